Context: an optimization exercise on an open-source flow, tuned for small area. The choices shown serve that exercise and are no tape-out recipe. At most, simulation tests tie the RTL to the original design; equivalence was not proved. The runs stand in the order in which they began. Some may have run side by side, so a run need not build on the results above it, and the first need not be the original design. The series may have gaps, and a smaller design here may also do less where the tests do not look. For runs 3 to 5, only the layout was checked, not whether the RTL still works. Power is estimated from default activity; no workload was simulated.

### flow/config.mk
export PLATFORM = sky130hd
export DESIGN_NAME = img_controller
export DESIGN_NICKNAME = img_controller
export VERILOG_FILES = /design/flow/design.v
export SDC_FILE = /design/flow/constraint.sdc
export NUM_CORES = 4
export LEC_CHECK = 0
export CAP_MARGIN = 20
export CORE_MARGIN = 2
export CORE_UTILIZATION = 40
export SLEW_MARGIN = 20
### flow/constraint.sdc
create_clock -name core_clock -period 10.0 [get_ports {clk}]
set_input_delay 2.0000 -clock core_clock [delete_from_list [all_inputs] [get_ports {clk}]]
set_output_delay 2.0000 -clock core_clock [all_outputs]
set_load 0.01 [all_outputs]
### flow/design.v
package img_pkg;
    localparam int IMG_WIDTH  = 8;
    localparam int IMG_HEIGHT = 8;
    localparam int IMG_PIXELS = IMG_WIDTH * IMG_HEIGHT;
    localparam int PIXEL_BITS = 12;
    localparam int WORD_BITS  = 16;
    localparam int HEADER_WORDS   = 4;
    localparam int CHECKSUM_WORDS = 2;
    localparam int PADDING_WORDS  = 2;
    localparam int STAT_BITS  = 18;
    localparam int ADDR_BITS  = $clog2(IMG_PIXELS);
    localparam int COUNT_BITS = ADDR_BITS + 1;
    localparam int SKIP_BITS  = 2;
    typedef logic [WORD_BITS-1:0] pixel_word_t;
    typedef struct packed {
        logic                 en;
        logic [ADDR_BITS-1:0] addr;
        pixel_word_t          data;
    } pixel_wr_t;
    typedef struct packed {
        logic [COUNT_BITS-1:0] pixel_count;
        logic [STAT_BITS-1:0]  highlight_count;
        logic [STAT_BITS-1:0]  shadow_count;
    } capture_stats_t;
    typedef struct packed {
        pixel_word_t [HEADER_WORDS-1:0] words;
    } header_t;
endpackage
`timescale 1ns/1ns
module fletcher_checksum (
    input  logic                   clk,
    input  logic                   rst,
    input  logic                   clear,
    input  logic                   en,
    input  img_pkg::pixel_word_t            din,
    output logic [2*img_pkg::WORD_BITS-1:0] sum
);
    logic [img_pkg::WORD_BITS-1:0] a;
    logic [img_pkg::WORD_BITS-1:0] b;
    logic [img_pkg::WORD_BITS-1:0] a_next;
    function automatic logic [img_pkg::WORD_BITS-1:0] add_mod(
        input logic [img_pkg::WORD_BITS-1:0] lhs,
        input logic [img_pkg::WORD_BITS-1:0] rhs
    );
        logic [img_pkg::WORD_BITS:0] s;
        s = {1'b0, lhs} + {1'b0, rhs};
        if (s >= {1'b0, {img_pkg::WORD_BITS{1'b1}}}) begin
            s = s - {1'b0, {img_pkg::WORD_BITS{1'b1}}};
        end
        add_mod = s[img_pkg::WORD_BITS-1:0];
    endfunction
    assign a_next = add_mod(a, din);
    assign sum    = {b, a};
    always_ff @(posedge clk) begin
        if (rst || clear) begin
            a <= '0;
            b <= '0;
        end else if (en) begin
            a <= a_next;
            b <= add_mod(b, a_next);
        end
    end
endmodule
`timescale 1ns/1ns
module frame_decoder (
    input  logic                  clk,
    input  logic                  rst,
    input  logic                  cmd_capture,
    input  logic [img_pkg::SKIP_BITS-1:0]  cmd_skip_count,
    input  logic [img_pkg::PIXEL_BITS-1:0] img_pixel,
    input  logic                  img_fv,
    input  logic                  img_lv,
    output img_pkg::pixel_wr_t             pix_wr,
    output img_pkg::capture_stats_t        status_stats,
    output logic                  status_capture_done
);
    enum logic [2:0] {
        ST_IDLE,
        ST_ARM,
        ST_WAIT_FRAME,
        ST_SKIP_CHECK,
        ST_CAPTURE
    } state;
    logic                 capture_prev;
    logic                 capture_cmd;
    logic                 fv_prev;
    logic                 lv_prev;
    logic                 frame_start;
    logic [1:0]           x;
    logic [1:0]           y;
    logic [img_pkg::SKIP_BITS-1:0] skip_count;
    logic [img_pkg::ADDR_BITS-1:0] wr_addr;
    logic                 stat_point;
    logic [6:0]           px_top;
    assign capture_cmd = cmd_capture ^ capture_prev;
    assign frame_start = img_fv && !fv_prev;
    assign stat_point = img_lv && (x == 2'd0) && (y == 2'd0);
    assign px_top     = img_pixel[img_pkg::PIXEL_BITS-1 -: 7];
    always_ff @(posedge clk) begin
        pix_wr.data <= {img_pixel[7:0], 4'b0000, img_pixel[img_pkg::PIXEL_BITS-1:8]};
        pix_wr.addr <= wr_addr;
        if (rst) begin
            state               <= ST_IDLE;
            capture_prev        <= 1'b0;
            fv_prev             <= 1'b0;
            lv_prev             <= 1'b0;
            x                   <= '0;
            y                   <= '0;
            skip_count          <= '0;
            wr_addr             <= '0;
            pix_wr.en           <= 1'b0;
            status_stats        <= '0;
            status_capture_done <= 1'b0;
        end else begin
            capture_prev <= cmd_capture;
            fv_prev      <= img_fv;
            lv_prev      <= img_lv;
            pix_wr.en    <= 1'b0;
            if (!img_lv) begin
                x <= '0;
            end else begin
                x <= x + 1'b1;
            end
            if (!img_fv) begin
                y <= '0;
            end else if (lv_prev && !img_lv) begin
                y <= y + 1'b1;
            end
            if (pix_wr.en) begin
                status_stats.pixel_count <= status_stats.pixel_count + 1'b1;
            end
            case (state)
                ST_ARM: begin
                    status_stats <= '0;
                    skip_count   <= cmd_skip_count;
                    wr_addr      <= '0;
                    state        <= ST_WAIT_FRAME;
                end
                ST_WAIT_FRAME: begin
                    if (frame_start) begin
                        state <= ST_SKIP_CHECK;
                    end
                end
                ST_SKIP_CHECK: begin
                    if (skip_count != '0) begin
                        skip_count <= skip_count - 1'b1;
                        state      <= ST_WAIT_FRAME;
                    end else begin
                        state <= ST_CAPTURE;
                    end
                end
                ST_CAPTURE: begin
                    if (img_fv) begin
                        pix_wr.en <= img_lv;
                        if (img_lv) begin
                            wr_addr <= wr_addr + 1'b1;
                        end
                        if (stat_point && (px_top == 7'h7f)) begin
                            status_stats.highlight_count <=
                                status_stats.highlight_count + 1'b1;
                        end
                        if (stat_point && (px_top == 7'h00)) begin
                            status_stats.shadow_count <= status_stats.shadow_count + 1'b1;
                        end
                    end else begin
                        status_capture_done <= !status_capture_done;
                        state               <= ST_IDLE;
                    end
                end
                default: begin
                end
            endcase
            if (capture_cmd) begin
                state <= ST_ARM;
            end
        end
    end
endmodule
`timescale 1ns/1ns
module pixel_store (
    input  logic                 clk,
    input  img_pkg::pixel_wr_t            pix_wr,
    input  logic [img_pkg::ADDR_BITS-1:0] rd_addr,
    output img_pkg::pixel_word_t          rd_data
);
    img_pkg::pixel_word_t mem [img_pkg::IMG_PIXELS];
    always_ff @(posedge clk) begin
        if (pix_wr.en) begin
            mem[pix_wr.addr] <= pix_wr.data;
        end
    end
    always_ff @(posedge clk) begin
        rd_data <= mem[rd_addr];
    end
endmodule
`timescale 1ns/1ns
module readout_sequencer (
    input  logic                 clk,
    input  logic                 rst,
    input  logic                 cmd_readout,
    input  img_pkg::header_t              cmd_header,
    output logic [img_pkg::ADDR_BITS-1:0] rd_addr,
    input  img_pkg::pixel_word_t          rd_data,
    output logic                 readout_start,
    output logic                 readout_ready,
    input  logic                 readout_trigger,
    output img_pkg::pixel_word_t          readout_data
);
    enum logic [2:0] {
        ST_IDLE,
        ST_START,
        ST_HEADER,
        ST_PIXEL,
        ST_TRAILER_LOAD,
        ST_TRAILER
    } state;
    logic                   readout_prev;
    logic                   readout_cmd;
    img_pkg::header_t                hdr_shift;
    logic [img_pkg::COUNT_BITS-1:0]  word_left;
    logic [img_pkg::ADDR_BITS-1:0]   next_addr;
    logic                   pending;
    logic                   can_load;
    logic                   xfer;
    logic                   cks_clear;
    logic                   cks_en;
    img_pkg::pixel_word_t            cks_din;
    logic [2*img_pkg::WORD_BITS-1:0] cks_sum;
    img_pkg::pixel_word_t            trailer_word;
    assign readout_cmd = cmd_readout ^ readout_prev;
    assign can_load = !readout_ready || readout_trigger;
    assign xfer     = readout_ready && readout_trigger;
    assign rd_addr = can_load ? next_addr : next_addr - img_pkg::ADDR_BITS'(1);
    assign cks_clear = (state == ST_START);
    assign cks_en    = xfer && (state != ST_TRAILER);
    assign cks_din   = {readout_data[7:0], readout_data[15:8]};
    fletcher_checksum fletcher_i (
        .clk   (clk),
        .rst   (rst),
        .clear (cks_clear),
        .en    (cks_en),
        .din   (cks_din),
        .sum   (cks_sum)
    );
    always_comb begin
        trailer_word = '0;
        if (word_left == img_pkg::COUNT_BITS'(img_pkg::CHECKSUM_WORDS + img_pkg::PADDING_WORDS)) begin
            trailer_word = {cks_sum[7:0], cks_sum[15:8]};
        end else if (word_left == img_pkg::COUNT_BITS'(img_pkg::CHECKSUM_WORDS + img_pkg::PADDING_WORDS - 1)) begin
            trailer_word = {cks_sum[23:16], cks_sum[31:24]};
        end
    end
    always_ff @(posedge clk) begin
        if (rst) begin
            state         <= ST_IDLE;
            readout_prev  <= 1'b0;
            readout_start <= 1'b0;
            readout_ready <= 1'b0;
            word_left     <= '0;
            next_addr     <= '0;
            pending       <= 1'b0;
        end else begin
            readout_prev <= cmd_readout;
            case (state)
                ST_START: begin
                    hdr_shift     <= cmd_header;
                    word_left     <= img_pkg::COUNT_BITS'(img_pkg::HEADER_WORDS);
                    next_addr     <= '0;
                    pending       <= 1'b0;
                    readout_ready <= 1'b0;
                    readout_start <= !readout_start;
                    state         <= ST_HEADER;
                end
                ST_HEADER: begin
                    if (can_load) begin
                        if (word_left != '0) begin
                            readout_data  <= hdr_shift.words[img_pkg::HEADER_WORDS-1];
                            hdr_shift     <= img_pkg::header_t'(hdr_shift << img_pkg::WORD_BITS);
                            readout_ready <= 1'b1;
                            word_left     <= word_left - 1'b1;
                        end else begin
                            readout_ready <= 1'b0;
                            word_left     <= img_pkg::COUNT_BITS'(img_pkg::IMG_PIXELS);
                            state         <= ST_PIXEL;
                        end
                    end
                end
                ST_PIXEL: begin
                    if (can_load) begin
                        readout_ready <= pending;
                        if (pending) begin
                            readout_data <= rd_data;
                        end
                        if (word_left != '0) begin
                            pending   <= 1'b1;
                            next_addr <= next_addr + 1'b1;
                            word_left <= word_left - 1'b1;
                        end else begin
                            pending <= 1'b0;
                            state   <= ST_TRAILER_LOAD;
                        end
                    end
                end
                ST_TRAILER_LOAD: begin
                    if (can_load) begin
                        readout_ready <= 1'b0;
                        word_left     <= img_pkg::COUNT_BITS'(img_pkg::CHECKSUM_WORDS + img_pkg::PADDING_WORDS);
                        state         <= ST_TRAILER;
                    end
                end
                ST_TRAILER: begin
                    if (can_load) begin
                        if (word_left != '0) begin
                            readout_data  <= trailer_word;
                            readout_ready <= 1'b1;
                            word_left     <= word_left - 1'b1;
                        end else begin
                            readout_ready <= 1'b0;
                            state         <= ST_IDLE;
                        end
                    end
                end
                default: begin
                end
            endcase
            if (readout_cmd) begin
                state <= ST_START;
            end
        end
    end
endmodule
`timescale 1ns/1ns
module img_controller (
    input  logic                  clk,
    input  logic                  rst,
    input  logic                  cmd_capture,
    input  logic                  cmd_readout,
    input  logic [img_pkg::SKIP_BITS-1:0]  cmd_skip_count,
    input  img_pkg::header_t               cmd_header,
    input  logic [img_pkg::PIXEL_BITS-1:0] img_pixel,
    input  logic                  img_fv,
    input  logic                  img_lv,
    output logic                  status_capture_done,
    output img_pkg::capture_stats_t        status_stats,
    output logic                  readout_start,
    output logic                  readout_ready,
    input  logic                  readout_trigger,
    output img_pkg::pixel_word_t           readout_data
);
    img_pkg::pixel_wr_t            pix_wr;
    logic [img_pkg::ADDR_BITS-1:0] rd_addr;
    img_pkg::pixel_word_t          rd_data;
    frame_decoder frame_decoder_i (
        .clk                 (clk),
        .rst                 (rst),
        .cmd_capture         (cmd_capture),
        .cmd_skip_count      (cmd_skip_count),
        .img_pixel           (img_pixel),
        .img_fv              (img_fv),
        .img_lv              (img_lv),
        .pix_wr              (pix_wr),
        .status_stats        (status_stats),
        .status_capture_done (status_capture_done)
    );
    pixel_store pixel_store_i (
        .clk     (clk),
        .pix_wr  (pix_wr),
        .rd_addr (rd_addr),
        .rd_data (rd_data)
    );
    readout_sequencer readout_sequencer_i (
        .clk             (clk),
        .rst             (rst),
        .cmd_readout     (cmd_readout),
        .cmd_header      (cmd_header),
        .rd_addr         (rd_addr),
        .rd_data         (rd_data),
        .readout_start   (readout_start),
        .readout_ready   (readout_ready),
        .readout_trigger (readout_trigger),
        .readout_data    (readout_data)
    );
endmodule
### flow/run.sh
#!/bin/bash
# synth_recipe.tcl (not shown) runs the flow's synth.tcl, then flattens the netlist and writes it again
# the make line also repeats each setting of config.mk as NAME=value (left out here)
make -C /OpenROAD-flow-scripts/flow DESIGN_CONFIG=/design/flow/config.mk WORK_HOME=/design/flow/orfs CLKGATE_MAP_FILE= SYNTH_SCRIPT=/design/flow/synth_recipe.tcl finish
==> results of run 1 <==
[stage by stage]
| stage | setup WS, ps | total power [mW] | hold slack (ps) | utilization, % |
|---|---|---|---|---|
| after global routing | 2170 | 9.19 | 361 | 46.8 |
| after detailed placement | 2680 | 5.14 | 367 | 43.5 |
| after floorplan | 2330 | 4.96 | 349 | - |
| after CTS | 2670 | 8.99 | 350 | 46.8 |
| final | 2550 | 8.90 | 355 | 46.8 |
| after global placement | 2820 | 5.13 | 361 | 43.5 |
[cell families after synthesis]
group / Yosys count / synth area share, %
and+or+nand+nor: 562 / 6.63
muxes: 309 / 15.2
DFF: 993 / 68.4
adders and majority gates: 47 / 1.45
xor gates and xnor gates: 90 / 1.90
AOI/OAI and AO/OA: 309 / 4.99
buffers and inverters: 144 / 1.42
[final cells by class]
cell class / instances / area [um^2] / share of cell area, %
Inverter: 25 / 93.8 / 0.194
Timing Repair Buffer: 206 / 1960 / 4.06
Multi-Input combinational cell: 1317 / 12700 / 26.3
Clock buffer: 125 / 2680 / 5.54
Clock inverter: 68 / 756 / 1.56
Sequential cell: 993 / 28400 / 58.8
Tap cell: 1380 / 1730 / 3.57
[final timing paths]
kind         slack (ps)                                 from                                    to
max                2550  readout_sequencer_i.fletcher_i.a[0]  readout_sequencer_i.fletcher_i.b[14]
max reg2reg        2550  readout_sequencer_i.fletcher_i.a[0]  readout_sequencer_i.fletcher_i.b[14]
min                 360           frame_decoder_i.wr_addr[5]            frame_decoder_i.pix_wr[21]
min reg2reg         360           frame_decoder_i.wr_addr[5]            frame_decoder_i.pix_wr[21]
[layer usage]
layer | global-route usage [%] | routed length (um) | up-vias
met3 | 2.87 | 6230 | 135
met5 | 0 | 0 | -
met4 | 4.87 | 1940 | 0
li1 | - | - | 10200
met2 | 31.0 | 49900 | 759
met1 | 27.5 | 44800 | 12200
[critical path, cell delays in order, from the launching register on]
cell      delay, ps
dfxtp_1         360
ha_1            200
inv_1            60
fa_1            430
nand2b_1        190
a21oi_1         300
o211a_1         230
o211ai_1        200
or4_1           540
or4_1           640
o21ai_4         330
xor2_1          230
ha_1            260
inv_1            80
fa_1            430
nand2b_1        200
a21oi_1         190
xnor2_1         150
nor3_1          500
nand4_1         430
nor4_4          600
a21oi_1         210
or3_1           380
a32o_1          250
[cell usage after synthesis, types with 13 or more instances]
| cell | n | area share, % |
|---|---|---|
| edfxtp_1 | 848 | 61 |
| mux4_2 | 252 | 14 |
| nor2_1 | 204 | 1.8 |
| dfxtp_1 | 145 | 7.0 |
| nand2_1 | 97 | 0.88 |
| clkbuf_1 | 84 | 0.76 |
| a21oi_1 | 83 | 1.0 |
| o21ai_0 | 73 | 0.88 |
| xor2_1 | 52 | 1.1 |
| mux2_2 | 49 | 1.3 |
| nand3_1 | 48 | 0.58 |
| ha_1 | 45 | 1.4 |
| xnor2_1 | 38 | 0.80 |
| nor2b_1 | 35 | 0.53 |
| nor3_1 | 35 | 0.42 |
| inv_1 | 25 | 0.23 |
| nand2b_1 | 24 | 0.36 |
| buf_2 | 22 | 0.27 |
| nand4_1 | 22 | 0.33 |
| and3_1 | 19 | 0.29 |
| o211ai_1 | 17 | 0.31 |
| and2_1 | 16 | 0.24 |
| or3_1 | 16 | 0.24 |
| a221o_1 | 13 | 0.31 |
[registers in the layout (all words and copies together), names as in the netlist, 2 cells and up]
| name | count |
|---|---|
| readout_sequencer_i.next_addr | 6 |
| frame_decoder_i.pix_wr | 19 |
| frame_decoder_i.wr_addr | 6 |
| readout_sequencer_i.readout_data | 16 |
| frame_decoder_i.skip_count | 2 |
| readout_sequencer_i.fletcher_i.a | 16 |
| pixel_store_i.mem | 768 |
| pixel_store_i.rd_data | 12 |
| readout_sequencer_i.state | 3 |
| frame_decoder_i.y | 2 |
| frame_decoder_i.status_stats | 43 |
| frame_decoder_i.state | 3 |
| readout_sequencer_i.hdr_shift | 64 |
| readout_sequencer_i.fletcher_i.b | 16 |
| frame_decoder_i.x | 2 |
| readout_sequencer_i.word_left | 7 |
[report_power, final]
part           total (mW)  internal, mW  leakage (nW)  switching, mW
combinational       0.465         0.196          5.41          0.269
sequential           4.58          4.53          8.82         0.0521
clock                3.85          2.23          1.65           1.62
total                8.90          6.96          15.9           1.95
==> metrics.csv, run 1 <==
stage,metric,value,unit
status,outcome,"complete, no violations",
drt,Via Count,23200,
yosys,Cell variety after synth,78,
timing,final worst path period share,74.5,%
cts,worst-case clock buffer depth,3,
global_route,gr usage total,19.2,%
drt,First-pass DRT Iterations,6,
final_layout,"most common cell after layout, fill and taps aside",edfxtp_1,
cts,CTS clock-pin slew for the worst setup and hold paths,60,ps
yosys,Synth Register Bits,993,
critical_path,crit path max fanout,8,
floorplanning,DIE AREA,106000,um^2
yosys,Syn Inst Count,2454,
final_layout,# fillers,8672,
drt,Total Wirelength,103,mm
final_layout,Ant. Diodes,0,
timing,Slew @ Worst Pin,1050,ps
timing,final setup vio count,0,
timing,Final Hold Vio Count,0,
drt,drc violations,0,
final_layout,Final nets,2777,
floorplanning,# IOs,147,
cts,CTS tree,built,
flow_run,Max-cap violations,0,
critical_path,Reg2Reg Depth,23,
timing,TNS Setup,0,ps
cts,CTS buffer count,102,
timing,Slew Limit Fails,0,
cts,root buf cell,clkbuf_16,
power,PwrDens,184,nW/um^2
place,# port buffers,146,
floorplanning,initial core utilization,40.2,%
hold_path,hold path depth,0,
critical_path,Crit path required time,10580,ps
cts,Sink Count,993,
drt,ANT nets after route,0,
critical_path,WS Path Type,reg2reg,
yosys,Synth Cell Area,41500,um^2
timing,Max Freq,134,MHz
yosys,dominant synthesized flop cell,edfxtp_1,
yosys,Synth Warn #,4,
cts,CTS-repair resized insts,0,
global_route,vias in the first global route,23500,
global_route,first-pass GRT wire length,153,mm
place,dpl hpwl,64.6,mm
floorplanning,Core ar.,103000,um^2
yosys,"EDFF count, synth",848,
global_route,pin count of the biggest net entering global routing,104,
timing,RSZ-0062 raised after global routing,no,
yosys,sequential area share after synthesis,68.4,%
cts,Worst-Skew Late Latency,690,ps
yosys,"Async S/R FF share, synth",0,%
global_route,GR Overflow Total,0,
drt,vias per cell,5.65,
critical_path,worst path arrival time,8020,ps
cts,postcts setup bufs,0,
place,GP Congestion,0.942,
global_route,initial antenna violation count,2,
final_layout,share of cells above drive strength 1,21.6,%
final_layout,Post-Layout Cell Count,4114,
final_layout,area grow syn2layout,16.5,%
floorplanning,row count,118,
floorplanning,die height,326,um
final_layout,most frequent cells in the layout,"edfxtp_1, mux4_2, nor2_1",
timing,relative slew slack,29.6,%
drt,initial DRC count,2371,
timing,clk_skew,55.9,ps
cts,htree depth,3,
timing,Tmin final,7450,ps
power,Lkg Pwr,15.9,nW
hold_path,HP Class,reg2reg,
drt,wire per inst,25.0,um
final_layout,finished layout cell area,48300,um^2
critical_path,Startpoint Class,register,
power,VDD IR max,154,uV
cts,hold-fix buffers at CTS,0,
place,placed cells,3921,
place,DP Area,44900,um^2
yosys,synthesized area per cell,16.9,um^2
critical_path,Setup crit end kind,register,
floorplanning,Die X,326,um
==> run 2: changes to the inputs <==
==> flow/design.v (replaced) <==
package img_pkg;
    localparam int IMG_WIDTH  = 8;
    localparam int IMG_HEIGHT = 8;
    localparam int IMG_PIXELS = IMG_WIDTH * IMG_HEIGHT;
    localparam int PIXEL_BITS = 12;
    localparam int WORD_BITS  = 16;
    localparam int HEADER_WORDS   = 4;
    localparam int CHECKSUM_WORDS = 2;
    localparam int PADDING_WORDS  = 2;
    localparam int STAT_BITS  = 18;
    localparam int ADDR_BITS  = $clog2(IMG_PIXELS);
    localparam int COUNT_BITS = ADDR_BITS + 1;
    localparam int SKIP_BITS  = 2;
    typedef logic [WORD_BITS-1:0] pixel_word_t;
    typedef struct packed {
        logic                 en;
        logic [ADDR_BITS-1:0] addr;
        pixel_word_t          data;
    } pixel_wr_t;
    typedef struct packed {
        logic [COUNT_BITS-1:0] pixel_count;
        logic [STAT_BITS-1:0]  highlight_count;
        logic [STAT_BITS-1:0]  shadow_count;
    } capture_stats_t;
    typedef struct packed {
        pixel_word_t [HEADER_WORDS-1:0] words;
    } header_t;
endpackage
`timescale 1ns/1ns
module fletcher_checksum (
    input  logic                   clk,
    input  logic                   rst,
    input  logic                   clear,
    input  logic                   en,
    input  img_pkg::pixel_word_t            din,
    output logic [2*img_pkg::WORD_BITS-1:0] sum
);
    logic [img_pkg::WORD_BITS-1:0] a;
    logic [img_pkg::WORD_BITS-1:0] b;
    logic [img_pkg::WORD_BITS-1:0] a_next;
    function automatic logic [img_pkg::WORD_BITS-1:0] add_mod(
        input logic [img_pkg::WORD_BITS-1:0] lhs,
        input logic [img_pkg::WORD_BITS-1:0] rhs
    );
        logic [img_pkg::WORD_BITS:0] s;
        s = {1'b0, lhs} + {1'b0, rhs};
        if (s >= {1'b0, {img_pkg::WORD_BITS{1'b1}}}) begin
            s = s - {1'b0, {img_pkg::WORD_BITS{1'b1}}};
        end
        add_mod = s[img_pkg::WORD_BITS-1:0];
    endfunction
    assign a_next = add_mod(a, din);
    assign sum    = {b, a};
    always_ff @(posedge clk) begin
        if (rst || clear) begin
            a <= '0;
            b <= '0;
        end else if (en) begin
            a <= a_next;
            b <= add_mod(b, a_next);
        end
    end
endmodule
`timescale 1ns/1ns
module frame_decoder (
    input  logic                  clk,
    input  logic                  rst,
    input  logic                  cmd_capture,
    input  logic [img_pkg::SKIP_BITS-1:0]  cmd_skip_count,
    input  logic [img_pkg::PIXEL_BITS-1:0] img_pixel,
    input  logic                  img_fv,
    input  logic                  img_lv,
    output logic                  wr_en,
    output logic                  wr_first,
    output logic [2:0]            wr_y,
    output img_pkg::capture_stats_t        status_stats,
    output logic                  status_capture_done
);
    localparam logic [1:0] ST_IDLE = 2'd0;
    localparam logic [1:0] ST_ARM  = 2'd1;    
    localparam logic [1:0] ST_SKIP = 2'd2;    
    localparam logic [1:0] ST_CAPT = 2'd3;    
    logic [1:0] state;
    logic       capture_prev;
    logic       capture_cmd;
    logic [1:0] skipped;
    logic [2:0] x;
    logic [2:0] y;
    logic       valid;
    logic [2:0] hi;
    logic [2:0] lo;
    logic       stat_point;
    logic [6:0] px_top;
    assign capture_cmd = cmd_capture ^ capture_prev;
    assign wr_en       = (state == ST_CAPT) && img_lv;
    assign wr_first    = wr_en && (x == 3'd0);
    assign wr_y        = y;
    assign stat_point  = wr_en && (x[1:0] == 2'd0) && (y[1:0] == 2'd0);
    assign px_top      = img_pixel[img_pkg::PIXEL_BITS-1 -: 7];
    assign status_stats.pixel_count     = {valid, 6'd0};
    assign status_stats.highlight_count = {15'd0, hi};
    assign status_stats.shadow_count    = {15'd0, lo};
    always_ff @(posedge clk) begin
        if (rst) begin
            state               <= ST_IDLE;
            capture_prev        <= 1'b0;
            skipped             <= '0;
            x                   <= '0;
            y                   <= '0;
            valid               <= 1'b0;
            hi                  <= '0;
            lo                  <= '0;
            status_capture_done <= 1'b0;
        end else begin
            capture_prev <= cmd_capture;
            x <= img_lv ? x + 1'b1 : 3'd0;
            if (wr_en && x == 3'd7) begin
                y <= y + 1'b1;
            end
            if (stat_point && px_top == 7'h7f) hi <= hi + 1'b1;
            if (stat_point && px_top == 7'h00) lo <= lo + 1'b1;
            case (state)
                ST_ARM: begin
                    if (img_fv) begin
                        state <= (skipped == cmd_skip_count) ? ST_CAPT : ST_SKIP;
                    end
                end
                ST_SKIP: begin
                    if (!img_fv) begin
                        skipped <= skipped + 1'b1;
                        state   <= ST_ARM;
                    end
                end
                ST_CAPT: begin
                    if (!img_fv) begin
                        status_capture_done <= !status_capture_done;
                        state               <= ST_IDLE;
                    end
                end
                default: ;
            endcase
            if (capture_cmd) begin
                state   <= ST_ARM;
                skipped <= '0;
                y       <= '0;
                valid   <= 1'b1;
                hi      <= '0;
                lo      <= '0;
            end
        end
    end
endmodule
`timescale 1ns/1ns
module pixel_store (
    input  logic                                clk,
    input  logic                                wr_en,
    input  logic                                wr_first,
    input  logic [2:0]                          wr_y,
    input  logic [img_pkg::PIXEL_BITS-1:0]      wr_data,
    input  logic [2:0]                          rd_y,
    input  logic [2:0]                          rd_x,
    output logic                                rd_hit,
    output logic [img_pkg::PIXEL_BITS-1:0]      rd_data
);
    logic [7:0][7:0][img_pkg::PIXEL_BITS-1:0] ring;
    logic [7:1][2:0]                          ph;
    logic [2:0]                               phase;
    logic [2:0]                               rd_ph;
    always_ff @(posedge clk) begin
        for (int y = 0; y < 8; y++) begin
            for (int s = 1; s < 8; s++) begin
                ring[y][s] <= ring[y][s-1];
            end
            ring[y][0] <= (wr_en && wr_y == 3'(y)) ? wr_data : ring[y][7];
        end
    end
    always_ff @(posedge clk) begin
        if (wr_first && wr_y == 3'd0) begin
            phase <= 3'd1;
        end else begin
            phase <= phase + 1'b1;
        end
        for (int y = 1; y < 8; y++) begin
            if (wr_first && wr_y == 3'(y)) begin
                ph[y] <= phase;
            end
        end
    end
    assign rd_ph   = (rd_y == 3'd0) ? 3'd0 : ph[rd_y];
    assign rd_hit  = (phase == 3'(rd_ph + rd_x));
    assign rd_data = ring[rd_y][7];
endmodule
`timescale 1ns/1ns
module readout_sequencer (
    input  logic                 clk,
    input  logic                 rst,
    input  logic                 cmd_readout,
    input  img_pkg::header_t              cmd_header,
    output logic [2:0]           rd_y,
    output logic [2:0]           rd_x,
    input  logic                 rd_hit,
    input  logic [img_pkg::PIXEL_BITS-1:0] rd_data,
    output logic                 readout_start,
    output logic                 readout_ready,
    input  logic                 readout_trigger,
    output img_pkg::pixel_word_t          readout_data
);
    logic                   readout_prev;
    logic                   readout_cmd;
    logic [6:0]             q;
    logic [6:0]             f;
    logic                   avail;
    logic                   can_load;
    logic                   xfer;
    logic [img_pkg::PIXEL_BITS-1:0] hold;
    logic                   is_hdr;
    logic                   is_pix;
    img_pkg::pixel_word_t   hdr_word;
    logic [2*img_pkg::WORD_BITS-1:0] cks_sum;
    logic                   cks_en;
    assign readout_cmd = cmd_readout ^ readout_prev;
    assign can_load    = !readout_ready || readout_trigger;
    assign xfer        = readout_ready && readout_trigger;
    assign f     = q + 7'(readout_ready);
    assign rd_y  = f[5:3];
    assign rd_x  = f[2:0];
    assign avail = f[6] ? rd_hit : (f[5:2] == 4'b1111 || f[5:2] == 4'b0000);
    assign is_hdr   = !q[6] && (q[5:2] == 4'b1111);
    assign is_pix   = q[6];
    assign hdr_word = cmd_header.words[2'd3 - q[1:0]];
    always_comb begin
        readout_data = '0;
        if (is_pix) begin
            readout_data = {hold[7:0], 4'b0000, hold[11:8]};
        end else if (is_hdr) begin
            readout_data = hdr_word;
        end else if (q[6:1] == 6'd0) begin
            readout_data = q[0] ? {cks_sum[23:16], cks_sum[31:24]}
                                : {cks_sum[7:0], cks_sum[15:8]};
        end
    end
    assign cks_en = xfer && (is_hdr || is_pix);
    fletcher_checksum fletcher_i (
        .clk   (clk),
        .rst   (rst),
        .clear (readout_cmd),
        .en    (cks_en),
        .din   ({readout_data[7:0], readout_data[15:8]}),
        .sum   (cks_sum)
    );
    always_ff @(posedge clk) begin
        if (can_load && f[6] && rd_hit) begin
            hold <= rd_data;
        end
    end
    always_ff @(posedge clk) begin
        if (rst) begin
            readout_prev  <= 1'b0;
            readout_start <= 1'b0;
            readout_ready <= 1'b0;
            q             <= 7'd4;
        end else begin
            readout_prev <= cmd_readout;
            if (readout_cmd) begin
                readout_start <= !readout_start;
                readout_ready <= 1'b1;
                q             <= 7'd60;
            end else if (can_load) begin
                readout_ready <= avail;
                q             <= f;
            end
        end
    end
endmodule
`timescale 1ns/1ns
module img_controller (
    input  logic                  clk,
    input  logic                  rst,
    input  logic                  cmd_capture,
    input  logic                  cmd_readout,
    input  logic [img_pkg::SKIP_BITS-1:0]  cmd_skip_count,
    input  img_pkg::header_t               cmd_header,
    input  logic [img_pkg::PIXEL_BITS-1:0] img_pixel,
    input  logic                  img_fv,
    input  logic                  img_lv,
    output logic                  status_capture_done,
    output img_pkg::capture_stats_t        status_stats,
    output logic                  readout_start,
    output logic                  readout_ready,
    input  logic                  readout_trigger,
    output img_pkg::pixel_word_t           readout_data
);
    logic                            wr_en;
    logic                            wr_first;
    logic [2:0]                      wr_y;
    logic [2:0]                      rd_y;
    logic [2:0]                      rd_x;
    logic                            rd_hit;
    logic [img_pkg::PIXEL_BITS-1:0]  rd_data;
    frame_decoder frame_decoder_i (
        .clk                 (clk),
        .rst                 (rst),
        .cmd_capture         (cmd_capture),
        .cmd_skip_count      (cmd_skip_count),
        .img_pixel           (img_pixel),
        .img_fv              (img_fv),
        .img_lv              (img_lv),
        .wr_en               (wr_en),
        .wr_first            (wr_first),
        .wr_y                (wr_y),
        .status_stats        (status_stats),
        .status_capture_done (status_capture_done)
    );
    pixel_store pixel_store_i (
        .clk      (clk),
        .wr_en    (wr_en),
        .wr_first (wr_first),
        .wr_y     (wr_y),
        .wr_data  (img_pixel),
        .rd_y     (rd_y),
        .rd_x     (rd_x),
        .rd_hit   (rd_hit),
        .rd_data  (rd_data)
    );
    readout_sequencer readout_sequencer_i (
        .clk             (clk),
        .rst             (rst),
        .cmd_readout     (cmd_readout),
        .cmd_header      (cmd_header),
        .rd_y            (rd_y),
        .rd_x            (rd_x),
        .rd_hit          (rd_hit),
        .rd_data         (rd_data),
        .readout_start   (readout_start),
        .readout_ready   (readout_ready),
        .readout_trigger (readout_trigger),
        .readout_data    (readout_data)
    );
endmodule
==> metrics.csv, run 2 <==
stage,metric,value,unit,change
yosys,sequential area share after synthesis,63.8,%,was 68.4%
final_layout,largest register by flop count,pixel_store_i.ring,,was pixel_store_i.mem
yosys,area fraction of the dominant cell type after synthesis,60.2,%,was 61.4%
yosys,Syn Inst Count,2088,,was 2454
floorplanning,Die X,267,um,was 326 um
drt,vias per cell,4.97,,was 5.65
yosys,"Async S/R FF share, synth",0,%,unchanged
final_layout,Final Util,47.2,%,was 46.8%
cts,CTS clock-pin slew for the worst setup and hold paths,60,ps,about the same
final_layout,area grow syn2layout,17.0,%,was 16.5%
place,GP Congestion,0.881,,was 0.942
timing,TNS Setup,0,ps,unchanged
final_layout,# fillers,6037,,was 8672
final_layout,Ant. Diodes,0,,unchanged
critical_path,R2R setup slack,1760,ps,was 2550 ps
global_route,vias in the first global route,16500,,was 23500
cts,worst-case clock buffer depth,3,,unchanged
yosys,Synth top cells by count,"dfxtp_1, nor2_1, mux4_2, mux2_2, nand2_1",,"was edfxtp_1, mux4_2, nor2_1, dfxtp_1, nand2_1"
cts,postcts setup bufs,0,,unchanged
final_layout,Post-Layout Cell Count,3212,,was 4114
final_layout,finished layout cell area,32400,um^2,was 48300 um^2
global_route,initial antenna violation count,1,,was 2
final_layout,Multi-input gate area,9390,um^2,was 12700 um^2
cts,CTS buffer count,82,,was 102
yosys,synthesized area per cell,13.3,um^2,was 16.9 um^2
place,dpl ws,556,ps,was 2680 ps
drt,First-pass DRT Iterations,6,,unchanged
timing,Final Worst Setup Slack,1040,ps,was 2550 ps
cts,htree depth,3,,unchanged
drt,ANT nets after route,0,,unchanged
final_layout,"most common cell after layout, fill and taps aside",dfxtp_1,,was edfxtp_1
yosys,Yosys top cell by area,dfxtp_1,,was edfxtp_1
critical_path,Reg2Reg Depth,27,,was 23
critical_path,crit-path cells,clkdlybuf4s50_1 -> mux4_2 -> a211oi_1 -> a21oi_1 -> ha_1 -> a2111oi_2 -> o21ai_1 -> a311oi_1 -> o21bai_1 -> xor2_1 -> nand3_1 -> o41a_1 -> mux2i_1 -> inv_1 -> ha_1 -> a211oi_1 -> o21ai_2 -> xor2_1 -> nand4b_1 -> nor4b_4 -> nand4b_2 -> o21ai_2 -> nor3_1 -> or3_1,,was ha_1 -> inv_1 -> fa_1 -> nand2b_1 -> a21oi_1 -> o211a_1 -> o211ai_1 -> or4_1 -> or4_1 -> o21ai_4 -> xor2_1 -> ha_1 -> inv_1 -> fa_1 -> nand2b_1 -> a21oi_1 -> xnor2_1 -> nor3_1 -> nand4_1 -> nor4_4 -> a21oi_1 -> or3_1 -> a32o_1
hold_path,HP Class,reg2reg,,unchanged
power,Pwr Total,7.06,mW,was 8.90 mW
final_layout,Final nets,2369,,was 2777
global_route,GR Overflow Total,0,,unchanged
timing,final worst path period share,89.6,%,was 74.5%
critical_path,WS Path Type,in2reg,,was reg2reg
drt,wire per inst,18.9,um,was 25.0 um
timing,relative slew slack,26.3,%,was 29.6%
final_layout,max FFs per register,768,,unchanged
critical_path,crit path max fanout,7,,was 8
critical_path,RR Startpoint,readout_sequencer_i.q[3],,was readout_sequencer_i.fletcher_i.a[0]
cts,root buf cell,clkbuf_16,,unchanged
power,Lkg Pwr,12.7,nW,was 15.9 nW
critical_path,reg2reg end,readout_sequencer_i.fletcher_i.b[11],,was readout_sequencer_i.fletcher_i.b[14]
global_route,gr usage total,17.0,%,was 19.2%
floorplanning,row count,96,,was 118
status,outcome,"complete, no violations",,unchanged
final_layout,largest registers,"pixel_store_i.ring x768, pixel_store_i.ph x21",,"was pixel_store_i.mem x768, readout_sequencer_i.hdr_shift x64, frame_decoder_i.status_stats x43"
floorplanning,Core ar.,68600,um^2,was 103000 um^2
drt,drc violations,0,,unchanged
power,VDD IR max,141,uV,was 154 uV
flow_run,Max-cap violations,0,,unchanged
global_route,first-pass GRT wire length,94.2,mm,was 153 mm
yosys,Synth Register Bits,865,,was 993
critical_path,cell family with most CP delay,compound AO/OA/AOI/OAI gates,,was simple AND/OR/NAND/NOR gates
floorplanning,DIE AREA,71300,um^2,was 106000 um^2
timing,Final Hold Vio Count,0,,unchanged
timing,Tmin final,8960,ps,was 7450 ps
yosys,Synth Cell Area,27700,um^2,was 41500 um^2
timing,Slew Limit Fails,0,,unchanged
drt,Via Count,16000,,was 23200
final_layout,register area,17600,um^2,was 28400 um^2
cts,Worst-Skew Late Latency,620,ps,was 690 ps
place,dpl hpwl,41.3,mm,was 64.6 mm
critical_path,Crit path required time,10490,ps,was 10580 ps
timing,Max Freq,112,MHz,was 134 MHz
final_layout,most frequent cells in the layout,"dfxtp_1, nor2_1, clkdlybuf4s50_1",,"was edfxtp_1, mux4_2, nor2_1"
cts,CTS-repair resized insts,0,,unchanged
cts,Sink Count,865,,was 993
floorplanning,initial core utilization,40.4,%,was 40.2%
final_layout,share of cells above drive strength 1,16.6,%,was 21.6%
timing,hold_ws,310,ps,was 355 ps
yosys,Synth Warn #,4,,unchanged
cts,CTS tree,built,,unchanged
hold_path,hold path depth,0,,unchanged
timing,clk_skew,25.8,ps,was 55.9 ps
timing,final setup vio count,0,,unchanged
yosys,most common cell in the synthesized netlist,dfxtp_1,,was edfxtp_1
critical_path,Slowest cell on crit path,o41a_1,,was or4_1
place,# port buffers,110,,was 146
hold_path,HP Start,pixel_store_i.ring[326],,was frame_decoder_i.wr_addr[5]
critical_path,Setup crit end kind,register,,unchanged
yosys,dominant synthesized flop cell,dfxtp_1,,was edfxtp_1
timing,RSZ-0062 raised after global routing,no,,unchanged
place,placed cells,3063,,was 3921
yosys,Cell variety after synth,83,,was 78
yosys,"top cells by area, synth","dfxtp_1, mux4_2, mux2_2, edfxtp_1, ha_1",,"was edfxtp_1, mux4_2, dfxtp_1, nor2_1, ha_1"
cts,hold-fix buffers at CTS,0,,unchanged
critical_path,Buf/Inv on CP,2,,unchanged
place,DP Area,29700,um^2,was 44900 um^2
floorplanning,die height,267,um,was 326 um
timing,Slew @ Worst Pin,1100,ps,was 1050 ps
floorplanning,# IOs,147,,unchanged
critical_path,Startpoint Class,primary input,,was register
power,PwrDens,218,nW/um^2,was 184 nW/um^2
critical_path,worst path arrival time,9440,ps,was 8020 ps
yosys,"EDFF count, synth",33,,was 848
drt,initial DRC count,808,,was 2371
global_route,pin count of the biggest net entering global routing,62,,was 104
critical_path,Worst path max stage delay,610,ps,was 640 ps
drt,Total Wirelength,60.6,mm,was 103 mm
hold_path,sink of the worst hold path,pixel_store_i.ring[338],,was frame_decoder_i.pix_wr[21]
-- run 2: cell count changes after synthesis, moves of 28 or more --
cell      before  now
edfxtp_1     848   33
dfxtp_1      145  832
mux4_2       252  102
nor2_1       204  111
mux2_2        49  100
o21ai_0       73   34
buf_4          0   38
mux2i_1        8   46
clkbuf_1      84   56
inv_1         25   53
-- run 2: how the worst max path moves through the flow --
stage	from	to	slack, ps	cells after the start
6_report	cmd_header[30]	readout_sequencer_i.fletcher_i.b[11]	1040	24
5_1_grt	cmd_header[13]	readout_sequencer_i.fletcher_i.b[11]	410	23
4_1_cts	cmd_header[8]	readout_sequencer_i.fletcher_i.b[11]	1180	26
3_5_place_dp	cmd_header[8]	readout_sequencer_i.fletcher_i.b[11]	560	26
3_3_place_gp	cmd_header[9]	readout_sequencer_i.fletcher_i.b[11]	680	26
2_1_floorplan	cmd_header[8]	readout_sequencer_i.fletcher_i.b[11]	1770	28
-- run 2: area by class of cell --
type	instances	area share [%]
sequential	865	54.5
multi-input combinational	1083	29.0
clock buffer	120	7.28
timing repair buffer	131	3.91
tap	931	3.60
clock inverter	29	1.10
inverter	53	0.614
-- run 2: power breakdown --
part,leakage [nW],switching [mW],internal (mW)
Combinational,4.32,0.255,0.193
Sequential,7.03,0.0349,3.52
Clock,1.33,1.28,1.78
Total,12.7,1.57,5.49
-- run 2: metal layers --
| metal | GRT usage [%] | vias up | share of wire [%] |
|---|---|---|---|
| met4 | 5.86 | 0 | 2.3 |
| met3 | 2.60 | 83 | 4.2 |
| li1 | - | 7646 | - |
| met5 | 0 | - | 0 |
| met1 | 22.8 | 7870 | 46 |
| met2 | 28.2 | 375 | 47 |
-- run 2: cell families after synthesis --
group,count (synthesis),synth area share (%)
adders and majority gates,68,3.24
and+or+nand+nor,404,7.40
DFF,865,63.8
AOI/OAI and AO/OA,265,6.58
other,1,0.0135
buffers and inverters,175,2.94
muxes,248,14.0
xor gates and xnor gates,62,2.04
==> run 3: changes to the inputs <==
--- a/flow/design.v
+++ b/flow/design.v
@@ -163,5 +163,5 @@
     output logic [img_pkg::PIXEL_BITS-1:0]      rd_data
 );
-    logic [7:0][7:0][img_pkg::PIXEL_BITS-1:0] ring;
+    logic [8*img_pkg::PIXEL_BITS-1:0]         ring [8];
     logic [7:1][2:0]                          ph;
     logic [2:0]                               phase;
@@ -169,8 +169,7 @@
     always_ff @(posedge clk) begin
         for (int y = 0; y < 8; y++) begin
-            for (int s = 1; s < 8; s++) begin
-                ring[y][s] <= ring[y][s-1];
-            end
-            ring[y][0] <= (wr_en && wr_y == 3'(y)) ? wr_data : ring[y][7];
+            ring[y] <= {ring[y][7*img_pkg::PIXEL_BITS-1:0],
+                        (wr_en && wr_y == 3'(y)) ? wr_data
+                                                 : ring[y][8*img_pkg::PIXEL_BITS-1 -: img_pkg::PIXEL_BITS]};
         end
     end
@@ -189,5 +188,10 @@
     assign rd_ph   = (rd_y == 3'd0) ? 3'd0 : ph[rd_y];
     assign rd_hit  = (phase == 3'(rd_ph + rd_x));
-    assign rd_data = ring[rd_y][7];
+    always_comb begin
+        rd_data = '0;
+        for (int y = 0; y < 8; y++) begin
+            if (rd_y == 3'(y)) rd_data = ring[y][8*img_pkg::PIXEL_BITS-1 -: img_pkg::PIXEL_BITS];
+        end
+    end
 endmodule
 `timescale 1ns/1ns
--- a/flow/config.mk
+++ b/flow/config.mk
@@ -8,4 +8,5 @@
 export CAP_MARGIN = 20
 export CORE_MARGIN = 2
-export CORE_UTILIZATION = 40
+export CORE_UTILIZATION = 60
+export CTS_BUF_LIST = sky130_fd_sc_hd__clkbuf_4
 export SLEW_MARGIN = 20
==> metrics.csv, run 3 <==
stage,metric,value,unit,change
global_route,GR Overflow Total,0,,unchanged
global_route,gr usage total,23.5,%,was 17.0%
power,Lkg Pwr,12.3,nW,was 12.7 nW
power,PwrDens,216,nW/um^2,was 218 nW/um^2
timing,Final Hold Vio Count,0,,unchanged
critical_path,worst path arrival time,9880,ps,was 9440 ps
yosys,synthesized area per cell,12.8,um^2,was 13.3 um^2
drt,Via Count,15200,,was 16000
critical_path,Worst path max stage delay,620,ps,was 610 ps
global_route,pin count of the biggest net entering global routing,35,,was 62
critical_path,Buf/Inv on CP,2,,unchanged
timing,final worst path period share,90.6,%,was 89.6%
yosys,Synth Register Bits,865,,unchanged
critical_path,Startpoint Class,primary input,,unchanged
final_layout,area grow syn2layout,15.2,%,was 17.0%
final_layout,share of cells above drive strength 1,19.9,%,was 16.6%
yosys,simple-gate share of the synthesized area,7.33,%,was 7.40%
place,placed cells,2603,,was 3063
cts,worst-case clock buffer depth,3,,unchanged
power,VDD IR max,176,uV,was 141 uV
cts,CTS buffer count,193,,was 82
drt,wire per inst,17.4,um,was 18.9 um
yosys,"top cells by area, synth","dfxtp_1, mux2_2, edfxtp_1, ha_1, a21oi_1",,"was dfxtp_1, mux4_2, mux2_2, edfxtp_1, ha_1"
place,dpl hpwl,33.4,mm,was 41.3 mm
yosys,Adder-Cell Fraction of Synth Area,3.25,%,was 3.24%
cts,CTS-repair resized insts,0,,unchanged
yosys,Cell variety after synth,84,,was 83
global_route,first-pass GRT wire length,80.6,mm,was 94.2 mm
final_layout,"most common cell after layout, fill and taps aside",dfxtp_1,,unchanged
cts,hold-fix buffers at CTS,0,,unchanged
drt,First-pass DRT Iterations,5,,was 6
critical_path,cell family with most CP delay,compound AO/OA/AOI/OAI gates,,unchanged
timing,Slew Limit Fails,0,,unchanged
cts,root buf cell,clkbuf_4,,was clkbuf_16
yosys,largest family of logic cells by synthesized area,compound AO/OA/AOI/OAI gates,,was multiplexers
yosys,Synth Warn #,5,,was 4
place,GP Congestion,0.907,,was 0.881
cts,Sink Count,865,,unchanged
timing,Max Freq,110,MHz,was 112 MHz
status,outcome,"complete, no violations",,unchanged
drt,initial DRC count,834,,was 808
yosys,sequential area share after synthesis,68.4,%,was 63.8%
floorplanning,Core ar.,42200,um^2,was 68600 um^2
floorplanning,die height,211,um,was 267 um
drt,vias per cell,5.19,,was 4.97
yosys,complex-gate fraction of the synthesized area,8.14,%,was 6.58%
drt,ANT nets after route,0,,unchanged
cts,CTS clock-pin slew for the worst setup and hold paths,70,ps,was 60 ps
yosys,"EDFF count, synth",33,,unchanged
critical_path,Crit path required time,10820,ps,was 10490 ps
yosys,Synth Cell Area,25800,um^2,was 27700 um^2
timing,clk_skew,56.7,ps,was 25.8 ps
floorplanning,initial core utilization,61.1,%,was 40.4%
cts,htree depth,4,,was 3
critical_path,most frequent CP cell,a211oi_1,,
yosys,most common cell in the synthesized netlist,dfxtp_1,,unchanged
flow_run,Max-cap violations,0,,unchanged
floorplanning,# IOs,147,,unchanged
final_layout,most frequent cells in the layout,"dfxtp_1, clkbuf_4, nand2_1",,"was dfxtp_1, nor2_1, clkdlybuf4s50_1"
cts,CTS tree,built,,unchanged
critical_path,Setup crit end kind,register,,unchanged
hold_path,HP Class,reg2reg,,unchanged
final_layout,max FFs per register,768,,unchanged
critical_path,crit path max fanout,9,,was 7
timing,relative slew slack,25.3,%,was 26.3%
final_layout,Final nets,2408,,was 2369
yosys,Yosys top cell by area,dfxtp_1,,unchanged
final_layout,largest registers,"pixel_store_i.ring x768, pixel_store_i.ph x21",,unchanged
cts,Worst-Skew Late Latency,930,ps,was 620 ps
timing,Tmin final,9060,ps,was 8960 ps
yosys,"Async S/R FF share, synth",0,%,unchanged
cts,postcts setup bufs,0,,unchanged
final_layout,Post-Layout Cell Count,2937,,was 3212
yosys,area fraction of the dominant cell type after synthesis,64.6,%,was 60.2%
yosys,dominant synthesized flop cell,dfxtp_1,,unchanged
timing,Slew @ Worst Pin,1120,ps,was 1100 ps
timing,RSZ-0062 raised after global routing,no,,unchanged
floorplanning,Die X,211,um,was 267 um
global_route,initial antenna violation count,2,,was 1
critical_path,WS Path Type,in2reg,,unchanged
floorplanning,row count,75,,was 96
critical_path,Slowest cell on crit path,a31oi_1,,was o41a_1
drt,Total Wirelength,51.0,mm,was 60.6 mm
final_layout,largest register by flop count,pixel_store_i.ring,,unchanged
timing,final setup vio count,0,,unchanged
yosys,Synth top cells by count,"dfxtp_1, nand2_1, a21oi_1, mux2_2, nor2_1",,"was dfxtp_1, nor2_1, mux4_2, mux2_2, nand2_1"
yosys,Syn Inst Count,2014,,was 2088
floorplanning,DIE AREA,44700,um^2,was 71300 um^2
global_route,vias in the first global route,15500,,was 16500
yosys,post-synthesis mux area share,7.60,%,was 14.0%
drt,drc violations,0,,unchanged
place,# port buffers,110,,unchanged
yosys,xor/xnor share of the synthesized area,2.20,%,was 2.04%
timing,TNS Setup,0,ps,unchanged
run 3: cell count changes after synthesis, moves of 9 or more:
cell,delta
inv_1,-11
nand2b_1,+9
mux2i_1,-10
a31oi_1,+12
nor3_1,-17
nor2b_1,-11
o21ai_0,+11
a22oi_1,+9
mux4_2,-80
nor2_1,-18
a21oi_1,+31
nand2_1,+49
run 3: where the power goes:
group          switching, mW  internal (mW)  total, mW
Sequential            0.0334           3.51       3.55
Clock                   1.26           1.32       2.58
Combinational          0.156          0.125      0.281
run 3: worst paths after layout:
kind / slack (ps) / cells after the start / from / endpoint
worst min-delay path: 270 / 0 / pixel_store_i.ring[6][36] / pixel_store_i.ring[6][48]
worst min register to register: 270 / 0 / pixel_store_i.ring[6][36] / pixel_store_i.ring[6][48]
worst max-delay path: 940 / 25 / cmd_header[40] / readout_sequencer_i.fletcher_i.b[5]
worst max register to register: 1460 / 24 / readout_sequencer_i.q[0] / readout_sequencer_i.fletcher_i.b[5]
run 3: final cells by class:
class / instances / area, um^2
antenna: 2 / 5.00
clock buffer: 287 / 2150
clock inverter: 45 / 226
fill: 3013 / 12500
inverter: 45 / 169
multi-input combinational: 1020 / 7540
sequential: 865 / 17600
tap: 539 / 674
timing repair buffer: 134 / 1280
run 3: logic make-up (layout without fill, tap and decap cells):
logic type,after synthesis,count (layout)
and+or+nand+nor,387,387
adders and majority gates,64,64
other,1,38
AOI/OAI and AO/OA,314,314
xor gates and xnor gates,63,63
muxes,156,156
DFF,865,865
buffers and inverters,164,511
run 3: routing by layer:
metal  part of all wire [%]  global-route usage (%)  vias up
met2                     46                    36.4      340
li1                       -                       -     7485
met4                    2.4                    10.2        0
met1                     47                    30.9     7338
met3                    4.9                    6.60       79
met5                      0                       0        -
run 3: per-stage QoR:
step / power, mW / area [um^2] / utilization, % / hold WS (ps) / setup WS [ps]
CTS: 6.50 / 29700 / 70.3 / 269 / 1160
global placement: 3.90 / 27300 / 64.7 / 310 / 339
floorplan: 3.80 / 25900 / - / 310 / 1580
finish: 6.41 / 29700 / 70.3 / 270 / 945
detailed placement: 3.91 / 27300 / 64.7 / 312 / 135
global route: 6.71 / 29700 / 70.3 / 281 / 562
==> run 4: changes to the inputs <==
--- a/flow/config.mk
+++ b/flow/config.mk
@@ -9,4 +9,6 @@
 export CORE_MARGIN = 2
 export CORE_UTILIZATION = 60
-export CTS_BUF_LIST = sky130_fd_sc_hd__clkbuf_4
+export CTS_BUF_LIST = sky130_fd_sc_hd__clkbuf_16
+export CTS_CLUSTER_DIAMETER = 100
+export CTS_CLUSTER_SIZE = 30
 export SLEW_MARGIN = 20
==> metrics.csv, run 4 <==
stage,metric,value,unit,change
timing,TNS Setup,0,ps,unchanged
floorplanning,# IOs,147,,unchanged
yosys,Synth Warn #,5,,unchanged
yosys,most common cell in the synthesized netlist,dfxtp_1,,unchanged
yosys,Syn Inst Count,2014,,unchanged
timing,relative slew slack,26.8,%,was 25.3%
critical_path,Reg2Reg Depth,24,,unchanged
final_layout,area grow syn2layout,9.78,%,was 15.2%
cts,Worst-Skew Late Latency,580,ps,was 930 ps
timing,RSZ-0062 raised after global routing,no,,unchanged
critical_path,WS Path Type,in2reg,,unchanged
critical_path,Setup crit end kind,register,,unchanged
place,# port buffers,110,,unchanged
critical_path,worst path arrival time,9930,ps,was 9880 ps
yosys,Yosys top cell by area,dfxtp_1,,unchanged
final_layout,register area,17600,um^2,unchanged
global_route,GR Overflow Total,0,,unchanged
cts,root buf cell,clkbuf_16,,was clkbuf_4
drt,ANT nets after route,0,,unchanged
floorplanning,initial core utilization,61.1,%,unchanged
critical_path,Worst path max stage delay,600,ps,was 620 ps
yosys,synthesized area per cell,12.8,um^2,unchanged
critical_path,Slowest cell on crit path,a2111oi_4,,was a31oi_1
yosys,"Async S/R FF share, synth",0,%,unchanged
critical_path,crit path max fanout,9,,unchanged
critical_path,WP depth,25,,unchanged
critical_path,Buf/Inv on CP,2,,unchanged
timing,Slew @ Worst Pin,1090,ps,was 1120 ps
final_layout,# fillers,3101,,was 3013
final_layout,Ant. Diodes,0,,was 2
critical_path,R2R setup slack,1370,ps,was 1460 ps
timing,Final Hold Vio Count,0,,unchanged
drt,drc violations,0,,unchanged
yosys,sequential area share after synthesis,68.4,%,unchanged
critical_path,Startpoint Class,primary input,,unchanged
final_layout,largest register by flop count,pixel_store_i.ring,,unchanged
final_layout,"most common cell after layout, fill and taps aside",dfxtp_1,,unchanged
cts,Sink Count,865,,unchanged
timing,final worst path period share,94.4,%,was 90.6%
critical_path,cell family with most CP delay,compound AO/OA/AOI/OAI gates,,unchanged
drt,wire per inst,18.4,um,was 17.4 um
final_layout,share of cells above drive strength 1,10.2,%,was 19.9%
yosys,area fraction of the dominant cell type after synthesis,64.6,%,unchanged
cts,CTS tree,built,,unchanged
cts,worst-case clock buffer depth,3,,unchanged
global_route,vias in the first global route,13800,,was 15500
cts,htree depth,2,,was 4
drt,Total Wirelength,48.7,mm,was 51.0 mm
cts,CTS-repair resized insts,0,,unchanged
drt,vias per cell,5.38,,was 5.19
cts,CTS buffer count,35,,was 193
yosys,"top cells by area, synth","dfxtp_1, mux2_2, edfxtp_1, ha_1, a21oi_1",,unchanged
drt,First-pass DRT Iterations,5,,unchanged
cts,CTS clock-pin slew for the worst setup and hold paths,100,ps,was 70 ps
yosys,"EDFF count, synth",33,,unchanged
power,Lkg Pwr,11.4,nW,was 12.3 nW
hold_path,HP Class,reg2reg,,unchanged
place,dpl hpwl,33.4,mm,unchanged
floorplanning,Core ar.,42200,um^2,unchanged
final_layout,Multi-input gate area,7540,um^2,unchanged
drt,initial DRC count,839,,was 834
cts,postcts setup bufs,0,,unchanged
final_layout,max FFs per register,768,,unchanged
global_route,initial antenna violation count,0,,was 2
yosys,Synth Register Bits,865,,unchanged
critical_path,RR Startpoint,readout_sequencer_i.q[0],,unchanged
final_layout,most frequent cells in the layout,"dfxtp_1, nand2_1, clkdlybuf4s50_1",,"was dfxtp_1, clkbuf_4, nand2_1"
yosys,dominant synthesized flop cell,dfxtp_1,,unchanged
final_layout,Final nets,2250,,was 2408
flow_run,Max-cap violations,0,,unchanged
timing,clk_skew,24.6,ps,was 56.7 ps
global_route,pin count of the biggest net entering global routing,35,,unchanged
final_layout,finished layout cell area,28300,um^2,was 29700 um^2
critical_path,Crit path required time,10490,ps,was 10820 ps
timing,Slew Limit Fails,0,,unchanged
yosys,Cell variety after synth,84,,unchanged
timing,final setup vio count,0,,unchanged
status,outcome,"complete, no violations",,unchanged
yosys,Synth Cell Area,25800,um^2,unchanged
global_route,gr usage total,22.0,%,was 23.5%
place,GP Congestion,0.907,,unchanged
global_route,first-pass GRT wire length,76.1,mm,was 80.6 mm
power,VDD IR max,182,uV,was 176 uV
timing,Max Freq,106,MHz,was 110 MHz
floorplanning,row count,75,,unchanged
floorplanning,die height,211,um,unchanged
yosys,Synth top cells by count,"dfxtp_1, nand2_1, a21oi_1, mux2_2, nor2_1",,unchanged
floorplanning,Die X,211,um,unchanged
critical_path,Worst Setup EP,readout_sequencer_i.fletcher_i.b[5],,unchanged
timing,Tmin final,9440,ps,was 9060 ps
power,PwrDens,194,nW/um^2,was 216 nW/um^2
timing,hold_ws,314,ps,was 270 ps
critical_path,reg2reg end,readout_sequencer_i.fletcher_i.b[5],,unchanged
drt,Via Count,14300,,was 15200
critical_path,critical path launch point,cmd_header[40],,unchanged
final_layout,largest registers,"pixel_store_i.ring x768, pixel_store_i.ph x21",,unchanged
cts,hold-fix buffers at CTS,0,,unchanged
floorplanning,DIE AREA,44700,um^2,unchanged
place,DP Area,27300,um^2,unchanged
final_layout,Final Util,67.0,%,was 70.3%
## run 4: cell counts after synthesis
Identical to the previous run, type by type.
## run 4: cell families after synthesis
kind of cell | after synthesis | synth area share, %
compound gates | 314 | 8.14
flops | 865 | 68.4
mux | 156 | 7.60
simple gates | 387 | 7.33
xor+xnor | 63 | 2.20
fa+ha+maj | 64 | 3.25
buf+inv | 164 | 3.04
other cells | 1 | 0.0145
## run 4: per-stage QoR
| stage | std cells | power [mW] | setup slack [ps] |
|---|---|---|---|
| after floorplan | 2049 | 3.80 | 1580 |
| after CTS | 2651 | 5.54 | 737 |
| after global routing | 2651 | 5.68 | 143 |
| final | 2651 | 5.49 | 558 |
| after detailed placement | 2603 | 3.91 | 135 |
| after global placement | 2603 | 3.90 | 339 |
## run 4: final cells by class
type	count	area share [%]
multi-input combinational	1020	26.6
timing repair buffer	134	4.53
tap	539	2.38
sequential	865	62.3
clock buffer	36	3.18
inverter	45	0.597
clock inverter	12	0.354
## run 4: worst min-delay path by stage
stage | start | endpoint | cells after the start
5_1_grt | pixel_store_i.ring[4][43] | pixel_store_i.ring[4][55] | 0
2_1_floorplan | pixel_store_i.ring[0][0] | pixel_store_i.ring[0][12] | 0
3_3_place_gp | pixel_store_i.ring[6][46] | pixel_store_i.ring[6][58] | 0
4_1_cts | pixel_store_i.ring[3][43] | pixel_store_i.ring[3][55] | 0
3_5_place_dp | pixel_store_i.ring[1][81] | pixel_store_i.ring[1][93] | 0
6_report | pixel_store_i.ring[3][43] | pixel_store_i.ring[3][55] | 0
## run 4: layer usage
metal  up-vias  share of wire (%)  global-route usage (%)
met5         -                  0                       0
met4         0                2.3                    6.24
met3        55                3.8                    2.94
met2       227                 46                    35.3
met1      6956                 48                    31.4
li1       7012                  -                       -
## run 4: power breakdown
group | total [mW] | leakage, nW | internal, mW | switching, mW
logic | 0.282 | 3.86 | 0.125 | 0.156
registers | 3.55 | 7.01 | 3.51 | 0.0342
clock network | 1.66 | 0.513 | 0.670 | 0.990
total | 5.49 | 11.4 | 4.31 | 1.18
==> run 5: changes to the inputs <==
--- a/flow/config.mk
+++ b/flow/config.mk
@@ -9,6 +9,6 @@
 export CORE_MARGIN = 2
 export CORE_UTILIZATION = 60
-export CTS_BUF_LIST = sky130_fd_sc_hd__clkbuf_16
-export CTS_CLUSTER_DIAMETER = 100
-export CTS_CLUSTER_SIZE = 30
+export CTS_BUF_LIST = sky130_fd_sc_hd__clkbuf_8
+export CTS_CLUSTER_DIAMETER = 60
+export CTS_CLUSTER_SIZE = 18
 export SLEW_MARGIN = 20
==> metrics.csv, run 5 <==
stage,metric,value,unit,change
status,outcome,"complete, no violations",,unchanged
power,switching share of power,22.4,%,was 21.5%
power,PwrDens,193,nW/um^2,was 194 nW/um^2
place,dpl hpwl,33.4,mm,unchanged
timing,Slew @ Worst Pin,1080,ps,was 1090 ps
power,Clock power frac,30.0,%,was 30.2%
cts,Worst-Skew Late Latency,680,ps,was 580 ps
critical_path,Crit path required time,10590,ps,was 10490 ps
cts,CTS-repair resized insts,0,,unchanged
global_route,GR Overflow Total,0,,unchanged
global_route,pin count of the biggest net entering global routing,35,,unchanged
critical_path,crit path max fanout,9,,unchanged
place,GP Congestion,0.907,,unchanged
timing,clk_skew,23.7,ps,was 24.6 ps
yosys,Cell variety after synth,84,,unchanged
final_layout,# fillers,3136,,was 3101
timing,Final Hold Vio Count,0,,unchanged
final_layout,largest register by flop count,pixel_store_i.ring,,unchanged
yosys,Syn Inst Count,2014,,unchanged
power,Lkg Pwr,11.4,nW,about the same
final_layout,max FFs per register,768,,unchanged
global_route,initial antenna violation count,0,,unchanged
global_route,first-pass GRT wire length,76.0,mm,was 76.1 mm
hold_path,HP Class,reg2reg,,unchanged
final_layout,area grow syn2layout,9.83,%,was 9.78%
cts,CTS tree,built,,unchanged
critical_path,WS Path Type,in2reg,,unchanged
cts,CTS clock-pin slew for the worst setup and hold paths,100,ps,about the same
cts,hold-fix buffers at CTS,0,,unchanged
timing,final worst path period share,92.7,%,was 94.4%
drt,wire per inst,18.3,um,was 18.4 um
power,sw power,1.22,mW,was 1.18 mW
timing,Tmin final,9270,ps,was 9440 ps
cts,Sink Count,865,,unchanged
floorplanning,DIE AREA,44700,um^2,unchanged
flow_run,Max-cap violations,0,,unchanged
final_layout,"most common cell after layout, fill and taps aside",dfxtp_1,,unchanged
power,Combinational Power Share,5.1,%,about the same
critical_path,Slowest cell on crit path,a2111oi_4,,unchanged
global_route,gr usage total,22.0,%,about the same
yosys,Synth top cells by count,"dfxtp_1, nand2_1, a21oi_1, mux2_2, nor2_1",,unchanged
cts,CTS buffer count,58,,was 35
final_layout,register area,17600,um^2,unchanged
timing,final setup vio count,0,,unchanged
cts,worst-case clock buffer depth,3,,unchanged
floorplanning,# IOs,147,,unchanged
final_layout,Final nets,2273,,was 2250
power,VDD IR max,203,uV,was 182 uV
place,DP Area,27300,um^2,unchanged
yosys,most common cell in the synthesized netlist,dfxtp_1,,unchanged
timing,Max Freq,108,MHz,was 106 MHz
power,internal power,4.24,mW,was 4.31 mW
yosys,"Async S/R FF share, synth",0,%,unchanged
final_layout,finished layout cell area,28300,um^2,about the same
final_layout,share of cells above drive strength 1,11.5,%,was 10.2%
final_layout,Ant. Diodes,0,,unchanged
yosys,Synth Warn #,5,,unchanged
drt,First-pass DRT Iterations,7,,was 5
timing,Slew Limit Fails,0,,unchanged
drt,ANT nets after route,0,,unchanged
drt,initial DRC count,813,,was 839
final_layout,Multi-input gate area,7540,um^2,unchanged
yosys,"EDFF count, synth",33,,unchanged
critical_path,Setup crit end kind,register,,unchanged
cts,postcts setup bufs,0,,unchanged
floorplanning,Die X,211,um,unchanged
timing,relative slew slack,27.9,%,was 26.8%
drt,Via Count,14300,,about the same
critical_path,worst path arrival time,9860,ps,was 9930 ps
cts,htree depth,2,,unchanged
floorplanning,Core ar.,42200,um^2,unchanged
final_layout,largest registers,"pixel_store_i.ring x768, pixel_store_i.ph x21",,unchanged
cts,root buf cell,clkbuf_8,,was clkbuf_16
yosys,Yosys top cell by area,dfxtp_1,,unchanged
yosys,synthesized area per cell,12.8,um^2,unchanged
drt,Total Wirelength,49.0,mm,was 48.7 mm
yosys,"top cells by area, synth","dfxtp_1, mux2_2, edfxtp_1, ha_1, a21oi_1",,unchanged
yosys,Synth Cell Area,25800,um^2,unchanged
yosys,area fraction of the dominant cell type after synthesis,64.6,%,unchanged
global_route,vias in the first global route,14000,,was 13800
power,sequential share of power,64.8,%,was 64.6%
drt,vias per cell,5.33,,was 5.38
place,# port buffers,110,,unchanged
final_layout,most frequent cells in the layout,"dfxtp_1, nand2_1, clkdlybuf4s50_1",,unchanged
yosys,sequential area share after synthesis,68.4,%,unchanged
timing,TNS Setup,0,ps,unchanged
drt,drc violations,0,,unchanged
timing,RSZ-0062 raised after global routing,no,,unchanged
critical_path,Worst path max stage delay,610,ps,was 600 ps
critical_path,Startpoint Class,primary input,,unchanged
yosys,Synth Register Bits,865,,unchanged
floorplanning,die height,211,um,unchanged
floorplanning,row count,75,,unchanged
yosys,dominant synthesized flop cell,dfxtp_1,,unchanged
floorplanning,initial core utilization,61.1,%,unchanged
==> run 5: metrics by stage <==
| stage | total power, mW | worst slack, ps | instances | hold slack (ps) | utilization [%] |
|---|---|---|---|---|---|
| floorplan | 3.80 | 1580 | 2049 | 310 | - |
| global placement | 3.90 | 339 | 2603 | 310 | 64.7 |
| detailed placement | 3.91 | 135 | 2603 | 312 | 64.7 |
| CTS | 5.53 | 860 | 2681 | 325 | 67.1 |
| global route | 5.67 | 274 | 2681 | 326 | 67.1 |
| finish | 5.47 | 732 | 2681 | 326 | 67.1 |
==> run 5: final cells by class <==
class | instances | area share (%)
flip-flops and latches | 865 | 62.3
multi-input cells | 1020 | 26.6
repair buffers | 134 | 4.52
clock buffers | 58 | 2.82
well taps | 539 | 2.38
clock inverters | 20 | 0.764
inverters | 45 | 0.596
==> run 5: worst paths after layout <==
path,start,end,slack [ps],cells after the start
setup / recovery,cmd_header[40],readout_sequencer_i.fletcher_i.b[5],730,25
hold reg to reg,pixel_store_i.ring[4][43],pixel_store_i.ring[4][55],330,0
hold / removal,pixel_store_i.ring[4][43],pixel_store_i.ring[4][55],330,0
setup reg to reg,readout_sequencer_i.q[0],readout_sequencer_i.fletcher_i.b[5],1470,24
==> run 5: layer usage <==
layer	wire length [um]	up-vias	track usage, %
met3	2370	88	4.09
met4	1440	0	7.02
met5	0	-	0
li1	-	7049	-
met1	23200	6854	31.1
met2	22000	302	34.5
==> run 5: power groups by stage <==
stage                     sequential [mW]  clock [mW]  combinational [mW]
after floorplan                      3.61           0               0.192
after global placement               3.62           0               0.275
after detailed placement             3.63           0               0.279
after CTS                            3.55        1.70               0.281
after global routing                 3.55        1.81               0.309
final                                3.55        1.64               0.280
==> run 5: worst max-delay path, delay by kind of cell <==
family | cells | cell delay, ps
xor gates and xnor gates | 3 | 760
muxes | 1 | 500
adders and majority gates | 3 | 1190
buffers and inverters | 2 | 680
and+or+nand+nor | 5 | 1380
AOI/OAI and AO/OA | 11 | 3350
==> run 5: cell families after synthesis <==
kind of cell / share of synthesized area [%]
other: 0.0145
buffers and inverters: 3.04
xor gates and xnor gates: 2.20
adders and majority gates: 3.25
AOI/OAI and AO/OA: 8.14
and+or+nand+nor: 7.33
muxes: 7.60
DFF: 68.4
==> run 6: changes to the inputs <==
--- a/flow/design.v
+++ b/flow/design.v
@@ -30,35 +30,39 @@
 module fletcher_checksum (
     input  logic                   clk,
-    input  logic                   rst,
-    input  logic                   clear,
-    input  logic                   en,
-    input  img_pkg::pixel_word_t            din,
+    input  logic                   clear,    
+    input  logic                   first,    
+    input  logic                   act,      
+    input  logic                   add,      
+    input  logic                   digit0,
+    input  logic [3:0]             din,      
     output logic [2*img_pkg::WORD_BITS-1:0] sum
 );
     logic [img_pkg::WORD_BITS-1:0] a;
     logic [img_pkg::WORD_BITS-1:0] b;
-    logic [img_pkg::WORD_BITS-1:0] a_next;
-    function automatic logic [img_pkg::WORD_BITS-1:0] add_mod(
-        input logic [img_pkg::WORD_BITS-1:0] lhs,
-        input logic [img_pkg::WORD_BITS-1:0] rhs
-    );
-        logic [img_pkg::WORD_BITS:0] s;
-        s = {1'b0, lhs} + {1'b0, rhs};
-        if (s >= {1'b0, {img_pkg::WORD_BITS{1'b1}}}) begin
-            s = s - {1'b0, {img_pkg::WORD_BITS{1'b1}}};
-        end
-        add_mod = s[img_pkg::WORD_BITS-1:0];
-    endfunction
-    assign a_next = add_mod(a, din);
-    assign sum    = {b, a};
-    always_ff @(posedge clk) begin
-        if (rst || clear) begin
-            a <= '0;
-            b <= '0;
-        end else if (en) begin
-            a <= a_next;
-            b <= add_mod(b, a_next);
+    logic                          ca;
+    logic [1:0]                    cb;
+    logic [3:0]                    a_d;
+    logic [3:0]                    b_d;
+    logic [4:0]                    a_s;
+    logic [5:0]                    b_s;
+    assign a_d = first ? 4'd0 : a[3:0];
+    assign b_d = first ? 4'd0 : b[3:0];
+    assign a_s = {1'b0, a_d} + {1'b0, (add ? din : 4'd0)} + 5'(ca);
+    assign b_s = {2'b0, b_d} + {2'b0, (add ? a_s[3:0] : 4'd0)} + 6'(cb)
+               + 6'(digit0 & ca);
+    always_ff @(posedge clk) begin
+        if (clear) begin
+            ca <= 1'b0;
+            cb <= 2'd0;
+        end else if (act) begin
+            ca <= a_s[4];
+            cb <= b_s[5:4];
+        end
+        if (act) begin
+            a <= {a_s[3:0], a[img_pkg::WORD_BITS-1:4]};
+            b <= {b_s[3:0], b[img_pkg::WORD_BITS-1:4]};
         end
     end
+    assign sum = {(&b) ? 16'd0 : b, (&a) ? 16'd0 : a};
 endmodule
 `timescale 1ns/1ns
@@ -213,24 +217,32 @@
     logic                   readout_cmd;
     logic [6:0]             q;
-    logic [6:0]             f;
-    logic                   avail;
-    logic                   can_load;
-    logic                   xfer;
-    logic [img_pkg::PIXEL_BITS-1:0] hold;
+    logic                   taken;
+    logic                   pass;
+    logic [1:0]             dg;
+    logic                   last_dg;
     logic                   is_hdr;
     logic                   is_pix;
+    logic                   is_cks;
+    logic                   is_pad;
+    logic                   waiting;
+    logic                   load;
+    logic [img_pkg::PIXEL_BITS-1:0] hold;
     img_pkg::pixel_word_t   hdr_word;
+    img_pkg::pixel_word_t   cks_word;
+    logic [15:0]            host;
+    logic [3:0]             din;
     logic [2*img_pkg::WORD_BITS-1:0] cks_sum;
-    logic                   cks_en;
     assign readout_cmd = cmd_readout ^ readout_prev;
-    assign can_load    = !readout_ready || readout_trigger;
-    assign xfer        = readout_ready && readout_trigger;
-    assign f     = q + 7'(readout_ready);
-    assign rd_y  = f[5:3];
-    assign rd_x  = f[2:0];
-    assign avail = f[6] ? rd_hit : (f[5:2] == 4'b1111 || f[5:2] == 4'b0000);
-    assign is_hdr   = !q[6] && (q[5:2] == 4'b1111);
-    assign is_pix   = q[6];
+    assign is_hdr  = !q[6] && (q[5:2] == 4'b1111);
+    assign is_pix  = q[6];
+    assign is_cks  = (q[6:1] == 6'd0);
+    assign is_pad  = (q[6:1] == 6'd1);
+    assign last_dg = (dg == 2'd3);
+    assign rd_y = q[5:3];
+    assign rd_x = q[2:0];
+    assign waiting = !readout_ready && !taken;
+    assign load    = waiting && (is_hdr || is_pad || (is_pix && rd_hit));
     assign hdr_word = cmd_header.words[2'd3 - q[1:0]];
+    assign cks_word = q[0] ? cks_sum[31:16] : cks_sum[15:0];
     always_comb begin
         readout_data = '0;
@@ -239,20 +251,22 @@
         end else if (is_hdr) begin
             readout_data = hdr_word;
-        end else if (q[6:1] == 6'd0) begin
-            readout_data = q[0] ? {cks_sum[23:16], cks_sum[31:24]}
-                                : {cks_sum[7:0], cks_sum[15:8]};
+        end else if (is_cks) begin
+            readout_data = {cks_word[7:0], cks_word[15:8]};
         end
     end
-    assign cks_en = xfer && (is_hdr || is_pix);
+    assign host = {readout_data[7:0], readout_data[15:8]};
+    assign din  = host[4*dg +: 4];
     fletcher_checksum fletcher_i (
-        .clk   (clk),
-        .rst   (rst),
-        .clear (readout_cmd),
-        .en    (cks_en),
-        .din   ({readout_data[7:0], readout_data[15:8]}),
-        .sum   (cks_sum)
+        .clk    (clk),
+        .clear  (readout_cmd),
+        .first  (q == 7'd60),
+        .act    (pass),
+        .add    (!is_cks),
+        .digit0 (dg == 2'd0),
+        .din    (din),
+        .sum    (cks_sum)
     );
     always_ff @(posedge clk) begin
-        if (can_load && f[6] && rd_hit) begin
+        if (waiting && is_pix && rd_hit) begin
             hold <= rd_data;
         end
@@ -263,14 +277,42 @@
             readout_start <= 1'b0;
             readout_ready <= 1'b0;
+            taken         <= 1'b0;
+            pass          <= 1'b0;
+            dg            <= 2'd0;
             q             <= 7'd4;
         end else begin
             readout_prev <= cmd_readout;
+            if (pass) begin
+                dg <= dg + 1'b1;
+                if (last_dg) begin
+                    pass <= 1'b0;
+                end
+            end
             if (readout_cmd) begin
                 readout_start <= !readout_start;
-                readout_ready <= 1'b1;
+                readout_ready <= 1'b0;
+                taken         <= 1'b0;
+                pass          <= 1'b0;
+                dg            <= 2'd0;
                 q             <= 7'd60;
-            end else if (can_load) begin
-                readout_ready <= avail;
-                q             <= f;
+            end else if (readout_ready) begin
+                if (readout_trigger) begin
+                    readout_ready <= 1'b0;
+                    taken         <= 1'b1;
+                end
+            end else if (taken) begin
+                if (!pass) begin
+                    taken <= 1'b0;
+                    q     <= q + 1'b1;
+                end
+            end else if (is_cks) begin
+                if (!pass) begin
+                    pass <= 1'b1;
+                end else if (last_dg) begin
+                    readout_ready <= 1'b1;
+                end
+            end else if (load) begin
+                readout_ready <= 1'b1;
+                pass          <= !is_pad;
             end
         end
==> metrics.csv, run 6 <==
stage,metric,value,unit,change
status,outcome,"complete, no violations",,unchanged
yosys,most common cell in the synthesized netlist,dfxtp_1,,unchanged
critical_path,R2R setup slack,3380,ps,was 1470 ps
critical_path,critical path launch point,readout_sequencer_i.q[3],,was cmd_header[40]
floorplanning,Die X,204,um,was 211 um
cts,CTS clock-pin slew for the worst setup and hold paths,110,ps,was 100 ps
timing,Max Freq,151,MHz,was 108 MHz
floorplanning,DIE AREA,41600,um^2,was 44700 um^2
cts,CTS tree,built,,unchanged
global_route,gr usage total,20.8,%,was 22.0%
floorplanning,# IOs,147,,unchanged
final_layout,Final Util,66.3,%,was 67.1%
timing,Tmin final,6620,ps,was 9270 ps
critical_path,WS Path Type,reg2reg,,was in2reg
yosys,Syn Inst Count,1634,,was 2014
critical_path,Startpoint Class,register,,was primary input
critical_path,Reg2Reg Depth,16,,was 24
place,DP Area,25400,um^2,was 27300 um^2
timing,final setup vio count,0,,unchanged
cts,worst-case clock buffer depth,3,,unchanged
hold_path,hold path depth,0,,unchanged
timing,relative slew slack,30.1,%,was 27.9%
timing,RSZ-0062 raised after global routing,no,,unchanged
yosys,"top cells by area, synth","dfxtp_1, edfxtp_1, mux2_2, mux4_2, ha_1",,"was dfxtp_1, mux2_2, edfxtp_1, ha_1, a21oi_1"
cts,root buf cell,clkbuf_8,,unchanged
hold_path,HP Class,reg2reg,,unchanged
critical_path,RR Startpoint,readout_sequencer_i.q[3],,was readout_sequencer_i.q[0]
yosys,Synth Cell Area,24000,um^2,was 25800 um^2
timing,Slew Limit Fails,0,,unchanged
cts,CTS-repair resized insts,0,,unchanged
hold_path,sink of the worst hold path,pixel_store_i.ring[6][33],,was pixel_store_i.ring[4][55]
floorplanning,die height,204,um,was 211 um
yosys,area fraction of the dominant cell type after synthesis,67.3,%,was 64.6%
power,PwrDens,206,nW/um^2,was 193 nW/um^2
global_route,pin count of the biggest net entering global routing,45,,was 35
yosys,Cell variety after synth,64,,was 84
flow_run,Max-cap violations,0,,unchanged
timing,TNS Setup,0,ps,unchanged
critical_path,Crit path required time,10300,ps,was 10590 ps
final_layout,share of cells above drive strength 1,12.1,%,was 11.5%
cts,postcts setup bufs,0,,unchanged
drt,Via Count,11700,,was 14300
final_layout,Final nets,1881,,was 2273
yosys,synthesized area per cell,14.7,um^2,was 12.8 um^2
cts,Worst-Skew Late Latency,670,ps,was 680 ps
power,Lkg Pwr,10.4,nW,was 11.4 nW
timing,Final Hold Vio Count,0,,unchanged
power,VDD IR max,194,uV,was 203 uV
yosys,Synth Register Bits,872,,was 865
drt,Total Wirelength,42.3,mm,was 49.0 mm
final_layout,largest register by flop count,pixel_store_i.ring,,unchanged
cts,Sink Count,872,,was 865
final_layout,Ant. Diodes,0,,unchanged
final_layout,most frequent cells in the layout,"dfxtp_1, clkdlybuf4s50_1, mux2_2",,"was dfxtp_1, nand2_1, clkdlybuf4s50_1"
yosys,"Async S/R FF share, synth",0,%,unchanged
yosys,"EDFF count, synth",65,,was 33
critical_path,crit path max fanout,28,,was 9
critical_path,Setup crit end kind,register,,unchanged
yosys,Synth Warn #,5,,unchanged
global_route,vias in the first global route,11800,,was 14000
floorplanning,row count,73,,was 75
drt,ANT nets after route,0,,unchanged
final_layout,largest registers,"pixel_store_i.ring x768, pixel_store_i.ph x21",,unchanged
hold_path,HP Start,pixel_store_i.ring[6][21],,was pixel_store_i.ring[4][43]
final_layout,"most common cell after layout, fill and taps aside",dfxtp_1,,unchanged
timing,Final Worst Setup Slack,3380,ps,was 732 ps
floorplanning,initial core utilization,60.5,%,was 61.1%
timing,final worst path period share,66.2,%,was 92.7%
cts,CTS buffer count,55,,was 58
place,# port buffers,110,,unchanged
global_route,GR Overflow Total,0,,unchanged
drt,First-pass DRT Iterations,5,,was 7
timing,hold_ws,323,ps,was 326 ps
drt,initial DRC count,489,,was 813
critical_path,reg2reg end,readout_sequencer_i.hold[6],,was readout_sequencer_i.fletcher_i.b[5]
floorplanning,Core ar.,39600,um^2,was 42200 um^2
yosys,sequential area share after synthesis,75.4,%,was 68.4%
place,GP Congestion,0.847,,was 0.907
global_route,first-pass GRT wire length,66.4,mm,was 76.0 mm
timing,clk_skew,21.9,ps,was 23.7 ps
final_layout,max FFs per register,768,,unchanged
place,dpl hpwl,28.5,mm,was 33.4 mm
place,dpl ws,3410,ps,was 135 ps
drt,drc violations,0,,unchanged
yosys,Yosys top cell by area,dfxtp_1,,unchanged
critical_path,worst path arrival time,6920,ps,was 9860 ps
cts,htree depth,2,,unchanged
cts,hold-fix buffers at CTS,0,,unchanged
final_layout,finished layout cell area,26300,um^2,was 28300 um^2
global_route,initial antenna violation count,0,,unchanged
yosys,Synth top cells by count,"dfxtp_1, mux2_2, nor2_1, edfxtp_1, a21oi_1",,"was dfxtp_1, nand2_1, a21oi_1, mux2_2, nor2_1"
final_layout,area grow syn2layout,9.46,%,was 9.83%
timing,Slew @ Worst Pin,1050,ps,was 1080 ps
drt,wire per inst,18.5,um,was 18.3 um
yosys,dominant synthesized flop cell,dfxtp_1,,unchanged
drt,vias per cell,5.10,,was 5.33
run 6: cell types whose count changed after synthesis, moves of 16 or more:
| cell | delta |
|---|---|
| dfxtp_1 | -25 |
| ha_1 | -23 |
| a21oi_1 | -57 |
| edfxtp_1 | +32 |
| clkbuf_1 | -21 |
| nor2_1 | -27 |
| nand3_1 | -28 |
| a221oi_1 | +24 |
| xnor2_1 | -16 |
| o21ai_0 | -18 |
| nand2_1 | -86 |
run 6: report_power, final:
part,switching (mW),total (mW),internal [mW]
clock,0.980,1.53,0.551
combinational,0.157,0.288,0.130
sequential,0.0339,3.59,3.56
total,1.17,5.41,4.24
run 6: cells by family after synthesis:
logic type / after synthesis / share of synthesized area [%]
multiplexers: 152 / 7.98
buffers and inverters: 141 / 3.22
XOR/XNOR: 31 / 1.13
AO/OA/AOI/OAI: 184 / 5.42
adder cells (fa/ha/maj): 44 / 2.54
flip-flops: 872 / 75.4
other: 1 / 0.0156
AND/OR/NAND/NOR: 209 / 4.24
run 6: stage by stage:
stage	std cells	total power, mW
6_report	2290	5.41
3_3_place_gp	2220	3.96
3_5_place_dp	2220	3.96
2_1_floorplan	1669	3.87
4_1_cts	2290	5.47
5_1_grt	2290	5.62
run 6: cell type report:
type	count	area [um^2]
Timing Repair Buffer	122	1190
Fill cell	2921	13400
Clock inverter	13	100
Clock buffer	57	785
Tap cell	525	657
Multi-Input combinational cell	656	5260
Inverter	45	169
Sequential cell	872	18100
run 6: routing by layer:
metal	track usage, %	wire length [um]	vias to the layer above
met2	32.1	18300	268
met3	4.00	2160	73
met4	6.81	1150	0
met1	29.8	20600	5631
met5	0	0	-
li1	-	-	5705
run 6: worst max-delay path by stage:
stage          slack, ps  cells after the start                                   end
6_report            3380                     16           readout_sequencer_i.hold[6]
5_1_grt             2880                     16           readout_sequencer_i.hold[2]
4_1_cts             3390                     16          readout_sequencer_i.hold[11]
3_5_place_dp        3410                     16           readout_sequencer_i.hold[4]
3_3_place_gp        3430                     16           readout_sequencer_i.hold[4]
2_1_floorplan       4390                     16  readout_sequencer_i.fletcher_i.cb[1]
run 6: worst max-delay path: stages (launching register included):
cell and delay [ps]:
dfxtp_1 880, inv_2 280, ha_1 360, buf_4 360, inv_1 180, fa_1 920, mux4_2 570, a221oi_1 300
or3_2 170, a21oi_1 60, nor2_1 160, fa_1 440, xor2_1 160, and3_1 180, or2b_1 230, mux2_4 290
nor3_2 680
==> run 7: changes to the inputs <==
==> flow/flow/run.sh (new file) <==
#!/bin/bash
# Standard layout, unchanged; full log kept beside the run.
bash standard.sh > standard.log 2>&1
==> flow/standard.sh (new file) <==
#!/bin/bash
# synth_recipe.tcl (not shown) runs the flow's synth.tcl, then flattens the netlist and writes it again
# the make line also repeats each setting of config.mk as NAME=value (left out here)
make -C /OpenROAD-flow-scripts/flow DESIGN_CONFIG=/design/flow/config.mk WORK_HOME=/design/flow/orfs CLKGATE_MAP_FILE= SYNTH_SCRIPT=/design/flow/synth_recipe.tcl "${@:-finish}"
removed: flow/run.sh
==> metrics.csv, run 7 <==
stage,metric,value,unit,change
cts,Worst-Skew Late Latency,670,ps,about the same
critical_path,Buf/Inv on CP,3,,unchanged
power,Lkg Pwr,10.4,nW,unchanged
yosys,Synth Register Bits,872,,unchanged
place,DP Area,25400,um^2,unchanged
yosys,Syn Inst Count,1634,,unchanged
place,dpl hpwl,28.5,mm,unchanged
final_layout,share of cells above drive strength 1,12.1,%,unchanged
drt,Via Count,11700,,unchanged
final_layout,area grow syn2layout,9.46,%,unchanged
cts,Sink Count,872,,unchanged
global_route,GRT busiest layer,met2,,unchanged
drt,Total Wirelength,42.3,mm,unchanged
floorplanning,initial core utilization,60.5,%,unchanged
critical_path,Setup crit end kind,register,,unchanged
yosys,Synth Cell Area,24000,um^2,unchanged
critical_path,cell family with most CP delay,adder cells,,unchanged
power,PwrDens,206,nW/um^2,unchanged
yosys,dominant synthesized flop cell,dfxtp_1,,unchanged
final_layout,finished layout cell area,26300,um^2,unchanged
yosys,Yosys top cell by area,dfxtp_1,,unchanged
drt,drc violations,0,,unchanged
timing,final setup vio count,0,,unchanged
power,Pwr Total,5.41,mW,unchanged
timing,TNS Setup,0,ps,unchanged
global_route,global-route met3 utilization,4.00,%,unchanged
drt,First-pass DRT Iterations,5,,unchanged
global_route,met1 Use GR,29.8,%,unchanged
critical_path,crit-path cells,inv_2 -> ha_1 -> buf_4 -> inv_1 -> fa_1 -> mux4_2 -> a221oi_1 -> or3_2 -> a21oi_1 -> nor2_1 -> fa_1 -> xor2_1 -> and3_1 -> or2b_1 -> mux2_4 -> nor3_2,,unchanged
final_layout,largest register by flop count,pixel_store_i.ring,,unchanged
global_route,initial antenna violation count,0,,unchanged
final_layout,most frequent cells in the layout,"dfxtp_1, clkdlybuf4s50_1, mux2_2",,unchanged
critical_path,WS Path Type,reg2reg,,unchanged
hold_path,HP Class,reg2reg,,unchanged
cts,CTS tree,built,,unchanged
yosys,area fraction of the dominant cell type after synthesis,67.3,%,unchanged
critical_path,Worst path max stage delay,920,ps,about the same
global_route,first-pass GRT wire length,66.4,mm,unchanged
drt,wire per inst,18.5,um,unchanged
global_route,vias in the first global route,11800,,unchanged
timing,Final Hold Vio Count,0,,unchanged
drt,vias per cell,5.10,,unchanged
cts,hold-fix buffers at CTS,0,,unchanged
final_layout,"most common cell after layout, fill and taps aside",dfxtp_1,,unchanged
cts,CTS buffer count,55,,unchanged
global_route,GR Overflow Total,0,,unchanged
final_layout,Final nets,1881,,unchanged
global_route,gr usage total,20.8,%,unchanged
yosys,synthesized area per cell,14.7,um^2,unchanged
critical_path,Slowest cell on crit path,fa_1,,unchanged
cts,CTS clock-pin slew for the worst setup and hold paths,110,ps,about the same
floorplanning,Core ar.,39600,um^2,unchanged
yosys,Synth Warn #,5,,unchanged
drt,initial DRC count,489,,unchanged
critical_path,WP depth,16,,unchanged
final_layout,Ant. Diodes,0,,unchanged
floorplanning,die height,204,um,unchanged
timing,hold_ws,323,ps,unchanged
place,GP Congestion,0.847,,unchanged
final_layout,max FFs per register,768,,unchanged
cts,worst-case clock buffer depth,3,,unchanged
final_layout,Final Util,66.3,%,unchanged
status,outcome,"complete, no violations",,unchanged
global_route,pin count of the biggest net entering global routing,45,,unchanged
drt,ANT nets after route,0,,unchanged
critical_path,Crit path required time,10300,ps,about the same
timing,RSZ-0062 raised after global routing,no,,unchanged
timing,Slew Limit Fails,0,,unchanged
cts,CTS-repair resized insts,0,,unchanged
timing,Slew @ Worst Pin,1050,ps,unchanged
critical_path,Startpoint Class,register,,unchanged
timing,Max Freq,151,MHz,unchanged
floorplanning,Die X,204,um,unchanged
power,VDD IR max,194,uV,unchanged
yosys,"top cells by area, synth","dfxtp_1, edfxtp_1, mux2_2, mux4_2, ha_1",,unchanged
global_route,met2 global-route usage,32.1,%,unchanged
yosys,Cell variety after synth,64,,unchanged
critical_path,crit path max fanout,28,,unchanged
critical_path,Reg2Reg Depth,16,,unchanged
yosys,Synth top cells by count,"dfxtp_1, mux2_2, nor2_1, edfxtp_1, a21oi_1",,unchanged
timing,Tmin final,6620,ps,unchanged
flow_run,Max-cap violations,0,,unchanged
cts,postcts setup bufs,0,,unchanged
yosys,"EDFF count, synth",65,,unchanged
timing,clk_skew,21.9,ps,unchanged
critical_path,most frequent CP cell,fa_1,,unchanged
floorplanning,row count,73,,unchanged
cts,root buf cell,clkbuf_8,,unchanged
yosys,most common cell in the synthesized netlist,dfxtp_1,,unchanged
floorplanning,DIE AREA,41600,um^2,unchanged
place,# port buffers,110,,unchanged
timing,relative slew slack,30.1,%,unchanged
critical_path,worst path arrival time,6920,ps,about the same
final_layout,largest registers,"pixel_store_i.ring x768, pixel_store_i.ph x21",,unchanged
floorplanning,# IOs,147,,unchanged
yosys,"Async S/R FF share, synth",0,%,unchanged
cts,htree depth,2,,unchanged
yosys,sequential area share after synthesis,75.4,%,unchanged
hold_path,hold path depth,0,,unchanged
timing,final worst path period share,66.2,%,unchanged
-- run 7: cell counts after synthesis --
No cell type changed its count.
-- run 7: kinds of logic (layout without fill, tap and decap cells) --
logic type	Yosys count	after routing	synth area share (%)
compound gates	184	184	5.42
xor+xnor	31	31	1.13
fa+ha+maj	44	44	2.54
mux	152	152	7.98
simple gates	209	209	4.24
flops	872	872	75.4
other cells	1	36	0.0156
buf+inv	141	237	3.22
-- run 7: cell type report --
type / instances / area (um^2)
Clock buffer: 57 / 785
Clock inverter: 13 / 100
Fill cell: 2921 / 13400
Inverter: 45 / 169
Multi-Input combinational cell: 656 / 5260
Sequential cell: 872 / 18100
Tap cell: 525 / 657
Timing Repair Buffer: 122 / 1190
-- run 7: path summary, 6_finish.rpt --
path / startpoint / to / slack, ps
max: readout_sequencer_i.q[3] / readout_sequencer_i.hold[6] / 3380
min: pixel_store_i.ring[6][21] / pixel_store_i.ring[6][33] / 320
max reg2reg: readout_sequencer_i.q[3] / readout_sequencer_i.hold[6] / 3380
min reg2reg: pixel_store_i.ring[6][21] / pixel_store_i.ring[6][33] / 320
-- run 7: metal layers --
metal  wire [um]  up-vias  part of all wire (%)
met5           0        -                     0
met4        1150        0                   2.7
met3        2160       73                   5.1
met2       18300      268                    43
met1       20600     5631                    49
li1            -     5705                     -
-- run 7: through the flow --
| step | std cells | setup slack [ps] |
|---|---|---|
| after floorplan | 1669 | 4390 |
| after global placement | 2220 | 3430 |
| after detailed placement | 2220 | 3410 |
| after CTS | 2290 | 3390 |
| after global routing | 2290 | 2880 |
| final | 2290 | 3380 |
-- run 7: where the power goes --
part	internal [mW]	switching (mW)
clock	0.551	0.980
combinational	0.130	0.157
sequential	3.56	0.0339
==> run 8: changes to the inputs <==
==> flow/flow/run.sh (replaced) <==
#!/bin/bash
# Standard layout with two changes: the port buffers are the smallest buffer
# cell, and clock tree synthesis inserts no dummy loads. Full log beside the run.
bash standard.sh \
  "BUFFER_PORTS_ARGS=-buffer_cell sky130_fd_sc_hd__buf_1" \
  "CTS_ARGS=-sink_clustering_enable -repair_clock_nets -sink_clustering_size 18 -sink_clustering_max_diameter 60 -buf_list sky130_fd_sc_hd__clkbuf_8 -dont_use_dummy_load" \
  finish > standard.log 2>&1
==> metrics.csv, run 8 <==
stage,metric,value,unit,change
place,GP Congestion,0.891,,was 0.847
cts,CTS-repair resized insts,0,,unchanged
floorplanning,# IOs,147,,unchanged
floorplanning,die height,204,um,unchanged
timing,Max Freq,153,MHz,was 151 MHz
flow_run,Max-cap violations,0,,unchanged
final_layout,largest registers,"pixel_store_i.ring x768, pixel_store_i.ph x21",,unchanged
yosys,Synth Cell Area,24000,um^2,unchanged
yosys,sequential area share after synthesis,75.4,%,unchanged
yosys,Cell variety after synth,64,,unchanged
cts,CTS buffer count,56,,was 55
cts,CTS clock-pin slew for the worst setup and hold paths,100,ps,was 110 ps
cts,CTS tree,built,,unchanged
timing,Tmin final,6540,ps,was 6620 ps
drt,drc violations,0,,unchanged
cts,Sink Count,872,,unchanged
power,PwrDens,208,nW/um^2,was 206 nW/um^2
floorplanning,Core ar.,39600,um^2,unchanged
timing,Slew @ Worst Pin,1050,ps,about the same
cts,root buf cell,clkbuf_8,,unchanged
power,Pwr Total,5.32,mW,was 5.41 mW
hold_path,HP Class,reg2reg,,unchanged
yosys,Synth Warn #,5,,unchanged
global_route,first-pass GRT wire length,65.0,mm,was 66.4 mm
cts,postcts setup bufs,0,,unchanged
yosys,dominant synthesized flop cell,dfxtp_1,,unchanged
final_layout,Final Util,64.4,%,was 66.3%
timing,final worst path period share,65.4,%,was 66.2%
final_layout,share of cells above drive strength 1,12.2,%,was 12.1%
power,VDD IR max,215,uV,was 194 uV
final_layout,"most common cell after layout, fill and taps aside",dfxtp_1,,unchanged
timing,TNS Setup,0,ps,unchanged
yosys,"EDFF count, synth",65,,unchanged
critical_path,crit path max fanout,28,,unchanged
cts,htree depth,2,,unchanged
drt,ANT nets after route,0,,unchanged
timing,relative slew slack,29.7,%,was 30.1%
drt,Via Count,11600,,was 11700
drt,First-pass DRT Iterations,4,,was 5
drt,wire per inst,18.3,um,was 18.5 um
timing,final setup vio count,0,,unchanged
critical_path,R2R setup slack,3460,ps,was 3380 ps
yosys,most common cell in the synthesized netlist,dfxtp_1,,unchanged
cts,worst-case clock buffer depth,3,,unchanged
critical_path,Setup crit end kind,register,,unchanged
place,dpl ws,3390,ps,was 3410 ps
floorplanning,initial core utilization,60.5,%,unchanged
global_route,vias in the first global route,11600,,was 11800
floorplanning,row count,73,,unchanged
global_route,pin count of the biggest net entering global routing,45,,unchanged
timing,Final Hold Vio Count,0,,unchanged
yosys,Synth top cells by count,"dfxtp_1, mux2_2, nor2_1, edfxtp_1, a21oi_1",,unchanged
drt,Total Wirelength,41.8,mm,was 42.3 mm
final_layout,most frequent cells in the layout,"dfxtp_1, buf_1, mux2_2",,"was dfxtp_1, clkdlybuf4s50_1, mux2_2"
final_layout,Ant. Diodes,0,,unchanged
place,# port buffers,110,,unchanged
timing,RSZ-0062 raised after global routing,no,,unchanged
final_layout,Final nets,1890,,was 1881
drt,initial DRC count,486,,was 489
critical_path,Startpoint Class,register,,unchanged
yosys,Synth Register Bits,872,,unchanged
final_layout,largest register by flop count,pixel_store_i.ring,,unchanged
yosys,synthesized area per cell,14.7,um^2,unchanged
floorplanning,DIE AREA,41600,um^2,unchanged
timing,clk_skew,76.4,ps,was 21.9 ps
critical_path,Crit path required time,10310,ps,was 10300 ps
global_route,gr usage total,20.5,%,was 20.8%
cts,Worst-Skew Late Latency,670,ps,about the same
yosys,Syn Inst Count,1634,,unchanged
yosys,area fraction of the dominant cell type after synthesis,67.3,%,unchanged
global_route,GR Overflow Total,0,,unchanged
yosys,"top cells by area, synth","dfxtp_1, edfxtp_1, mux2_2, mux4_2, ha_1",,unchanged
critical_path,worst path arrival time,6850,ps,was 6920 ps
floorplanning,Die X,204,um,unchanged
final_layout,area grow syn2layout,6.37,%,was 9.46%
power,Lkg Pwr,10.1,nW,was 10.4 nW
place,dpl hpwl,28.0,mm,was 28.5 mm
yosys,Yosys top cell by area,dfxtp_1,,unchanged
yosys,"Async S/R FF share, synth",0,%,unchanged
global_route,initial antenna violation count,0,,unchanged
timing,Slew Limit Fails,0,,unchanged
timing,Final Worst Setup Slack,3460,ps,was 3380 ps
drt,vias per cell,5.09,,was 5.10
critical_path,WS Path Type,reg2reg,,unchanged
status,outcome,"complete, no violations",,unchanged
cts,hold-fix buffers at CTS,0,,unchanged
final_layout,max FFs per register,768,,unchanged
[run 8: cell count changes in the layout (fill, tap and decap cells not counted), sizes merged]
cell and delta:
buf +118, clkdlybuf4s50 -110, bufinv -1, clkbuf -1, inv -12
[run 8: per-layer routing]
layer  vias to the layer above  track usage (%)  routed length [um]  share of wire, %
met5                         -                0                   0                 0
met4                         0             7.45                1210               2.9
met3                        76             3.33                2000               4.8
met2                       264             31.2               18000                43
met1                      5591             29.7               20600                49
li1                       5698                -                   -                 -
[run 8: cells by family (layout without fill, tap and decap cells)]
family	count (synthesis)	count (layout)	share of synthesized area [%]
xor gates and xnor gates	31	31	1.13
muxes	152	152	7.98
AOI/OAI and AO/OA	184	184	5.42
DFF	872	872	75.4
buffers and inverters	141	231	3.22
and+or+nand+nor	209	209	4.24
other	1	36	0.0156
adders and majority gates	44	44	2.54
[run 8: critical path: stages, from the launching register on]
cell      delay [ps]
dfxtp_1          860
inv_2            280
ha_1             360
buf_4            360
inv_1            190
fa_1             950
mux4_2           580
a221oi_1         310
or3_2            160
a21oi_1           50
nor2_1           160
fa_1             450
xor2_1           160
and3_1           180
or2b_1           220
mux2_4           290
nor3_2           630
[run 8: metrics by stage]
stage	hold WS (ps)	instance area, um^2	cells
floorplan	310	24100	1669
global placement	309	24800	2228
detailed placement	312	24800	2228
CTS	290	25500	2284
global route	302	25500	2284
finish	296	25500	2284
[run 8: final cells by class]
| type | instances | area [um^2] |
|---|---|---|
| timing repair buffer | 130 | 563 |
| tap | 525 | 657 |
| sequential | 872 | 18100 |
| clock buffer | 56 | 771 |
| fill | 3036 | 14100 |
| multi-input combinational | 656 | 5260 |
| inverter | 45 | 169 |
[run 8: worst paths after layout]
kind | from | to | depth (start not counted)
setup / recovery | readout_sequencer_i.q[3] | readout_sequencer_i.hold[6] | 16
hold / removal | pixel_store_i.ring[6][44] | pixel_store_i.ring[6][56] | 0
setup reg to reg | readout_sequencer_i.q[3] | readout_sequencer_i.hold[6] | 16
hold reg to reg | pixel_store_i.ring[6][44] | pixel_store_i.ring[6][56] | 0
[run 8: where the power goes]
part	internal [mW]	switching, mW	leakage [nW]	total (mW)
logic	0.108	0.160	2.60	0.268
registers	3.56	0.0320	7.09	3.59
clock network	0.503	0.955	0.403	1.46
total	4.17	1.15	10.1	5.32
==> run 9: changes to the inputs <==
==> flow/flow/run.sh (replaced) <==
#!/bin/bash
# Standard layout with two changes: the port buffers are the smallest buffer
# cell, and clock tree synthesis inserts no dummy loads. Full log beside the run.
bash standard.sh \
  "BUFFER_PORTS_ARGS=-buffer_cell sky130_fd_sc_hd__buf_1" \
  "CTS_ARGS=-sink_clustering_enable -repair_clock_nets -sink_clustering_size 10 -sink_clustering_max_diameter 50 -buf_list sky130_fd_sc_hd__clkbuf_4 -dont_use_dummy_load" \
  finish > standard.log 2>&1
==> metrics.csv, run 9 <==
stage,metric,value,unit,change
yosys,"top cells by area, synth","dfxtp_1, edfxtp_1, mux2_2, mux4_2, ha_1",,unchanged
final_layout,max FFs per register,768,,unchanged
drt,wire per inst,18.0,um,was 18.3 um
global_route,gr usage total,20.7,%,was 20.5%
timing,Final Worst Setup Slack,3480,ps,was 3460 ps
timing,relative slew slack,30.5,%,was 29.7%
power,internal power,4.12,mW,was 4.17 mW
critical_path,crit-path cells,inv_2 -> ha_1 -> buf_4 -> inv_1 -> fa_1 -> mux4_2 -> a221oi_1 -> or3_2 -> a21oi_1 -> nor2_1 -> fa_1 -> xor2_1 -> and3_1 -> or2b_1 -> mux2_4 -> nor3_2,,unchanged
place,dpl hpwl,28.0,mm,unchanged
power,Lkg Pwr,10.2,nW,was 10.1 nW
yosys,Synth top cells by count,"dfxtp_1, mux2_2, nor2_1, edfxtp_1, a21oi_1",,unchanged
power,PwrDens,207,nW/um^2,was 208 nW/um^2
critical_path,worst path arrival time,6950,ps,was 6850 ps
timing,Slew @ Worst Pin,1040,ps,was 1050 ps
final_layout,# fillers,3075,,was 3036
final_layout,largest register by flop count,pixel_store_i.ring,,unchanged
final_layout,Final Util,64.3,%,was 64.4%
power,sequential share of power,68.1,%,was 67.5%
cts,postcts setup bufs,0,,unchanged
yosys,"EDFF count, synth",65,,unchanged
yosys,area fraction of the dominant cell type after synthesis,67.3,%,unchanged
drt,First-pass DRT Iterations,4,,unchanged
drt,drc violations,0,,unchanged
final_layout,area grow syn2layout,6.28,%,was 6.37%
yosys,Synth Register Bits,872,,unchanged
power,switching share of power,21.9,%,was 21.6%
drt,initial DRC count,447,,was 486
drt,Via Count,11800,,was 11600
power,Clock power frac,26.8,%,was 27.4%
timing,Slew Limit Fails,0,,unchanged
floorplanning,Die X,204,um,unchanged
timing,Tmin final,6520,ps,was 6540 ps
timing,final worst path period share,65.2,%,was 65.4%
timing,TNS Setup,0,ps,unchanged
yosys,sequential area share after synthesis,75.4,%,unchanged
drt,vias per cell,5.08,,was 5.09
timing,Max Freq,153,MHz,about the same
critical_path,Startpoint Class,register,,unchanged
yosys,Synth Warn #,5,,unchanged
critical_path,cell family with most CP delay,adder cells,,unchanged
yosys,dominant synthesized flop cell,dfxtp_1,,unchanged
cts,CTS tree,built,,unchanged
yosys,"Async S/R FF share, synth",0,%,unchanged
floorplanning,initial core utilization,60.5,%,unchanged
floorplanning,DIE AREA,41600,um^2,unchanged
place,dpl ws,3390,ps,unchanged
yosys,most common cell in the synthesized netlist,dfxtp_1,,unchanged
global_route,GR Overflow Total,0,,unchanged
cts,CTS buffer count,99,,was 56
critical_path,Worst path max stage delay,950,ps,about the same
critical_path,Setup crit end kind,register,,unchanged
hold_path,HP Class,reg2reg,,unchanged
critical_path,Slowest cell on crit path,fa_1,,unchanged
status,outcome,"complete, no violations",,unchanged
final_layout,register area,18100,um^2,unchanged
yosys,Syn Inst Count,1634,,unchanged
cts,worst-case clock buffer depth,3,,unchanged
place,placed cells,2228,,unchanged
final_layout,"most common cell after layout, fill and taps aside",dfxtp_1,,unchanged
global_route,vias in the first global route,12000,,was 11600
cts,Worst-Skew Late Latency,800,ps,was 670 ps
final_layout,Final nets,1933,,was 1890
power,sw power,1.15,mW,about the same
timing,final setup vio count,0,,unchanged
power,Combinational Power Share,5.1,%,was 5.0%
yosys,Synth Cell Area,24000,um^2,unchanged
place,# port buffers,110,,unchanged
final_layout,Multi-input gate area,5260,um^2,unchanged
cts,CTS-repair resized insts,0,,unchanged
flow_run,Max-cap violations,0,,unchanged
cts,hold-fix buffers at CTS,0,,unchanged
cts,Sink Count,872,,unchanged
final_layout,share of cells above drive strength 1,14.3,%,was 12.2%
critical_path,most frequent CP cell,fa_1,,unchanged
final_layout,most frequent cells in the layout,"dfxtp_1, buf_1, mux2_2",,unchanged
final_layout,Post-Layout Cell Count,2329,,was 2284
global_route,initial antenna violation count,2,,was 0
critical_path,Crit path required time,10420,ps,was 10310 ps
final_layout,largest registers,"pixel_store_i.ring x768, pixel_store_i.ph x21",,unchanged
floorplanning,die height,204,um,unchanged
timing,clk_skew,67.4,ps,was 76.4 ps
drt,ANT nets after route,0,,unchanged
timing,Final Hold Vio Count,0,,unchanged
floorplanning,# IOs,147,,unchanged
floorplanning,row count,73,,unchanged
critical_path,Buf/Inv on CP,3,,unchanged
cts,htree depth,3,,was 2
floorplanning,Core ar.,39600,um^2,unchanged
yosys,Yosys top cell by area,dfxtp_1,,unchanged
yosys,Cell variety after synth,64,,unchanged
place,GP Congestion,0.891,,unchanged
cts,root buf cell,clkbuf_4,,was clkbuf_8
cts,CTS clock-pin slew for the worst setup and hold paths,100,ps,about the same
yosys,synthesized area per cell,14.7,um^2,unchanged
drt,Total Wirelength,41.9,mm,was 41.8 mm
global_route,first-pass GRT wire length,65.7,mm,was 65.0 mm
critical_path,WS Path Type,reg2reg,,unchanged
global_route,pin count of the biggest net entering global routing,45,,unchanged
critical_path,crit path max fanout,28,,unchanged
timing,RSZ-0062 raised after global routing,no,,unchanged
power,VDD IR max,177,uV,was 215 uV
timing,hold_ws,285,ps,was 296 ps
## run 9: cell counts after synthesis
No cell type changed its count.
## run 9: final timing paths
path | start | end | slack, ps | depth (start not counted)
worst max-delay path | readout_sequencer_i.q[3] | readout_sequencer_i.hold[2] | 3480 | 16
worst min-delay path | pixel_store_i.ring[5][58] | pixel_store_i.ring[5][70] | 280 | 0
worst max register to register | readout_sequencer_i.q[3] | readout_sequencer_i.hold[2] | 3480 | 16
worst min register to register | pixel_store_i.ring[5][58] | pixel_store_i.ring[5][70] | 280 | 0
## run 9: power by group through the flow
| stage | Sequential [mW] | Clock (mW) | Combinational, mW |
|---|---|---|---|
| floorplan | 3.66 | 0 | 0.211 |
| global placement | 3.67 | 0 | 0.267 |
| detailed placement | 3.67 | 0 | 0.269 |
| CTS | 3.59 | 1.48 | 0.270 |
| global route | 3.60 | 1.62 | 0.297 |
| finish | 3.59 | 1.42 | 0.269 |
## run 9: cell families (layout without fill, tap and decap cells)
| kind of cell | Yosys count | count (layout) | synth area share [%] |
|---|---|---|---|
| flops | 872 | 872 | 75.4 |
| other cells | 1 | 38 | 0.0156 |
| fa+ha+maj | 44 | 44 | 2.54 |
| mux | 152 | 152 | 7.98 |
| simple gates | 209 | 209 | 4.24 |
| compound gates | 184 | 184 | 5.42 |
| xor+xnor | 31 | 31 | 1.13 |
| buf+inv | 141 | 274 | 3.22 |
## run 9: per-layer routing
layer	track usage, %	vias to the layer above	part of all wire (%)	routed length, um
li1	-	5830	-	-
met1	29.2	5647	49	20400
met2	31.5	287	43	18200
met3	3.92	77	5.0	2100
met4	8.67	0	2.8	1180
met5	0	-	0	0
## run 9: cell type report
class                   instances  share of cell area [%]
flip-flops and latches        872                    71.0
multi-input cells             656                    20.6
clock buffers                  99                    2.91
well taps                     525                    2.58
repair buffers                130                    2.21
inverters                      45                   0.662
diodes                          2                  0.0196
## run 9: metrics by stage
stage                     instance area, um^2  power (mW)
after detailed placement                24800        3.94
after global placement                  24800        3.94
after CTS                               25500        5.35
after floorplan                         24100        3.87
after global routing                    25500        5.52
final                                   25500        5.28
==> run 10: changes to the inputs <==
--- a/flow/design.v
+++ b/flow/design.v
@@ -64,5 +64,5 @@
         end
     end
-    assign sum = {(&b) ? 16'd0 : b, (&a) ? 16'd0 : a};
+    assign sum = {b, a};
 endmodule
 `timescale 1ns/1ns
@@ -251,5 +251,5 @@
         end else if (is_hdr) begin
             readout_data = hdr_word;
-        end else if (is_cks) begin
+        end else if (is_cks && !(&cks_word)) begin
             readout_data = {cks_word[7:0], cks_word[15:8]};
         end
==> metrics.csv, run 10 <==
stage,metric,value,unit,change
drt,vias per cell,5.14,,was 5.08
drt,ANT nets after route,0,,unchanged
hold_path,hold path depth,0,,unchanged
final_layout,largest registers,"pixel_store_i.ring x768, pixel_store_i.ph x21",,unchanged
timing,final setup vio count,0,,unchanged
final_layout,most frequent cells in the layout,"dfxtp_1, buf_1, mux2_2",,unchanged
cts,Worst-Skew Late Latency,800,ps,about the same
timing,final worst path period share,69.2,%,was 65.2%
drt,First-pass DRT Iterations,6,,was 4
cts,CTS clock-pin slew for the worst setup and hold paths,100,ps,about the same
yosys,Cell variety after synth,62,,was 64
flow_run,Max-cap violations,0,,unchanged
yosys,Yosys top cell by area,dfxtp_1,,unchanged
critical_path,Reg2Reg Depth,14,,was 16
final_layout,# fillers,3066,,was 3075
yosys,synthesized area per cell,14.5,um^2,was 14.7 um^2
critical_path,Crit path required time,10350,ps,was 10420 ps
yosys,Synth top cells by count,"dfxtp_1, mux2_2, nor2_1, edfxtp_1, nand2_1",,"was dfxtp_1, mux2_2, nor2_1, edfxtp_1, a21oi_1"
drt,initial DRC count,678,,was 447
cts,postcts setup bufs,0,,unchanged
global_route,pin count of the biggest net entering global routing,46,,was 45
floorplanning,DIE AREA,41400,um^2,was 41600 um^2
status,outcome,"complete, no violations",,unchanged
cts,CTS buffer count,98,,was 99
yosys,Syn Inst Count,1650,,was 1634
global_route,gr usage total,21.4,%,was 20.7%
critical_path,crit-path cells,inv_2 -> ha_1 -> inv_1 -> fa_1 -> nand2b_1 -> a2111oi_0 -> nand2_1 -> a22o_1 -> fa_1 -> xor2_1 -> xnor2_1 -> or3_1 -> a21o_1 -> nor3_2,,was inv_2 -> ha_1 -> buf_4 -> inv_1 -> fa_1 -> mux4_2 -> a221oi_1 -> or3_2 -> a21oi_1 -> nor2_1 -> fa_1 -> xor2_1 -> and3_1 -> or2b_1 -> mux2_4 -> nor3_2
cts,htree depth,3,,unchanged
floorplanning,initial core utilization,60.4,%,was 60.5%
power,Combinational Power Share,5.2,%,was 5.1%
timing,TNS Setup,0,ps,unchanged
critical_path,Worst path max stage delay,1080,ps,was 950 ps
cts,CTS-repair resized insts,0,,unchanged
floorplanning,Core ar.,39500,um^2,was 39600 um^2
cts,CTS tree,built,,unchanged
drt,drc violations,0,,unchanged
hold_path,HP Class,reg2reg,,unchanged
power,sw power,1.17,mW,was 1.15 mW
power,Clock power frac,26.9,%,was 26.8%
final_layout,largest register by flop count,pixel_store_i.ring,,unchanged
critical_path,Setup crit end kind,register,,unchanged
critical_path,most frequent CP cell,fa_1,,unchanged
yosys,Synth Cell Area,23900,um^2,was 24000 um^2
critical_path,R2R setup slack,3080,ps,was 3480 ps
power,Pwr Total,5.30,mW,was 5.28 mW
timing,Max Freq,145,MHz,was 153 MHz
global_route,initial antenna violation count,2,,unchanged
drt,Total Wirelength,43.5,mm,was 41.9 mm
place,# port buffers,110,,unchanged
drt,Via Count,12000,,was 11800
cts,worst-case clock buffer depth,3,,unchanged
yosys,"EDFF count, synth",65,,unchanged
power,switching share of power,22.1,%,was 21.9%
power,PwrDens,209,nW/um^2,was 207 nW/um^2
yosys,"top cells by area, synth","dfxtp_1, edfxtp_1, mux2_2, mux4_2, ha_1",,unchanged
floorplanning,die height,203,um,was 204 um
final_layout,"most common cell after layout, fill and taps aside",dfxtp_1,,unchanged
critical_path,Startpoint Class,register,,unchanged
final_layout,share of cells above drive strength 1,13.5,%,was 14.3%
cts,Sink Count,872,,unchanged
critical_path,Slowest cell on crit path,ha_1,,was fa_1
timing,relative slew slack,28.1,%,was 30.5%
cts,hold-fix buffers at CTS,0,,unchanged
power,VDD IR max,165,uV,was 177 uV
floorplanning,Die X,203,um,was 204 um
global_route,vias in the first global route,11900,,was 12000
power,internal power,4.13,mW,was 4.12 mW
final_layout,max FFs per register,768,,unchanged
timing,clk_skew,111,ps,was 67.4 ps
critical_path,WS Path Type,reg2reg,,unchanged
place,GP Congestion,0.864,,was 0.891
global_route,GR Overflow Total,0,,unchanged
critical_path,reg2reg end,readout_sequencer_i.hold[8],,was readout_sequencer_i.hold[2]
place,dpl hpwl,28.8,mm,was 28.0 mm
timing,RSZ-0062 raised after global routing,no,,unchanged
power,sequential share of power,67.9,%,was 68.1%
critical_path,crit path max fanout,25,,was 28
global_route,first-pass GRT wire length,66.6,mm,was 65.7 mm
yosys,dominant synthesized flop cell,dfxtp_1,,unchanged
critical_path,RR Startpoint,readout_sequencer_i.q[3],,unchanged
timing,Tmin final,6920,ps,was 6520 ps
final_layout,area grow syn2layout,6.42,%,was 6.28%
timing,Final Hold Vio Count,0,,unchanged
yosys,Synth Register Bits,872,,unchanged
critical_path,worst path arrival time,7270,ps,was 6950 ps
critical_path,critical path launch point,readout_sequencer_i.q[3],,unchanged
timing,Slew Limit Fails,0,,unchanged
yosys,area fraction of the dominant cell type after synthesis,67.7,%,was 67.3%
floorplanning,# IOs,147,,unchanged
yosys,Synth Warn #,5,,unchanged
floorplanning,row count,73,,unchanged
power,Lkg Pwr,9.97,nW,was 10.2 nW
yosys,sequential area share after synthesis,75.8,%,was 75.4%
timing,Slew @ Worst Pin,1080,ps,was 1040 ps
critical_path,Worst Setup EP,readout_sequencer_i.hold[8],,was readout_sequencer_i.hold[2]
yosys,most common cell in the synthesized netlist,dfxtp_1,,unchanged
final_layout,Final nets,1941,,was 1933
cts,root buf cell,clkbuf_4,,unchanged
drt,wire per inst,18.6,um,was 18.0 um
yosys,"Async S/R FF share, synth",0,%,unchanged
-- run 10: changes by cell type after synthesis, moves of 7 or more --
cell	delta
buf_1	+9
nand2_1	+22
a221oi_1	-13
o21ai_0	+20
nor2_1	+7
a22o_1	-13
inv_1	-12
a221o_1	+9
-- run 10: cell type report --
cell class / instances / area (um^2) / share of cell area [%]
diodes: 4 / 10.0 / 0.0394
inverters: 34 / 128 / 0.502
clock buffers: 98 / 736 / 2.89
flip-flops and latches: 872 / 18100 / 71.3
repair buffers: 124 / 518 / 2.04
multi-input cells: 682 / 5260 / 20.7
well taps: 525 / 657 / 2.58
-- run 10: worst min path at each step --
stage                                    from  slack, ps                         to
detailed placement  pixel_store_i.ring[4][83]        310  pixel_store_i.ring[4][95]
global route         pixel_store_i.ring[2][8]        210  pixel_store_i.ring[2][20]
global placement    pixel_store_i.ring[2][57]        310  pixel_store_i.ring[2][69]
finish               pixel_store_i.ring[2][8]        240  pixel_store_i.ring[2][20]
floorplan            pixel_store_i.ring[0][0]        310  pixel_store_i.ring[0][12]
CTS                  pixel_store_i.ring[2][8]        210  pixel_store_i.ring[2][20]
-- run 10: per-layer routing --
layer	GRT usage, %	part of all wire, %
met1	30.3	48
met2	32.7	45
met3	4.30	4.3
met4	7.98	2.8
met5	0	0
-- run 10: worst max-delay path: cells and delay by family, from the launching register on --
family	cells	cell delay, ps
compound gates	3	1010
xor+xnor	2	340
fa+ha+maj	3	2530
buf+inv	2	520
flops	1	790
simple gates	4	1310
-- run 10: through the flow --
stage          cells  area (um^2)  hold slack (ps)  setup slack [ps]  utilization (%)
2_1_floorplan   1685        24000              310              4420                -
3_3_place_gp    2237        24700              310              3250             62.4
3_5_place_dp    2237        24700              312              3150             62.4
4_1_cts         2335        25400              215              3070             64.2
5_1_grt         2338        25400              208              2480             64.3
6_report        2339        25400              237              3080             64.3
-- run 10: power groups by stage --
stage | Sequential, mW | Clock, mW | Combinational, mW
final | 3.60 | 1.43 | 0.274
after global routing | 3.61 | 1.62 | 0.302
after CTS | 3.60 | 1.49 | 0.274
after detailed placement | 3.69 | 0 | 0.272
after global placement | 3.68 | 0 | 0.270
after floorplan | 3.67 | 0 | 0.206
-- run 10: kinds of logic after synthesis --
group | Yosys count | share of synthesized area, %
other | 1 | 0.0157
adders and majority gates | 44 | 2.56
AOI/OAI and AO/OA | 176 | 4.77
xor gates and xnor gates | 32 | 1.17
and+or+nand+nor | 242 | 4.79
DFF | 872 | 75.8
buffers and inverters | 131 | 2.76
muxes | 152 | 8.11
==> run 11: changes to the inputs <==
--- a/flow/design.v
+++ b/flow/design.v
@@ -34,7 +34,8 @@
     input  logic                   act,      
     input  logic                   add,      
+    input  logic                   move,     
     input  logic                   digit0,
     input  logic [3:0]             din,      
-    output logic [2*img_pkg::WORD_BITS-1:0] sum
+    output logic [img_pkg::WORD_BITS-1:0] sum
 );
     logic [img_pkg::WORD_BITS-1:0] a;
@@ -60,9 +61,9 @@
         end
         if (act) begin
-            a <= {a_s[3:0], a[img_pkg::WORD_BITS-1:4]};
+            a <= {move ? b_s[3:0] : a_s[3:0], a[img_pkg::WORD_BITS-1:4]};
             b <= {b_s[3:0], b[img_pkg::WORD_BITS-1:4]};
         end
     end
-    assign sum = {b, a};
+    assign sum = a;
 endmodule
 `timescale 1ns/1ns
@@ -195,5 +196,6 @@
         rd_data = '0;
         for (int y = 0; y < 8; y++) begin
-            if (rd_y == 3'(y)) rd_data = ring[y][8*img_pkg::PIXEL_BITS-1 -: img_pkg::PIXEL_BITS];
+            rd_data = rd_data | (ring[y][8*img_pkg::PIXEL_BITS-1 -: img_pkg::PIXEL_BITS]
+                               & {img_pkg::PIXEL_BITS{rd_y == 3'(y)}});
         end
     end
@@ -232,5 +234,5 @@
     logic [15:0]            host;
     logic [3:0]             din;
-    logic [2*img_pkg::WORD_BITS-1:0] cks_sum;
+    img_pkg::pixel_word_t   cks_sum;
     assign readout_cmd = cmd_readout ^ readout_prev;
     assign is_hdr  = !q[6] && (q[5:2] == 4'b1111);
@@ -243,6 +245,11 @@
     assign waiting = !readout_ready && !taken;
     assign load    = waiting && (is_hdr || is_pad || (is_pix && rd_hit));
-    assign hdr_word = cmd_header.words[2'd3 - q[1:0]];
-    assign cks_word = q[0] ? cks_sum[31:16] : cks_sum[15:0];
+    always_comb begin
+        hdr_word = '0;
+        for (int i = 0; i < 4; i++) begin
+            hdr_word = hdr_word | (cmd_header.words[3-i] & {16{q[1:0] == 2'(i)}});
+        end
+    end
+    assign cks_word = cks_sum;
     always_comb begin
         readout_data = '0;
@@ -263,4 +270,5 @@
         .act    (pass),
         .add    (!is_cks),
+        .move   (is_cks && q[0]),
         .digit0 (dg == 2'd0),
         .din    (din),
==> metrics.csv, run 11 <==
stage,metric,value,unit,change
place,dpl ws,3150,ps,about the same
timing,RSZ-0062 raised after global routing,no,,unchanged
timing,final setup vio count,0,,unchanged
cts,worst-case clock buffer depth,3,,unchanged
yosys,dominant synthesized flop cell,dfxtp_1,,unchanged
final_layout,Final nets,1893,,was 1941
cts,root buf cell,clkbuf_4,,unchanged
yosys,synthesized area per cell,14.7,um^2,was 14.5 um^2
flow_run,Max-cap violations,0,,unchanged
critical_path,Startpoint Class,register,,unchanged
hold_path,HP Start,pixel_store_i.ring[5][38],,was pixel_store_i.ring[2][8]
critical_path,Worst path max stage delay,820,ps,was 1080 ps
status,outcome,"complete, no violations",,unchanged
place,GP Congestion,0.899,,was 0.864
critical_path,Crit path required time,10390,ps,was 10350 ps
drt,Total Wirelength,42.6,mm,was 43.5 mm
place,dpl hpwl,27.3,mm,was 28.8 mm
cts,CTS clock-pin slew for the worst setup and hold paths,100,ps,about the same
hold_path,HP Class,reg2reg,,unchanged
global_route,GR Overflow Total,0,,unchanged
yosys,Syn Inst Count,1597,,was 1650
power,PwrDens,210,nW/um^2,was 209 nW/um^2
place,DP Area,24300,um^2,was 24700 um^2
cts,CTS-repair resized insts,0,,unchanged
timing,final worst path period share,65.7,%,was 69.2%
timing,TNS Setup,0,ps,unchanged
timing,relative slew slack,28.2,%,was 28.1%
yosys,Yosys top cell by area,dfxtp_1,,unchanged
final_layout,# fillers,2886,,was 3066
floorplanning,row count,72,,was 73
floorplanning,die height,202,um,was 203 um
yosys,"Async S/R FF share, synth",0,%,unchanged
power,VDD IR max,151,uV,was 165 uV
cts,CTS buffer count,98,,unchanged
floorplanning,# IOs,147,,unchanged
timing,hold_ws,286,ps,was 237 ps
floorplanning,initial core utilization,60.9,%,was 60.4%
timing,Slew Limit Fails,0,,unchanged
floorplanning,Core ar.,38600,um^2,was 39500 um^2
final_layout,largest register by flop count,pixel_store_i.ring,,unchanged
yosys,sequential area share after synthesis,76.9,%,was 75.8%
global_route,first-pass GRT wire length,65.6,mm,was 66.6 mm
place,placed cells,2180,,was 2237
drt,wire per inst,18.7,um,was 18.6 um
power,Lkg Pwr,9.88,nW,was 9.97 nW
critical_path,RR Startpoint,readout_sequencer_i.q[3],,unchanged
hold_path,sink of the worst hold path,pixel_store_i.ring[5][50],,was pixel_store_i.ring[2][20]
final_layout,largest registers,"pixel_store_i.ring x768, pixel_store_i.ph x21",,unchanged
floorplanning,Die X,202,um,was 203 um
critical_path,crit path max fanout,20,,was 25
final_layout,"most common cell after layout, fill and taps aside",dfxtp_1,,unchanged
global_route,gr usage total,21.2,%,was 21.4%
global_route,initial antenna violation count,1,,was 2
yosys,most common cell in the synthesized netlist,dfxtp_1,,unchanged
final_layout,Final Util,64.8,%,was 64.3%
yosys,area fraction of the dominant cell type after synthesis,68.6,%,was 67.7%
final_layout,max FFs per register,768,,unchanged
timing,Tmin final,6570,ps,was 6920 ps
yosys,Synth Cell Area,23500,um^2,was 23900 um^2
final_layout,most frequent cells in the layout,"dfxtp_1, buf_1, mux2_2",,unchanged
critical_path,R2R setup slack,3430,ps,was 3080 ps
hold_path,hold path depth,0,,unchanged
final_layout,Post-Layout Cell Count,2279,,was 2339
timing,Final Hold Vio Count,0,,unchanged
yosys,Cell variety after synth,59,,was 62
power,Pwr Total,5.26,mW,was 5.30 mW
yosys,Synth top cells by count,"dfxtp_1, mux2_2, edfxtp_1, a22oi_1, a21oi_1",,"was dfxtp_1, mux2_2, nor2_1, edfxtp_1, nand2_1"
cts,Sink Count,872,,unchanged
drt,initial DRC count,629,,was 678
critical_path,Reg2Reg Depth,17,,was 14
timing,Final Worst Setup Slack,3430,ps,was 3080 ps
cts,hold-fix buffers at CTS,0,,unchanged
yosys,"EDFF count, synth",65,,unchanged
timing,Slew @ Worst Pin,1070,ps,was 1080 ps
cts,Worst-Skew Late Latency,800,ps,about the same
critical_path,worst path arrival time,6960,ps,was 7270 ps
cts,htree depth,3,,unchanged
cts,postcts setup bufs,0,,unchanged
final_layout,finished layout cell area,25000,um^2,was 25400 um^2
yosys,Synth Warn #,5,,unchanged
critical_path,crit-path cells,clkinv_1 -> ha_2 -> buf_4 -> inv_1 -> fa_1 -> mux4_2 -> nor2_1 -> or4_1 -> a211oi_1 -> ha_1 -> inv_1 -> fa_1 -> xor2_1 -> xnor2_1 -> and4_1 -> o2111ai_1 -> nor3_2,,was inv_2 -> ha_1 -> inv_1 -> fa_1 -> nand2b_1 -> a2111oi_0 -> nand2_1 -> a22o_1 -> fa_1 -> xor2_1 -> xnor2_1 -> or3_1 -> a21o_1 -> nor3_2
drt,vias per cell,5.07,,was 5.14
cts,CTS tree,built,,unchanged
yosys,"top cells by area, synth","dfxtp_1, edfxtp_1, mux2_2, a22oi_1, ha_1",,"was dfxtp_1, edfxtp_1, mux2_2, mux4_2, ha_1"
final_layout,share of cells above drive strength 1,14.0,%,was 13.5%
drt,ANT nets after route,0,,unchanged
global_route,pin count of the biggest net entering global routing,46,,unchanged
critical_path,reg2reg end,readout_sequencer_i.hold[2],,was readout_sequencer_i.hold[8]
critical_path,WS Path Type,reg2reg,,unchanged
drt,First-pass DRT Iterations,5,,was 6
critical_path,Slowest cell on crit path,dfxtp_1,,was ha_1
yosys,Synth Register Bits,872,,unchanged
drt,Via Count,11600,,was 12000
place,# port buffers,110,,unchanged
global_route,vias in the first global route,11500,,was 11900
timing,clk_skew,94.7,ps,was 111 ps
critical_path,Setup crit end kind,register,,unchanged
drt,drc violations,0,,unchanged
floorplanning,DIE AREA,40800,um^2,was 41400 um^2
timing,Max Freq,152,MHz,was 145 MHz
final_layout,area grow syn2layout,6.41,%,was 6.42%
==> run 11: cell types whose count changed after synthesis, moves of 11 or more <==
cell     previous run  this run
nor2_1             73        47
a221o_1            11         0
a22oi_1            17        64
mux4_2             23         8
nor3_1             25        10
o21ai_0            47        16
nand2_1            64        45
==> run 11: worst max path at each step <==
stage	endpoint	slack, ps	from	depth (start not counted)
4_1_cts	readout_sequencer_i.hold[2]	3150	readout_sequencer_i.q[3]	15
5_1_grt	readout_sequencer_i.hold[2]	3000	readout_sequencer_i.q[3]	17
3_3_place_gp	readout_sequencer_i.hold[2]	3170	readout_sequencer_i.q[3]	15
3_5_place_dp	readout_sequencer_i.hold[2]	3150	readout_sequencer_i.q[3]	15
6_report	readout_sequencer_i.hold[2]	3430	readout_sequencer_i.q[3]	17
2_1_floorplan	readout_sequencer_i.hold[0]	4350	readout_sequencer_i.q[5]	19
==> run 11: critical path: cells and delay by family (launching register included) <==
kind / cells / cell delay (ps)
adder cells (fa/ha/maj): 4 / 1620
AND/OR/NAND/NOR: 4 / 1390
buffers and inverters: 4 / 1240
flip-flops: 1 / 820
AO/OA/AOI/OAI: 2 / 490
XOR/XNOR: 2 / 340
multiplexers: 1 / 310
==> run 11: logic make-up after synthesis <==
logic type	share of synthesized area, %
adder cells (fa/ha/maj)	2.70
other	0.0159
AND/OR/NAND/NOR	4.03
multiplexers	6.74
flip-flops	76.9
XOR/XNOR	1.12
AO/OA/AOI/OAI	5.78
buffers and inverters	2.69
==> run 11: area by class of cell <==
| class | instances | area, um^2 | area share [%] |
|---|---|---|---|
| Timing Repair Buffer | 121 | 495 | 1.98 |
| Antenna cell | 1 | 2.50 | 0.00999 |
| Sequential cell | 872 | 18100 | 72.3 |
| Clock buffer | 98 | 736 | 2.94 |
| Inverter | 32 | 120 | 0.480 |
| Multi-Input combinational cell | 637 | 4940 | 19.7 |
| Tap cell | 518 | 648 | 2.59 |
==> run 11: power breakdown <==
group | internal, mW | switching, mW | total [mW]
Combinational | 0.0953 | 0.148 | 0.243
Sequential | 3.56 | 0.0353 | 3.60
Clock | 0.451 | 0.965 | 1.42
Total | 4.11 | 1.15 | 5.26
==> run 11: per-layer routing <==
metal  track usage (%)  wire, um  vias to the layer above
met2              33.5     19200                      298
met5                 0         0                        -
li1                  -         -                     5662
met4              6.93       749                        0
met3              4.29      2090                       56
met1              29.5     20600                     5537
==> run 12: changes to the inputs <==
--- a/flow/design.v
+++ b/flow/design.v
@@ -35,5 +35,5 @@
     input  logic                   add,      
     input  logic                   move,     
-    input  logic                   digit0,
+    input  logic [1:0]             digit,
     input  logic [3:0]             din,      
     output logic [img_pkg::WORD_BITS-1:0] sum
@@ -48,8 +48,10 @@
     logic [5:0]                    b_s;
     assign a_d = first ? 4'd0 : a[3:0];
-    assign b_d = first ? 4'd0 : b[3:0];
+    assign b_d = (act && first) ? 4'd0 : b[3:0];
     assign a_s = {1'b0, a_d} + {1'b0, (add ? din : 4'd0)} + 5'(ca);
-    assign b_s = {2'b0, b_d} + {2'b0, (add ? a_s[3:0] : 4'd0)} + 6'(cb)
-               + 6'(digit0 & ca);
+    assign b_s = {2'b0, b_d}
+               + {2'b0, ((act && add) ? a_s[3:0] : 4'd0)}
+               + 6'(act ? cb : 2'd0)
+               + 6'(act && digit == 2'd0 && ca);
     always_ff @(posedge clk) begin
         if (clear) begin
@@ -62,6 +64,6 @@
         if (act) begin
             a <= {move ? b_s[3:0] : a_s[3:0], a[img_pkg::WORD_BITS-1:4]};
-            b <= {b_s[3:0], b[img_pkg::WORD_BITS-1:4]};
         end
+        b <= {b_s[3:0], b[img_pkg::WORD_BITS-1:4]};
     end
     assign sum = a;
@@ -76,4 +78,6 @@
     input  logic                  img_fv,
     input  logic                  img_lv,
+    input  logic                  wr_x4,
+    output logic                  clear,
     output logic                  wr_en,
     output logic                  wr_first,
@@ -90,6 +94,6 @@
     logic       capture_cmd;
     logic [1:0] skipped;
-    logic [2:0] x;
-    logic [2:0] y;
+    logic       lv_prev;
+    logic [3:0] y;         
     logic       valid;
     logic [2:0] hi;
@@ -99,7 +103,9 @@
     assign capture_cmd = cmd_capture ^ capture_prev;
     assign wr_en       = (state == ST_CAPT) && img_lv;
-    assign wr_first    = wr_en && (x == 3'd0);
-    assign wr_y        = y;
-    assign stat_point  = wr_en && (x[1:0] == 2'd0) && (y[1:0] == 2'd0);
+    assign wr_first    = wr_en && !lv_prev;
+    assign wr_y        = y[2:0];
+    assign clear       = (state == ST_ARM) || (state == ST_SKIP)
+                      || (state == ST_CAPT && y == 4'd0 && !lv_prev);
+    assign stat_point  = wr_en && (y[1:0] == 2'd0) && (!lv_prev || wr_x4);
     assign px_top      = img_pixel[img_pkg::PIXEL_BITS-1 -: 7];
     assign status_stats.pixel_count     = {valid, 6'd0};
@@ -111,5 +117,5 @@
             capture_prev        <= 1'b0;
             skipped             <= '0;
-            x                   <= '0;
+            lv_prev             <= 1'b0;
             y                   <= '0;
             valid               <= 1'b0;
@@ -119,6 +125,6 @@
         end else begin
             capture_prev <= cmd_capture;
-            x <= img_lv ? x + 1'b1 : 3'd0;
-            if (wr_en && x == 3'd7) begin
+            lv_prev <= img_lv;
+            if (state == ST_CAPT && lv_prev && !img_lv) begin
                 y <= y + 1'b1;
             end
@@ -159,4 +165,5 @@
 module pixel_store (
     input  logic                                clk,
+    input  logic                                clear,
     input  logic                                wr_en,
     input  logic                                wr_first,
@@ -166,5 +173,7 @@
     input  logic [2:0]                          rd_x,
     output logic                                rd_hit,
-    output logic [img_pkg::PIXEL_BITS-1:0]      rd_data
+    output logic [img_pkg::PIXEL_BITS-1:0]      rd_data,
+    output logic [1:0]                          digit,
+    output logic                                wr_x4       
 );
     logic [8*img_pkg::PIXEL_BITS-1:0]         ring [8];
@@ -175,6 +184,7 @@
         for (int y = 0; y < 8; y++) begin
             ring[y] <= {ring[y][7*img_pkg::PIXEL_BITS-1:0],
-                        (wr_en && wr_y == 3'(y)) ? wr_data
-                                                 : ring[y][8*img_pkg::PIXEL_BITS-1 -: img_pkg::PIXEL_BITS]};
+                        (wr_data & {img_pkg::PIXEL_BITS{wr_en && wr_y == 3'(y)}})
+                        | (ring[y][8*img_pkg::PIXEL_BITS-1 -: img_pkg::PIXEL_BITS]
+                           & {img_pkg::PIXEL_BITS{!clear}})};
         end
     end
@@ -191,4 +201,6 @@
         end
     end
+    assign digit   = phase[1:0];
+    assign wr_x4   = (phase == {!(wr_y[2] && ph[4][2]), wr_y[2] ? ph[4][1:0] : 2'd0});
     assign rd_ph   = (rd_y == 3'd0) ? 3'd0 : ph[rd_y];
     assign rd_hit  = (phase == 3'(rd_ph + rd_x));
@@ -211,4 +223,5 @@
     input  logic                 rd_hit,
     input  logic [img_pkg::PIXEL_BITS-1:0] rd_data,
+    input  logic [1:0]           digit,
     output logic                 readout_start,
     output logic                 readout_ready,
@@ -221,5 +234,6 @@
     logic                   taken;
     logic                   pass;
-    logic [1:0]             dg;
+    logic                   want;
+    logic                   req;
     logic                   last_dg;
     logic                   is_hdr;
@@ -240,5 +254,5 @@
     assign is_cks  = (q[6:1] == 6'd0);
     assign is_pad  = (q[6:1] == 6'd1);
-    assign last_dg = (dg == 2'd3);
+    assign last_dg = (digit == 2'd3);
     assign rd_y = q[5:3];
     assign rd_x = q[2:0];
@@ -263,5 +277,5 @@
     end
     assign host = {readout_data[7:0], readout_data[15:8]};
-    assign din  = host[4*dg +: 4];
+    assign din  = host[4*digit +: 4];
     fletcher_checksum fletcher_i (
         .clk    (clk),
@@ -271,5 +285,5 @@
         .add    (!is_cks),
         .move   (is_cks && q[0]),
-        .digit0 (dg == 2'd0),
+        .digit  (digit),
         .din    (din),
         .sum    (cks_sum)
@@ -280,4 +294,6 @@
         end
     end
+    assign req = (load && !is_pad)
+              || (waiting && is_cks && !pass && !want);
     always_ff @(posedge clk) begin
         if (rst) begin
@@ -287,13 +303,13 @@
             taken         <= 1'b0;
             pass          <= 1'b0;
-            dg            <= 2'd0;
+            want          <= 1'b0;
             q             <= 7'd4;
         end else begin
             readout_prev <= cmd_readout;
-            if (pass) begin
-                dg <= dg + 1'b1;
-                if (last_dg) begin
-                    pass <= 1'b0;
-                end
+            if (last_dg) begin
+                pass <= want || req;
+                want <= 1'b0;
+            end else if (req) begin
+                want <= 1'b1;
             end
             if (readout_cmd) begin
@@ -302,5 +318,5 @@
                 taken         <= 1'b0;
                 pass          <= 1'b0;
-                dg            <= 2'd0;
+                want          <= 1'b0;
                 q             <= 7'd60;
             end else if (readout_ready) begin
@@ -310,17 +326,14 @@
                 end
             end else if (taken) begin
-                if (!pass) begin
+                if (!pass && !want) begin
                     taken <= 1'b0;
                     q     <= q + 1'b1;
                 end
             end else if (is_cks) begin
-                if (!pass) begin
-                    pass <= 1'b1;
-                end else if (last_dg) begin
+                if (pass && last_dg) begin
                     readout_ready <= 1'b1;
                 end
             end else if (load) begin
                 readout_ready <= 1'b1;
-                pass          <= !is_pad;
             end
         end
@@ -345,4 +358,6 @@
     output img_pkg::pixel_word_t           readout_data
 );
+    logic                            clear;
+    logic                            wr_x4;
     logic                            wr_en;
     logic                            wr_first;
@@ -352,4 +367,5 @@
     logic                            rd_hit;
     logic [img_pkg::PIXEL_BITS-1:0]  rd_data;
+    logic [1:0]                      digit;
     frame_decoder frame_decoder_i (
         .clk                 (clk),
@@ -360,4 +376,6 @@
         .img_fv              (img_fv),
         .img_lv              (img_lv),
+        .wr_x4               (wr_x4),
+        .clear               (clear),
         .wr_en               (wr_en),
         .wr_first            (wr_first),
@@ -368,4 +386,5 @@
     pixel_store pixel_store_i (
         .clk      (clk),
+        .clear    (clear),
         .wr_en    (wr_en),
         .wr_first (wr_first),
@@ -375,5 +394,7 @@
         .rd_x     (rd_x),
         .rd_hit   (rd_hit),
-        .rd_data  (rd_data)
+        .rd_data  (rd_data),
+        .digit    (digit),
+        .wr_x4    (wr_x4)
     );
     readout_sequencer readout_sequencer_i (
@@ -386,4 +407,5 @@
         .rd_hit          (rd_hit),
         .rd_data         (rd_data),
+        .digit           (digit),
         .readout_start   (readout_start),
         .readout_ready   (readout_ready),
==> metrics.csv, run 12 <==
stage,metric,value,unit,change
final_layout,largest register by flop count,pixel_store_i.ring,,unchanged
place,GP Congestion,0.918,,was 0.899
cts,Worst-Skew Late Latency,800,ps,about the same
timing,Slew Limit Fails,0,,unchanged
cts,worst-case clock buffer depth,3,,unchanged
cts,CTS clock-pin slew for the worst setup and hold paths,90,ps,was 100 ps
place,dpl hpwl,27.6,mm,was 27.3 mm
cts,CTS tree,built,,unchanged
yosys,sequential area share after synthesis,77.2,%,was 76.9%
cts,root buf cell,clkbuf_4,,unchanged
floorplanning,Core ar.,38400,um^2,was 38600 um^2
timing,RSZ-0062 raised after global routing,no,,unchanged
yosys,Synth top cells by count,"dfxtp_1, a22o_1, a22oi_1, clkbuf_1, a21oi_1",,"was dfxtp_1, mux2_2, edfxtp_1, a22oi_1, a21oi_1"
timing,Tmin final,6320,ps,was 6570 ps
timing,Max Freq,158,MHz,was 152 MHz
cts,postcts setup bufs,0,,unchanged
global_route,GR Overflow Total,0,,unchanged
timing,relative slew slack,23.6,%,was 28.2%
timing,Final Hold Vio Count,0,,unchanged
critical_path,Setup crit end kind,register,,unchanged
yosys,Synth Cell Area,23200,um^2,was 23500 um^2
timing,Slew @ Worst Pin,1150,ps,was 1070 ps
drt,vias per cell,5.26,,was 5.07
yosys,dominant synthesized flop cell,dfxtp_1,,unchanged
global_route,vias in the first global route,12100,,was 11500
drt,initial DRC count,763,,was 629
yosys,synthesized area per cell,14.3,um^2,was 14.7 um^2
flow_run,Max-cap violations,0,,unchanged
yosys,"Async S/R FF share, synth",0,%,unchanged
timing,final setup vio count,0,,unchanged
yosys,Synth Warn #,5,,unchanged
critical_path,worst path arrival time,6730,ps,was 6960 ps
cts,hold-fix buffers at CTS,0,,unchanged
global_route,pin count of the biggest net entering global routing,63,,was 46
drt,drc violations,0,,unchanged
drt,ANT nets after route,0,,unchanged
cts,Sink Count,870,,was 872
yosys,"EDFF count, synth",49,,was 65
floorplanning,# IOs,147,,unchanged
drt,First-pass DRT Iterations,5,,unchanged
final_layout,most frequent cells in the layout,"dfxtp_1, buf_1, clkbuf_4",,"was dfxtp_1, buf_1, mux2_2"
status,outcome,"complete, no violations",,unchanged
floorplanning,Die X,201,um,was 202 um
final_layout,share of cells above drive strength 1,7.64,%,was 14.0%
final_layout,# fillers,2940,,was 2886
floorplanning,DIE AREA,40200,um^2,was 40800 um^2
yosys,most common cell in the synthesized netlist,dfxtp_1,,unchanged
global_route,initial antenna violation count,4,,was 1
timing,clk_skew,67.8,ps,was 94.7 ps
power,VDD IR max,193,uV,was 151 uV
cts,htree depth,3,,unchanged
floorplanning,row count,72,,unchanged
final_layout,"most common cell after layout, fill and taps aside",dfxtp_1,,unchanged
critical_path,WS Path Type,reg2reg,,unchanged
final_layout,area grow syn2layout,6.44,%,was 6.41%
timing,TNS Setup,0,ps,unchanged
power,Lkg Pwr,9.62,nW,was 9.88 nW
global_route,first-pass GRT wire length,68.3,mm,was 65.6 mm
drt,Via Count,12000,,was 11600
hold_path,HP Class,reg2reg,,unchanged
yosys,Yosys top cell by area,dfxtp_1,,unchanged
yosys,"top cells by area, synth","dfxtp_1, edfxtp_1, a22o_1, a22oi_1, ha_1",,"was dfxtp_1, edfxtp_1, mux2_2, a22oi_1, ha_1"
yosys,Synth Register Bits,870,,was 872
timing,hold_ws,289,ps,was 286 ps
drt,Total Wirelength,44.1,mm,was 42.6 mm
drt,wire per inst,19.3,um,was 18.7 um
yosys,Syn Inst Count,1621,,was 1597
final_layout,Final nets,1896,,was 1893
critical_path,Crit path required time,10410,ps,was 10390 ps
yosys,area fraction of the dominant cell type after synthesis,70.9,%,was 68.6%
floorplanning,initial core utilization,60.4,%,was 60.9%
floorplanning,die height,201,um,was 202 um
critical_path,crit path max fanout,27,,was 20
final_layout,largest registers,"pixel_store_i.ring x768, pixel_store_i.ph x21",,unchanged
global_route,gr usage total,22.2,%,was 21.2%
timing,final worst path period share,63.2,%,was 65.7%
place,# port buffers,110,,unchanged
critical_path,Startpoint Class,register,,unchanged
cts,CTS buffer count,99,,was 98
yosys,Cell variety after synth,64,,was 59
cts,CTS-repair resized insts,0,,unchanged
final_layout,max FFs per register,768,,unchanged
power,PwrDens,215,nW/um^2,was 210 nW/um^2
## run 12: layout make-up
cell class | instances | area [um^2] | share of cell area (%)
Multi-Input combinational cell | 640 | 4730 | 19.2
Inverter | 35 | 131 | 0.532
Tap cell | 518 | 648 | 2.63
Clock buffer | 99 | 743 | 3.01
Antenna cell | 6 | 15.0 | 0.0608
Sequential cell | 870 | 17900 | 72.5
Timing Repair Buffer | 123 | 510 | 2.07
## run 12: through the flow
stage                     worst slack (ps)  total power, mW  cells  area (um^2)  utilization, %
after global routing                  3090             5.53   2291        24700            64.3
final                                 3680             5.30   2291        24700            64.3
after global placement                3310             3.95   2186        23900            62.3
after floorplan                       3650             3.85   1656        23300               -
after CTS                             3310             5.36   2285        24700            64.3
after detailed placement              3300             3.95   2186        23900            62.3
## run 12: metal layers
layer	part of all wire [%]	vias to the layer above	wire (um)	global-route usage, %
met5	0	-	0	0
met4	2.7	0	1210	8.36
met3	5.4	94	2380	4.51
met2	44	361	19400	34.1
met1	48	5772	21200	31.3
li1	-	5813	-	-
## run 12: worst max-delay path: stages, from the launching register on
cell and delay [ps]:
dfxtp_1 750, clkinv_1 510, ha_1 430, buf_4 340, inv_1 150, fa_1 850, mux4_2 560, a221oi_1 310
or3_1 160, a21oi_1 60, nor2_1 150, fa_1 440, xor2_1 130, and3_1 180, and2_1 140, and2_1 130
mux2i_1 130, a21boi_2 520
## run 12: power breakdown
group	internal (mW)	switching [mW]	total [mW]	leakage, nW
logic	0.0999	0.200	0.299	2.10
registers	3.53	0.0410	3.57	7.06
clock network	0.455	0.973	1.43	0.456
total	4.09	1.21	5.30	9.62
## run 12: final timing paths
| kind | from | endpoint | slack (ps) | cells after the start |
|---|---|---|---|---|
| max | readout_sequencer_i.q[3] | readout_sequencer_i.hold[6] | 3680 | 17 |
| max reg2reg | readout_sequencer_i.q[3] | readout_sequencer_i.hold[6] | 3680 | 17 |
| min reg2reg | pixel_store_i.ring[6][64] | pixel_store_i.ring[6][76] | 290 | 0 |
| min | pixel_store_i.ring[6][64] | pixel_store_i.ring[6][76] | 290 | 0 |
## run 12: cell families (layout without fill, tap and decap cells)
kind of cell	count (synthesis)	in the layout	synth area share [%]
XOR/XNOR	32	32	1.21
AND/OR/NAND/NOR	183	183	4.18
buffers and inverters	146	257	3.06
multiplexers	34	34	1.82
adder cells (fa/ha/maj)	42	42	2.53
AO/OA/AOI/OAI	313	313	9.97
flip-flops	870	870	77.2
other	1	42	0.0162
==> run 13: changes to the inputs <==
==> flow/flow/run.sh (replaced) <==
#!/bin/bash
# Standard layout with two changes: the port buffers are the smallest buffer
# cell, and clock tree synthesis inserts no dummy loads. Full log beside the run.
bash standard.sh \
  "BUFFER_PORTS_ARGS=-buffer_cell sky130_fd_sc_hd__buf_1" \
  "CTS_ARGS=-sink_clustering_enable -repair_clock_nets -sink_clustering_size 20 -sink_clustering_max_diameter 60 -buf_list sky130_fd_sc_hd__clkbuf_8 -dont_use_dummy_load" \
  finish > standard.log 2>&1
==> metrics.csv, run 13 <==
stage,metric,value,unit,change
drt,initial DRC count,687,,was 763
drt,wl on met1,21.3,mm,was 21.2 mm
hold_path,sink of the worst hold path,pixel_store_i.ring[6][76],,unchanged
floorplanning,DIE AREA,40200,um^2,unchanged
place,GP Congestion,0.918,,unchanged
yosys,Syn Inst Count,1621,,unchanged
yosys,area fraction of the dominant cell type after synthesis,70.9,%,unchanged
final_layout,largest registers,"pixel_store_i.ring x768, pixel_store_i.ph x21",,unchanged
yosys,"Async S/R FF share, synth",0,%,unchanged
timing,hold_ws,294,ps,was 289 ps
drt,ANT nets after route,0,,unchanged
floorplanning,row count,72,,unchanged
cts,hold-fix buffers at CTS,0,,unchanged
timing,Max Freq,157,MHz,was 158 MHz
global_route,initial antenna violation count,1,,was 4
cts,CTS-repair resized insts,0,,unchanged
timing,Tmin final,6360,ps,was 6320 ps
critical_path,Buf/Inv on CP,3,,unchanged
global_route,GR Overflow Total,0,,unchanged
cts,root buf cell,clkbuf_8,,was clkbuf_4
timing,final worst path period share,63.6,%,was 63.2%
critical_path,R2R setup slack,3640,ps,was 3680 ps
final_layout,Ant. Diodes,0,,was 6
cts,Worst-Skew Late Latency,670,ps,was 800 ps
floorplanning,# IOs,147,,unchanged
global_route,vias in the first global route,11600,,was 12100
yosys,Synth Warn #,5,,unchanged
critical_path,RR Startpoint,readout_sequencer_i.q[3],,unchanged
global_route,first-pass GRT wire length,67.4,mm,was 68.3 mm
power,VDD IR max,203,uV,was 193 uV
final_layout,share of cells above drive strength 1,5.12,%,was 7.64%
critical_path,Reg2Reg Depth,17,,unchanged
timing,final setup vio count,0,,unchanged
cts,postcts setup bufs,0,,unchanged
timing,clk_skew,88.1,ps,was 67.8 ps
cts,CTS clock-pin slew for the worst setup and hold paths,100,ps,was 90 ps
drt,vias per cell,5.24,,was 5.26
hold_path,hold path depth,0,,unchanged
yosys,"EDFF count, synth",49,,unchanged
yosys,Synth Cell Area,23200,um^2,unchanged
critical_path,Slowest cell on crit path,fa_1,,unchanged
critical_path,worst path arrival time,6590,ps,was 6730 ps
drt,First-pass DRT Iterations,5,,unchanged
flow_run,Max-cap violations,0,,unchanged
critical_path,critical path launch point,readout_sequencer_i.q[3],,unchanged
final_layout,largest register by flop count,pixel_store_i.ring,,unchanged
timing,TNS Setup,0,ps,unchanged
cts,worst-case clock buffer depth,3,,unchanged
drt,drc violations,0,,unchanged
cts,Sink Count,870,,unchanged
cts,CTS buffer count,52,,was 99
critical_path,crit-path cells,clkinv_1 -> ha_1 -> buf_4 -> inv_1 -> fa_1 -> mux4_2 -> a221oi_1 -> or3_1 -> a21oi_1 -> nor2_1 -> fa_1 -> xor2_1 -> and3_1 -> and2_1 -> and2_1 -> mux2i_1 -> a21boi_2,,unchanged
critical_path,cell family with most CP delay,adder cells,,unchanged
power,PwrDens,214,nW/um^2,was 215 nW/um^2
final_layout,"most common cell after layout, fill and taps aside",dfxtp_1,,unchanged
timing,RSZ-0062 raised after global routing,no,,unchanged
yosys,"top cells by area, synth","dfxtp_1, edfxtp_1, a22o_1, a22oi_1, ha_1",,unchanged
critical_path,Startpoint Class,register,,unchanged
final_layout,max FFs per register,768,,unchanged
yosys,dominant synthesized flop cell,dfxtp_1,,unchanged
timing,Final Hold Vio Count,0,,unchanged
floorplanning,initial core utilization,60.4,%,unchanged
yosys,Cell variety after synth,64,,unchanged
critical_path,Crit path required time,10230,ps,was 10410 ps
place,dpl hpwl,27.6,mm,unchanged
floorplanning,Core ar.,38400,um^2,unchanged
drt,max layer used,met4,,unchanged
critical_path,Worst path max stage delay,850,ps,about the same
cts,htree depth,2,,was 3
drt,Total Wirelength,43.7,mm,was 44.1 mm
yosys,sequential area share after synthesis,77.2,%,unchanged
critical_path,crit path max fanout,27,,unchanged
power,Lkg Pwr,9.54,nW,was 9.62 nW
floorplanning,die height,201,um,unchanged
critical_path,Setup crit end kind,register,,unchanged
yosys,most common cell in the synthesized netlist,dfxtp_1,,unchanged
critical_path,reg2reg end,readout_sequencer_i.hold[6],,unchanged
timing,Slew @ Worst Pin,1150,ps,about the same
drt,wire per inst,19.5,um,was 19.3 um
drt,Routed met3 length,1.95,mm,was 2.38 mm
floorplanning,Die X,201,um,unchanged
final_layout,most frequent cells in the layout,"dfxtp_1, buf_1, a22o_1",,"was dfxtp_1, buf_1, clkbuf_4"
yosys,Yosys top cell by area,dfxtp_1,,unchanged
critical_path,WS Path Type,reg2reg,,unchanged
final_layout,area grow syn2layout,6.26,%,was 6.44%
cts,CTS tree,built,,unchanged
hold_path,HP Class,reg2reg,,unchanged
global_route,gr usage total,21.9,%,was 22.2%
place,# port buffers,110,,unchanged
yosys,Synth top cells by count,"dfxtp_1, a22o_1, a22oi_1, clkbuf_1, a21oi_1",,unchanged
timing,Slew Limit Fails,0,,unchanged
global_route,pin count of the biggest net entering global routing,63,,unchanged
drt,Via Count,11700,,was 12000
hold_path,HP Start,pixel_store_i.ring[6][64],,unchanged
timing,relative slew slack,23.3,%,was 23.6%
yosys,synthesized area per cell,14.3,um^2,unchanged
drt,met2 wire length,19.3,mm,was 19.4 mm
yosys,Synth Register Bits,870,,unchanged
final_layout,Final nets,1849,,was 1896
status,outcome,"complete, no violations",,unchanged
run 13: how the worst max path moves through the flow:
stage                                             end  slack (ps)  depth (start not counted)
final                     readout_sequencer_i.hold[6]        3640                         17
after global routing      readout_sequencer_i.hold[6]        3080                         17
after CTS                 readout_sequencer_i.hold[6]        3290                         17
after detailed placement  readout_sequencer_i.hold[0]        3300                         17
after global placement    readout_sequencer_i.hold[0]        3310                         17
after floorplan           readout_sequencer_i.hold[0]        3650                         20
run 13: stage by stage:
stage                     power [mW]  utilization, %  instance area (um^2)  std cells  worst slack (ps)
after floorplan                 3.85               -                 23300       1656              3650
after global placement          3.95            62.3                 23900       2186              3310
after detailed placement        3.95            62.3                 23900       2186              3300
after CTS                       5.33            64.2                 24600       2238              3290
after global routing            5.49            64.2                 24600       2238              3080
final                           5.28            64.2                 24600       2238              3640
run 13: cell type report:
class / instances / area, um^2
multi-input combinational: 640 / 4730
fill: 2914 / 13700
timing repair buffer: 123 / 510
sequential: 870 / 17900
tap: 518 / 648
clock buffer: 52 / 716
inverter: 35 / 131
run 13: logic make-up after synthesis:
kind of cell,share of synthesized area [%]
mux,1.82
other cells,0.0162
compound gates,9.97
xor+xnor,1.21
fa+ha+maj,2.53
flops,77.2
buf+inv,3.06
simple gates,4.18
run 13: layer usage:
layer | track usage [%] | vias up
met5 | 0 | -
met4 | 7.65 | 0
met3 | 3.47 | 79
met2 | 34.1 | 311
met1 | 31.5 | 5663
li1 | - | 5673
run 13: power by group:
part | switching, mW | leakage, nW | internal, mW | total [mW]
clock network | 0.934 | 0.374 | 0.469 | 1.40
logic | 0.200 | 2.10 | 0.0999 | 0.299
registers | 0.0415 | 7.06 | 3.53 | 3.58
total | 1.17 | 9.54 | 4.10 | 5.28
==> run 14: changes to the inputs <==
--- a/flow/flow/run.sh
+++ b/flow/flow/run.sh
@@ -5,3 +5,4 @@
   "BUFFER_PORTS_ARGS=-buffer_cell sky130_fd_sc_hd__buf_1" \
   "CTS_ARGS=-sink_clustering_enable -repair_clock_nets -sink_clustering_size 20 -sink_clustering_max_diameter 60 -buf_list sky130_fd_sc_hd__clkbuf_8 -dont_use_dummy_load" \
+  SKIP_REPAIR_TIE_FANOUT=1 \
   finish > standard.log 2>&1
==> metrics.csv, run 14 <==
stage,metric,value,unit,change
status,outcome,"complete, no violations",,unchanged
cts,postcts setup bufs,0,,unchanged
global_route,initial antenna violation count,3,,was 1
cts,CTS tree,built,,unchanged
yosys,sequential area share after synthesis,77.2,%,unchanged
final_layout,largest registers,"pixel_store_i.ring x768, pixel_store_i.ph x21",,unchanged
drt,wl on met1,20.9,mm,was 21.3 mm
place,GP Congestion,0.939,,was 0.918
global_route,vias in the first global route,11600,,about the same
cts,CTS-repair resized insts,0,,unchanged
timing,Slew @ Worst Pin,1190,ps,was 1150 ps
power,VDD IR max,188,uV,was 203 uV
drt,met2 wire length,18.9,mm,was 19.3 mm
final_layout,Final nets,1817,,was 1849
flow_run,Max-cap violations,0,,unchanged
power,PwrDens,216,nW/um^2,was 214 nW/um^2
floorplanning,# IOs,147,,unchanged
global_route,pin count of the biggest net entering global routing,54,,was 63
final_layout,max FFs per register,768,,unchanged
drt,ANT nets after route,0,,unchanged
cts,root buf cell,clkbuf_8,,unchanged
timing,Final Worst Setup Slack,3400,ps,was 3640 ps
global_route,gr usage total,21.9,%,about the same
yosys,area fraction of the dominant cell type after synthesis,70.9,%,unchanged
timing,final worst path period share,66.0,%,was 63.6%
hold_path,HP Class,reg2reg,,unchanged
timing,clk_skew,64.1,ps,was 88.1 ps
cts,Worst-Skew Late Latency,670,ps,about the same
drt,wire per inst,19.9,um,was 19.5 um
power,Lkg Pwr,9.44,nW,was 9.54 nW
cts,htree depth,2,,unchanged
final_layout,"most common cell after layout, fill and taps aside",dfxtp_1,,unchanged
floorplanning,Die X,201,um,unchanged
drt,Via Count,11700,,about the same
yosys,most common cell in the synthesized netlist,dfxtp_1,,unchanged
yosys,Synth top cells by count,"dfxtp_1, a22o_1, a22oi_1, clkbuf_1, a21oi_1",,unchanged
timing,TNS Setup,0,ps,unchanged
place,# port buffers,110,,unchanged
yosys,"top cells by area, synth","dfxtp_1, edfxtp_1, a22o_1, a22oi_1, ha_1",,unchanged
floorplanning,initial core utilization,60.4,%,unchanged
cts,CTS buffer count,52,,unchanged
drt,drc violations,0,,unchanged
timing,RSZ-0062 raised after global routing,no,,unchanged
yosys,"EDFF count, synth",49,,unchanged
timing,relative slew slack,20.4,%,was 23.3%
timing,Tmin final,6600,ps,was 6360 ps
timing,Max Freq,152,MHz,was 157 MHz
floorplanning,die height,201,um,unchanged
critical_path,Startpoint Class,register,,unchanged
critical_path,crit path max fanout,27,,unchanged
timing,Final Hold Vio Count,0,,unchanged
cts,Sink Count,870,,unchanged
final_layout,Final Util,63.9,%,was 64.2%
drt,vias per cell,5.32,,was 5.24
final_layout,most frequent cells in the layout,"dfxtp_1, buf_1, a22o_1",,unchanged
yosys,Yosys top cell by area,dfxtp_1,,unchanged
yosys,Synth Cell Area,23200,um^2,unchanged
final_layout,largest register by flop count,pixel_store_i.ring,,unchanged
cts,hold-fix buffers at CTS,0,,unchanged
timing,Slew Limit Fails,0,,unchanged
cts,CTS clock-pin slew for the worst setup and hold paths,110,ps,was 100 ps
cts,worst-case clock buffer depth,3,,unchanged
floorplanning,DIE AREA,40200,um^2,unchanged
final_layout,# fillers,2935,,was 2914
final_layout,Ant. Diodes,0,,unchanged
yosys,dominant synthesized flop cell,dfxtp_1,,unchanged
floorplanning,Core ar.,38400,um^2,unchanged
drt,First-pass DRT Iterations,5,,unchanged
critical_path,Setup crit end kind,register,,unchanged
timing,final setup vio count,0,,unchanged
drt,initial DRC count,651,,was 687
final_layout,area grow syn2layout,5.76,%,was 6.26%
yosys,"Async S/R FF share, synth",0,%,unchanged
yosys,Synth Register Bits,870,,unchanged
drt,Routed met3 length,2.31,mm,was 1.95 mm
place,dpl ws,3240,ps,was 3300 ps
yosys,Cell variety after synth,64,,unchanged
global_route,first-pass GRT wire length,67.0,mm,was 67.4 mm
floorplanning,row count,72,,unchanged
drt,max layer used,met5,,was met4
yosys,synthesized area per cell,14.3,um^2,unchanged
yosys,Synth Warn #,5,,unchanged
yosys,Syn Inst Count,1621,,unchanged
critical_path,worst path arrival time,6930,ps,was 6590 ps
critical_path,WS Path Type,reg2reg,,unchanged
global_route,GR Overflow Total,0,,unchanged
final_layout,share of cells above drive strength 1,5.27,%,was 5.12%
critical_path,Crit path required time,10330,ps,was 10230 ps
place,dpl hpwl,28.0,mm,was 27.6 mm
drt,Total Wirelength,44.0,mm,was 43.7 mm
timing,hold_ws,266,ps,was 294 ps
==> run 14: stage by stage <==
step           area [um^2]  power (mW)  instances
2_1_floorplan        23200        3.85       1621
3_3_place_gp         23800        3.95       2153
3_5_place_dp         23800        3.96       2153
4_1_cts              24500        5.34       2205
5_1_grt              24500        5.49       2206
6_report             24500        5.29       2206
==> run 14: final cells by class <==
cell class | instances | area, um^2 | share of cell area, %
sequential | 870 | 17900 | 73.0
clock buffer | 52 | 716 | 2.92
multi-input combinational | 605 | 4590 | 18.7
tap | 518 | 648 | 2.64
timing repair buffer | 126 | 533 | 2.17
inverter | 35 | 131 | 0.536
==> run 14: path summary, 6_finish.rpt <==
path,from,end,slack [ps],cells past startpoint
min reg2reg,pixel_store_i.ring[1][44],pixel_store_i.ring[1][56],270,0
max,readout_sequencer_i.q[3],readout_sequencer_i.hold[5],3400,18
max reg2reg,readout_sequencer_i.q[3],readout_sequencer_i.hold[5],3400,18
min,pixel_store_i.ring[1][44],pixel_store_i.ring[1][56],270,0
==> run 14: power by group <==
group          leakage [nW]  switching, mW  internal [mW]
Combinational          2.01          0.202          0.101
Clock                 0.374          0.938          0.469
Sequential             7.06         0.0425           3.53
==> run 14: layer usage <==
layer	GRT usage (%)	up-vias
met1	31.2	5652
met5	0	-
met3	4.03	105
li1	-	5650
met4	9.87	2
met2	33.0	332
==> run 14: worst max-delay path, stage by stage, from the launching register on <==
cell	delay, ps
dfxtp_1	800
clkinv_1	550
ha_1	440
buf_4	360
inv_1	150
fa_1	840
mux4_2	560
a221oi_1	340
or3_1	180
a21oi_1	70
nor2_1	140
fa_1	440
xor2_1	130
and3_1	180
nand2b_1	80
a211oi_1	180
a31oi_1	110
a21boi_1	490
buf_4	260
==> run 14: logic make-up (layout without fill, tap and decap cells) <==
group	after synthesis	count (layout)	synth area share, %
buf+inv	146	213	3.06
mux	34	34	1.82
fa+ha+maj	42	42	2.53
flops	870	870	77.2
xor+xnor	32	32	1.21
compound gates	313	313	9.97
simple gates	183	183	4.18
other cells	1	1	0.0162
==> run 15: changes to the inputs <==
--- a/flow/design.v
+++ b/flow/design.v
@@ -96,5 +96,4 @@
     logic       lv_prev;
     logic [3:0] y;         
-    logic       valid;
     logic [2:0] hi;
     logic [2:0] lo;
@@ -109,5 +108,5 @@
     assign stat_point  = wr_en && (y[1:0] == 2'd0) && (!lv_prev || wr_x4);
     assign px_top      = img_pixel[img_pkg::PIXEL_BITS-1 -: 7];
-    assign status_stats.pixel_count     = {valid, 6'd0};
+    assign status_stats.pixel_count     = {y[3], 6'd0};
     assign status_stats.highlight_count = {15'd0, hi};
     assign status_stats.shadow_count    = {15'd0, lo};
@@ -119,5 +118,4 @@
             lv_prev             <= 1'b0;
             y                   <= '0;
-            valid               <= 1'b0;
             hi                  <= '0;
             lo                  <= '0;
@@ -155,5 +153,4 @@
                 skipped <= '0;
                 y       <= '0;
-                valid   <= 1'b1;
                 hi      <= '0;
                 lo      <= '0;
@@ -232,5 +229,4 @@
     logic                   readout_cmd;
     logic [6:0]             q;
-    logic                   taken;
     logic                   pass;
     logic                   want;
@@ -242,5 +238,4 @@
     logic                   is_pad;
     logic                   waiting;
-    logic                   load;
     logic [img_pkg::PIXEL_BITS-1:0] hold;
     img_pkg::pixel_word_t   hdr_word;
@@ -257,6 +252,5 @@
     assign rd_y = q[5:3];
     assign rd_x = q[2:0];
-    assign waiting = !readout_ready && !taken;
-    assign load    = waiting && (is_hdr || is_pad || (is_pix && rd_hit));
+    assign waiting = !readout_ready && !want && !pass;
     always_comb begin
         hdr_word = '0;
@@ -294,6 +288,5 @@
         end
     end
-    assign req = (load && !is_pad)
-              || (waiting && is_cks && !pass && !want);
+    assign req = waiting && (is_hdr || is_cks || (is_pix && rd_hit));
     always_ff @(posedge clk) begin
         if (rst) begin
@@ -301,5 +294,4 @@
             readout_start <= 1'b0;
             readout_ready <= 1'b0;
-            taken         <= 1'b0;
             pass          <= 1'b0;
             want          <= 1'b0;
@@ -316,5 +308,4 @@
                 readout_start <= !readout_start;
                 readout_ready <= 1'b0;
-                taken         <= 1'b0;
                 pass          <= 1'b0;
                 want          <= 1'b0;
@@ -323,16 +314,9 @@
                 if (readout_trigger) begin
                     readout_ready <= 1'b0;
-                    taken         <= 1'b1;
+                    q             <= q + 1'b1;
                 end
-            end else if (taken) begin
-                if (!pass && !want) begin
-                    taken <= 1'b0;
-                    q     <= q + 1'b1;
-                end
-            end else if (is_cks) begin
-                if (pass && last_dg) begin
-                    readout_ready <= 1'b1;
-                end
-            end else if (load) begin
+            end else if (pass && last_dg) begin
+                readout_ready <= 1'b1;
+            end else if (waiting && is_pad) begin
                 readout_ready <= 1'b1;
             end
==> flow/flow/run.sh (replaced) <==
#!/bin/bash
# Standard layout (standard.sh, standard synthesis unchanged) with
# three changes:
#  - the port buffers are the smallest buffer cell (every port still gets one)
#  - clock tree: clkbuf_8 sink clusters of at most 20, no dummy loads
#  - the constant-0 outputs share one tie cell instead of one each
# The full log of the run is kept beside it in standard.log.
bash standard.sh \
  "BUFFER_PORTS_ARGS=-buffer_cell sky130_fd_sc_hd__buf_1" \
  "CTS_ARGS=-sink_clustering_enable -repair_clock_nets -sink_clustering_size 20 -sink_clustering_max_diameter 60 -buf_list sky130_fd_sc_hd__clkbuf_8 -dont_use_dummy_load" \
  SKIP_REPAIR_TIE_FANOUT=1 \
  finish > standard.log 2>&1
--- a/flow/config.mk
+++ b/flow/config.mk
@@ -11,4 +11,4 @@
 export CTS_BUF_LIST = sky130_fd_sc_hd__clkbuf_8
 export CTS_CLUSTER_DIAMETER = 60
-export CTS_CLUSTER_SIZE = 18
+export CTS_CLUSTER_SIZE = 20
 export SLEW_MARGIN = 20
==> metrics.csv, run 15 <==
stage,metric,value,unit,change
status,outcome,"complete, no violations",,unchanged
timing,Slew Limit Fails,0,,unchanged
hold_path,HP Start,pixel_store_i.ring[7][54],,was pixel_store_i.ring[1][44]
power,Clock power frac,26.0,%,was 26.6%
final_layout,Final nets,1775,,was 1817
power,VDD IR max,158,uV,was 188 uV
timing,final worst path period share,61.2,%,was 66.0%
power,Combinational Power Share,6.6,%,was 5.7%
floorplanning,die height,200,um,was 201 um
cts,CTS buffer count,51,,was 52
critical_path,Crit path required time,10250,ps,was 10330 ps
final_layout,finished layout cell area,24300,um^2,was 24500 um^2
timing,Final Hold Vio Count,0,,unchanged
critical_path,R2R setup slack,3880,ps,was 3400 ps
drt,ANT nets after route,0,,unchanged
yosys,Synth Cell Area,23000,um^2,was 23200 um^2
yosys,Adder-Cell Fraction of Synth Area,2.55,%,was 2.53%
critical_path,RR Startpoint,readout_sequencer_i.q[4],,was readout_sequencer_i.q[3]
global_route,first-pass GRT wire length,62.4,mm,was 67.0 mm
place,dpl hpwl,26.5,mm,was 28.0 mm
floorplanning,initial core utilization,60.9,%,was 60.4%
yosys,"EDFF count, synth",49,,unchanged
drt,Via Count,11200,,was 11700
global_route,vias in the first global route,10900,,was 11600
critical_path,critical path launch point,readout_sequencer_i.q[4],,was readout_sequencer_i.q[3]
timing,Slew @ Worst Pin,1030,ps,was 1190 ps
power,switching share of power,22.5,%,was 22.4%
place,dpl ws,3460,ps,was 3240 ps
timing,RSZ-0062 raised after global routing,no,,unchanged
drt,Total Wirelength,41.7,mm,was 44.0 mm
critical_path,WS Path Type,reg2reg,,unchanged
final_layout,max FFs per register,768,,unchanged
yosys,post-synthesis mux area share,2.16,%,was 1.82%
timing,relative slew slack,31.2,%,was 20.4%
timing,Final Worst Setup Slack,3880,ps,was 3400 ps
timing,clk_skew,76.7,ps,was 64.1 ps
drt,First-pass DRT Iterations,5,,unchanged
floorplanning,DIE AREA,39800,um^2,was 40200 um^2
critical_path,crit path max fanout,24,,was 27
floorplanning,# IOs,147,,unchanged
yosys,simple-gate share of the synthesized area,3.70,%,was 4.18%
timing,hold_ws,267,ps,was 266 ps
place,DP Area,23600,um^2,was 23800 um^2
timing,TNS Setup,0,ps,unchanged
yosys,Yosys top cell by area,dfxtp_1,,unchanged
floorplanning,row count,71,,was 72
critical_path,Worst Setup EP,readout_sequencer_i.hold[2],,was readout_sequencer_i.hold[5]
floorplanning,Core ar.,37700,um^2,was 38400 um^2
critical_path,reg2reg end,readout_sequencer_i.hold[2],,was readout_sequencer_i.hold[5]
timing,final setup vio count,0,,unchanged
drt,vias per cell,5.21,,was 5.32
yosys,Synth Warn #,5,,unchanged
yosys,Synth top cells by count,"dfxtp_1, a22o_1, a22oi_1, a21oi_1, clkbuf_1",,"was dfxtp_1, a22o_1, a22oi_1, clkbuf_1, a21oi_1"
yosys,complex-gate fraction of the synthesized area,9.49,%,was 9.97%
drt,drc violations,0,,unchanged
cts,htree depth,2,,unchanged
final_layout,area grow syn2layout,5.77,%,was 5.76%
yosys,Cell variety after synth,56,,was 64
drt,wire per inst,19.3,um,was 19.9 um
global_route,gr usage total,21.1,%,was 21.9%
hold_path,HP Class,reg2reg,,unchanged
timing,Tmin final,6120,ps,was 6600 ps
cts,Sink Count,868,,was 870
cts,hold-fix buffers at CTS,0,,unchanged
yosys,largest family of logic cells by synthesized area,compound AO/OA/AOI/OAI gates,,unchanged
final_layout,"most common cell after layout, fill and taps aside",dfxtp_1,,unchanged
place,GP Congestion,0.869,,was 0.939
cts,CTS tree,built,,unchanged
yosys,xor/xnor share of the synthesized area,1.34,%,was 1.21%
critical_path,Reg2Reg Depth,16,,was 18
yosys,"Async S/R FF share, synth",0,%,unchanged
floorplanning,Die X,200,um,was 201 um
cts,worst-case clock buffer depth,3,,unchanged
cts,postcts setup bufs,0,,unchanged
yosys,Syn Inst Count,1578,,was 1621
final_layout,share of cells above drive strength 1,5.89,%,was 5.27%
critical_path,worst path arrival time,6370,ps,was 6930 ps
power,sw power,1.21,mW,was 1.18 mW
critical_path,Setup crit end kind,register,,unchanged
yosys,"top cells by area, synth","dfxtp_1, edfxtp_1, a22o_1, a22oi_1, ha_1",,unchanged
power,internal power,4.15,mW,was 4.10 mW
yosys,sequential area share after synthesis,77.8,%,was 77.2%
final_layout,most frequent cells in the layout,"dfxtp_1, buf_1, a22o_1",,unchanged
yosys,synthesized area per cell,14.5,um^2,was 14.3 um^2
yosys,area fraction of the dominant cell type after synthesis,71.4,%,was 70.9%
yosys,Synth Register Bits,868,,was 870
final_layout,largest registers,"pixel_store_i.ring x768, pixel_store_i.ph x21",,unchanged
drt,initial DRC count,599,,was 651
global_route,GR Overflow Total,0,,unchanged
critical_path,Startpoint Class,register,,unchanged
yosys,most common cell in the synthesized netlist,dfxtp_1,,unchanged
timing,Max Freq,163,MHz,was 152 MHz
power,Lkg Pwr,9.32,nW,was 9.44 nW
power,sequential share of power,67.4,%,was 67.6%
cts,root buf cell,clkbuf_8,,unchanged
place,# port buffers,110,,unchanged
yosys,dominant synthesized flop cell,dfxtp_1,,unchanged
final_layout,# fillers,2868,,was 2935
final_layout,Ant. Diodes,0,,unchanged
final_layout,largest register by flop count,pixel_store_i.ring,,unchanged
cts,CTS clock-pin slew for the worst setup and hold paths,110,ps,about the same
power,PwrDens,221,nW/um^2,was 216 nW/um^2
global_route,initial antenna violation count,1,,was 3
cts,Worst-Skew Late Latency,660,ps,was 670 ps
flow_run,Max-cap violations,0,,unchanged
global_route,pin count of the biggest net entering global routing,56,,was 54
cts,CTS-repair resized insts,0,,unchanged
-- run 15: cell count changes after synthesis, moves of 8 or more --
cell	previous run	this run
o221ai_1	8	0
a31oi_1	20	7
o21ai_0	13	25
inv_1	33	22
nor3_1	6	15
a22oi_1	75	62
-- run 15: worst min path at each step --
| stage | cells past startpoint | endpoint |
|---|---|---|
| after floorplan | 0 | pixel_store_i.ring[0][12] |
| after global placement | 0 | pixel_store_i.ring[5][55] |
| after detailed placement | 0 | pixel_store_i.ring[0][23] |
| after CTS | 0 | pixel_store_i.ring[7][66] |
| after global routing | 0 | pixel_store_i.ring[7][66] |
| final | 0 | pixel_store_i.ring[7][66] |
-- run 15: metrics by stage --
| step | utilization (%) | total power [mW] | cells |
|---|---|---|---|
| floorplan | - | 3.94 | 1578 |
| global placement | 62.6 | 4.04 | 2106 |
| detailed placement | 62.6 | 4.04 | 2106 |
| CTS | 64.4 | 5.41 | 2157 |
| global route | 64.4 | 5.58 | 2157 |
| finish | 64.4 | 5.36 | 2157 |
-- run 15: logic make-up (layout without fill, tap and decap cells) --
kind of cell               after synthesis  count (layout)
AOI/OAI and AO/OA                      298             298
xor gates and xnor gates                35              35
adders and majority gates               42              42
buffers and inverters                  133             201
DFF                                    868             868
muxes                                   33              33
other                                    1               1
and+or+nand+nor                        168             168
-- run 15: critical path: stages, from the launching register on --
cell and delay [ps]:
dfxtp_1 610, inv_1 160, ha_2 780, inv_1 210, fa_1 970, mux4_2 570
a221oi_1 310, a21oi_1 60, a21oi_1 160, nor3_1 60, ha_1 210, inv_1 60
fa_1 420, xnor2_1 140, nor2_1 120, nand4b_1 190, nor2_1 740
-- run 15: final cells by class --
| class | count | area [um^2] | area share, % |
|---|---|---|---|
| inverter | 22 | 82.6 | 0.340 |
| timing repair buffer | 128 | 548 | 2.26 |
| multi-input combinational | 577 | 4440 | 18.3 |
| sequential | 868 | 17900 | 73.6 |
| clock buffer | 51 | 702 | 2.89 |
| tap | 511 | 639 | 2.63 |
-- run 15: power by group through the flow --
stage               clock network (mW)  logic, mW  registers (mW)
floorplan                            0      0.274            3.66
global placement                     0      0.348            3.69
detailed placement                   0      0.353            3.69
CTS                               1.44      0.355            3.61
global route                      1.57      0.391            3.62
finish                            1.39      0.354            3.61
-- run 15: routing by layer --
| layer | up-vias | routed length [um] | GRT usage [%] |
|---|---|---|---|
| li1 | 5487 | - | - |
| met1 | 5424 | 20400 | 30.1 |
| met2 | 256 | 18200 | 32.8 |
| met3 | 68 | 2100 | 3.75 |
| met4 | 0 | 1020 | 7.02 |
| met5 | - | 0 | 0 |
==> run 16: changes to the inputs <==
--- a/flow/flow/run.sh
+++ b/flow/flow/run.sh
@@ -8,5 +8,5 @@
 bash standard.sh \
   "BUFFER_PORTS_ARGS=-buffer_cell sky130_fd_sc_hd__buf_1" \
-  "CTS_ARGS=-sink_clustering_enable -repair_clock_nets -sink_clustering_size 20 -sink_clustering_max_diameter 60 -buf_list sky130_fd_sc_hd__clkbuf_8 -dont_use_dummy_load" \
+  "CTS_ARGS=-sink_clustering_enable -repair_clock_nets -sink_clustering_size 21 -sink_clustering_max_diameter 50 -buf_list sky130_fd_sc_hd__clkbuf_8 -dont_use_dummy_load" \
   SKIP_REPAIR_TIE_FANOUT=1 \
   finish > standard.log 2>&1
==> metrics.csv, run 16 <==
stage,metric,value,unit,change
yosys,Synth Warn #,5,,unchanged
yosys,Yosys top cell by area,dfxtp_1,,unchanged
timing,final worst path period share,61.3,%,was 61.2%
critical_path,worst path arrival time,6390,ps,was 6370 ps
hold_path,HP Class,reg2reg,,unchanged
final_layout,max FFs per register,768,,unchanged
timing,clk_skew,97.4,ps,was 76.7 ps
critical_path,reg2reg end,readout_sequencer_i.hold[4],,was readout_sequencer_i.hold[2]
floorplanning,Die X,200,um,unchanged
critical_path,crit path max fanout,24,,unchanged
yosys,"Async S/R FF share, synth",0,%,unchanged
status,outcome,"complete, no violations",,unchanged
floorplanning,Core ar.,37700,um^2,unchanged
drt,Total Wirelength,41.8,mm,was 41.7 mm
place,dpl hpwl,26.5,mm,unchanged
critical_path,WS Path Type,reg2reg,,unchanged
yosys,dominant synthesized flop cell,dfxtp_1,,unchanged
final_layout,Final nets,1776,,was 1775
final_layout,"most common cell after layout, fill and taps aside",dfxtp_1,,unchanged
floorplanning,row count,71,,unchanged
yosys,most common cell in the synthesized netlist,dfxtp_1,,unchanged
critical_path,Reg2Reg Depth,16,,unchanged
final_layout,Ant. Diodes,0,,unchanged
cts,CTS tree,built,,unchanged
final_layout,finished layout cell area,24300,um^2,about the same
final_layout,# fillers,2890,,was 2868
global_route,gr usage total,21.2,%,was 21.1%
final_layout,register area,17900,um^2,unchanged
cts,Worst-Skew Late Latency,680,ps,was 660 ps
power,PwrDens,221,nW/um^2,about the same
global_route,initial antenna violation count,1,,unchanged
timing,TNS Setup,0,ps,unchanged
floorplanning,initial core utilization,60.9,%,unchanged
critical_path,RR Startpoint,readout_sequencer_i.q[4],,unchanged
yosys,Cell variety after synth,56,,unchanged
cts,postcts setup bufs,0,,unchanged
critical_path,Crit path required time,10250,ps,about the same
place,dpl ws,3460,ps,unchanged
final_layout,largest registers,"pixel_store_i.ring x768, pixel_store_i.ph x21",,unchanged
critical_path,R2R setup slack,3870,ps,was 3880 ps
drt,wire per inst,19.4,um,was 19.3 um
global_route,vias in the first global route,10900,,about the same
place,# port buffers,110,,unchanged
timing,Slew Limit Fails,0,,unchanged
critical_path,critical path launch point,readout_sequencer_i.q[4],,unchanged
power,Pwr Total,5.37,mW,was 5.36 mW
yosys,area fraction of the dominant cell type after synthesis,71.4,%,unchanged
place,GP Congestion,0.869,,unchanged
critical_path,Startpoint Class,register,,unchanged
power,Lkg Pwr,9.33,nW,was 9.32 nW
timing,Tmin final,6130,ps,was 6120 ps
yosys,Synth Register Bits,868,,unchanged
cts,worst-case clock buffer depth,3,,unchanged
critical_path,Worst Setup EP,readout_sequencer_i.hold[4],,was readout_sequencer_i.hold[2]
timing,hold_ws,258,ps,was 267 ps
place,DP Area,23600,um^2,unchanged
drt,vias per cell,5.20,,was 5.21
timing,Final Worst Setup Slack,3870,ps,was 3880 ps
yosys,Synth Cell Area,23000,um^2,unchanged
timing,RSZ-0062 raised after global routing,no,,unchanged
final_layout,most frequent cells in the layout,"dfxtp_1, buf_1, a22o_1",,unchanged
cts,CTS-repair resized insts,0,,unchanged
cts,Sink Count,868,,unchanged
drt,ANT nets after route,0,,unchanged
cts,CTS buffer count,52,,was 51
power,VDD IR max,200,uV,was 158 uV
drt,First-pass DRT Iterations,5,,unchanged
global_route,GR Overflow Total,0,,unchanged
timing,Max Freq,163,MHz,about the same
drt,initial DRC count,590,,was 599
flow_run,Max-cap violations,0,,unchanged
cts,CTS clock-pin slew for the worst setup and hold paths,110,ps,about the same
global_route,first-pass GRT wire length,62.5,mm,was 62.4 mm
yosys,"EDFF count, synth",49,,unchanged
final_layout,share of cells above drive strength 1,5.95,%,was 5.89%
timing,Slew @ Worst Pin,1110,ps,was 1030 ps
critical_path,Setup crit end kind,register,,unchanged
final_layout,Multi-input gate area,4440,um^2,unchanged
final_layout,largest register by flop count,pixel_store_i.ring,,unchanged
timing,relative slew slack,25.2,%,was 31.2%
cts,htree depth,2,,unchanged
floorplanning,# IOs,147,,unchanged
timing,final setup vio count,0,,unchanged
yosys,Synth top cells by count,"dfxtp_1, a22o_1, a22oi_1, a21oi_1, clkbuf_1",,unchanged
yosys,"top cells by area, synth","dfxtp_1, edfxtp_1, a22o_1, a22oi_1, ha_1",,unchanged
cts,root buf cell,clkbuf_8,,unchanged
yosys,sequential area share after synthesis,77.8,%,unchanged
yosys,Syn Inst Count,1578,,unchanged
global_route,pin count of the biggest net entering global routing,56,,unchanged
timing,Final Hold Vio Count,0,,unchanged
hold_path,hold path depth,0,,unchanged
final_layout,area grow syn2layout,5.83,%,was 5.77%
floorplanning,die height,200,um,unchanged
yosys,synthesized area per cell,14.5,um^2,unchanged
drt,Via Count,11200,,about the same
cts,hold-fix buffers at CTS,0,,unchanged
floorplanning,DIE AREA,39800,um^2,unchanged
drt,drc violations,0,,unchanged
## run 16: cell counts after synthesis
Identical to the previous run, type by type.
## run 16: worst min path at each step
stage | start | endpoint | slack (ps)
CTS | pixel_store_i.ring[3][48] | pixel_store_i.ring[3][60] | 260
detailed placement | pixel_store_i.ring[0][11] | pixel_store_i.ring[0][23] | 310
global placement | pixel_store_i.ring[5][43] | pixel_store_i.ring[5][55] | 310
floorplan | pixel_store_i.ring[0][0] | pixel_store_i.ring[0][12] | 310
finish | pixel_store_i.ring[3][48] | pixel_store_i.ring[3][60] | 260
global route | pixel_store_i.ring[3][48] | pixel_store_i.ring[3][60] | 260
## run 16: power by group
part,internal [mW],total (mW),switching (mW)
Combinational,0.135,0.354,0.220
Clock,0.468,1.40,0.932
Sequential,3.56,3.61,0.0523
## run 16: area by class of cell
| class | instances | area share [%] |
|---|---|---|
| Multi-Input combinational cell | 577 | 18.3 |
| Tap cell | 511 | 2.63 |
| Clock buffer | 52 | 2.95 |
| Sequential cell | 868 | 73.6 |
| Timing Repair Buffer | 128 | 2.26 |
| Inverter | 22 | 0.340 |
## run 16: metrics by stage
stage	std cells	util, %
after CTS	2158	64.5
after detailed placement	2106	62.6
after global placement	2106	62.6
after global routing	2158	64.5
final	2158	64.5
after floorplan	1578	-
## run 16: logic make-up after synthesis
| kind of cell | Yosys count | synth area share, % |
|---|---|---|
| other | 1 | 0.0163 |
| adders and majority gates | 42 | 2.55 |
| and+or+nand+nor | 168 | 3.70 |
| muxes | 33 | 2.16 |
| DFF | 868 | 77.8 |
| xor gates and xnor gates | 35 | 1.34 |
| AOI/OAI and AO/OA | 298 | 9.49 |
| buffers and inverters | 133 | 2.90 |
## run 16: critical path, cell delays in order (launching register included)
cell and delay (ps):
dfxtp_1 610, inv_1 160, ha_2 770, inv_1 210
fa_1 990, mux4_2 580, a221oi_1 310, a21oi_1 60
a21oi_1 160, nor3_1 60, ha_1 210, inv_1 60
fa_1 420, xnor2_1 140, nor2_1 130, nand4b_1 190
nor2_1 730
## run 16: routing by layer
metal / vias up / part of all wire [%] / GRT usage [%]
li1: 5498 / - / -
met1: 5375 / 47 / 30.2
met2: 272 / 43 / 32.8
met3: 77 / 6.2 / 3.36
met4: 0 / 2.9 / 8.15
met5: - / 0 / 0
==> run 17: changes to the inputs <==
--- a/flow/flow/run.sh
+++ b/flow/flow/run.sh
@@ -8,5 +8,5 @@
 bash standard.sh \
   "BUFFER_PORTS_ARGS=-buffer_cell sky130_fd_sc_hd__buf_1" \
-  "CTS_ARGS=-sink_clustering_enable -repair_clock_nets -sink_clustering_size 21 -sink_clustering_max_diameter 50 -buf_list sky130_fd_sc_hd__clkbuf_8 -dont_use_dummy_load" \
+  "CTS_ARGS=-sink_clustering_enable -repair_clock_nets -sink_clustering_size 34 -sink_clustering_max_diameter 50 -buf_list sky130_fd_sc_hd__clkbuf_16 -dont_use_dummy_load" \
   SKIP_REPAIR_TIE_FANOUT=1 \
   finish > standard.log 2>&1
==> metrics.csv, run 17 <==
stage,metric,value,unit,change
cts,CTS clock-pin slew for the worst setup and hold paths,100,ps,was 110 ps
drt,First-pass DRT Iterations,5,,unchanged
place,# port buffers,110,,unchanged
power,Pwr Total,5.78,mW,was 5.37 mW
global_route,pin count of the biggest net entering global routing,56,,unchanged
timing,final setup vio count,0,,unchanged
yosys,dominant synthesized flop cell,dfxtp_1,,unchanged
hold_path,HP Class,reg2reg,,unchanged
final_layout,Final nets,1771,,was 1776
final_layout,"most common cell after layout, fill and taps aside",dfxtp_1,,unchanged
drt,vias per cell,5.22,,was 5.20
place,dpl ws,3460,ps,unchanged
yosys,Synth Cell Area,23000,um^2,unchanged
power,VDD IR max,185,uV,was 200 uV
yosys,area fraction of the dominant cell type after synthesis,71.4,%,unchanged
drt,Total Wirelength,42.0,mm,was 41.8 mm
final_layout,largest register by flop count,pixel_store_i.ring,,unchanged
drt,met2 wire length,18.3,mm,was 18.2 mm
timing,Tmin final,6150,ps,was 6130 ps
timing,Slew Limit Fails,0,,unchanged
global_route,initial antenna violation count,2,,was 1
yosys,"EDFF count, synth",49,,unchanged
cts,postcts setup bufs,0,,unchanged
final_layout,Ant. Diodes,0,,unchanged
critical_path,worst path arrival time,6340,ps,was 6390 ps
status,outcome,"complete, no violations",,unchanged
place,GP Congestion,0.869,,unchanged
drt,Routed met3 length,2.28,mm,was 2.58 mm
cts,CTS tree,built,,unchanged
timing,RSZ-0062 raised after global routing,no,,unchanged
place,dpl hpwl,26.5,mm,unchanged
yosys,sequential area share after synthesis,77.8,%,unchanged
final_layout,max FFs per register,768,,unchanged
critical_path,Startpoint Class,register,,unchanged
critical_path,RR Startpoint,readout_sequencer_i.q[4],,unchanged
critical_path,Crit path required time,10190,ps,was 10250 ps
cts,CTS-repair resized insts,0,,unchanged
floorplanning,initial core utilization,60.9,%,unchanged
cts,Worst-Skew Late Latency,630,ps,was 680 ps
yosys,Yosys top cell by area,dfxtp_1,,unchanged
yosys,synthesized area per cell,14.5,um^2,unchanged
cts,root buf cell,clkbuf_16,,was clkbuf_8
final_layout,area grow syn2layout,7.83,%,was 5.83%
global_route,first-pass GRT wire length,62.8,mm,was 62.5 mm
cts,htree depth,2,,unchanged
critical_path,Worst Setup EP,readout_sequencer_i.hold[0],,was readout_sequencer_i.hold[4]
timing,TNS Setup,0,ps,unchanged
place,placed cells,2106,,unchanged
drt,wire per inst,19.5,um,was 19.4 um
critical_path,Reg2Reg Depth,16,,unchanged
timing,Final Worst Setup Slack,3850,ps,was 3870 ps
critical_path,R2R setup slack,3850,ps,was 3870 ps
yosys,Synth Register Bits,868,,unchanged
final_layout,largest registers,"pixel_store_i.ring x768, pixel_store_i.ph x21",,unchanged
timing,clk_skew,87.8,ps,was 97.4 ps
yosys,Syn Inst Count,1578,,unchanged
drt,wl on met1,20.2,mm,was 19.8 mm
critical_path,reg2reg end,readout_sequencer_i.hold[0],,was readout_sequencer_i.hold[4]
floorplanning,# IOs,147,,unchanged
final_layout,share of cells above drive strength 1,5.66,%,was 5.95%
yosys,"top cells by area, synth","dfxtp_1, edfxtp_1, a22o_1, a22oi_1, ha_1",,unchanged
drt,max layer used,met4,,unchanged
floorplanning,row count,71,,unchanged
global_route,gr usage total,21.3,%,was 21.2%
timing,Final Hold Vio Count,0,,unchanged
critical_path,WS Path Type,reg2reg,,unchanged
timing,final worst path period share,61.5,%,was 61.3%
floorplanning,Die X,200,um,unchanged
floorplanning,Core ar.,37700,um^2,unchanged
yosys,Synth top cells by count,"dfxtp_1, a22o_1, a22oi_1, a21oi_1, clkbuf_1",,unchanged
yosys,Cell variety after synth,56,,unchanged
yosys,most common cell in the synthesized netlist,dfxtp_1,,unchanged
final_layout,Post-Layout Cell Count,2153,,was 2158
critical_path,Setup crit end kind,register,,unchanged
power,Lkg Pwr,9.53,nW,was 9.33 nW
critical_path,crit path max fanout,24,,unchanged
timing,relative slew slack,29.7,%,was 25.2%
drt,initial DRC count,642,,was 590
drt,drc violations,0,,unchanged
timing,Max Freq,162,MHz,was 163 MHz
flow_run,Max-cap violations,0,,unchanged
yosys,Synth Warn #,5,,unchanged
cts,CTS buffer count,47,,was 52
final_layout,# fillers,2826,,was 2890
yosys,"Async S/R FF share, synth",0,%,unchanged
cts,Sink Count,868,,unchanged
drt,Via Count,11200,,about the same
floorplanning,die height,200,um,unchanged
final_layout,Final Util,65.7,%,was 64.5%
timing,Slew @ Worst Pin,1040,ps,was 1110 ps
power,PwrDens,234,nW/um^2,was 221 nW/um^2
cts,hold-fix buffers at CTS,0,,unchanged
global_route,vias in the first global route,10900,,about the same
critical_path,critical path launch point,readout_sequencer_i.q[4],,unchanged
global_route,GR Overflow Total,0,,unchanged
floorplanning,DIE AREA,39800,um^2,unchanged
final_layout,most frequent cells in the layout,"dfxtp_1, buf_1, a22o_1",,unchanged
drt,ANT nets after route,0,,unchanged
cts,worst-case clock buffer depth,3,,unchanged
[run 17: power breakdown]
group / switching, mW / leakage (nW) / internal, mW
logic: 0.219 / 1.90 / 0.134
clock network: 0.982 / 0.579 / 0.835
registers: 0.0523 / 7.05 / 3.56
[run 17: layout make-up]
class / instances / area, um^2 / area share (%)
Clock buffer: 47 / 1180 / 4.75
Sequential cell: 868 / 17900 / 72.2
Timing Repair Buffer: 128 / 548 / 2.21
Inverter: 22 / 82.6 / 0.334
Tap cell: 511 / 639 / 2.58
Multi-Input combinational cell: 577 / 4440 / 17.9
[run 17: critical path: stages (launching register included)]
cell and delay [ps]:
dfxtp_1 600, inv_1 160, ha_2 780, inv_1 210
fa_1 970, mux4_2 570, a221oi_1 310, a21oi_1 60
a21oi_1 160, nor3_1 60, ha_1 210, inv_1 60
fa_1 420, xnor2_1 140, nor2_1 130, nand4b_1 190
nor2_1 740
[run 17: cell families (layout without fill, tap and decap cells)]
logic type,Yosys count,after routing,share of synthesized area [%]
adder cells (fa/ha/maj),42,42,2.55
flip-flops,868,868,77.8
buffers and inverters,133,197,2.90
AO/OA/AOI/OAI,298,298,9.49
AND/OR/NAND/NOR,168,168,3.70
other,1,1,0.0163
multiplexers,33,33,2.16
XOR/XNOR,35,35,1.34
[run 17: worst min path at each step]
stage	from	cells after the start	end	slack (ps)
2_1_floorplan	pixel_store_i.ring[0][0]	0	pixel_store_i.ring[0][12]	310
3_3_place_gp	pixel_store_i.ring[5][43]	0	pixel_store_i.ring[5][55]	310
4_1_cts	pixel_store_i.ring[4][72]	0	pixel_store_i.ring[4][84]	270
5_1_grt	pixel_store_i.ring[4][72]	0	pixel_store_i.ring[4][84]	280
3_5_place_dp	pixel_store_i.ring[0][11]	0	pixel_store_i.ring[0][23]	310
6_report	pixel_store_i.ring[4][72]	0	pixel_store_i.ring[4][84]	260
[run 17: layer usage]
metal / vias to the layer above / GRT usage, %
met1: 5412 / 30.2
met4: 0 / 7.85
li1: 5491 / -
met3: 73 / 3.51
met2: 254 / 33.2
met5: - / 0
[run 17: through the flow]
step	area (um^2)	hold slack, ps
6_report	24800	265
3_3_place_gp	23600	310
3_5_place_dp	23600	312
5_1_grt	24800	282
2_1_floorplan	23000	310
4_1_cts	24700	268
==> run 18: changes to the inputs <==
--- a/flow/design.v
+++ b/flow/design.v
@@ -93,5 +93,4 @@
     logic       capture_prev;
     logic       capture_cmd;
-    logic [1:0] skipped;
     logic       lv_prev;
     logic [3:0] y;         
@@ -115,5 +114,4 @@
             state               <= ST_IDLE;
             capture_prev        <= 1'b0;
-            skipped             <= '0;
             lv_prev             <= 1'b0;
             y                   <= '0;
@@ -132,11 +130,16 @@
                 ST_ARM: begin
                     if (img_fv) begin
-                        state <= (skipped == cmd_skip_count) ? ST_CAPT : ST_SKIP;
+                        if (y[1:0] == cmd_skip_count) begin
+                            state <= ST_CAPT;
+                            y     <= '0;
+                        end else begin
+                            state <= ST_SKIP;
+                        end
                     end
                 end
                 ST_SKIP: begin
                     if (!img_fv) begin
-                        skipped <= skipped + 1'b1;
-                        state   <= ST_ARM;
+                        y     <= y + 1'b1;
+                        state <= ST_ARM;
                     end
                 end
@@ -151,5 +154,4 @@
             if (capture_cmd) begin
                 state   <= ST_ARM;
-                skipped <= '0;
                 y       <= '0;
                 hi      <= '0;
@@ -200,6 +202,11 @@
     assign digit   = phase[1:0];
     assign wr_x4   = (phase == {!(wr_y[2] && ph[4][2]), wr_y[2] ? ph[4][1:0] : 2'd0});
-    assign rd_ph   = (rd_y == 3'd0) ? 3'd0 : ph[rd_y];
-    assign rd_hit  = (phase == 3'(rd_ph + rd_x));
+    always_comb begin
+        rd_ph = '0;
+        for (int y = 1; y < 8; y++) begin
+            rd_ph = rd_ph | (ph[y] & {3{rd_y == 3'(y)}});
+        end
+    end
+    assign rd_hit  = (3'(phase - rd_x) == rd_ph);
     always_comb begin
         rd_data = '0;
@@ -271,5 +278,10 @@
     end
     assign host = {readout_data[7:0], readout_data[15:8]};
-    assign din  = host[4*digit +: 4];
+    always_comb begin
+        din = '0;
+        for (int i = 0; i < 4; i++) begin
+            din = din | (host[4*i +: 4] & {4{digit == 2'(i)}});
+        end
+    end
     fletcher_checksum fletcher_i (
         .clk    (clk),
--- a/flow/flow/run.sh
+++ b/flow/flow/run.sh
@@ -8,5 +8,5 @@
 bash standard.sh \
   "BUFFER_PORTS_ARGS=-buffer_cell sky130_fd_sc_hd__buf_1" \
-  "CTS_ARGS=-sink_clustering_enable -repair_clock_nets -sink_clustering_size 34 -sink_clustering_max_diameter 50 -buf_list sky130_fd_sc_hd__clkbuf_16 -dont_use_dummy_load" \
+  "CTS_ARGS=-sink_clustering_enable -repair_clock_nets -sink_clustering_size 20 -sink_clustering_max_diameter 60 -buf_list sky130_fd_sc_hd__clkbuf_8 -dont_use_dummy_load" \
   SKIP_REPAIR_TIE_FANOUT=1 \
   finish > standard.log 2>&1
==> metrics.csv, run 18 <==
stage,metric,value,unit,change
status,outcome,"complete, no violations",,unchanged
yosys,Cell variety after synth,65,,was 56
floorplanning,row count,71,,unchanged
timing,final worst path period share,57.0,%,was 61.5%
flow_run,Max-cap violations,0,,unchanged
final_layout,largest registers,"pixel_store_i.ring x768, pixel_store_i.ph x21",,unchanged
floorplanning,DIE AREA,39300,um^2,was 39800 um^2
yosys,Adder-Cell Fraction of Synth Area,2.13,%,was 2.55%
timing,final setup vio count,0,,unchanged
critical_path,WS Path Type,in2reg,,was reg2reg
final_layout,most frequent cells in the layout,"dfxtp_1, buf_1, a22o_1",,unchanged
final_layout,# fillers,2846,,was 2826
drt,ANT nets after route,0,,unchanged
yosys,dominant synthesized flop cell,dfxtp_1,,unchanged
yosys,Synth Register Bits,866,,was 868
critical_path,Reg2Reg Depth,17,,was 16
yosys,Synth Cell Area,22600,um^2,was 23000 um^2
cts,htree depth,2,,unchanged
critical_path,reg2reg end,readout_sequencer_i.fletcher_i.a[15],,was readout_sequencer_i.hold[0]
yosys,"EDFF count, synth",49,,unchanged
timing,relative slew slack,26.5,%,was 29.7%
cts,Worst-Skew Late Latency,680,ps,was 630 ps
final_layout,Multi-input gate area,4150,um^2,was 4440 um^2
cts,CTS buffer count,51,,was 47
critical_path,worst path arrival time,6040,ps,was 6340 ps
critical_path,Crit path required time,10340,ps,was 10190 ps
floorplanning,die height,198,um,was 200 um
cts,CTS tree,built,,unchanged
drt,vias per cell,5.13,,was 5.22
timing,Tmin final,5700,ps,was 6150 ps
floorplanning,# IOs,147,,unchanged
cts,hold-fix buffers at CTS,0,,unchanged
timing,Slew @ Worst Pin,1100,ps,was 1040 ps
critical_path,Slowest cell on crit path,fa_1,,unchanged
yosys,complex-gate fraction of the synthesized area,9.12,%,was 9.49%
yosys,area fraction of the dominant cell type after synthesis,72.3,%,was 71.4%
yosys,xor/xnor share of the synthesized area,1.08,%,was 1.34%
drt,First-pass DRT Iterations,5,,unchanged
global_route,vias in the first global route,10600,,was 10900
yosys,Synth top cells by count,"dfxtp_1, a22o_1, a21oi_1, edfxtp_1, nor2_1",,"was dfxtp_1, a22o_1, a22oi_1, a21oi_1, clkbuf_1"
cts,CTS clock-pin slew for the worst setup and hold paths,120,ps,was 100 ps
drt,Total Wirelength,41.1,mm,was 42.0 mm
place,# port buffers,110,,unchanged
critical_path,crit-path cells,buf_1 -> a22oi_1 -> a21oi_1 -> a211o_1 -> and4_4 -> a221o_1 -> fa_1 -> inv_1 -> fa_1 -> or2_2 -> fa_1 -> inv_1 -> ha_1 -> a21o_1 -> a21oi_1 -> xnor2_1 -> mux2_1,,was inv_1 -> ha_2 -> inv_1 -> fa_1 -> mux4_2 -> a221oi_1 -> a21oi_1 -> a21oi_1 -> nor3_1 -> ha_1 -> inv_1 -> fa_1 -> xnor2_1 -> nor2_1 -> nand4b_1 -> nor2_1
drt,initial DRC count,489,,was 642
timing,hold_ws,230,ps,was 265 ps
drt,Via Count,10900,,was 11200
critical_path,RR Startpoint,readout_sequencer_i.q[3],,was readout_sequencer_i.q[4]
cts,root buf cell,clkbuf_8,,was clkbuf_16
global_route,initial antenna violation count,0,,was 2
cts,postcts setup bufs,0,,unchanged
drt,drc violations,0,,unchanged
final_layout,largest register by flop count,pixel_store_i.ring,,unchanged
yosys,most common cell in the synthesized netlist,dfxtp_1,,unchanged
yosys,post-synthesis mux area share,2.15,%,was 2.16%
power,VDD IR max,178,uV,was 185 uV
floorplanning,Die X,198,um,was 200 um
yosys,Syn Inst Count,1548,,was 1578
cts,worst-case clock buffer depth,3,,unchanged
critical_path,most frequent CP cell,fa_1,,was inv_1
final_layout,share of cells above drive strength 1,5.74,%,was 5.66%
global_route,gr usage total,21.2,%,was 21.3%
timing,RSZ-0062 raised after global routing,no,,unchanged
critical_path,Startpoint Class,primary input,,was register
global_route,GR Overflow Total,0,,unchanged
timing,Final Hold Vio Count,0,,unchanged
cts,Sink Count,866,,was 868
hold_path,HP Start,pixel_store_i.ring[2][72],,was pixel_store_i.ring[4][72]
power,Lkg Pwr,9.29,nW,was 9.53 nW
floorplanning,initial core utilization,60.5,%,was 60.9%
place,GP Congestion,0.886,,was 0.869
global_route,pin count of the biggest net entering global routing,57,,was 56
hold_path,HP Class,reg2reg,,unchanged
timing,Slew Limit Fails,0,,unchanged
yosys,"Async S/R FF share, synth",0,%,unchanged
yosys,"top cells by area, synth","dfxtp_1, edfxtp_1, a22o_1, ha_1, buf_4",,"was dfxtp_1, edfxtp_1, a22o_1, a22oi_1, ha_1"
critical_path,Setup crit end kind,register,,unchanged
place,dpl hpwl,26.6,mm,was 26.5 mm
yosys,sequential area share after synthesis,78.8,%,was 77.8%
critical_path,R2R setup slack,4550,ps,was 3850 ps
power,PwrDens,219,nW/um^2,was 234 nW/um^2
yosys,Synth Warn #,5,,unchanged
yosys,synthesized area per cell,14.6,um^2,was 14.5 um^2
final_layout,area grow syn2layout,5.93,%,was 7.83%
final_layout,Ant. Diodes,0,,unchanged
timing,Max Freq,175,MHz,was 162 MHz
timing,TNS Setup,0,ps,unchanged
hold_path,hold path depth,0,,unchanged
yosys,largest family of logic cells by synthesized area,compound AO/OA/AOI/OAI gates,,unchanged
timing,clk_skew,112,ps,was 87.8 ps
hold_path,sink of the worst hold path,pixel_store_i.ring[2][84],,was pixel_store_i.ring[4][84]
critical_path,crit path max fanout,2,,was 24
floorplanning,Core ar.,37400,um^2,was 37700 um^2
cts,CTS-repair resized insts,0,,unchanged
yosys,Yosys top cell by area,dfxtp_1,,unchanged
global_route,first-pass GRT wire length,61.7,mm,was 62.8 mm
final_layout,Final nets,1742,,was 1771
critical_path,Worst path max stage delay,500,ps,was 970 ps
final_layout,register area,17800,um^2,was 17900 um^2
final_layout,max FFs per register,768,,unchanged
drt,wire per inst,19.3,um,was 19.5 um
yosys,simple-gate share of the synthesized area,3.74,%,was 3.70%
final_layout,"most common cell after layout, fill and taps aside",dfxtp_1,,unchanged
power,Pwr Total,5.26,mW,was 5.78 mW
## run 18: changes by cell type after synthesis, moves of 6 or more
cell,before,now
mux2_1,0,9
nand2_1,31,39
clkbuf_1,50,44
a221o_1,0,11
mux2i_1,17,25
and3_1,13,6
a22oi_1,62,35
inv_1,22,30
xor2_1,17,9
nor2b_1,16,10
mux4_2,13,4
o21ai_0,25,11
## run 18: per-layer routing
metal	vias up	track usage, %	routed length [um]
met5	-	0	0
met4	0	6.74	940
met3	59	3.65	1640
met2	231	33.5	18200
met1	5291	30.0	20300
li1	5357	-	-
## run 18: area by class of cell
cell class | instances | share of cell area (%)
inverters | 31 | 0.485
flip-flops and latches | 866 | 74.4
clock buffers | 51 | 2.93
repair buffers | 125 | 2.22
well taps | 511 | 2.67
multi-input cells | 547 | 17.3
## run 18: worst max-delay path: cells and delay by family
kind,cells,cell delay [ps]
buffers and inverters,3,240
XOR/XNOR,1,120
adder cells (fa/ha/maj),4,1600
AO/OA/AOI/OAI,6,1290
multiplexers,1,280
AND/OR/NAND/NOR,2,500
## run 18: power by group
part	switching [mW]	leakage (nW)	total, mW	internal [mW]
registers	0.0510	7.02	3.60	3.55
logic	0.178	1.90	0.266	0.0883
clock network	0.929	0.367	1.39	0.460
## run 18: cells by family after synthesis
kind of cell	after synthesis
AOI/OAI and AO/OA	272
xor gates and xnor gates	28
adders and majority gates	35
buffers and inverters	135
DFF	866
muxes	42
other	1
and+or+nand+nor	169
## run 18: worst max path at each step
| stage | from | endpoint | slack [ps] |
|---|---|---|---|
| 6_report | cmd_header[0] | readout_sequencer_i.fletcher_i.a[15] | 4300 |
| 5_1_grt | cmd_header[12] | readout_sequencer_i.fletcher_i.a[15] | 4120 |
| 4_1_cts | cmd_header[0] | readout_sequencer_i.fletcher_i.a[15] | 4310 |
| 3_5_place_dp | cmd_header[0] | readout_sequencer_i.fletcher_i.a[15] | 3670 |
| 3_3_place_gp | cmd_header[0] | readout_sequencer_i.fletcher_i.a[15] | 3730 |
| 2_1_floorplan | cmd_header[0] | readout_sequencer_i.fletcher_i.a[15] | 4090 |
## run 18: per-stage QoR
step / util (%) / cells / worst slack [ps] / area, um^2
floorplan: - / 1548 / 4090 / 22600
global placement: 62.2 / 2079 / 3730 / 23300
detailed placement: 62.2 / 2080 / 3670 / 23300
CTS: 64.1 / 2131 / 4310 / 24000
global route: 64.1 / 2131 / 4120 / 24000
finish: 64.1 / 2131 / 4300 / 24000
==> run 19: changes to the inputs <==
--- a/flow/flow/run.sh
+++ b/flow/flow/run.sh
@@ -8,5 +8,5 @@
 bash standard.sh \
   "BUFFER_PORTS_ARGS=-buffer_cell sky130_fd_sc_hd__buf_1" \
-  "CTS_ARGS=-sink_clustering_enable -repair_clock_nets -sink_clustering_size 20 -sink_clustering_max_diameter 60 -buf_list sky130_fd_sc_hd__clkbuf_8 -dont_use_dummy_load" \
+  "CTS_ARGS=-sink_clustering_enable -repair_clock_nets -sink_clustering_size 19 -sink_clustering_max_diameter 120 -buf_list sky130_fd_sc_hd__clkbuf_8 -dont_use_dummy_load" \
   SKIP_REPAIR_TIE_FANOUT=1 \
   finish > standard.log 2>&1
==> metrics.csv, run 19 <==
stage,metric,value,unit,change
status,outcome,"complete, no violations",,unchanged
global_route,pin count of the biggest net entering global routing,57,,unchanged
yosys,dominant synthesized flop cell,dfxtp_1,,unchanged
global_route,GR Overflow Total,0,,unchanged
critical_path,Setup crit end kind,register,,unchanged
global_route,first-pass GRT wire length,62.0,mm,was 61.7 mm
global_route,gr usage total,21.3,%,was 21.2%
critical_path,crit path max fanout,2,,unchanged
drt,Total Wirelength,41.2,mm,was 41.1 mm
cts,CTS-repair resized insts,0,,unchanged
cts,CTS tree,built,,unchanged
timing,Final Hold Vio Count,0,,unchanged
hold_path,sink of the worst hold path,pixel_store_i.ring[0][73],,was pixel_store_i.ring[2][84]
timing,Tmin final,5640,ps,was 5700 ps
cts,Worst-Skew Late Latency,660,ps,was 680 ps
yosys,sequential area share after synthesis,78.8,%,unchanged
hold_path,HP Class,reg2reg,,unchanged
cts,htree depth,2,,unchanged
power,Lkg Pwr,9.29,nW,unchanged
yosys,Yosys top cell by area,dfxtp_1,,unchanged
timing,Slew Limit Fails,0,,unchanged
final_layout,share of cells above drive strength 1,5.74,%,unchanged
place,dpl hpwl,26.6,mm,unchanged
yosys,complex-gate fraction of the synthesized area,9.12,%,unchanged
global_route,vias in the first global route,10700,,was 10600
final_layout,max FFs per register,768,,unchanged
yosys,largest family of logic cells by synthesized area,compound AO/OA/AOI/OAI gates,,unchanged
timing,Slew @ Worst Pin,1090,ps,was 1100 ps
drt,ANT nets after route,0,,unchanged
cts,CTS clock-pin slew for the worst setup and hold paths,120,ps,about the same
critical_path,worst path arrival time,6040,ps,about the same
critical_path,Slowest cell on crit path,fa_1,,unchanged
floorplanning,die height,198,um,unchanged
power,VDD IR max,193,uV,was 178 uV
final_layout,Final nets,1742,,unchanged
timing,final setup vio count,0,,unchanged
critical_path,R2R setup slack,4530,ps,was 4550 ps
final_layout,Ant. Diodes,0,,unchanged
drt,Via Count,11000,,was 10900
drt,First-pass DRT Iterations,6,,was 5
place,DP Area,23300,um^2,unchanged
yosys,"EDFF count, synth",49,,unchanged
yosys,"top cells by area, synth","dfxtp_1, edfxtp_1, a22o_1, ha_1, buf_4",,unchanged
power,Pwr Total,5.26,mW,about the same
floorplanning,row count,71,,unchanged
final_layout,# fillers,2842,,was 2846
drt,drc violations,0,,unchanged
yosys,Adder-Cell Fraction of Synth Area,2.13,%,unchanged
cts,CTS buffer count,51,,unchanged
timing,TNS Setup,0,ps,unchanged
yosys,area fraction of the dominant cell type after synthesis,72.3,%,unchanged
critical_path,most frequent CP cell,fa_1,,unchanged
final_layout,Final Util,64.1,%,unchanged
cts,Sink Count,866,,unchanged
yosys,post-synthesis mux area share,2.15,%,unchanged
critical_path,RR Startpoint,readout_sequencer_i.q[3],,unchanged
drt,initial DRC count,509,,was 489
cts,hold-fix buffers at CTS,0,,unchanged
global_route,initial antenna violation count,0,,unchanged
cts,root buf cell,clkbuf_8,,unchanged
timing,relative slew slack,27.0,%,was 26.5%
final_layout,largest registers,"pixel_store_i.ring x768, pixel_store_i.ph x21",,unchanged
floorplanning,Core ar.,37400,um^2,unchanged
place,# port buffers,110,,unchanged
critical_path,Worst path max stage delay,500,ps,about the same
final_layout,finished layout cell area,24000,um^2,unchanged
floorplanning,# IOs,147,,unchanged
timing,RSZ-0062 raised after global routing,no,,unchanged
yosys,Synth top cells by count,"dfxtp_1, a22o_1, a21oi_1, edfxtp_1, nor2_1",,unchanged
yosys,Synth Register Bits,866,,unchanged
critical_path,crit-path cells,buf_1 -> a22oi_1 -> a21oi_1 -> a211o_1 -> and4_4 -> a221o_1 -> fa_1 -> inv_1 -> fa_1 -> or2_2 -> fa_1 -> inv_1 -> ha_1 -> a21o_1 -> a21oi_1 -> xnor2_1 -> mux2_1,,unchanged
yosys,synthesized area per cell,14.6,um^2,unchanged
final_layout,register area,17800,um^2,unchanged
hold_path,HP Start,pixel_store_i.ring[0][61],,was pixel_store_i.ring[2][72]
cts,worst-case clock buffer depth,3,,unchanged
critical_path,Startpoint Class,primary input,,unchanged
yosys,Syn Inst Count,1548,,unchanged
drt,vias per cell,5.17,,was 5.13
yosys,"Async S/R FF share, synth",0,%,unchanged
critical_path,Reg2Reg Depth,17,,unchanged
critical_path,WS Path Type,in2reg,,unchanged
yosys,Synth Cell Area,22600,um^2,unchanged
yosys,Cell variety after synth,65,,unchanged
hold_path,hold path depth,0,,unchanged
flow_run,Max-cap violations,0,,unchanged
final_layout,most frequent cells in the layout,"dfxtp_1, buf_1, a22o_1",,unchanged
floorplanning,DIE AREA,39300,um^2,unchanged
final_layout,largest register by flop count,pixel_store_i.ring,,unchanged
critical_path,Crit path required time,10400,ps,was 10340 ps
final_layout,Multi-input gate area,4150,um^2,unchanged
timing,hold_ws,292,ps,was 230 ps
floorplanning,initial core utilization,60.5,%,unchanged
yosys,most common cell in the synthesized netlist,dfxtp_1,,unchanged
timing,final worst path period share,56.4,%,was 57.0%
yosys,simple-gate share of the synthesized area,3.74,%,unchanged
critical_path,reg2reg end,readout_sequencer_i.fletcher_i.a[15],,unchanged
place,GP Congestion,0.886,,unchanged
yosys,Synth Warn #,5,,unchanged
timing,Max Freq,177,MHz,was 175 MHz
cts,postcts setup bufs,0,,unchanged
floorplanning,Die X,198,um,unchanged
power,PwrDens,219,nW/um^2,about the same
final_layout,"most common cell after layout, fill and taps aside",dfxtp_1,,unchanged
drt,wire per inst,19.3,um,about the same
yosys,xor/xnor share of the synthesized area,1.08,%,unchanged
timing,clk_skew,39.9,ps,was 112 ps
final_layout,area grow syn2layout,5.93,%,unchanged
## run 19: cell counts in the layout (fill, tap and decap cells not counted)
No cell type changed its count.
## run 19: power breakdown
part / switching, mW / total, mW / internal (mW)
Sequential: 0.0517 / 3.60 / 3.55
Clock: 0.930 / 1.39 / 0.461
Combinational: 0.177 / 0.265 / 0.0882
## run 19: routing by layer
metal  GRT usage, %  vias to the layer above  part of all wire, %
li1               -                     5362                    -
met1           30.3                     5308                   49
met2           33.2                      279                   44
met3           3.03                       75                  4.7
met4           8.47                        0                  3.0
met5              0                        -                    0
## run 19: worst max-delay path by stage
stage	from	to	slack, ps	cells past startpoint
2_1_floorplan	cmd_header[0]	readout_sequencer_i.fletcher_i.a[15]	4090	16
3_3_place_gp	cmd_header[0]	readout_sequencer_i.fletcher_i.a[15]	3730	17
3_5_place_dp	cmd_header[0]	readout_sequencer_i.fletcher_i.a[15]	3670	17
4_1_cts	cmd_header[0]	readout_sequencer_i.fletcher_i.a[15]	4380	17
5_1_grt	cmd_header[12]	readout_sequencer_i.fletcher_i.a[15]	4170	17
6_report	cmd_header[0]	readout_sequencer_i.fletcher_i.a[15]	4360	17
## run 19: area by class of cell
type                            count  share of cell area, %
Multi-Input combinational cell    547                   17.3
Tap cell                          511                   2.67
Inverter                           31                  0.485
Sequential cell                   866                   74.4
Timing Repair Buffer              125                   2.22
Clock buffer                       51                   2.93
## run 19: cell families (layout without fill, tap and decap cells)
family | after synthesis | count (layout)
DFF | 866 | 866
buffers and inverters | 135 | 207
and+or+nand+nor | 169 | 169
AOI/OAI and AO/OA | 272 | 272
other | 1 | 1
xor gates and xnor gates | 28 | 28
adders and majority gates | 35 | 35
muxes | 42 | 42
## run 19: critical path: cells and delay by family
| kind | cells | cell delay, ps |
|---|---|---|
| multiplexers | 1 | 280 |
| AND/OR/NAND/NOR | 2 | 500 |
| AO/OA/AOI/OAI | 6 | 1290 |
| buffers and inverters | 3 | 240 |
| adder cells (fa/ha/maj) | 4 | 1600 |
| XOR/XNOR | 1 | 120 |
## run 19: metrics by stage
stage | setup WS, ps | std cells
finish | 4360 | 2131
global route | 4170 | 2131
CTS | 4380 | 2131
detailed placement | 3670 | 2080
global placement | 3730 | 2079
floorplan | 4090 | 1548
==> run 20: changes to the inputs <==
--- a/flow/flow/run.sh
+++ b/flow/flow/run.sh
@@ -8,5 +8,5 @@
 bash standard.sh \
   "BUFFER_PORTS_ARGS=-buffer_cell sky130_fd_sc_hd__buf_1" \
-  "CTS_ARGS=-sink_clustering_enable -repair_clock_nets -sink_clustering_size 19 -sink_clustering_max_diameter 120 -buf_list sky130_fd_sc_hd__clkbuf_8 -dont_use_dummy_load" \
+  "CTS_ARGS=-sink_clustering_enable -repair_clock_nets -sink_clustering_size 20 -sink_clustering_max_diameter 90 -buf_list sky130_fd_sc_hd__clkbuf_8 -dont_use_dummy_load" \
   SKIP_REPAIR_TIE_FANOUT=1 \
   finish > standard.log 2>&1
==> metrics.csv, run 20 <==
stage,metric,value,unit,change
yosys,area fraction of the dominant cell type after synthesis,72.3,%,unchanged
timing,relative slew slack,27.3,%,was 27.0%
critical_path,Crit path required time,10340,ps,was 10400 ps
floorplanning,Core ar.,37400,um^2,unchanged
timing,TNS Setup,0,ps,unchanged
drt,ANT nets after route,0,,unchanged
final_layout,Final Util,64.0,%,was 64.1%
global_route,met2 global-route usage,33.4,%,was 33.2%
cts,Sink Count,866,,unchanged
floorplanning,row count,71,,unchanged
yosys,Cell variety after synth,65,,unchanged
global_route,global-route met3 utilization,3.01,%,was 3.03%
yosys,simple-gate share of the synthesized area,3.74,%,unchanged
yosys,xor/xnor share of the synthesized area,1.08,%,unchanged
timing,Slew @ Worst Pin,1090,ps,about the same
global_route,pin count of the biggest net entering global routing,57,,unchanged
drt,Total Wirelength,41.0,mm,was 41.2 mm
yosys,synthesized area per cell,14.6,um^2,unchanged
hold_path,HP Class,reg2reg,,unchanged
timing,Max Freq,175,MHz,was 177 MHz
drt,drc violations,0,,unchanged
final_layout,finished layout cell area,23900,um^2,was 24000 um^2
critical_path,worst path arrival time,6050,ps,was 6040 ps
final_layout,# fillers,2848,,was 2842
timing,final setup vio count,0,,unchanged
cts,root buf cell,clkbuf_8,,unchanged
global_route,GRT busiest layer,met2,,unchanged
cts,CTS-repair resized insts,0,,unchanged
final_layout,Ant. Diodes,0,,unchanged
global_route,gr usage total,21.2,%,was 21.3%
cts,Worst-Skew Late Latency,660,ps,about the same
timing,clk_skew,74.9,ps,was 39.9 ps
floorplanning,die height,198,um,unchanged
yosys,largest family of logic cells by synthesized area,compound AO/OA/AOI/OAI gates,,unchanged
cts,CTS buffer count,49,,was 51
yosys,Synth top cells by count,"dfxtp_1, a22o_1, a21oi_1, edfxtp_1, nor2_1",,unchanged
yosys,sequential area share after synthesis,78.8,%,unchanged
critical_path,crit path max fanout,2,,unchanged
timing,RSZ-0062 raised after global routing,no,,unchanged
floorplanning,DIE AREA,39300,um^2,unchanged
power,PwrDens,219,nW/um^2,about the same
yosys,"Async S/R FF share, synth",0,%,unchanged
final_layout,"most common cell after layout, fill and taps aside",dfxtp_1,,unchanged
power,Lkg Pwr,9.27,nW,was 9.29 nW
final_layout,largest registers,"pixel_store_i.ring x768, pixel_store_i.ph x21",,unchanged
critical_path,Reg2Reg Depth,17,,unchanged
timing,hold_ws,307,ps,was 292 ps
timing,final worst path period share,57.1,%,was 56.4%
place,dpl hpwl,26.6,mm,unchanged
yosys,"top cells by area, synth","dfxtp_1, edfxtp_1, a22o_1, ha_1, buf_4",,unchanged
final_layout,share of cells above drive strength 1,5.62,%,was 5.74%
final_layout,most frequent cells in the layout,"dfxtp_1, buf_1, a22o_1",,unchanged
cts,hold-fix buffers at CTS,0,,unchanged
drt,vias per cell,5.17,,about the same
yosys,complex-gate fraction of the synthesized area,9.12,%,unchanged
yosys,Synth Warn #,5,,unchanged
yosys,"EDFF count, synth",49,,unchanged
yosys,Adder-Cell Fraction of Synth Area,2.13,%,unchanged
cts,postcts setup bufs,0,,unchanged
drt,initial DRC count,512,,was 509
yosys,most common cell in the synthesized netlist,dfxtp_1,,unchanged
yosys,Syn Inst Count,1548,,unchanged
final_layout,Final nets,1740,,was 1742
final_layout,area grow syn2layout,5.81,%,was 5.93%
critical_path,Setup crit end kind,register,,unchanged
global_route,vias in the first global route,10700,,about the same
hold_path,hold path depth,0,,unchanged
place,DP Area,23300,um^2,unchanged
timing,Slew Limit Fails,0,,unchanged
floorplanning,# IOs,147,,unchanged
global_route,first-pass GRT wire length,61.7,mm,was 62.0 mm
global_route,met1 Use GR,30.2,%,was 30.3%
cts,htree depth,2,,unchanged
yosys,Yosys top cell by area,dfxtp_1,,unchanged
global_route,initial antenna violation count,0,,unchanged
yosys,Synth Register Bits,866,,unchanged
floorplanning,initial core utilization,60.5,%,unchanged
timing,Tmin final,5710,ps,was 5640 ps
place,GP Congestion,0.886,,unchanged
yosys,Synth Cell Area,22600,um^2,unchanged
floorplanning,Die X,198,um,unchanged
cts,CTS tree,built,,unchanged
final_layout,largest register by flop count,pixel_store_i.ring,,unchanged
drt,wire per inst,19.3,um,about the same
cts,CTS clock-pin slew for the worst setup and hold paths,110,ps,was 120 ps
critical_path,Startpoint Class,primary input,,unchanged
timing,Final Hold Vio Count,0,,unchanged
final_layout,max FFs per register,768,,unchanged
drt,First-pass DRT Iterations,7,,was 6
place,# port buffers,110,,unchanged
yosys,dominant synthesized flop cell,dfxtp_1,,unchanged
yosys,post-synthesis mux area share,2.15,%,unchanged
global_route,GR Overflow Total,0,,unchanged
cts,worst-case clock buffer depth,3,,unchanged
flow_run,Max-cap violations,0,,unchanged
critical_path,WS Path Type,in2reg,,unchanged
drt,Via Count,11000,,about the same
status,outcome,"complete, no violations",,unchanged
power,VDD IR max,164,uV,was 193 uV
power,Pwr Total,5.24,mW,was 5.26 mW
run 20: per-layer routing:
metal  wire length (um)  part of all wire (%)
met5                  0                     0
met4               1090                   2.7
met3               1650                   4.0
met2              18100                    44
met1              20200                    49
run 20: layout make-up:
cell class / instances / area [um^2] / area share (%)
Timing Repair Buffer: 125 / 533 / 2.23
Tap cell: 511 / 639 / 2.67
Inverter: 31 / 116 / 0.486
Sequential cell: 866 / 17800 / 74.5
Multi-Input combinational cell: 547 / 4150 / 17.3
Clock buffer: 49 / 674 / 2.82
run 20: worst max-delay path, stage by stage:
cell and delay, ps:
buf_1 90, a22oi_1 170, a21oi_1 110, a211o_1 310
and4_4 180, a221o_1 310, fa_1 430, inv_1 90
fa_1 400, or2_2 320, fa_1 500, inv_1 60
ha_1 260, a21o_1 160, a21oi_1 240, xnor2_1 130
mux2_1 290
run 20: metrics by stage:
step / instances / setup slack [ps]
after floorplan: 1548 / 4090
after global placement: 2079 / 3730
after detailed placement: 2080 / 3670
after CTS: 2129 / 4310
after global routing: 2129 / 4110
final: 2129 / 4290
run 20: cells by family (layout without fill, tap and decap cells):
| family | Yosys count | count (layout) |
|---|---|---|
| AO/OA/AOI/OAI | 272 | 272 |
| XOR/XNOR | 28 | 28 |
| adder cells (fa/ha/maj) | 35 | 35 |
| buffers and inverters | 135 | 205 |
| flip-flops | 866 | 866 |
| multiplexers | 42 | 42 |
| other | 1 | 1 |
| AND/OR/NAND/NOR | 169 | 169 |
run 20: worst paths after layout:
| check | from | endpoint | slack [ps] |
|---|---|---|---|
| worst max-delay path | cmd_header[0] | readout_sequencer_i.fletcher_i.a[15] | 4290 |
| worst max register to register | readout_sequencer_i.q[3] | readout_sequencer_i.fletcher_i.a[15] | 4530 |
| worst min-delay path | pixel_store_i.ring[5][58] | pixel_store_i.ring[5][70] | 310 |
| worst min register to register | pixel_store_i.ring[5][58] | pixel_store_i.ring[5][70] | 310 |
run 20: where the power goes:
part / switching [mW] / leakage [nW] / internal, mW / total [mW]
Clock: 0.923 / 0.352 / 0.444 / 1.37
Combinational: 0.178 / 1.90 / 0.0883 / 0.266
Sequential: 0.0511 / 7.02 / 3.55 / 3.60
==> run 21: changes to the inputs <==
--- a/flow/flow/run.sh
+++ b/flow/flow/run.sh
@@ -8,5 +8,5 @@
 bash standard.sh \
   "BUFFER_PORTS_ARGS=-buffer_cell sky130_fd_sc_hd__buf_1" \
-  "CTS_ARGS=-sink_clustering_enable -repair_clock_nets -sink_clustering_size 20 -sink_clustering_max_diameter 90 -buf_list sky130_fd_sc_hd__clkbuf_8 -dont_use_dummy_load" \
+  "CTS_ARGS=-sink_clustering_enable -repair_clock_nets -sink_clustering_size 20 -sink_clustering_max_diameter 60 -buf_list sky130_fd_sc_hd__clkbuf_8 -dont_use_dummy_load" \
   SKIP_REPAIR_TIE_FANOUT=1 \
   finish > standard.log 2>&1
--- a/flow/config.mk
+++ b/flow/config.mk
@@ -8,5 +8,5 @@
 export CAP_MARGIN = 20
 export CORE_MARGIN = 2
-export CORE_UTILIZATION = 60
+export CORE_UTILIZATION = 70
 export CTS_BUF_LIST = sky130_fd_sc_hd__clkbuf_8
 export CTS_CLUSTER_DIAMETER = 60
==> metrics.csv, run 21 <==
stage,metric,value,unit,change
critical_path,Slowest cell on crit path,buf_4,,was fa_1
drt,First-pass DRT Iterations,5,,was 7
flow_run,Max-cap violations,0,,unchanged
yosys,most common cell in the synthesized netlist,dfxtp_1,,unchanged
final_layout,share of cells above drive strength 1,5.51,%,was 5.62%
final_layout,"most common cell after layout, fill and taps aside",dfxtp_1,,unchanged
hold_path,sink of the worst hold path,pixel_store_i.ring[2][59],,was pixel_store_i.ring[5][70]
critical_path,Setup crit end kind,register,,unchanged
yosys,"EDFF count, synth",49,,unchanged
yosys,Synth top cells by count,"dfxtp_1, a22o_1, a21oi_1, edfxtp_1, nor2_1",,unchanged
yosys,Synth Warn #,5,,unchanged
critical_path,crit path max fanout,45,,was 2
yosys,Yosys top cell by area,dfxtp_1,,unchanged
floorplanning,row count,65,,was 71
yosys,synthesized area per cell,14.6,um^2,unchanged
power,Lkg Pwr,9.25,nW,was 9.27 nW
cts,CTS buffer count,51,,was 49
global_route,pin count of the biggest net entering global routing,78,,was 57
critical_path,crit-path cells,buf_4 -> nor3_2 -> and2_1 -> and2_4 -> a221oi_2 -> o22ai_1 -> a221o_1 -> fa_1 -> inv_1 -> fa_1 -> or2_2 -> fa_1 -> inv_1 -> ha_1 -> a21o_1 -> a21oi_1 -> xnor2_1 -> mux2_1,,was buf_1 -> a22oi_1 -> a21oi_1 -> a211o_1 -> and4_4 -> a221o_1 -> fa_1 -> inv_1 -> fa_1 -> or2_2 -> fa_1 -> inv_1 -> ha_1 -> a21o_1 -> a21oi_1 -> xnor2_1 -> mux2_1
global_route,vias in the first global route,11100,,was 10700
critical_path,WS Path Type,reg2reg,,was in2reg
cts,Worst-Skew Late Latency,600,ps,was 660 ps
yosys,sequential area share after synthesis,78.8,%,unchanged
drt,vias per cell,5.54,,was 5.17
timing,Slew Limit Fails,0,,unchanged
critical_path,most frequent CP cell,fa_1,,unchanged
cts,Sink Count,866,,unchanged
floorplanning,Die X,184,um,was 198 um
floorplanning,Core ar.,31700,um^2,was 37400 um^2
yosys,Syn Inst Count,1548,,unchanged
critical_path,R2R setup slack,4170,ps,was 4530 ps
cts,CTS clock-pin slew for the worst setup and hold paths,110,ps,about the same
timing,Tmin final,5830,ps,was 5710 ps
drt,initial DRC count,706,,was 512
cts,CTS tree,built,,unchanged
final_layout,Post-Layout Cell Count,2017,,was 2129
timing,Max Freq,172,MHz,was 175 MHz
timing,final worst path period share,58.3,%,was 57.1%
yosys,"Async S/R FF share, synth",0,%,unchanged
final_layout,area grow syn2layout,5.13,%,was 5.81%
critical_path,Reg2Reg Depth,18,,was 17
cts,CTS-repair resized insts,0,,unchanged
timing,RSZ-0062 raised after global routing,no,,unchanged
power,VDD IR max,187,uV,was 164 uV
global_route,initial antenna violation count,2,,was 0
yosys,"top cells by area, synth","dfxtp_1, edfxtp_1, a22o_1, ha_1, buf_4",,unchanged
drt,Via Count,11200,,was 11000
floorplanning,DIE AREA,33800,um^2,was 39300 um^2
cts,htree depth,2,,unchanged
hold_path,HP Class,reg2reg,,unchanged
critical_path,Startpoint Class,register,,was primary input
final_layout,most frequent cells in the layout,"dfxtp_1, buf_1, a22o_1",,unchanged
cts,hold-fix buffers at CTS,0,,unchanged
timing,relative slew slack,26.4,%,was 27.3%
yosys,Synth Cell Area,22600,um^2,unchanged
global_route,first-pass GRT wire length,62.7,mm,was 61.7 mm
timing,TNS Setup,0,ps,unchanged
power,Pwr Total,5.25,mW,was 5.24 mW
drt,Total Wirelength,41.4,mm,was 41.0 mm
critical_path,reg2reg end,readout_sequencer_i.fletcher_i.a[15],,unchanged
yosys,Cell variety after synth,65,,unchanged
final_layout,largest register by flop count,pixel_store_i.ring,,unchanged
drt,wire per inst,20.5,um,was 19.3 um
cts,root buf cell,clkbuf_8,,unchanged
floorplanning,# IOs,147,,unchanged
final_layout,max FFs per register,768,,unchanged
place,# port buffers,110,,unchanged
final_layout,Final nets,1736,,was 1740
critical_path,Worst path max stage delay,610,ps,was 500 ps
global_route,gr usage total,24.6,%,was 21.2%
final_layout,register area,17800,um^2,unchanged
timing,Final Hold Vio Count,0,,unchanged
drt,ANT nets after route,0,,unchanged
cts,postcts setup bufs,0,,unchanged
yosys,Synth Register Bits,866,,unchanged
place,dpl hpwl,26.9,mm,was 26.6 mm
critical_path,Crit path required time,10250,ps,was 10340 ps
timing,clk_skew,94.7,ps,was 74.9 ps
yosys,area fraction of the dominant cell type after synthesis,72.3,%,unchanged
floorplanning,die height,184,um,was 198 um
power,PwrDens,221,nW/um^2,was 219 nW/um^2
final_layout,# fillers,1970,,was 2848
final_layout,Multi-input gate area,4160,um^2,was 4150 um^2
drt,drc violations,0,,unchanged
hold_path,HP Start,pixel_store_i.ring[2][47],,was pixel_store_i.ring[5][58]
timing,Slew @ Worst Pin,1100,ps,was 1090 ps
critical_path,RR Startpoint,readout_sequencer_i.q[4],,was readout_sequencer_i.q[3]
global_route,GR Overflow Total,0,,unchanged
cts,worst-case clock buffer depth,3,,unchanged
place,GP Congestion,0.897,,was 0.886
final_layout,largest registers,"pixel_store_i.ring x768, pixel_store_i.ph x21",,unchanged
place,placed cells,1965,,was 2080
timing,final setup vio count,0,,unchanged
critical_path,worst path arrival time,6080,ps,was 6050 ps
yosys,dominant synthesized flop cell,dfxtp_1,,unchanged
floorplanning,initial core utilization,71.3,%,was 60.5%
hold_path,hold path depth,0,,unchanged
status,outcome,"complete, no violations",,unchanged
-- run 21: cell counts after synthesis --
Identical to the previous run, type by type.
-- run 21: area by class of cell --
type,count,share of cell area [%]
Clock buffer,51,2.95
Inverter,31,0.489
Antenna cell,1,0.0105
Timing Repair Buffer,119,2.02
Sequential cell,866,75.0
Multi-Input combinational cell,547,17.5
Tap cell,402,2.11
-- run 21: routing by layer --
layer / vias to the layer above / global-route usage [%] / wire length [um]
met5: - / 0 / 13
met3: 64 / 3.80 / 2040
li1: 5346 / - / -
met2: 305 / 40.4 / 19200
met4: 2 / 7.52 / 1040
met1: 5462 / 34.3 / 19100
-- run 21: cells by family (layout without fill, tap and decap cells) --
kind of cell | Yosys count | in the layout | synth area share (%)
compound gates | 272 | 272 | 9.12
mux | 42 | 42 | 2.15
simple gates | 169 | 169 | 3.74
other cells | 1 | 2 | 0.0166
fa+ha+maj | 35 | 35 | 2.13
buf+inv | 135 | 201 | 2.97
flops | 866 | 866 | 78.8
xor+xnor | 28 | 28 | 1.08
-- run 21: worst max path at each step --
stage / to / startpoint / cells after the start / slack, ps
detailed placement: readout_sequencer_i.fletcher_i.a[15] / cmd_header[32] / 17 / 3690
floorplan: readout_sequencer_i.fletcher_i.a[15] / cmd_header[0] / 16 / 4090
finish: readout_sequencer_i.fletcher_i.a[15] / readout_sequencer_i.q[4] / 18 / 4170
CTS: readout_sequencer_i.fletcher_i.a[15] / readout_sequencer_i.q[4] / 18 / 4160
global route: readout_sequencer_i.fletcher_i.a[15] / readout_sequencer_i.q[4] / 18 / 3890
global placement: readout_sequencer_i.fletcher_i.a[15] / cmd_header[0] / 17 / 3750
-- run 21: metrics by stage --
| stage | hold WS (ps) | util, % | worst slack, ps | cell area, um^2 |
|---|---|---|---|---|
| 3_5_place_dp | 312 | 72.8 | 3690 | 23100 |
| 5_1_grt | 283 | 75.0 | 3890 | 23800 |
| 2_1_floorplan | 310 | - | 4090 | 22600 |
| 3_3_place_gp | 309 | 72.8 | 3750 | 23100 |
| 4_1_cts | 273 | 75.0 | 4160 | 23800 |
| 6_report | 274 | 75.0 | 4170 | 23800 |
-- run 21: critical path, delay by kind of cell, from the launching register on --
family	cells	cell delay, ps
flops	1	410
mux	1	300
simple gates	4	1130
fa+ha+maj	4	1590
buf+inv	3	760
compound gates	5	1180
xor+xnor	1	110
-- run 21: report_power, final --
group	leakage [nW]	internal, mW	switching [mW]
logic	1.86	0.0871	0.182
clock network	0.367	0.461	0.919
registers	7.02	3.55	0.0478
==> run 22: changes to the inputs <==
--- a/flow/config.mk
+++ b/flow/config.mk
@@ -8,5 +8,5 @@
 export CAP_MARGIN = 20
 export CORE_MARGIN = 2
-export CORE_UTILIZATION = 70
+export CORE_UTILIZATION = 50
 export CTS_BUF_LIST = sky130_fd_sc_hd__clkbuf_8
 export CTS_CLUSTER_DIAMETER = 60
==> metrics.csv, run 22 <==
stage,metric,value,unit,change
final_layout,"most common cell after layout, fill and taps aside",dfxtp_1,,unchanged
yosys,most common cell in the synthesized netlist,dfxtp_1,,unchanged
timing,RSZ-0062 raised after global routing,no,,unchanged
power,switching share of power,22.1,%,was 21.9%
yosys,Syn Inst Count,1548,,unchanged
cts,worst-case clock buffer depth,3,,unchanged
yosys,dominant synthesized flop cell,dfxtp_1,,unchanged
final_layout,# fillers,3689,,was 1970
critical_path,crit-path cells,buf_1 -> a22oi_1 -> a21oi_1 -> a211o_1 -> and4_4 -> a221o_1 -> fa_1 -> inv_1 -> fa_1 -> or2_2 -> fa_1 -> inv_1 -> ha_1 -> a21o_1 -> a21oi_1 -> xnor2_1 -> mux2_1,,was buf_4 -> nor3_2 -> and2_1 -> and2_4 -> a221oi_2 -> o22ai_1 -> a221o_1 -> fa_1 -> inv_1 -> fa_1 -> or2_2 -> fa_1 -> inv_1 -> ha_1 -> a21o_1 -> a21oi_1 -> xnor2_1 -> mux2_1
floorplanning,initial core utilization,51.0,%,was 71.3%
place,GP Congestion,0.848,,was 0.897
timing,final worst path period share,56.2,%,was 58.3%
global_route,initial antenna violation count,0,,was 2
cts,Sink Count,866,,unchanged
drt,Total Wirelength,41.9,mm,was 41.4 mm
global_route,vias in the first global route,11000,,was 11100
critical_path,Setup crit end kind,register,,unchanged
power,VDD IR max,104,uV,was 187 uV
place,# port buffers,110,,unchanged
yosys,Synth Register Bits,866,,unchanged
cts,CTS-repair resized insts,0,,unchanged
place,DP Area,23400,um^2,was 23100 um^2
critical_path,Worst path max stage delay,500,ps,was 610 ps
power,internal power,4.12,mW,was 4.10 mW
critical_path,Crit path required time,10390,ps,was 10250 ps
final_layout,finished layout cell area,24100,um^2,was 23800 um^2
yosys,Synth top cells by count,"dfxtp_1, a22o_1, a21oi_1, edfxtp_1, nor2_1",,unchanged
cts,CTS clock-pin slew for the worst setup and hold paths,110,ps,about the same
critical_path,Startpoint Class,primary input,,was register
status,outcome,"complete, no violations",,unchanged
drt,ANT nets after route,0,,unchanged
drt,initial DRC count,620,,was 706
cts,root buf cell,clkbuf_8,,unchanged
yosys,synthesized area per cell,14.6,um^2,unchanged
yosys,"Async S/R FF share, synth",0,%,unchanged
timing,Tmin final,5620,ps,was 5830 ps
drt,drc violations,0,,unchanged
drt,vias per cell,4.96,,was 5.54
cts,CTS tree,built,,unchanged
timing,clk_skew,46.4,ps,was 94.7 ps
timing,final setup vio count,0,,unchanged
yosys,area fraction of the dominant cell type after synthesis,72.3,%,unchanged
drt,First-pass DRT Iterations,5,,unchanged
critical_path,most frequent CP cell,fa_1,,unchanged
global_route,pin count of the biggest net entering global routing,85,,was 78
floorplanning,# IOs,147,,unchanged
floorplanning,DIE AREA,47000,um^2,was 33800 um^2
final_layout,largest register by flop count,pixel_store_i.ring,,unchanged
yosys,Cell variety after synth,65,,unchanged
yosys,Synth Warn #,5,,unchanged
floorplanning,row count,77,,was 65
critical_path,Reg2Reg Depth,18,,unchanged
power,sequential share of power,68.1,%,was 68.6%
power,Combinational Power Share,5.1,%,about the same
final_layout,share of cells above drive strength 1,5.92,%,was 5.51%
floorplanning,Die X,217,um,was 184 um
cts,Worst-Skew Late Latency,660,ps,was 600 ps
final_layout,most frequent cells in the layout,"dfxtp_1, buf_1, a22o_1",,unchanged
yosys,"EDFF count, synth",49,,unchanged
final_layout,register area,17800,um^2,unchanged
place,dpl hpwl,27.0,mm,was 26.9 mm
global_route,GR Overflow Total,0,,unchanged
drt,Via Count,11000,,was 11200
timing,relative slew slack,22.5,%,was 26.4%
timing,Max Freq,178,MHz,was 172 MHz
final_layout,Multi-input gate area,4160,um^2,unchanged
power,sw power,1.17,mW,was 1.15 mW
final_layout,Ant. Diodes,0,,was 1
critical_path,WS Path Type,in2reg,,was reg2reg
timing,TNS Setup,0,ps,unchanged
yosys,"top cells by area, synth","dfxtp_1, edfxtp_1, a22o_1, ha_1, buf_4",,unchanged
critical_path,Slowest cell on crit path,fa_1,,was buf_4
yosys,sequential area share after synthesis,78.8,%,unchanged
cts,htree depth,2,,unchanged
final_layout,largest registers,"pixel_store_i.ring x768, pixel_store_i.ph x21",,unchanged
flow_run,Max-cap violations,0,,unchanged
critical_path,worst path arrival time,6010,ps,was 6080 ps
cts,hold-fix buffers at CTS,0,,unchanged
global_route,gr usage total,17.9,%,was 24.6%
timing,Final Hold Vio Count,0,,unchanged
final_layout,max FFs per register,768,,unchanged
yosys,Yosys top cell by area,dfxtp_1,,unchanged
power,Lkg Pwr,9.29,nW,was 9.25 nW
timing,Slew @ Worst Pin,1160,ps,was 1100 ps
global_route,first-pass GRT wire length,63.8,mm,was 62.7 mm
critical_path,crit path max fanout,2,,was 45
cts,postcts setup bufs,0,,unchanged
floorplanning,die height,217,um,was 184 um
yosys,Synth Cell Area,22600,um^2,unchanged
final_layout,area grow syn2layout,6.46,%,was 5.13%
drt,wire per inst,18.9,um,was 20.5 um
power,Clock power frac,26.8,%,was 26.3%
power,PwrDens,219,nW/um^2,was 221 nW/um^2
hold_path,hold path depth,0,,unchanged
timing,Slew Limit Fails,0,,unchanged
hold_path,HP Class,reg2reg,,unchanged
final_layout,Final nets,1743,,was 1736
cts,CTS buffer count,53,,was 51
floorplanning,Core ar.,44400,um^2,was 31700 um^2
==> run 22: changes by cell type in the layout (fill, tap and decap cells not counted), sizes merged <==
cell / change
buf: +5
clkbuf: +2
diode: -1
==> run 22: final timing paths <==
check,slack (ps),from,endpoint
worst max-delay path,4380,cmd_header[0],readout_sequencer_i.fletcher_i.a[15]
worst min-delay path,290,pixel_store_i.ring[2][64],pixel_store_i.ring[2][76]
worst max register to register,4410,readout_sequencer_i.q[3],readout_sequencer_i.fletcher_i.a[15]
worst min register to register,290,pixel_store_i.ring[2][64],pixel_store_i.ring[2][76]
==> run 22: critical path: cells and delay by family <==
family	cells	cell delay (ps)
AO/OA/AOI/OAI	6	1260
XOR/XNOR	1	130
adder cells (fa/ha/maj)	4	1590
buffers and inverters	3	230
multiplexers	1	290
AND/OR/NAND/NOR	2	500
==> run 22: power groups by stage <==
stage / Combinational, mW / Sequential [mW] / Clock, mW
2_1_floorplan: 0.196 / 3.66 / 0
3_3_place_gp: 0.267 / 3.68 / 0
3_5_place_dp: 0.272 / 3.68 / 0
4_1_cts: 0.273 / 3.60 / 1.47
5_1_grt: 0.297 / 3.61 / 1.59
6_report: 0.269 / 3.60 / 1.42
==> run 22: cell type report <==
cell class,instances,area share [%]
Tap cell,592,3.07
Inverter,31,0.483
Multi-Input combinational cell,547,17.2
Timing Repair Buffer,124,2.15
Sequential cell,866,74.0
Clock buffer,53,3.03
==> run 22: kinds of logic (layout without fill, tap and decap cells) <==
logic type	Yosys count	after routing	synth area share [%]
compound gates	272	272	9.12
flops	866	866	78.8
buf+inv	135	208	2.97
xor+xnor	28	28	1.08
fa+ha+maj	35	35	2.13
mux	42	42	2.15
other cells	1	1	0.0166
simple gates	169	169	3.74
==> run 22: metal layers <==
| layer | part of all wire (%) | vias up | global-route usage (%) |
|---|---|---|---|
| li1 | - | 5362 | - |
| met1 | 49 | 5275 | 25.1 |
| met2 | 43 | 265 | 27.9 |
| met3 | 4.8 | 75 | 3.26 |
| met4 | 3.0 | 0 | 6.64 |
| met5 | 0 | - | 0 |
==> run 22: stage by stage <==
stage / power [mW] / hold slack [ps] / setup WS, ps / cells / utilization [%]
2_1_floorplan: 3.86 / 310 / 4090 / 1548 / -
3_3_place_gp: 3.95 / 310 / 3730 / 2160 / 52.6
3_5_place_dp: 3.95 / 312 / 3700 / 2160 / 52.6
4_1_cts: 5.35 / 307 / 4360 / 2213 / 54.2
5_1_grt: 5.50 / 304 / 4100 / 2213 / 54.2
6_report: 5.29 / 292 / 4380 / 2213 / 54.2
==> run 23: changes to the inputs <==
--- a/flow/config.mk
+++ b/flow/config.mk
@@ -8,7 +8,9 @@
 export CAP_MARGIN = 20
 export CORE_MARGIN = 2
-export CORE_UTILIZATION = 50
+export CORE_UTILIZATION = 60
 export CTS_BUF_LIST = sky130_fd_sc_hd__clkbuf_8
 export CTS_CLUSTER_DIAMETER = 60
 export CTS_CLUSTER_SIZE = 20
+export GPL_ROUTABILITY_DRIVEN = 0
+export GPL_TIMING_DRIVEN = 0
 export SLEW_MARGIN = 20
==> metrics.csv, run 23 <==
stage,metric,value,unit,change
place,DP Area,23600,um^2,was 23400 um^2
drt,ANT nets after route,0,,unchanged
timing,clk_skew,29.1,ps,was 46.4 ps
yosys,largest family of logic cells by synthesized area,compound AO/OA/AOI/OAI gates,,unchanged
final_layout,Final nets,1819,,was 1743
power,Clock power frac,26.2,%,was 26.8%
power,internal power,4.11,mW,was 4.12 mW
global_route,gr usage total,22.6,%,was 17.9%
global_route,vias in the first global route,11000,,about the same
timing,Final Hold Vio Count,0,,unchanged
floorplanning,DIE AREA,39300,um^2,was 47000 um^2
yosys,synthesized area per cell,14.6,um^2,unchanged
place,dpl hpwl,30.0,mm,was 27.0 mm
timing,RSZ-0062 raised after global routing,no,,unchanged
timing,Final Worst Setup Slack,4330,ps,was 4380 ps
yosys,Synth top cells by count,"dfxtp_1, a22o_1, a21oi_1, edfxtp_1, nor2_1",,unchanged
timing,Max Freq,176,MHz,was 178 MHz
final_layout,most frequent cells in the layout,"dfxtp_1, buf_1, a22o_1",,unchanged
floorplanning,Die X,198,um,was 217 um
final_layout,"most common cell after layout, fill and taps aside",dfxtp_1,,unchanged
yosys,most common cell in the synthesized netlist,dfxtp_1,,unchanged
yosys,sequential area share after synthesis,78.8,%,unchanged
critical_path,WP depth,17,,unchanged
critical_path,crit path max fanout,2,,unchanged
floorplanning,Core ar.,37400,um^2,was 44400 um^2
cts,CTS clock-pin slew for the worst setup and hold paths,110,ps,about the same
timing,final setup vio count,0,,unchanged
critical_path,Buf/Inv on CP,3,,unchanged
cts,hold-fix buffers at CTS,0,,unchanged
cts,worst-case clock buffer depth,3,,unchanged
power,VDD IR max,172,uV,was 104 uV
cts,Sink Count,866,,unchanged
timing,Slew Limit Fails,0,,unchanged
drt,drc violations,0,,unchanged
drt,wire per inst,19.9,um,was 18.9 um
final_layout,# fillers,2808,,was 3689
yosys,"top cells by area, synth","dfxtp_1, edfxtp_1, a22o_1, ha_1, buf_4",,unchanged
critical_path,Setup crit end kind,register,,unchanged
cts,Worst-Skew Late Latency,650,ps,was 660 ps
critical_path,Worst Setup EP,readout_sequencer_i.fletcher_i.a[15],,unchanged
final_layout,Post-Layout Cell Count,2208,,was 2213
yosys,area fraction of the dominant cell type after synthesis,72.3,%,unchanged
critical_path,Crit path required time,10380,ps,was 10390 ps
yosys,Synth Warn #,5,,unchanged
global_route,initial antenna violation count,2,,was 0
global_route,first-pass GRT wire length,64.5,mm,was 63.8 mm
floorplanning,# IOs,147,,unchanged
yosys,Synth Register Bits,866,,unchanged
final_layout,register area,17800,um^2,about the same
cts,postcts setup bufs,0,,unchanged
floorplanning,die height,198,um,was 217 um
yosys,Yosys top cell by area,dfxtp_1,,unchanged
power,Combinational Power Share,5.9,%,was 5.1%
hold_path,HP Class,reg2reg,,unchanged
power,switching share of power,22.5,%,was 22.1%
critical_path,most frequent CP cell,fa_1,,unchanged
yosys,Syn Inst Count,1548,,unchanged
critical_path,cell family with most CP delay,adder cells,,unchanged
final_layout,max FFs per register,768,,unchanged
final_layout,largest register by flop count,pixel_store_i.ring,,unchanged
final_layout,share of cells above drive strength 1,7.01,%,was 5.92%
yosys,post-synthesis mux area share,2.15,%,unchanged
critical_path,Worst path max stage delay,500,ps,about the same
yosys,Adder-Cell Fraction of Synth Area,2.13,%,unchanged
drt,Total Wirelength,43.9,mm,was 41.9 mm
critical_path,Slowest cell on crit path,fa_1,,unchanged
yosys,Synth Cell Area,22600,um^2,unchanged
power,sw power,1.19,mW,was 1.17 mW
yosys,simple-gate share of the synthesized area,3.74,%,unchanged
flow_run,Max-cap violations,0,,unchanged
critical_path,R2R setup slack,4500,ps,was 4410 ps
timing,Tmin final,5670,ps,was 5620 ps
floorplanning,initial core utilization,60.5,%,was 51.0%
cts,htree depth,2,,unchanged
cts,CTS buffer count,51,,was 53
critical_path,RR Startpoint,readout_sequencer_i.q[0],,was readout_sequencer_i.q[3]
critical_path,crit-path cells,buf_1 -> a22oi_1 -> a21oi_1 -> a221oi_2 -> o22ai_1 -> a221o_1 -> fa_1 -> inv_1 -> fa_1 -> or2_2 -> fa_1 -> inv_1 -> ha_1 -> a21o_1 -> a21oi_1 -> xnor2_1 -> mux2_1,,was buf_1 -> a22oi_1 -> a21oi_1 -> a211o_1 -> and4_4 -> a221o_1 -> fa_1 -> inv_1 -> fa_1 -> or2_2 -> fa_1 -> inv_1 -> ha_1 -> a21o_1 -> a21oi_1 -> xnor2_1 -> mux2_1
place,dpl ws,3720,ps,was 3700 ps
final_layout,Multi-input gate area,4130,um^2,was 4160 um^2
critical_path,critical path launch point,cmd_header[44],,was cmd_header[0]
yosys,complex-gate fraction of the synthesized area,9.12,%,unchanged
global_route,GR Overflow Total,0,,unchanged
critical_path,worst path arrival time,6050,ps,was 6010 ps
final_layout,Ant. Diodes,0,,unchanged
final_layout,largest registers,"pixel_store_i.ring x768, pixel_store_i.ph x21",,unchanged
cts,root buf cell,clkbuf_8,,unchanged
timing,Slew @ Worst Pin,1100,ps,was 1160 ps
final_layout,finished layout cell area,24300,um^2,was 24100 um^2
floorplanning,row count,71,,was 77
timing,relative slew slack,27.0,%,was 22.5%
yosys,xor/xnor share of the synthesized area,1.08,%,unchanged
final_layout,area grow syn2layout,7.55,%,was 6.46%
global_route,pin count of the biggest net entering global routing,37,,was 85
critical_path,reg2reg end,readout_sequencer_i.fletcher_i.a[15],,unchanged
place,# port buffers,98,,was 110
yosys,dominant synthesized flop cell,dfxtp_1,,unchanged
drt,First-pass DRT Iterations,8,,was 5
status,outcome,"complete, no violations",,unchanged
cts,CTS-repair resized insts,0,,unchanged
hold_path,HP Start,pixel_store_i.ring[6][53],,was pixel_store_i.ring[2][64]
power,Lkg Pwr,9.52,nW,was 9.29 nW
timing,final worst path period share,56.7,%,was 56.2%
timing,TNS Setup,0,ps,unchanged
critical_path,Startpoint Class,primary input,,unchanged
yosys,"Async S/R FF share, synth",0,%,unchanged
critical_path,WS Path Type,in2reg,,unchanged
cts,CTS tree,built,,unchanged
yosys,"EDFF count, synth",49,,unchanged
yosys,Cell variety after synth,65,,unchanged
critical_path,Reg2Reg Depth,20,,was 18
drt,Via Count,11500,,was 11000
power,PwrDens,218,nW/um^2,was 219 nW/um^2
place,placed cells,2157,,was 2160
drt,initial DRC count,670,,was 620
drt,vias per cell,5.20,,was 4.96
power,sequential share of power,67.8,%,was 68.1%
-- run 23: how the worst min path moves through the flow --
| stage | endpoint | slack [ps] | cells after the start |
|---|---|---|---|
| finish | pixel_store_i.ring[6][65] | 300 | 0 |
| global route | pixel_store_i.ring[6][49] | 300 | 0 |
| CTS | pixel_store_i.ring[6][65] | 300 | 0 |
| detailed placement | pixel_store_i.ring[0][76] | 310 | 0 |
| global placement | pixel_store_i.ring[3][52] | 310 | 0 |
| floorplan | pixel_store_i.ring[0][12] | 310 | 0 |
-- run 23: cells by family (layout without fill, tap and decap cells) --
kind of cell / Yosys count / count (layout)
mux: 42 / 42
compound gates: 272 / 272
simple gates: 169 / 169
other cells: 1 / 1
xor+xnor: 28 / 28
fa+ha+maj: 35 / 35
flops: 866 / 866
buf+inv: 135 / 284
-- run 23: power groups by stage --
stage | Sequential [mW] | Combinational [mW] | Clock, mW
2_1_floorplan | 3.66 | 0.196 | 0
3_5_place_dp | 3.68 | 0.314 | 0
4_1_cts | 3.60 | 0.315 | 1.44
6_report | 3.60 | 0.316 | 1.39
3_3_place_gp | 3.68 | 0.311 | 0
5_1_grt | 3.61 | 0.343 | 1.56
-- run 23: metal layers --
| layer | track usage [%] | part of all wire (%) | vias to the layer above |
|---|---|---|---|
| li1 | - | - | 5503 |
| met1 | 31.6 | 47 | 5505 |
| met2 | 35.5 | 44 | 385 |
| met3 | 4.24 | 6.0 | 86 |
| met4 | 7.96 | 2.5 | 2 |
| met5 | 0 | 0.030 | - |
-- run 23: final cells by class --
class,instances,area share [%]
Clock buffer,51,2.88
Multi-Input combinational cell,547,17.0
Buffer,104,2.29
Inverter,31,0.478
Timing Repair Buffer,98,1.51
Sequential cell,866,73.2
Tap cell,511,2.63
-- run 23: stage by stage --
stage / hold WS (ps) / util [%] / total power [mW]
3_5_place_dp: 312 / 63.2 / 3.99
5_1_grt: 297 / 65.1 / 5.51
2_1_floorplan: 310 / - / 3.86
3_3_place_gp: 309 / 63.2 / 3.99
4_1_cts: 303 / 65.1 / 5.35
6_report: 299 / 65.1 / 5.31

## static timing again, ports no longer ideal
No port has a modelled driver above. Below, the same layouts with a new extraction and two added sets of constraints.
Step 1, drivers: a clkbuf_16 drives clk and a buf_2 each remaining input, both assumed.
Step 2 adds t to the input delays and takes it off the output delays; t is the mean of the earliest and latest rising clock arrival at the registers after step 1. Input paths then give back, and output paths get back, about the clock's delay inside the block.
a / b / c = ideal / step 1 / step 2; a / b = the first two.
| run | shift t [ns] | setup slack, ns | worst slew at a driven data input, ns |
|---|---|---|---|
| run 1 | 0.731 | 2.554 / 2.554 / 2.554 | 0.11 |
| run 2 | 0.667 | 1.044 / 1.064 / 0.397 | 0.06 |
| run 3 | 0.953 | 0.945 / 0.971 / 0.018 | 0.06 |
| run 4 | 0.631 | 0.558 / 0.589 / -0.043 | 0.07 |
| run 5 | 0.726 | 0.732 / 0.759 / 0.034 | 0.06 |
| run 6 | 0.706 | 3.379 / 3.369 / 3.379 | 0.06 |
| run 7 | 0.706 | 3.379 / 3.369 / 3.379 | 0.06 |
| run 8 | 0.682 | 3.455 / 3.455 / 3.455 | 0.06 |
| run 9 | 0.815 | 3.478 / 3.478 / 3.478 | 0.06 |
| run 10 | 0.800 | 3.080 / 3.080 / 3.080 | 0.06 |
| run 11 | 0.800 | 3.431 / 3.431 / 3.431 | 0.05 |
| run 12 | 0.823 | 3.683 / 3.683 / 3.683 | 0.12 |
| run 13 | 0.676 | 3.642 / 3.642 / 3.642 | 0.11 |
| run 14 | 0.687 | 3.400 / 3.400 / 3.400 | 0.14 |
| run 15 | 0.674 | 3.878 / 3.878 / 3.719 | 0.13 |
| run 16 | 0.677 | 3.867 / 3.867 / 3.717 | 0.12 |
| run 17 | 0.631 | 3.846 / 3.846 / 3.726 | 0.13 |
| run 18 | 0.673 | 4.300 / 4.330 / 3.657 | 0.06 |
| run 19 | 0.683 | 4.358 / 4.391 / 3.708 | 0.06 |
| run 20 | 0.673 | 4.294 / 4.318 / 3.645 | 0.05 |
| run 21 | 0.607 | 4.172 / 4.172 / 3.665 | 0.06 |
| run 22 | 0.686 | 4.383 / 4.407 / 3.724 | 0.06 |
| run 23 | 0.681 | 4.331 / 4.357 / 3.676 | 0.06 |
With both steps, setup timing fails in run 4, where it was met with ideal ports. The setup slack of run 3, which loses most, moves by +0.026 ns with the drivers and by -0.927 ns with both steps.
